What follows belongs to an exercise in optimizing a design on an open flow for small area; a production flow would make more cautious choices. Where RTL was checked, it was by simulation tests only, not by an equivalence proof against the original. The runs stand in the order in which they began. Some may have run side by side, so a run need not build on the results above it, and the first need not be the original design. Not every run is shown, and edits may drop behaviour that the tests do not exercise. For run 16, only the layout was checked, not whether the RTL still works. No activity file was given, so power comes from the tool's default toggle rates.

==> flow/design.v <==
package cracker_pkg;
  localparam int NUM_LANES   = 4;
  localparam int PW_DIGITS   = 8;
  localparam int TIME_DIGITS = 10;
  localparam int HASH_BITS   = 128;
  localparam logic [2:0] S_IDLE       = 3'd0;
  localparam logic [2:0] S_HASH_RESET = 3'd1;
  localparam logic [2:0] S_LOAD       = 3'd2;
  localparam logic [2:0] S_HASH_WAIT  = 3'd3;
  localparam logic [2:0] S_COMPARE    = 3'd4;
  localparam logic [2:0] S_FOUND      = 3'd5;
  function automatic logic [3:0] bcd_toggle(input logic [3:0] d, input logic en);
    bcd_toggle[0] = en;
    bcd_toggle[1] = en & d[0] & ~d[3];
    bcd_toggle[2] = en & d[0] & d[1];
    bcd_toggle[3] = en & d[0] & (d[3] | (d[2] & d[1]));
  endfunction
  function automatic logic bcd_carry(input logic [3:0] d, input logic en);
    bcd_carry = en & d[0] & d[3];
  endfunction
  function automatic logic [3:0] bcd_add5(input logic [3:0] d);
    case (d)
      4'd0: bcd_add5 = 4'd5;
      4'd1: bcd_add5 = 4'd6;
      4'd2: bcd_add5 = 4'd7;
      4'd3: bcd_add5 = 4'd8;
      4'd4: bcd_add5 = 4'd9;
      4'd5: bcd_add5 = 4'd0;
      4'd6: bcd_add5 = 4'd1;
      4'd7: bcd_add5 = 4'd2;
      4'd8: bcd_add5 = 4'd3;
      default: bcd_add5 = 4'd4;
    endcase
  endfunction
  function automatic logic [3:0] bcd_add2c(input logic [3:0] d, input logic c);
    logic [4:0] s;
    s = {1'b0, d} + 5'd2 + {4'd0, c};
    bcd_add2c = (s >= 5'd10) ? 4'(s - 5'd10) : s[3:0];
  endfunction
endpackage
`timescale 1ns/1ps
module crack_ctrl (
  input  logic       clk,
  input  logic       reset_n,
  input  logic       start,
  input  logic       hash_done,
  input  logic       hit,
  output logic [2:0] state,
  output logic       in_compare,
  output logic       in_idle,
  output logic       in_found,
  output logic       hash_reset,
  output logic       hash_start,
  output logic       found
);
  logic       hr;
  logic [2:0] sq;
  logic       hr_next;
  logic [2:0] sq_next;
  always_ff @(posedge clk) begin
    if (!reset_n) begin
      hr <= 1'b0;
      sq <= 3'd0;
    end else begin
      hr <= hr_next;
      sq <= sq_next;
    end
  end
  always_comb begin
    hr_next = hr;
    sq_next = sq;
    if (hr) begin
      if (sq == 3'd7) begin
        hr_next = 1'b0;
        sq_next = cracker_pkg::S_LOAD;
      end else begin
        sq_next = sq + 3'd1;
      end
    end else begin
      case (sq)
        cracker_pkg::S_IDLE: begin
          if (start) begin
            hr_next = 1'b1;
            sq_next = 3'd0;
          end
        end
        cracker_pkg::S_LOAD: sq_next = cracker_pkg::S_HASH_WAIT;
        cracker_pkg::S_HASH_WAIT: begin
          if (hash_done) sq_next = cracker_pkg::S_COMPARE;
        end
        cracker_pkg::S_COMPARE: begin
          if (hit) begin
            sq_next = cracker_pkg::S_FOUND;
          end else begin
            hr_next = 1'b1;
            sq_next = 3'd0;
          end
        end
        cracker_pkg::S_FOUND: begin
          if (start) sq_next = cracker_pkg::S_IDLE;
        end
        default: sq_next = cracker_pkg::S_IDLE;
      endcase
    end
  end
  assign state      = hr ? cracker_pkg::S_HASH_RESET : sq;
  assign in_idle    = !hr && (sq == cracker_pkg::S_IDLE);
  assign in_compare = !hr && (sq == cracker_pkg::S_COMPARE);
  assign in_found   = !hr && (sq == cracker_pkg::S_FOUND);
  assign hash_reset = hr;
  assign hash_start = !hr && (sq == cracker_pkg::S_LOAD);
  assign found      = in_found;
endmodule
`timescale 1ns/1ps
module candidate_gen (
  input  logic         clk,
  input  logic         reset_n,
  input  logic         advance,
  output logic [31:0]  digits,      
  output logic [3:0]   d6_odd,      
  output logic [3:0]   d7_l1,
  output logic [3:0]   d7_l2,
  output logic [3:0]   d7_l3,
  output logic [255:0] candidates
);
  logic [8:0] carry;
  always_ff @(posedge clk) begin
    for (int d = 0; d < 8; d++) begin
      if (!reset_n) digits[4*d +: 4] <= 4'd0;
      else          digits[4*d +: 4] <= digits[4*d +: 4] ^ cracker_pkg::bcd_toggle(digits[4*d +: 4], carry[d]);
    end
  end
  always_comb begin
    carry[0] = advance;
    for (int d = 0; d < 8; d++) begin
      carry[d+1] = cracker_pkg::bcd_carry(digits[4*d +: 4], carry[d]);
    end
  end
  logic c6_hi;
  assign c6_hi  = digits[27] | (digits[26] & (digits[25] | digits[24]));    
  assign d6_odd = cracker_pkg::bcd_add5(digits[27:24]);
  assign d7_l1  = cracker_pkg::bcd_add2c(digits[31:28], c6_hi);
  assign d7_l2  = cracker_pkg::bcd_add5(digits[31:28]);
  assign d7_l3  = cracker_pkg::bcd_add5(d7_l1);
  logic [31:0] lane_bcd [4];
  assign lane_bcd[0] = digits;
  assign lane_bcd[1] = {d7_l1, d6_odd,        digits[23:0]};
  assign lane_bcd[2] = {d7_l2, digits[27:24], digits[23:0]};
  assign lane_bcd[3] = {d7_l3, d6_odd,        digits[23:0]};
  always_comb begin
    for (int l = 0; l < 4; l++) begin
      for (int d = 0; d < 8; d++) begin
        candidates[64*l + 8*d +: 8] = {4'h3, lane_bcd[l][4*d +: 4]};
      end
    end
  end
endmodule
`timescale 1ns/1ps
module match_unit (
  input  logic [511:0] hashes,
  input  logic [127:0] target_hash,
  output logic         hit,
  output logic [1:0]   lane      
);
  logic [3:0] eq;
  always_comb begin
    for (int l = 0; l < 4; l++) begin
      eq[l] = (hashes[128*l +: 128] == target_hash);
    end
  end
  assign hit     = |eq;
  assign lane[0] = !eq[0] && (eq[1] || !eq[2]);
  assign lane[1] = !eq[0] && !eq[1];
endmodule
`timescale 1ns/1ps
module result_buffer (
  input  logic        clk,
  input  logic        reset_n,
  input  logic        in_idle,
  input  logic        in_found,
  input  logic        take_result,
  input  logic [1:0]  hit_lane,
  input  logic [31:0] digits,
  input  logic [3:0]  d6_odd,
  input  logic [3:0]  d7_l1,
  input  logic [3:0]  d7_l2,
  input  logic [3:0]  d7_l3,
  output logic [39:0] elapsed,
  output logic [63:0] password
);
  logic [10:0] carry;
  always_comb begin
    carry[0] = !in_found;
    for (int d = 0; d < 10; d++) begin
      carry[d+1] = cracker_pkg::bcd_carry(elapsed[4*d +: 4], carry[d]);
    end
  end
  always_ff @(posedge clk) begin
    for (int d = 0; d < 10; d++) begin
      if (!reset_n || in_idle) elapsed[4*d +: 4] <= 4'd0;
      else                     elapsed[4*d +: 4] <= elapsed[4*d +: 4] ^ cracker_pkg::bcd_toggle(elapsed[4*d +: 4], carry[d]);
    end
  end
  logic [1:0] lane_q;
  always_ff @(posedge clk) begin
    if (take_result) lane_q <= hit_lane;
  end
  logic [3:0] p7, p6;
  always_comb begin
    case (lane_q)
      2'd0: begin p7 = digits[31:28]; p6 = digits[27:24]; end
      2'd1: begin p7 = d7_l1;         p6 = d6_odd;        end
      2'd2: begin p7 = d7_l2;         p6 = digits[27:24]; end
      default: begin p7 = d7_l3;      p6 = d6_odd;        end
    endcase
  end
  logic [31:0] pw_bcd;
  assign pw_bcd = {p7, p6, digits[23:0]};
  always_comb begin
    for (int d = 0; d < 8; d++) begin
      password[8*d +: 8] = {4'h3, pw_bcd[4*d +: 4]};
    end
  end
endmodule
`timescale 1ns/1ps
module password_cracker (
  input  logic         clk,
  input  logic         reset_n,
  input  logic         start,
  input  logic [127:0] target_hash,
  input  logic         hash_done,
  input  logic [511:0] hashes,
  output logic [255:0] candidates,
  output logic         hash_reset,
  output logic         hash_start,
  output logic         found,
  output logic [63:0]  password,
  output logic [39:0]  elapsed,
  output logic [2:0]   state
);
  logic        hit;
  logic [1:0]  hit_lane;
  logic        in_compare, in_idle, in_found;
  logic [31:0] digits;
  logic [3:0]  d6_odd, d7_l1, d7_l2, d7_l3;
  crack_ctrl ctrl0 (
    .clk        (clk),
    .reset_n    (reset_n),
    .start      (start),
    .hash_done  (hash_done),
    .hit        (hit),
    .state      (state),
    .in_compare (in_compare),
    .in_idle    (in_idle),
    .in_found   (in_found),
    .hash_reset (hash_reset),
    .hash_start (hash_start),
    .found      (found)
  );
  candidate_gen gen0 (
    .clk        (clk),
    .reset_n    (reset_n),
    .advance    (in_compare && !hit),
    .digits     (digits),
    .d6_odd     (d6_odd),
    .d7_l1      (d7_l1),
    .d7_l2      (d7_l2),
    .d7_l3      (d7_l3),
    .candidates (candidates)
  );
  match_unit match0 (
    .hashes      (hashes),
    .target_hash (target_hash),
    .hit         (hit),
    .lane        (hit_lane)
  );
  result_buffer result0 (
    .clk         (clk),
    .reset_n     (reset_n),
    .in_idle     (in_idle),
    .in_found    (in_found),
    .take_result (in_compare && hit),
    .hit_lane    (hit_lane),
    .digits      (digits),
    .d6_odd      (d6_odd),
    .d7_l1       (d7_l1),
    .d7_l2       (d7_l2),
    .d7_l3       (d7_l3),
    .elapsed     (elapsed),
    .password    (password)
  );
endmodule
==> flow/run.sh <==
#!/bin/bash
# synth_recipe.tcl (not shown) runs the flow's synth.tcl, then flattens the netlist and writes it again
# the make line also repeats each setting of config.mk as NAME=value (left out here)
make -C /OpenROAD-flow-scripts/flow DESIGN_CONFIG=/design/flow/config.mk WORK_HOME=/design/flow/orfs CLKGATE_MAP_FILE= SYNTH_SCRIPT=/design/flow/synth_recipe.tcl finish
==> flow/config.mk <==
export PLATFORM = sky130hd
export DESIGN_NAME = password_cracker
export DESIGN_NICKNAME = password_cracker
export VERILOG_FILES = /design/flow/design.v
export SDC_FILE = /design/flow/constraint.sdc
export NUM_CORES = 4
export LEC_CHECK = 0
export CAP_MARGIN = 20
export CORE_AREA = 10 10 370 370
export DIE_AREA = 0 0 380 380
export SLEW_MARGIN = 20
==> flow/constraint.sdc <==
create_clock -name core_clock -period 6.0 [get_ports {clk}]
set_input_delay 1.2000 -clock core_clock [delete_from_list [all_inputs] [get_ports {clk}]]
set_output_delay 1.2000 -clock core_clock [all_outputs]
set_load 0.01 [all_outputs]
==> results of run 1 <==
## logic make-up (layout without fill, tap and decap cells)
family                   after synthesis  in the layout  synth area share, %
XOR/XNOR                             551            551                 41.1
adder cells (fa/ha/maj)               39             39                 4.15
multiplexers                          22             22                 2.38
AND/OR/NAND/NOR                      355            355                 17.2
flip-flops                            86             86                 14.8
AO/OA/AOI/OAI                         46             46                 2.29
buffers and inverters                299           1272                 18.1
other                                  2            189               0.0639
## synthesized netlist by cell type, types with 4 or more instances
library cell  instances  share of area [%]
a21oi_1              19               0.81
and2_1               46                2.4
and3_1               11               0.59
buf_4               264                 17
clkbuf_1             10               0.32
dfxtp_1              84                 14
ha_1                 39                4.2
inv_1                24               0.77
mux2_2                5               0.48
mux2i_1              13                1.1
nand2_1              36                1.1
nand2b_1             19                1.0
nand3_1              23               0.98
nand4_1             110                5.9
nor2_1               35                1.1
nor2b_1              11               0.59
nor4_1               58                3.1
o21ai_0              10               0.43
o22ai_1               4               0.21
xnor2_1             411                 31
xor2_1              140                 10
## layout make-up
class	count	area [µm²]	area share (%)
timing repair buffer	1232	12500	46.6
multi-input combinational	1173	9860	36.8
tap	1742	2180	8.15
sequential	86	1740	6.51
clock buffer	10	239	0.893
clock inverter	6	100	0.374
inverter	24	95.1	0.355
antenna	29	72.6	0.271
## registers in the layout, summed over array words and instances, names as in the netlist
register,cells
ctrl0.hr,1
ctrl0.sq,3
gen0.digits,32
result0.d6_odd,4
result0.d7_l2,4
result0.elapsed,40
result0.lane_q,2
## worst reg2reg max path: cells and delay by family (launching register included)
family / cells / cell delay, ns
buffers and inverters: 1 / 0.12
AND/OR/NAND/NOR: 13 / 2.28
flip-flops: 1 / 0.48
adder cells (fa/ha/maj): 10 / 2.39
XOR/XNOR: 1 / 0.14
## power by group through the flow
stage | logic [mW] | clock network (mW) | registers (mW)
after floorplan | 0.479 | 0 | 0.599
after global placement | 1.55 | 0 | 0.598
after detailed placement | 1.55 | 0 | 0.599
after CTS | 1.62 | 0.727 | 0.585
after global routing | 1.72 | 0.742 | 0.587
final | 1.64 | 0.686 | 0.585
## path summary, 6_finish.rpt
kind	to	slack, ns	cells after the start
hold reg to reg	result0.elapsed[11]$_SDFF_PP0_	0.51	2
setup reg to reg	result0.elapsed[37]$_SDFF_PP0_	0.49	25
setup / recovery	result0.d7_l2[1]$_DFF_P_	-0.49	30
hold / removal	result0.elapsed[11]$_SDFF_PP0_	0.51	2
## timing repair
item	4_1_cts	5_1_grt
endpoints found under the setup margin	27	14
setup buffers	48	22
pin swaps	91	84
resized for setup	400	138
hold buffers	0	0
## per-layer routing
layer / wire length (µm) / part of all wire, % / vias to the layer above / GRT usage, %
li1: - / - / 6554 / -
met1: 49000 / 39 / 6704 / 18.8
met2: 61200 / 49 / 738 / 28.7
met3: 11100 / 8.9 / 178 / 6.28
met4: 2790 / 2.2 / 64 / 3.25
met5: 393 / 0.32 / - / 0
==> impl_metrics.tcl, run 1 <==
set metrics [dict create \
    status "complete, but fails checks" \
    check.faults "negative setup slack" \
    dp_cells 4193 \
    vdd_ir_drop_max_v 0.000119 \
    min_period_ns 6.49 \
    grt_first_pass_wirelength_um 156000 \
    cp_max_fo 2 \
    final_area_mm2 0.0268 \
    cpPeakStageDelay_ns 0.50 \
    maxCapViolCount 0 \
    hold_start "result0.elapsed[11]$_SDFF_PP0_" \
    dr.pass1.iters 5 \
    cp_top_family "simple AND/OR/NAND/NOR gates" \
    syn_inst 1400 \
    critical_path_arrival_ns 6.77 \
    crit_start "hashes[384]" \
    via_count 14200 \
    nets 3209 \
    mostFrequentLayoutCell "clkdlybuf4s50_1" \
    die_x_um 380 \
    rows 132 \
    critPathMostFrequentCell "ha_4" \
    clkPwrFrac_pct 23.6 \
    start_kind "primary input" \
    synthArstFlopShare_pct 0 \
    dpl-instance-area_mm2 0.0243 \
    netlist_area_mm2 0.0118 \
    fmax_mhz 154 \
    synth_cell_type_count 42 \
    dieArea_mm2 0.144 \
    routed_via_density 3.31 \
    fin_util_pct 20.7 \
    grt_pass1_vias 15100 \
    clk_path_buf_depth 2 \
    slew_viol_final 0 \
    drc 0 \
    power_switching_mw 1.08 \
    io_buffers 849 \
    synth_seq_cells 86 \
    yosysSeqAreaShare_pct 14.8 \
    finalSetupViolCount 10 \
    cp_num_buf_inv 3 \
    drive_above_1_share_pct 23.5 \
    worst_setup_path_end_kind "flip-flop" \
    avgSynthCellArea_um2 8.40 \
    power_leakage_nw 10.6 \
    io_pins 1010 \
    tightest_slew_ns 0.742 \
    ant_nets 0 \
    clkLatencyLatePin_ns 0.39 \
    drt_iter0_markers 755 \
    overflow 0 \
    yosysWarnings 5 \
    hold_viol 0 \
    power_frac_seq_pct 20.1 \
    grt_util_all_layers_pct 16.4 \
    ys.flop_type "dfxtp_1" \
    grt_setup_unrepaired "true" \
    regToRegStartpoint "ctrl0.sq[2]$_SDFFE_PN0P_" \
    gp_congestion 0.967 \
    setup_ws_ns -0.494 \
    power_mw 2.91 \
    fin_hold_ws_ns 0.509 \
    layout_common_cells "clkdlybuf4s50_1, xnor2_1, buf_4" \
    path_clk_slew_ns 0.07 \
    cts_buffers 9 \
    grt_max_degree 30 \
    place_hpwl_um 115000 \
    fill_cells 14400 \
    critPathRequiredTime_ns 6.28 \
    cts_tree "built" \
    coreArea_mm2 0.129 \
    htree_num_levels 3 \
    die_h_um 380 \
    synth_edf_count 2 \
    clock-sinks 86 \
    p_int_mw 1.84 \
    syn_to_final_growth_pct 128 \
    instances_no_fill 4302 \
    critPathKind "primary input to flip-flop" \
    netSwitchingFraction_pct 36.9 \
    hp-class "flip-flop to flip-flop" \
    fin_crit_sh_pct 108 \
    antenna_found_initial 102 \
    fin_tns_setup_ns -3.21 \
    dpl_worst_slack_ns -2.75 \
    pwr_density_cell_mw_per_mm2 109 \
    relSlewSlack_pct 50.4 \
    wl_per_cell_um 28.9 \
    finalWirelength_um 124000 \
    power_frac_comb_pct 56.3 \
    slowest_stage "clkdlybuf4s50_1" \
    cts-root-buf "clkbuf_16" \
    finalClockSkew_ns 0.0153 \
    initial_core_util_pct 9.10 \
]
==> inputs of run 2 (changes only) <==
--- a/flow/design.v
+++ b/flow/design.v
@@ -17,23 +17,22 @@
   endfunction
-  function automatic logic bcd_carry(input logic [3:0] d, input logic en);
-    bcd_carry = en & d[0] & d[3];
-  endfunction
   function automatic logic [3:0] bcd_add5(input logic [3:0] d);
-    case (d)
-      4'd0: bcd_add5 = 4'd5;
-      4'd1: bcd_add5 = 4'd6;
-      4'd2: bcd_add5 = 4'd7;
-      4'd3: bcd_add5 = 4'd8;
-      4'd4: bcd_add5 = 4'd9;
-      4'd5: bcd_add5 = 4'd0;
-      4'd6: bcd_add5 = 4'd1;
-      4'd7: bcd_add5 = 4'd2;
-      4'd8: bcd_add5 = 4'd3;
-      default: bcd_add5 = 4'd4;
-    endcase
+    bcd_add5[0] = (~d[0]);
+    bcd_add5[1] = (~d[0] & d[3]) | (d[0] & d[1] & d[2]) | (~d[0] & d[1] & ~d[2]) | (d[0] & ~d[1] & ~d[2] & ~d[3]);
+    bcd_add5[2] = (~d[1] & ~d[2] & ~d[3]) | (d[0] & d[3]) | (~d[0] & ~d[2] & ~d[3]);
+    bcd_add5[3] = (d[0] & d[1] & ~d[2]) | (~d[0] & ~d[1] & d[2]);
   endfunction
   function automatic logic [3:0] bcd_add2c(input logic [3:0] d, input logic c);
-    logic [4:0] s;
-    s = {1'b0, d} + 5'd2 + {4'd0, c};
-    bcd_add2c = (s >= 5'd10) ? 4'(s - 5'd10) : s[3:0];
+    bcd_add2c[0] = (~d[0] & c) | (d[0] & ~c);
+    bcd_add2c[1] = (~d[0] & ~d[1] & ~d[3]) | (~d[1] & ~d[3] & ~c) | (d[0] & d[3] & c) | (d[0] & d[1] & ~d[2] & c);
+    bcd_add2c[2] = (d[1] & ~d[2]) | (~d[0] & ~d[1] & d[2]) | (~d[1] & d[2] & ~c) | (d[0] & ~d[2] & ~d[3] & c);
+    bcd_add2c[3] = (~d[0] & d[1] & d[2]) | (d[1] & d[2] & ~c) | (d[0] & ~d[1] & d[2] & c);
+  endfunction
+  function automatic logic [3:0] bcd_add7c(input logic [3:0] d, input logic c);
+    bcd_add7c[0] = (~d[0] & ~c) | (d[0] & c);
+    bcd_add7c[1] = (d[3] & c) | (d[0] & ~d[1] & d[2]) | (d[0] & d[3]) | (~d[1] & d[2] & c) | (~d[0] & d[1] & d[2] & ~c) | (~d[0] & ~d[1] & ~d[2] & ~d[3] & ~c);
+    bcd_add7c[2] = (d[3]) | (d[1] & d[2] & c) | (d[0] & d[1] & d[2]) | (~d[0] & ~d[1] & ~d[2] & ~c);
+    bcd_add7c[3] = (d[0] & ~d[1] & ~d[2] & ~d[3]) | (~d[0] & d[1] & ~d[2] & ~c) | (~d[1] & ~d[2] & ~d[3] & c);
+  endfunction
+  function automatic logic bcd_is9(input logic [3:0] d);
+    bcd_is9 = d[0] & d[3];
   endfunction
@@ -125,3 +124,3 @@
 );
-  logic [8:0] carry;
+  logic [7:0] nines;
   always_ff @(posedge clk) begin
@@ -129,9 +128,9 @@
       if (!reset_n) digits[4*d +: 4] <= 4'd0;
-      else          digits[4*d +: 4] <= digits[4*d +: 4] ^ cracker_pkg::bcd_toggle(digits[4*d +: 4], carry[d]);
-    end
-  end
-  always_comb begin
-    carry[0] = advance;
-    for (int d = 0; d < 8; d++) begin
-      carry[d+1] = cracker_pkg::bcd_carry(digits[4*d +: 4], carry[d]);
+      else          digits[4*d +: 4] <= digits[4*d +: 4] ^ cracker_pkg::bcd_toggle(digits[4*d +: 4], advance & nines[d]);
+    end
+  end
+  always_comb begin
+    nines[0] = 1'b1;
+    for (int d = 0; d < 7; d++) begin
+      nines[d+1] = nines[d] & cracker_pkg::bcd_is9(digits[4*d +: 4]);
     end
@@ -143,13 +142,13 @@
   assign d7_l2  = cracker_pkg::bcd_add5(digits[31:28]);
-  assign d7_l3  = cracker_pkg::bcd_add5(d7_l1);
-  logic [31:0] lane_bcd [4];
-  assign lane_bcd[0] = digits;
-  assign lane_bcd[1] = {d7_l1, d6_odd,        digits[23:0]};
-  assign lane_bcd[2] = {d7_l2, digits[27:24], digits[23:0]};
-  assign lane_bcd[3] = {d7_l3, d6_odd,        digits[23:0]};
-  always_comb begin
-    for (int l = 0; l < 4; l++) begin
-      for (int d = 0; d < 8; d++) begin
-        candidates[64*l + 8*d +: 8] = {4'h3, lane_bcd[l][4*d +: 4]};
-      end
+  assign d7_l3  = cracker_pkg::bcd_add7c(digits[31:28], c6_hi);
+  logic [31:0] lane1_bcd, lane2_bcd, lane3_bcd;
+  assign lane1_bcd = {d7_l1, d6_odd,        digits[23:0]};
+  assign lane2_bcd = {d7_l2, digits[27:24], digits[23:0]};
+  assign lane3_bcd = {d7_l3, d6_odd,        digits[23:0]};
+  always_comb begin
+    for (int d = 0; d < 8; d++) begin
+      candidates[      8*d +: 8] = {4'h3, digits[4*d +: 4]};
+      candidates[ 64 + 8*d +: 8] = {4'h3, lane1_bcd[4*d +: 4]};
+      candidates[128 + 8*d +: 8] = {4'h3, lane2_bcd[4*d +: 4]};
+      candidates[192 + 8*d +: 8] = {4'h3, lane3_bcd[4*d +: 4]};
     end
@@ -190,7 +189,7 @@
 );
-  logic [10:0] carry;
-  always_comb begin
-    carry[0] = !in_found;
-    for (int d = 0; d < 10; d++) begin
-      carry[d+1] = cracker_pkg::bcd_carry(elapsed[4*d +: 4], carry[d]);
+  logic [9:0] nines;
+  always_comb begin
+    nines[0] = 1'b1;
+    for (int d = 0; d < 9; d++) begin
+      nines[d+1] = nines[d] & cracker_pkg::bcd_is9(elapsed[4*d +: 4]);
     end
@@ -200,3 +199,3 @@
       if (!reset_n || in_idle) elapsed[4*d +: 4] <= 4'd0;
-      else                     elapsed[4*d +: 4] <= elapsed[4*d +: 4] ^ cracker_pkg::bcd_toggle(elapsed[4*d +: 4], carry[d]);
+      else                     elapsed[4*d +: 4] <= elapsed[4*d +: 4] ^ cracker_pkg::bcd_toggle(elapsed[4*d +: 4], !in_found & nines[d]);
     end
==> flow/flow/run.sh (new file) <==
#!/bin/bash
# The standard ORFS flow (standard.sh), with two changes to how the layout is made:
#  - ports get the smallest buffer (buf_1) instead of the resizer's default choice
#  - the clock tree uses mid-size clock buffers and no dummy loads
# Each tool's output goes to the ORFS logs under orfs/logs; make's own output to standard.log.
set -o pipefail
export BUFFER_PORTS_ARGS="-buffer_cell sky130_fd_sc_hd__buf_1"
export CTS_ARGS="-buf_list {sky130_fd_sc_hd__clkbuf_4 sky130_fd_sc_hd__clkbuf_8} -sink_clustering_enable -sink_clustering_size 10 -sink_clustering_max_diameter 60 -dont_use_dummy_load"
bash standard.sh > standard.log 2>&1
==> flow/standard.sh (new file) <==
#!/bin/bash
# synth_recipe.tcl (not shown) runs the flow's synth.tcl, then flattens the netlist and writes it again
# the make line also repeats each setting of config.mk as NAME=value (left out here)
make -C /OpenROAD-flow-scripts/flow DESIGN_CONFIG=/design/flow/config.mk WORK_HOME=/design/flow/orfs CLKGATE_MAP_FILE= SYNTH_SCRIPT=/design/flow/synth_recipe.tcl "${@:-finish}"
removed: flow/run.sh
==> run 2 against run 1 <==
Synthesized cell count decreased by 1.6%. The run now finishes clean. First-iteration DRC count decreased by 11%. Highest routed layer unchanged. Critical path type unchanged. Clock skew increased by 0.012 ns. Cell count decreased by 8.7%. Sequential share of layout area increased by 3.4 points. Register-to-register slack improved by 2.7 ns. Clock power decreased by 51%. Clock-buffer cell count decreased by 1.
==> impl_metrics.tcl, run 2 <==
set metrics [dict create \
    antenna_found_initial 69 \
    grt_setup_unrepaired "false" \
    netlist_area_mm2 0.0114 \
    critPathMostFrequentCell "nor2_1" \
    coreArea_mm2 0.129 \
    via_count 12800 \
    dr.pass1.iters 5 \
    cpPeakStageDelay_ns 0.69 \
    cp_num_buf_inv 1 \
    syn_to_final_growth_pct 40.4 \
    hp-class "flip-flop to flip-flop" \
    r2r.worst_path.cells 12 \
    synth_top_area_share_pct 31.1 \
    rr_endpoint "result0.elapsed[37]$_SDFF_PP0_" \
    relSlewSlack_pct 35.8 \
    fmax_mhz 204 \
    critical_path_arrival_ns 5.14 \
    cts-root-buf "clkbuf_8" \
    regMostFlops "result0.elapsed" \
    regToRegStartpoint "ctrl0.hr$_SDFF_PN0_" \
    setup_ws_ns 1.11 \
    syn_inst 1378 \
    wl_per_cell_um 28.9 \
    slowest_stage "buf_1" \
    post-synth-top-area-cell "xnor2_1" \
    clock-sinks 78 \
    dieArea_mm2 0.144 \
    gp_congestion 0.924 \
    crit_chain "buf_1 > xnor2_1 > nand4_1 > nor4_1 > nand4_1 > nor2_1 > a2111oi_4 > nand3_2 > nor2_1 > ha_1 > nor2b_1 > xnor2_1 > nor2_1" \
    dpl_worst_slack_ns 0.290 \
    rrSetupSlack_ns 3.14 \
    power_leakage_nw 4.86 \
    critPathRequiredTime_ns 6.25 \
    finalSetupViolCount 0 \
    post_cts_buffers 0 \
    routed_via_density 3.25 \
    ant_nets 0 \
    fin_tns_setup_ns 0 \
    grt_pass1_vias 13700 \
    grt_first_pass_wirelength_um 142000 \
    synthMostInstantiatedCell "xnor2_1" \
    initial_core_util_pct 8.81 \
    grt_max_degree 31 \
    ys.flop_type "dfxtp_1" \
    cp_max_fo 6 \
    finalClockSkew_ns 0.0273 \
    cts_tree "built" \
    tightest_slew_ns 0.963 \
    reg.largest.list "result0.elapsed x40, gen0.digits x32, ctrl0.sq x3" \
    cp_top_family "simple AND/OR/NAND/NOR gates" \
    clkLatencyLatePin_ns 0.40 \
    avgSynthCellArea_um2 8.26 \
    finalWirelength_um 114000 \
    crit_start "target_hash[53]" \
    worst_setup_path_end_kind "flip-flop" \
    cts_buffers 9 \
    synth_commonest_cells "xnor2_1, buf_4, xor2_1, nand4_1, dfxtp_1" \
    clk_path_buf_depth 2 \
    start_kind "primary input" \
    ys_top_cells_by_area "xnor2_1, buf_4, dfxtp_1" \
    min_period_ns 4.89 \
    io_buffers 849 \
    die_x_um 380 \
    cts-hold-fix-buffers 0 \
    cp.depth 13 \
    drc 0 \
    place_hpwl_um 107000 \
    vdd_ir_drop_max_v 0.0000856 \
    nets 2843 \
    fin_crit_sh_pct 81.6 \
    synth_edf_count 2 \
    htree_num_levels 3 \
    io_pins 1010 \
    yosysSeqAreaShare_pct 13.9 \
    maxCapViolCount 0 \
    cts-resized-gates 0 \
    hold_viol 0 \
    pwr_density_cell_mw_per_mm2 113 \
    worstSetupEndpoint "gen0.digits[9]$_SDFF_PN0_" \
    synthArstFlopShare_pct 0 \
    synth_cell_type_count 49 \
    yosysWarnings 4 \
    slew_viol_final 0 \
    status "timing/DRC/antenna clean" \
    die_h_um 380 \
    drive_above_1_share_pct 4.79 \
    largest_reg_flops 40 \
    rows 132 \
    overflow 0 \
    mostFrequentLayoutCell "buf_1" \
    critPathKind "primary input to flip-flop" \
    layout_common_cells "buf_1, xnor2_1, conb_1" \
    path_clk_slew_ns 0.09 \
    synth_seq_cells 78 \
    drt_iter0_markers 675 \
    grt_util_all_layers_pct 14.9 \
]
## run 2: cell count changes in the layout (fill, tap and decap cells not counted), moves of 32 or more
| cell | before | now |
|---|---|---|
| buf_1 | 0 | 849 |
| clkdlybuf4s50_1 | 647 | 0 |
| buf_4 | 255 | 56 |
| dlygate4sd2_1 | 112 | 0 |
| buf_12 | 80 | 0 |
| xnor2_1 | 332 | 403 |
| xnor2_2 | 66 | 1 |
| buf_6 | 48 | 0 |
| dlymetal6s2s_1 | 45 | 0 |
| nor2_1 | 33 | 65 |
## run 2: worst register-to-register path: stages, from the launching register on
cell      delay [ns]
dfxtp_1         0.58
nand3b_2        0.27
and3_4          0.22
and4_4          0.23
and3_4          0.19
and3_4          0.18
and3_4          0.19
and3_4          0.18
and3_1          0.16
ha_1            0.19
nor2b_1         0.20
xnor2_1         0.13
nor2_1          0.05
## run 2: worst min path at each step
stage | from | endpoint | slack (ns) | cells past startpoint
2_1_floorplan | result0.elapsed[35]$_SDFF_PP0_ | result0.elapsed[35]$_SDFF_PP0_ | 0.51 | 2
3_3_place_gp | result0.elapsed[23]$_SDFF_PP0_ | result0.elapsed[23]$_SDFF_PP0_ | 0.49 | 2
3_5_place_dp | result0.elapsed[26]$_SDFF_PP0_ | result0.elapsed[27]$_SDFF_PP0_ | 0.50 | 2
4_1_cts | result0.elapsed[26]$_SDFF_PP0_ | result0.elapsed[27]$_SDFF_PP0_ | 0.50 | 2
5_1_grt | result0.elapsed[26]$_SDFF_PP0_ | result0.elapsed[27]$_SDFF_PP0_ | 0.53 | 2
6_report | result0.elapsed[26]$_SDFF_PP0_ | result0.elapsed[27]$_SDFF_PP0_ | 0.50 | 2
## run 2: kinds of logic (layout without fill, tap and decap cells)
logic type                 Yosys count  after routing  share of synthesized area (%)
AOI/OAI and AO/OA                   46             46                           2.51
xor gates and xnor gates           552            552                           42.5
adders and majority gates           24             24                           2.64
buffers and inverters              291            928                           18.3
DFF                                 78             78                           13.9
muxes                               11             11                           1.36
other                                2            171                         0.0660
and+or+nand+nor                    374            374                           18.7
## run 2: final cells by class
| class | instances | area (µm²) |
|---|---|---|
| Fill cell | 15300 | 113000 |
| Inverter | 13 | 48.8 |
| Timing Repair Buffer | 906 | 3620 |
| Antenna cell | 11 | 27.5 |
| Clock buffer | 9 | 124 |
| Tap cell | 1742 | 2180 |
| Sequential cell | 78 | 1580 |
| Multi-Input combinational cell | 1167 | 8380 |
## run 2: layer usage
metal | track usage [%] | share of wire (%) | vias up
li1 | - | - | 5785
met1 | 15.8 | 36 | 6073
met2 | 28.5 | 53 | 739
met3 | 5.29 | 8.9 | 146
met4 | 1.86 | 1.4 | 32
met5 | 0 | 0.18 | -
## run 2: metrics by stage
stage | power, mW | area [µm²] | utilization [%] | instances | hold WS [ns]
floorplan | 1.01 | 12000 | - | 1536 | 0.513
global placement | 1.49 | 15700 | 12.2 | 3901 | 0.490
detailed placement | 1.50 | 15800 | 12.2 | 3905 | 0.500
CTS | 1.85 | 15900 | 12.3 | 3914 | 0.500
global route | 1.92 | 15900 | 12.3 | 3916 | 0.533
finish | 1.81 | 16000 | 12.4 | 3926 | 0.498
## run 2: power breakdown
| part | switching, mW | total (mW) | internal, mW |
|---|---|---|---|
| Clock | 0.202 | 0.336 | 0.134 |
| Combinational | 0.594 | 0.940 | 0.346 |
| Sequential | 0.00655 | 0.530 | 0.523 |
==> inputs of run 3 (changes only) <==
--- a/flow/config.mk
+++ b/flow/config.mk
@@ -8,4 +8,4 @@
 export CAP_MARGIN = 20
-export CORE_AREA = 10 10 370 370
-export DIE_AREA = 0 0 380 380
+export CORE_AREA = 10 10 290 290
+export DIE_AREA = 0 0 300 300
 export SLEW_MARGIN = 20
==> run 3 against run 2 <==
Die area fell by 38%. Clock skew rose by 0.017 ns. Sequential cell count did not move. Worst hold slack got worse by 0.021 ns. Non-clock buffer count fell by 36. Register-to-register slack got worse by 0.02 ns. Critical path depth did not move. Sequential power barely moved. Worst setup slack improved by 0.27 ns. Area after synthesis did not move. Critical path type unchanged. Critical endpoint is now gen0.digits[17]$_SDFF_PN0_.
==> impl_metrics.tcl, run 3 <==
set metrics [dict create \
    synth_cell_type_count 49 \
    start_kind "primary input" \
    rows 102 \
    grt_setup_unrepaired "false" \
    grt_first_pass_wirelength_um 130000 \
    die_x_um 300 \
    critPathKind "primary input to flip-flop" \
    power_leakage_nw 4.65 \
    nets 2807 \
    fin_crit_sh_pct 77.0 \
    cts-root-buf "clkbuf_8" \
    overflow 0 \
    hp-class "flip-flop to flip-flop" \
    worst_setup_path_end_kind "flip-flop" \
    clk_path_buf_depth 2 \
    post-synth-top-area-cell "xnor2_1" \
    pwr_density_cell_mw_per_mm2 115 \
    maxCapViolCount 0 \
    fmax_mhz 216 \
    relSlewSlack_pct 30.0 \
    muxShareOfSynthArea_pct 1.36 \
    antenna_found_initial 89 \
    ys.flop_type "dfxtp_1" \
    vdd_ir_drop_max_v 0.0000875 \
    coreArea_mm2 0.0776 \
    ys_top_cells_by_area "xnor2_1, buf_4, dfxtp_1" \
    syn_to_final_growth_pct 29.9 \
    cts-resized-gates 0 \
    via_count 12700 \
    synth_commonest_cells "xnor2_1, buf_4, xor2_1, nand4_1, dfxtp_1" \
    cts-hold-fix-buffers 0 \
    synth_top_area_share_pct 31.1 \
    setup_ws_ns 1.38 \
    power_mw 1.71 \
    fin_hold_ws_ns 0.477 \
    routed_via_density 3.98 \
    hold_viol 0 \
    path_clk_slew_ns 0.11 \
    synth_seq_cells 78 \
    drt_iter0_markers 863 \
    reg.largest.list "result0.elapsed x40, gen0.digits x32, ctrl0.sq x3" \
    synth_comb_area_leader "XOR/XNOR gates" \
    mostFrequentLayoutCell "buf_1" \
    grt_pass1_vias 13300 \
    synthMostInstantiatedCell "xnor2_1" \
    largest_reg_flops 40 \
    instances_no_fill 3190 \
    slew_viol_final 0 \
    clock-sinks 78 \
    syn_inst 1378 \
    avgSynthCellArea_um2 8.26 \
    yosysSeqAreaShare_pct 13.9 \
    dp_cells 3168 \
    clkLatencyLatePin_ns 0.37 \
    layout_common_cells "buf_1, xnor2_1, conb_1" \
    post_cts_buffers 0 \
    io_buffers 849 \
    ant_nets 0 \
    finalSetupViolCount 0 \
    synth_xor_area_share_pct 42.5 \
    cts_tree "built" \
    synth_compound_area_share_pct 2.51 \
    cp_max_fo 6 \
    synth_edf_count 2 \
    place_hpwl_um 96200 \
    multi_input_area_mm2 0.00835 \
    synthArstFlopShare_pct 0 \
    io_pins 1010 \
    drc 0 \
    tightest_slew_ns 1.05 \
    gp_congestion 0.980 \
    regMostFlops "result0.elapsed" \
    min_period_ns 4.62 \
    fin_tns_setup_ns 0 \
    yosys.area_share.adder_pct 2.64 \
    yosysWarnings 4 \
    dieArea_mm2 0.0900 \
    initial_core_util_pct 14.7 \
    drive_above_1_share_pct 3.09 \
    finalWirelength_um 103000 \
    fill_cells 9063 \
    wl_per_cell_um 32.4 \
    cts_buffers 9 \
    netlist_area_mm2 0.0114 \
    critical_path_arrival_ns 4.82 \
    status "timing/DRC/antenna clean" \
    dpl_worst_slack_ns 0.594 \
    yosys.area_share.simple_pct 18.7 \
    finalClockSkew_ns 0.0439 \
    htree_num_levels 3 \
    dr.pass1.iters 5 \
    critPathRequiredTime_ns 6.20 \
    grt_max_degree 31 \
    grt_util_all_layers_pct 21.6 \
    final-seq-area_mm2 0.00158 \
    die_h_um 300 \
]
## run 3: cell counts after synthesis
No cell type changed its count.
## run 3: layout make-up
cell class	count	share of cell area (%)
well taps	1040	8.80
multi-input cells	1167	56.5
flip-flops and latches	78	10.7
inverters	13	0.330
diodes	13	0.220
clock buffers	9	0.838
repair buffers	870	22.6
## run 3: power breakdown
group          switching [mW]  leakage, nW  internal [mW]
clock network           0.181       0.0648          0.134
logic                   0.532         3.95          0.328
registers             0.00611        0.636          0.523
total                   0.719         4.65          0.986
## run 3: routing by layer
metal	global-route usage [%]	share of wire, %
met5	0	0.24
met2	40.1	51
met4	3.55	2.3
met1	24.6	38
met3	5.66	8.3
## run 3: final timing paths
| path | startpoint | endpoint | slack, ns | cells after the start |
|---|---|---|---|---|
| worst max register to register | ctrl0.sq[1]$_SDFFE_PN0P_ | result0.elapsed[37]$_SDFF_PP0_ | 3.12 | 14 |
| worst min-delay path | result0.elapsed[29]$_SDFF_PP0_ | result0.elapsed[31]$_SDFF_PP0_ | 0.48 | 2 |
| worst max-delay path | target_hash[7] | gen0.digits[17]$_SDFF_PN0_ | 1.38 | 13 |
| worst min register to register | result0.elapsed[29]$_SDFF_PP0_ | result0.elapsed[31]$_SDFF_PP0_ | 0.48 | 2 |
## run 3: metrics by stage
stage	util, %	instance area [µm²]
5_1_grt	19.0	14800
3_3_place_gp	18.8	14600
6_report	19.1	14800
4_1_cts	19.0	14800
2_1_floorplan	-	12000
3_5_place_dp	18.9	14600
## run 3: logic make-up (layout without fill, tap and decap cells)
family | Yosys count | after routing
compound gates | 46 | 46
xor+xnor | 552 | 552
fa+ha+maj | 24 | 24
buf+inv | 291 | 892
flops | 78 | 78
mux | 11 | 11
other cells | 2 | 173
simple gates | 374 | 374
## run 3: critical path: stages
cell	delay [ns]
buf_1	0.31
xnor2_1	0.60
nand4_1	0.18
nor4_1	0.78
nand4_1	0.36
nor2_1	0.36
a2111oi_4	0.16
nand3_2	0.23
nor2_1	0.07
ha_1	0.19
nor2b_1	0.15
xnor2_1	0.16
nor2_1	0.05
==> inputs of run 4 (changes only) <==
--- a/flow/design.v
+++ b/flow/design.v
@@ -55,58 +55,32 @@
   logic       hr;
-  logic [2:0] sq;
-  logic       hr_next;
-  logic [2:0] sq_next;
+  logic [2:0] abc;
+  logic       st_idle, st_load, st_wait, st_cmp, st_found;
+  logic       step, enter_hr, leave_hr, to_idle;
+  assign st_idle  = !hr && !abc[2] && !abc[1];
+  assign st_load  = !hr &&  abc[1] && !abc[0];
+  assign st_wait  = !hr &&  abc[1] &&  abc[0];
+  assign st_cmp   = !hr &&  abc[2] && !abc[0];
+  assign st_found = !hr &&  abc[2] &&  abc[0];
+  assign leave_hr = hr && (abc == 3'd1);
+  assign enter_hr = (st_idle && start) || (st_cmp && !hit);
+  assign step     = hr || st_load || (st_wait && hash_done) || (st_cmp && hit);
+  assign to_idle  = st_found && start;
   always_ff @(posedge clk) begin
     if (!reset_n) begin
-      hr <= 1'b0;
-      sq <= 3'd0;
+      hr  <= 1'b0;
+      abc <= 3'd0;
     end else begin
-      hr <= hr_next;
-      sq <= sq_next;
-    end
-  end
-  always_comb begin
-    hr_next = hr;
-    sq_next = sq;
-    if (hr) begin
-      if (sq == 3'd7) begin
-        hr_next = 1'b0;
-        sq_next = cracker_pkg::S_LOAD;
-      end else begin
-        sq_next = sq + 3'd1;
-      end
-    end else begin
-      case (sq)
-        cracker_pkg::S_IDLE: begin
-          if (start) begin
-            hr_next = 1'b1;
-            sq_next = 3'd0;
-          end
-        end
-        cracker_pkg::S_LOAD: sq_next = cracker_pkg::S_HASH_WAIT;
-        cracker_pkg::S_HASH_WAIT: begin
-          if (hash_done) sq_next = cracker_pkg::S_COMPARE;
-        end
-        cracker_pkg::S_COMPARE: begin
-          if (hit) begin
-            sq_next = cracker_pkg::S_FOUND;
-          end else begin
-            hr_next = 1'b1;
-            sq_next = 3'd0;
-          end
-        end
-        cracker_pkg::S_FOUND: begin
-          if (start) sq_next = cracker_pkg::S_IDLE;
-        end
-        default: sq_next = cracker_pkg::S_IDLE;
-      endcase
-    end
-  end
-  assign state      = hr ? cracker_pkg::S_HASH_RESET : sq;
-  assign in_idle    = !hr && (sq == cracker_pkg::S_IDLE);
-  assign in_compare = !hr && (sq == cracker_pkg::S_COMPARE);
-  assign in_found   = !hr && (sq == cracker_pkg::S_FOUND);
+      hr <= enter_hr || (hr && !leave_hr);
+      if (step)          abc <= abc + 3'd1;
+      else if (enter_hr) abc <= 3'd2;
+      else if (to_idle)  abc <= 3'd0;
+    end
+  end
+  assign state      = {!hr && abc[2], !hr && abc[1], hr || abc[0]};
+  assign in_idle    = st_idle;
+  assign in_compare = st_cmp;
+  assign in_found   = st_found;
   assign hash_reset = hr;
-  assign hash_start = !hr && (sq == cracker_pkg::S_LOAD);
-  assign found      = in_found;
+  assign hash_start = st_load;
+  assign found      = st_found;
 endmodule
==> flow/flow/run.sh (replaced) <==
#!/bin/bash
# The standard ORFS flow (standard.sh) with these changes to how the layout is made:
#  - synthesis maps logic with an area-oriented abc script (flow/synth.tcl, flow/abc_area.script);
#    everything else in it is synth_recipe.tcl, so registers and their names are unchanged
#  - after floorplan, each conb_1 tie cell drives one tie-low and one tie-high net (flow/pair_ties.tcl)
#  - ports get the smallest buffer (buf_1)
#  - the clock tree uses mid-size clock buffers and no dummy loads
# make's output goes to standard_*.log; each tool's full log is under orfs/logs/.
set -eo pipefail
W=$PWD
export BUFFER_PORTS_ARGS="-buffer_cell sky130_fd_sc_hd__buf_1"
export CTS_ARGS="-buf_list {sky130_fd_sc_hd__clkbuf_4 sky130_fd_sc_hd__clkbuf_8} -sink_clustering_enable -sink_clustering_size 10 -sink_clustering_max_diameter 60 -dont_use_dummy_load"
export FLOW_ABC_SCRIPT=$W/flow/abc_area.script
sed "s#SYNTH_SCRIPT=[^ ]*#SYNTH_SCRIPT=$W/flow/synth.tcl#" standard.sh > own_standard.sh
R=$W/orfs/results/$FLOW_PLATFORM/password_cracker/base
bash own_standard.sh $R/2_1_floorplan.odb > standard_floorplan.log 2>&1
TIE_ODB=$R/2_1_floorplan.odb openroad -no_init -exit flow/pair_ties.tcl > pair_ties.log 2>&1
bash own_standard.sh > standard.log 2>&1
==> flow/flow/abc_area.script (new file) <==
&get -n
&st
&syn2
&dch -f
&nf -R 1000
&put
==> flow/flow/pair_ties.tcl (new file) <==
# After floorplan: repair_tie_fanout gave every constant load its own conb_1,
# using only one of its two outputs. Let one conb_1 drive one tie-low net from
# LO and one tie-high net from HI, and delete the conb_1 left without a load.
read_db $::env(TIE_ODB)
set block [ord::get_db_block]
set lo {}
set hi {}
foreach inst [$block getInsts] {
  if { [[$inst getMaster] getName] ne "sky130_fd_sc_hd__conb_1" } { continue }
  set lo_net [[$inst findITerm LO] getNet]
  set hi_net [[$inst findITerm HI] getNet]
  if { $lo_net ne "NULL" && $hi_net eq "NULL" } { lappend lo [list [$lo_net getName] $inst] }
  if { $hi_net ne "NULL" && $lo_net eq "NULL" } { lappend hi [list [$hi_net getName] $inst] }
}
set lo [lsort -dictionary -index 0 $lo]
set hi [lsort -dictionary -index 0 $hi]
set n [expr {min([llength $lo], [llength $hi])}]
puts "pair_ties: [llength $lo] tie-low, [llength $hi] tie-high, pairing $n"
for {set i 0} {$i < $n} {incr i} {
  set keep [lindex $lo $i 1]
  set drop [lindex $hi $i 1]
  set it [$drop findITerm HI]
  set net [$it getNet]
  $it disconnect
  [$keep findITerm HI] connect $net
  odb::dbInst_destroy $drop
}
write_db $::env(TIE_ODB)
==> flow/flow/synth.tcl (new file) <==
# The standard flow's synthesis script (synth_recipe.tcl) with one change: the final abc
# mapping uses flow/abc_area.script, an area-oriented script, instead of the
# platform's speed script. Registers are untouched (abc runs without -dff).
proc synth {args} { yosys synth -nofsm -noshare {*}$args }
proc abc {args} {
  set i [lsearch -exact $args -script]
  if { $i >= 0 } { lset args [expr {$i + 1}] $::env(FLOW_ABC_SCRIPT) }
  yosys abc {*}$args
}
source $::env(SCRIPTS_DIR)/synth.tcl
# left out here: clear keep_hierarchy, flatten, clean up, hide names made inside functions, write 1_2_yosys.v
==> run 4 against run 3 <==
Still clean. Via count down 0.42%. Sequential cell count unchanged. First-iteration DRC count down 23%. Cell count down 2.1%. Synthesized cell count down 3.5%. Sequential power up 5.3%. Highest routed layer unchanged.
==> impl_metrics.tcl, run 4 <==
set metrics [dict create \
    dpl-instance-area_mm2 0.0143 \
    cts-hold-fix-buffers 0 \
    coreArea_mm2 0.0776 \
    maxCapViolCount 0 \
    tightest_slew_ns 0.941 \
    path_clk_slew_ns 0.11 \
    regMostFlops "result0.elapsed" \
    synth_edf_count 2 \
    min_period_ns 5.35 \
    syn_to_final_growth_pct 31.3 \
    finalClockSkew_ns 0.0337 \
    fmax_mhz 187 \
    grt_pass1_vias 13200 \
    synthArstFlopShare_pct 0 \
    cp_max_fo 4 \
    post-synth-top-area-cell "xnor2_1" \
    synthMostInstantiatedCell "xnor2_1" \
    finalWirelength_um 95000 \
    drt_iter0_markers 664 \
    grt_util_all_layers_pct 19.8 \
    clock-sinks 78 \
    dr.pass1.iters 5 \
    clk_path_buf_depth 2 \
    synth_cell_type_count 35 \
    mostFrequentLayoutCell "buf_1" \
    power_frac_seq_pct 30.9 \
    io_buffers 849 \
    syn_inst 1330 \
    finalSetupViolCount 0 \
    p_int_mw 1.03 \
    yosysWarnings 4 \
    layout_common_cells "buf_1, xnor2_1, xor2_1" \
    power_mw 1.81 \
    ant_nets 0 \
    drive_above_1_share_pct 3.63 \
    rows 102 \
    status "timing/DRC/antenna clean" \
    overflow 0 \
    netSwitchingFraction_pct 43.2 \
    avgSynthCellArea_um2 8.30 \
    critPathRequiredTime_ns 6.22 \
    yosysSeqAreaShare_pct 14.3 \
    pwr_density_cell_mw_per_mm2 125 \
    antenna_found_initial 83 \
    ys_top_cells_by_area "xnor2_1, xor2_1, buf_4" \
    reg.largest.list "result0.elapsed x40, gen0.digits x32, ctrl0.abc x3" \
    vdd_ir_drop_max_v 0.0000889 \
    wl_per_cell_um 30.4 \
    io_pins 1010 \
    power_leakage_nw 4.76 \
    worst_setup_path_end_kind "flip-flop" \
    cts-root-buf "clkbuf_8" \
    fin_crit_sh_pct 89.2 \
    netlist_area_mm2 0.0110 \
    nets 2812 \
    grt_setup_unrepaired "false" \
    hp-class "flip-flop to flip-flop" \
    power_switching_mw 0.779 \
    clkPwrFrac_pct 17.7 \
    via_count 12700 \
    power_frac_comb_pct 51.4 \
    clkLatencyLatePin_ns 0.37 \
    drc 0 \
    critPathKind "primary input to flip-flop" \
    routed_via_density 4.05 \
    largest_reg_flops 40 \
    slew_viol_final 0 \
    final_area_mm2 0.0145 \
    grt_first_pass_wirelength_um 121000 \
    relSlewSlack_pct 36.7 \
    die_h_um 300 \
    critical_path_arrival_ns 5.57 \
    place_hpwl_um 89800 \
    synth_seq_cells 78 \
    grt_max_degree 26 \
    dieArea_mm2 0.0900 \
    cts-resized-gates 0 \
    ys.flop_type "dfxtp_1" \
    synth_commonest_cells "xnor2_1, buf_4, xor2_1, nand4_1, nor4_1" \
    hold_viol 0 \
    gp_congestion 0.982 \
    initial_core_util_pct 14.2 \
    cts_buffers 9 \
    cts_tree "built" \
    start_kind "primary input" \
    die_x_um 300 \
    synth_top_area_share_pct 21.4 \
    fin_tns_setup_ns 0 \
    htree_num_levels 3 \
    post_cts_buffers 0 \
]
run 4: changes by cell type after synthesis, moves of 10 or more:
cell,previous run,this run
and2_0,0,24
and2_1,19,0
and3_1,4,18
clkbuf_1,10,0
clkinv_1,0,15
inv_1,12,0
mux2_1,0,13
nand2_1,39,15
nand4_1,111,85
nor2_1,65,51
nor4_1,56,84
xnor2_1,404,270
xor2_1,148,262
run 4: through the flow:
stage	utilization, %	instances	hold slack [ns]	setup slack, ns
5_1_grt	18.6	3114	0.512	0.345
2_1_floorplan	-	1488	0.484	1.97
6_report	18.7	3122	0.493	0.646
4_1_cts	18.6	3106	0.495	0.479
3_3_place_gp	18.4	3096	0.457	-0.0452
3_5_place_dp	18.5	3097	0.472	0.0819
run 4: final timing paths:
path	startpoint	end	slack, ns	cells after the start
worst max register to register	ctrl0.hr$_SDFF_PN0_	result0.elapsed[39]$_SDFF_PP0_	2.36	17
worst max-delay path	target_hash[81]	gen0.digits[30]$_SDFF_PN0_	0.65	19
worst min register to register	result0.elapsed[39]$_SDFF_PP0_	result0.elapsed[39]$_SDFF_PP0_	0.49	1
worst min-delay path	result0.elapsed[39]$_SDFF_PP0_	result0.elapsed[39]$_SDFF_PP0_	0.49	1
run 4: area by class of cell:
| class | count | area, µm² |
|---|---|---|
| tap | 1040 | 1300 |
| antenna | 16 | 40.0 |
| sequential | 78 | 1580 |
| clock buffer | 9 | 124 |
| fill | 9034 | 63100 |
| inverter | 15 | 56.3 |
| timing repair buffer | 913 | 3670 |
| multi-input combinational | 1051 | 7710 |
run 4: cells by family (layout without fill, tap and decap cells):
group	count (synthesis)	in the layout	synth area share (%)
adder cells (fa/ha/maj)	20	20	2.27
AO/OA/AOI/OAI	64	64	3.31
flip-flops	78	78	14.3
AND/OR/NAND/NOR	339	339	17.5
buffers and inverters	279	937	18.5
multiplexers	16	16	1.82
other	2	96	0.0680
XOR/XNOR	532	532	42.2
run 4: critical path: stages:
cell and delay (ns):
buf_1 0.54, xor2_1 0.15, nor4_1 0.62, nand4_1 0.22, buf_4 0.22, nor4_1 0.29
a21oi_1 0.15, and2_0 0.27, nand2_1 0.16, nor2_1 0.07, and3_1 0.23, and3_1 0.21
and3_1 0.20, and3_1 0.20, and3_1 0.18, ha_1 0.20, and2_0 0.20, o21ai_0 0.17
a21oi_1 0.07
run 4: routing by layer:
layer | global-route usage, % | share of wire (%) | up-vias
met4 | 5.86 | 3.2 | 26
met5 | 0 | 0.19 | -
met3 | 5.98 | 8.6 | 164
met1 | 22.7 | 39 | 5952
met2 | 34.9 | 49 | 784
li1 | - | - | 5733
run 4: power groups by stage:
stage	combinational (mW)	sequential [mW]	clock (mW)
finish	0.927	0.558	0.320
global route	1.00	0.561	0.357
CTS	0.919	0.557	0.341
detailed placement	0.914	0.570	0
global placement	0.908	0.569	0
floorplan	0.501	0.565	0
==> inputs of run 5 (changes only) <==
--- a/flow/flow/run.sh
+++ b/flow/flow/run.sh
@@ -12,2 +12,3 @@
 export CTS_ARGS="-buf_list {sky130_fd_sc_hd__clkbuf_4 sky130_fd_sc_hd__clkbuf_8} -sink_clustering_enable -sink_clustering_size 10 -sink_clustering_max_diameter 60 -dont_use_dummy_load"
+export REMOVE_ABC_BUFFERS=1
 export FLOW_ABC_SCRIPT=$W/flow/abc_area.script
--- a/flow/config.mk
+++ b/flow/config.mk
@@ -10,2 +10,3 @@
 export DIE_AREA = 0 0 300 300
+export GPL_TIMING_DRIVEN = 0
 export SLEW_MARGIN = 20
==> run 5 against run 4 <==
Still clean. Register-to-register slack improved by 0.12 ns. Cell count fell by 2.0%. Critical path depth did not move. Area after synthesis did not move. Die area did not move. Utilization fell by 0.47 points. Worst setup slack got worse by 0.39 ns. Global-route usage fell by 1.5 points. Non-clock buffer count fell by 64. Via count fell by 2.3%. Final area fell by 2.5%.
==> impl_metrics.tcl, run 5 <==
set metrics [dict create \
    coreArea_mm2 0.0776 \
    initial_core_util_pct 14.2 \
    via_count 12400 \
    clkPwrFrac_pct 18.1 \
    dr.pass1.iters 5 \
    p_int_mw 1.00 \
    rrSetupSlack_ns 2.48 \
    vdd_ir_drop_max_v 0.0000953 \
    critical_path_arrival_ns 5.96 \
    path_clk_slew_ns 0.09 \
    yosysSeqAreaShare_pct 14.3 \
    die_h_um 300 \
    post_cts_buffers 0 \
    reg.largest.list "result0.elapsed x40, gen0.digits x32, ctrl0.abc x3" \
    grt_util_all_layers_pct 18.3 \
    syn_inst 1330 \
    nets 2748 \
    yosysWarnings 4 \
    dp_cells 3033 \
    die_x_um 300 \
    muxShareOfSynthArea_pct 1.82 \
    cts-hold-fix-buffers 0 \
    post-synth-top-area-cell "xnor2_1" \
    yosys.area_share.adder_pct 2.27 \
    ant_nets 0 \
    synth_top_area_share_pct 21.4 \
    synth_commonest_cells "xnor2_1, buf_4, xor2_1, nand4_1, nor4_1" \
    grt_max_degree 30 \
    synth_cell_type_count 35 \
    synthMostInstantiatedCell "xnor2_1" \
    synth_comb_area_leader "XOR/XNOR gates" \
    finalSetupViolCount 0 \
    power_switching_mw 0.787 \
    hold_viol 0 \
    crit_start "target_hash[83]" \
    drive_above_1_share_pct 1.55 \
    gp_congestion 0.964 \
    final_area_mm2 0.0141 \
    fin_hold_ws_ns 0.506 \
    place_hpwl_um 83000 \
    power_leakage_nw 4.45 \
    fmax_mhz 174 \
    dieArea_mm2 0.0900 \
    regMostFlops "result0.elapsed" \
    dpl-instance-area_mm2 0.0139 \
    overflow 0 \
    wl_per_cell_um 28.9 \
    htree_num_levels 3 \
    drc 0 \
    critPathRequiredTime_ns 6.22 \
    finalWirelength_um 88500 \
    start_kind "primary input" \
    synthArstFlopShare_pct 0 \
    cp_max_fo 4 \
    synth_compound_area_share_pct 3.31 \
    antenna_found_initial 64 \
    grt_setup_unrepaired "false" \
    hp-class "flip-flop to flip-flop" \
    tightest_slew_ns 0.891 \
    ys_top_cells_by_area "xnor2_1, xor2_1, buf_4" \
    largest_reg_flops 40 \
    yosys.area_share.simple_pct 17.5 \
    clock-sinks 78 \
    synth_xor_area_share_pct 42.2 \
    pwr_density_cell_mw_per_mm2 127 \
    finalClockSkew_ns 0.0226 \
    status "timing/DRC/antenna clean" \
    syn_to_final_growth_pct 28.0 \
    clk_path_buf_depth 2 \
    netSwitchingFraction_pct 44.0 \
    cts_buffers 9 \
    grt_pass1_vias 13000 \
    rr_endpoint "result0.elapsed[39]$_SDFF_PP0_" \
    regToRegStartpoint "ctrl0.hr$_SDFF_PN0_" \
    cts-root-buf "clkbuf_8" \
    drt_iter0_markers 625 \
    worstSetupEndpoint "gen0.digits[30]$_SDFF_PN0_" \
    routed_via_density 4.04 \
    grt_first_pass_wirelength_um 114000 \
    power_frac_seq_pct 31.0 \
    ys.flop_type "dfxtp_1" \
    synth_seq_cells 78 \
    cts_tree "built" \
    clkLatencyLatePin_ns 0.36 \
    r2r.worst_path.cells 17 \
    worst_setup_path_end_kind "flip-flop" \
    relSlewSlack_pct 40.6 \
    io_pins 1010 \
    fin_crit_sh_pct 95.7 \
    slew_viol_final 0 \
    layout_common_cells "buf_1, xnor2_1, xor2_1" \
    power_frac_comb_pct 50.9 \
    avgSynthCellArea_um2 8.30 \
    critPathKind "primary input to flip-flop" \
    rows 102 \
    synth_edf_count 2 \
    netlist_area_mm2 0.0110 \
    maxCapViolCount 0 \
    instances_no_fill 3060 \
    io_buffers 849 \
    mostFrequentLayoutCell "buf_1" \
    min_period_ns 5.74 \
]
run 5: power groups by stage:
stage / clock [mW] / sequential [mW] / combinational [mW]
floorplan: 0 / 0.567 / 0.419
global placement: 0 / 0.567 / 0.878
detailed placement: 0 / 0.568 / 0.878
CTS: 0.348 / 0.556 / 0.886
global route: 0.358 / 0.560 / 0.978
finish: 0.324 / 0.555 / 0.910
run 5: how the worst min path moves through the flow:
stage / startpoint / to / slack [ns] / cells past startpoint
floorplan: result0.elapsed[39]$_SDFF_PP0_ / result0.elapsed[39]$_SDFF_PP0_ / 0.48 / 1
global placement: result0.elapsed[39]$_SDFF_PP0_ / result0.elapsed[39]$_SDFF_PP0_ / 0.46 / 1
detailed placement: result0.elapsed[39]$_SDFF_PP0_ / result0.elapsed[39]$_SDFF_PP0_ / 0.48 / 1
CTS: result0.elapsed[39]$_SDFF_PP0_ / result0.elapsed[39]$_SDFF_PP0_ / 0.50 / 1
global route: result0.elapsed[6]$_SDFF_PP0_ / result0.elapsed[6]$_SDFF_PP0_ / 0.55 / 2
finish: result0.elapsed[35]$_SDFF_PP0_ / result0.elapsed[35]$_SDFF_PP0_ / 0.51 / 2
run 5: timing repair:
action                     in CTS  in global routing
pin swaps                       0                  0
hold endpoints to repair        0                  0
setup endpoints to repair       7                  3
resized for setup              11                  9
run 5: worst max-delay path, stage by stage:
cell and delay (ns):
buf_1 0.50, xnor2_1 0.19, nand4_1 0.27, nor4_2 0.81
nand4_1 0.33, nor2_1 0.27, a21oi_1 0.10, and2_0 0.28
nand2_1 0.22, nor2_1 0.09, and3_1 0.20, and3_1 0.23
and3_1 0.22, and3_1 0.20, and3_1 0.19, ha_1 0.20
and2_0 0.21, o21ai_0 0.17, a21oi_1 0.06
run 5: metal layers:
layer  vias to the layer above  GRT usage [%]  part of all wire (%)
li1                       5597              -                     -
met1                      5863           20.3                    38
met2                       743           33.0                    50
met3                       147           5.02                   7.9
met4                        12           6.61                   4.2
met5                         -              0                 0.084
run 5: cell type report:
cell class / instances / area [µm²]
fillers: 8985 / 63500
multi-input cells: 1051 / 7830
repair buffers: 849 / 3190
flip-flops and latches: 78 / 1580
well taps: 1040 / 1300
clock buffers: 9 / 124
inverters: 15 / 56.3
diodes: 18 / 45.0
run 5: through the flow:
step	power, mW	setup slack (ns)	TNS, ns	utilization [%]
floorplan	0.986	1.97	0	-
global placement	1.44	-0.998	-11.16	17.8
detailed placement	1.45	-0.751	-5.43	17.9
CTS	1.79	0.00972	0	18.1
global route	1.90	0.00320	0	18.2
finish	1.79	0.261	0	18.2
run 5: cell families after synthesis:
logic type | Yosys count
xor+xnor | 532
simple gates | 339
buf+inv | 279
flops | 78
compound gates | 64
fa+ha+maj | 20
mux | 16
other cells | 2
==> inputs of run 6 (changes only) <==
--- a/flow/flow/run.sh
+++ b/flow/flow/run.sh
@@ -2,5 +2,6 @@
 # The standard ORFS flow (standard.sh) with these changes to how the layout is made:
-#  - synthesis maps logic with an area-oriented abc script (flow/synth.tcl, flow/abc_area.script);
+#  - synthesis maps logic with an area-oriented abc script (flow/synth.tcl, flow/abc_area.script),
+#    without xor2 cells and without the half/full adder cells (both simulate slowly at gate level);
 #    everything else in it is synth_recipe.tcl, so registers and their names are unchanged
-#  - after floorplan, each conb_1 tie cell drives one tie-low and one tie-high net (flow/pair_ties.tcl)
+#  - after floorplan, one conb_1 tie cell drives all constant outputs (flow/pair_ties.tcl)
 #  - ports get the smallest buffer (buf_1)
@@ -16,4 +17,5 @@
 R=$W/orfs/results/$FLOW_PLATFORM/password_cracker/base
-bash own_standard.sh $R/2_1_floorplan.odb > standard_floorplan.log 2>&1
-TIE_ODB=$R/2_1_floorplan.odb openroad -no_init -exit flow/pair_ties.tcl > pair_ties.log 2>&1
+FLOW_ABC_DONT_USE="sky130_fd_sc_hd__xor2_1 sky130_fd_sc_hd__xor2_2 sky130_fd_sc_hd__xor2_4" ADDER_MAP_FILE= \
+  bash own_standard.sh $R/2_1_floorplan.odb > standard_floorplan.log 2>&1
+TIE_GROUP=80 TIE_ODB=$R/2_1_floorplan.odb openroad -no_init -exit flow/pair_ties.tcl > pair_ties.log 2>&1
 bash own_standard.sh > standard.log 2>&1
==> flow/flow/abc_area.script (replaced) <==
&get -n
&st
&dc2
&dc2
&dch -f
&nf -R 1000
&put
==> flow/flow/pair_ties.tcl (replaced) <==
# After floorplan: repair_tie_fanout gave every constant load its own conb_1,
# using only one of its two outputs. The constants here drive only output
# ports, so let one conb_1 drive up to TIE_GROUP tie-low nets from LO and up to
# TIE_GROUP tie-high nets from HI (each group merged into one net), and delete
# the conb_1 cells left without a load.
read_db $::env(TIE_ODB)
set group $::env(TIE_GROUP)
set block [ord::get_db_block]
set lo {}
set hi {}
foreach inst [$block getInsts] {
  if { [[$inst getMaster] getName] ne "sky130_fd_sc_hd__conb_1" } { continue }
  set lo_net [[$inst findITerm LO] getNet]
  set hi_net [[$inst findITerm HI] getNet]
  if { $lo_net ne "NULL" && $hi_net eq "NULL" } { lappend lo [list [$lo_net getName] $inst] }
  if { $hi_net ne "NULL" && $lo_net eq "NULL" } { lappend hi [list [$hi_net getName] $inst] }
}
set lo [lsort -dictionary -index 0 $lo]
set hi [lsort -dictionary -index 0 $hi]
puts "pair_ties: [llength $lo] tie-low, [llength $hi] tie-high, groups of $group"

# Move every load of net src onto net dst, then destroy src
proc merge_net { src dst } {
  foreach it [$src getITerms] { $it disconnect; $it connect $dst }
  foreach bt [$src getBTerms] { $bt disconnect; $bt connect $dst }
  odb::dbNet_destroy $src
}

set n [expr {max([llength $lo], [llength $hi])}]
set removed 0
for {set g 0} {$g < $n} {incr g $group} {
  set keep ""
  foreach {list pin} [list $lo LO $hi HI] {
    set dst ""
    foreach item [lrange $list $g [expr {$g + $group - 1}]] {
      set inst [lindex $item 1]
      set it [$inst findITerm $pin]
      set net [$it getNet]
      if { $keep eq "" } { set keep $inst }
      if { $dst eq "" } {
        if { $inst ne $keep } { $it disconnect; [$keep findITerm $pin] connect $net }
        set dst $net
      } else {
        $it disconnect
        merge_net $net $dst
      }
      if { $inst ne $keep } { odb::dbInst_destroy $inst; incr removed }
    }
  }
}
puts "pair_ties: removed $removed conb_1"
write_db $::env(TIE_ODB)
--- a/flow/flow/synth.tcl
+++ b/flow/flow/synth.tcl
@@ -2,3 +2,5 @@
 # mapping uses flow/abc_area.script, an area-oriented script, instead of the
-# platform's speed script. Registers are untouched (abc runs without -dff).
+# platform's speed script, and leaves out the cells named in FLOW_ABC_DONT_USE
+# (xor2: its liberty function simulates slowly at gate level; xnor2 is used
+# instead, at the same area). Registers are untouched (abc runs without -dff).
 proc synth {args} { yosys synth -nofsm -noshare {*}$args }
@@ -7,2 +9,5 @@
   if { $i >= 0 } { lset args [expr {$i + 1}] $::env(FLOW_ABC_SCRIPT) }
+  foreach c [regexp -all -inline {\S+} [env_var_or_empty FLOW_ABC_DONT_USE]] {
+    lappend args -dont_use $c
+  }
   yosys abc {*}$args
==> run 6 against run 5 <==
Largest cell class unchanged. Utilization down 0.57 points. Still clean. Total power up 3.4%. Synthesized cell count rose by 0.98%. Highest routed layer unchanged. Sequential share of layout area is 0.36 points higher. Critical path type unchanged. Critical endpoint is now gen0.digits[29]$_SDFF_PN0_.
==> impl_metrics.tcl, run 6 <==
set metrics [dict create \
    drive_above_1_share_pct 3.40 \
    grt_first_pass_wirelength_um 120000 \
    netlist_area_mm2 0.0108 \
    synth_xor_area_share_pct 41.8 \
    place_hpwl_um 88000 \
    cp_max_fo 8 \
    syn_inst 1343 \
    fin_crit_sh_pct 94.3 \
    finalClockSkew_ns 0.0244 \
    synthMostInstantiatedCell "xnor2_1" \
    yosys.area_share.simple_pct 17.6 \
    gp_congestion 0.991 \
    wl_per_cell_um 31.5 \
    syn_to_final_growth_pct 26.6 \
    grt_util_all_layers_pct 19.7 \
    yosysWarnings 4 \
    synth_comb_area_leader "XOR/XNOR gates" \
    start_kind "primary input" \
    grt_pass1_vias 12900 \
    hp-class "flip-flop to flip-flop" \
    r2r.worst_path.cells 16 \
    hold_viol 0 \
    critPathKind "primary input to flip-flop" \
    worst_setup_path_end_kind "flip-flop" \
    ys_top_cells_by_area "xnor2_1, buf_4, dfxtp_1" \
    antenna_found_initial 68 \
    routed_via_density 4.18 \
    dieArea_mm2 0.0900 \
    io_pins 1010 \
    rr_endpoint "result0.elapsed[39]$_SDFF_PP0_" \
    dr.pass1.iters 5 \
    cts_tree "built" \
    nets 2588 \
    muxShareOfSynthArea_pct 0.833 \
    rrSetupSlack_ns 0.78 \
    regToRegStartpoint "ctrl0.hr$_SDFF_PN0_" \
    largest_reg_flops 40 \
    critPathRequiredTime_ns 6.23 \
    clkLatencyLatePin_ns 0.38 \
    via_count 12500 \
    yosys.area_share.adder_pct 0 \
    ant_nets 0 \
    status "timing/DRC/antenna clean" \
    mostFrequentLayoutCell "buf_1" \
    clock-sinks 78 \
    synth_top_area_share_pct 41.8 \
    post-synth-top-area-cell "xnor2_1" \
    yosysSeqAreaShare_pct 14.6 \
    worstHoldEndpoint "result0.elapsed[39]$_SDFF_PP0_" \
    coreArea_mm2 0.0776 \
    htree_num_levels 3 \
    regMostFlops "result0.elapsed" \
    synth_commonest_cells "xnor2_1, buf_4, nand4_1, dfxtp_1, a21oi_1" \
    path_clk_slew_ns 0.07 \
    io_buffers 849 \
    clk_path_buf_depth 2 \
    avgSynthCellArea_um2 8.05 \
    die_h_um 300 \
    tightest_slew_ns 0.869 \
    slew_viol_final 0 \
    final_area_mm2 0.0137 \
    finalSetupViolCount 0 \
    hold_start "result0.elapsed[39]$_SDFF_PP0_" \
    cts-root-buf "clkbuf_8" \
    setup_ws_ns 0.340 \
    die_x_um 300 \
    cts-hold-fix-buffers 0 \
    relSlewSlack_pct 41.5 \
    reg.largest.list "result0.elapsed x40, gen0.digits x32, ctrl0.abc x3" \
    cts_buffers 9 \
    finalWirelength_um 94300 \
    maxCapViolCount 0 \
    synth_edf_count 2 \
    synthArstFlopShare_pct 0 \
    initial_core_util_pct 13.9 \
    fmax_mhz 177 \
    synth_compound_area_share_pct 5.77 \
    whs_path_depth 1 \
    rows 102 \
    synth_cell_type_count 32 \
    drt_iter0_markers 830 \
    grt_max_degree 81 \
    post_cts_buffers 0 \
    critical_path_arrival_ns 5.89 \
    ys.flop_type "dfxtp_1" \
    fin_util_pct 17.6 \
    overflow 0 \
    synth_seq_cells 78 \
    min_period_ns 5.66 \
    pwr_density_cell_mw_per_mm2 135 \
    drc 0 \
    dpl_worst_slack_ns -1.19 \
    vdd_ir_drop_max_v 0.0000899 \
    power_leakage_nw 3.60 \
    dpl-instance-area_mm2 0.0134 \
    layout_common_cells "buf_1, xnor2_1, nand4_1" \
    fill_cells 9148 \
]
run 6: metal layers:
metal / share of wire [%] / GRT usage [%]
met3: 7.4 / 4.61
met2: 51 / 36.4
met1: 38 / 21.9
met5: 0.14 / 0
met4: 3.7 / 6.31
run 6: worst max path at each step:
stage | startpoint | end | slack, ns | cells after the start
6_report | target_hash[37] | gen0.digits[29]$_SDFF_PN0_ | 0.34 | 21
5_1_grt | target_hash[86] | gen0.digits[31]$_SDFF_PN0_ | -0.001 | 21
4_1_cts | target_hash[83] | gen0.digits[29]$_SDFF_PN0_ | 0.0003 | 21
3_5_place_dp | target_hash[43] | gen0.digits[31]$_SDFF_PN0_ | -1.19 | 21
3_3_place_gp | target_hash[43] | gen0.digits[31]$_SDFF_PN0_ | -1.65 | 21
2_1_floorplan | hashes[121] | gen0.digits[31]$_SDFF_PN0_ | 1.43 | 20
run 6: metrics by stage:
stage               power [mW]  hold WS [ns]  instances  setup TNS (ns)
floorplan                 1.02         0.494       1237               0
global placement          1.53         0.487       2967          -15.60
detailed placement        1.54         0.497       2972           -8.12
CTS                       1.87         0.503       2981               0
global route              1.95         0.519       2993        -0.00106
finish                    1.85         0.501       2993               0
run 6: layout make-up:
class,instances,area (µm²),share of cell area [%]
Multi-Input combinational cell,971,7250,53.0
Timing Repair Buffer,854,3290,24.1
Sequential cell,78,1580,11.6
Tap cell,1040,1300,9.51
Clock buffer,9,124,0.905
Inverter,29,109,0.795
Antenna cell,12,30.0,0.219
run 6: timing repair:
item	CTS	global route
endpoints found under the setup margin	10	7
endpoints found under the hold margin	0	0
pin swaps	1	2
resized for setup	10	35
run 6: critical path: stages:
cell,delay [ns]
buf_1,0.44
xnor2_1,0.19
nand4_1,0.11
nor4_1,0.78
nand4_1,0.46
nor2_1,0.32
nor4_4,0.11
nand2_1,0.11
clkinv_1,0.12
nand3_1,0.16
nor3_2,0.08
and2_1,0.20
and3_2,0.28
and3_2,0.28
and3_1,0.24
and2_0,0.22
nor2b_2,0.21
nand2_1,0.09
nor2_1,0.06
o21ai_0,0.16
a21oi_1,0.05
run 6: report_power, final:
part           switching (mW)  total [mW]  internal [mW]
clock                   0.182       0.316          0.134
combinational           0.595       0.977          0.382
sequential             0.0242       0.557          0.533
run 6: cell families (layout without fill, tap and decap cells):
group,after synthesis,count (layout)
AO/OA/AOI/OAI,111,111
XOR/XNOR,516,516
buffers and inverters,293,892
flip-flops,78,78
multiplexers,5,5
other,2,13
AND/OR/NAND/NOR,338,338
==> inputs of run 7 (changes only) <==
--- a/flow/flow/run.sh
+++ b/flow/flow/run.sh
@@ -12,3 +12,3 @@
 export BUFFER_PORTS_ARGS="-buffer_cell sky130_fd_sc_hd__buf_1"
-export CTS_ARGS="-buf_list {sky130_fd_sc_hd__clkbuf_4 sky130_fd_sc_hd__clkbuf_8} -sink_clustering_enable -sink_clustering_size 10 -sink_clustering_max_diameter 60 -dont_use_dummy_load"
+export CTS_ARGS="-buf_list {sky130_fd_sc_hd__clkbuf_4} -root_buf sky130_fd_sc_hd__clkbuf_8 -sink_clustering_enable -sink_clustering_size 12 -sink_clustering_max_diameter 50 -dont_use_dummy_load"
 export REMOVE_ABC_BUFFERS=1
==> run 7 against run 6 <==
Sequential cell count stayed put. Utilization is the same. Register-to-register slack hardly changed. Worst setup slack did not move. Die area is the same. Clock skew unchanged. Clock power is essentially flat. Total power is the same. Area after synthesis is the same. Sequential power is essentially flat. Global-route usage did not move. Critical path type unchanged. Largest cell class unchanged. Largest power group unchanged.
==> impl_metrics.tcl, run 7 <==
set metrics [dict create \
    setup_ws_ns 0.340 \
    power_leakage_nw 3.60 \
    ys.flop_type "dfxtp_1" \
    post_cts_buffers 0 \
    r2r.worst_path.cells 16 \
    clock-sinks 78 \
    clkLatencyLatePin_ns 0.38 \
    critPathKind "primary input to flip-flop" \
    tightest_slew_ns 0.869 \
    fmax_mhz 177 \
    finalSetupViolCount 0 \
    nets 2588 \
    place_hpwl_um 88000 \
    grt_pass1_vias 12900 \
    hold_viol 0 \
    grt_max_degree 81 \
    synthArstFlopShare_pct 0 \
    cts-root-buf "clkbuf_8" \
    avgSynthCellArea_um2 8.05 \
    post-synth-top-area-cell "xnor2_1" \
    wl_per_cell_um 31.5 \
    synth_edf_count 2 \
    instances_no_fill 2993 \
    status "timing/DRC/antenna clean" \
    maxCapViolCount 0 \
    worstHoldEndpoint "result0.elapsed[39]$_SDFF_PP0_" \
    slew_viol_final 0 \
    mostFrequentLayoutCell "buf_1" \
    cp_max_fo 8 \
    via_count 12500 \
    dpl_worst_slack_ns -1.19 \
    regToRegStartpoint "ctrl0.hr$_SDFF_PN0_" \
    layout_common_cells "buf_1, xnor2_1, nand4_1" \
    antenna_found_initial 68 \
    die_h_um 300 \
    coreArea_mm2 0.0776 \
    relSlewSlack_pct 41.5 \
    dr.pass1.iters 5 \
    drc 0 \
    crit_start "target_hash[37]" \
    dieArea_mm2 0.0900 \
    rr_endpoint "result0.elapsed[39]$_SDFF_PP0_" \
    whs_path_depth 1 \
    fin_crit_sh_pct 94.3 \
    netlist_area_mm2 0.0108 \
    hold_start "result0.elapsed[39]$_SDFF_PP0_" \
    overflow 0 \
    grt_util_all_layers_pct 19.7 \
    dp_cells 2972 \
    min_period_ns 5.66 \
    cts-hold-fix-buffers 0 \
    ant_nets 0 \
    regMostFlops "result0.elapsed" \
    die_x_um 300 \
    grt_first_pass_wirelength_um 120000 \
    path_clk_slew_ns 0.07 \
    finalClockSkew_ns 0.0244 \
    start_kind "primary input" \
    syn_inst 1343 \
    rows 102 \
    cts_tree "built" \
    yosysWarnings 4 \
    power_mw 1.85 \
    vdd_ir_drop_max_v 0.0000899 \
    largest_reg_flops 40 \
    synth_commonest_cells "xnor2_1, buf_4, nand4_1, dfxtp_1, a21oi_1" \
    critical_path_arrival_ns 5.89 \
    reg.largest.list "result0.elapsed x40, gen0.digits x32, ctrl0.abc x3" \
    syn_to_final_growth_pct 26.6 \
    io_buffers 849 \
    gp_congestion 0.991 \
    hp-class "flip-flop to flip-flop" \
    cts_buffers 9 \
    finalWirelength_um 94300 \
    synth_cell_type_count 32 \
    initial_core_util_pct 13.9 \
    drive_above_1_share_pct 3.40 \
    rrSetupSlack_ns 0.78 \
    yosysSeqAreaShare_pct 14.6 \
    synth_top_area_share_pct 41.8 \
    io_pins 1010 \
    ys_top_cells_by_area "xnor2_1, buf_4, dfxtp_1" \
    worst_setup_path_end_kind "flip-flop" \
    htree_num_levels 3 \
    critPathRequiredTime_ns 6.23 \
    drt_iter0_markers 830 \
    pwr_density_cell_mw_per_mm2 135 \
    routed_via_density 4.18 \
    synthMostInstantiatedCell "xnor2_1" \
    synth_seq_cells 78 \
    clk_path_buf_depth 2 \
]
## run 7: cell counts in the layout (fill, tap and decap cells not counted)
Identical to the previous run, type by type.
## run 7: cell families (layout without fill, tap and decap cells)
logic type             count (synthesis)  after routing  share of synthesized area, %
multiplexers                           5              5                         0.833
flip-flops                            78             78                          14.6
AND/OR/NAND/NOR                      338            338                          17.6
buffers and inverters                293            892                          19.3
other                                  2             13                        0.0695
XOR/XNOR                             516            516                          41.8
AO/OA/AOI/OAI                        111            111                          5.77
## run 7: metal layers
| layer | vias to the layer above | part of all wire [%] | GRT usage, % |
|---|---|---|---|
| met5 | - | 0.14 | 0 |
| met4 | 20 | 3.7 | 6.31 |
| met3 | 165 | 7.4 | 4.61 |
| met2 | 796 | 51 | 36.4 |
| met1 | 5967 | 38 | 21.9 |
| li1 | 5550 | - | - |
## run 7: repair_timing
| item | CTS | global route |
|---|---|---|
| cloned | 0 | 0 |
| pin swaps | 1 | 2 |
| endpoints found under the setup margin | 10 | 7 |
| gates resized for setup | 10 | 35 |
## run 7: power by group
part | switching, mW | internal (mW)
combinational | 0.595 | 0.382
clock | 0.182 | 0.134
sequential | 0.0242 | 0.533
## run 7: worst max path at each step
stage | to | cells past startpoint
after global routing | gen0.digits[31]$_SDFF_PN0_ | 21
after detailed placement | gen0.digits[31]$_SDFF_PN0_ | 21
final | gen0.digits[29]$_SDFF_PN0_ | 21
after CTS | gen0.digits[29]$_SDFF_PN0_ | 21
after floorplan | gen0.digits[31]$_SDFF_PN0_ | 20
after global placement | gen0.digits[31]$_SDFF_PN0_ | 21
## run 7: worst max-delay path: stages
cell and delay (ns):
buf_1 0.44, xnor2_1 0.19, nand4_1 0.11, nor4_1 0.78, nand4_1 0.46, nor2_1 0.32
nor4_4 0.11, nand2_1 0.11, clkinv_1 0.12, nand3_1 0.16, nor3_2 0.08, and2_1 0.20
and3_2 0.28, and3_2 0.28, and3_1 0.24, and2_0 0.22, nor2b_2 0.21, nand2_1 0.09
nor2_1 0.06, o21ai_0 0.16, a21oi_1 0.05
## run 7: area by class of cell
class / count / area [µm²]
Antenna cell: 12 / 30.0
Fill cell: 9148 / 63900
Inverter: 29 / 109
Sequential cell: 78 / 1580
Clock buffer: 9 / 124
Timing Repair Buffer: 854 / 3290
Multi-Input combinational cell: 971 / 7250
Tap cell: 1040 / 1300
## run 7: through the flow
| step | TNS, ns | utilization, % | instance area (µm²) | hold WS, ns |
|---|---|---|---|---|
| 5_1_grt | -0.00106 | 17.6 | 13700 | 0.519 |
| 3_5_place_dp | -8.12 | 17.3 | 13400 | 0.497 |
| 4_1_cts | 0 | 17.5 | 13600 | 0.503 |
| 2_1_floorplan | 0 | - | 9420 | 0.494 |
| 3_3_place_gp | -15.60 | 17.2 | 13300 | 0.487 |
| 6_report | 0 | 17.6 | 13700 | 0.501 |
==> inputs of run 8 (changes only) <==
--- a/flow/flow/run.sh
+++ b/flow/flow/run.sh
@@ -12,3 +12,3 @@
 export BUFFER_PORTS_ARGS="-buffer_cell sky130_fd_sc_hd__buf_1"
-export CTS_ARGS="-buf_list {sky130_fd_sc_hd__clkbuf_4} -root_buf sky130_fd_sc_hd__clkbuf_8 -sink_clustering_enable -sink_clustering_size 12 -sink_clustering_max_diameter 50 -dont_use_dummy_load"
+export CTS_ARGS="-buf_list {sky130_fd_sc_hd__clkbuf_4 sky130_fd_sc_hd__clkbuf_8} -sink_clustering_enable -sink_clustering_size 10 -sink_clustering_max_diameter 60 -dont_use_dummy_load"
 export REMOVE_ABC_BUFFERS=1
--- a/flow/config.mk
+++ b/flow/config.mk
@@ -8,4 +8,4 @@
 export CAP_MARGIN = 20
-export CORE_AREA = 10 10 290 290
-export DIE_AREA = 0 0 300 300
+export CORE_AREA = 10 10 274 274
+export DIE_AREA = 0 0 284 284
 export GPL_TIMING_DRIVEN = 0
==> run 8 against run 7 <==
Still clean on timing, DRC and antenna. Clock-buffer cell count did not move. Via count increased by 0.15%. Sequential power barely moved. Global-route usage increased by 2.5 points. Utilization rose by 2.1 points. Combinational power is 0.9% lower. Cell count fell by 3.5%. Sequential cell count unchanged. First-iteration DRC count grew 19%. Die area is 10% lower. Non-clock buffer count is 2 lower. Sequential share of layout area grew 0.10 points. Largest cell class unchanged. Highest routed layer unchanged.
==> impl_metrics.tcl, run 8 <==
set metrics [dict create \
    finalWirelength_um 94500 \
    dieArea_mm2 0.0807 \
    yosysSeqAreaShare_pct 14.6 \
    hp-class "flip-flop to flip-flop" \
    vdd_ir_drop_max_v 0.0000934 \
    status "timing/DRC/antenna clean" \
    cts_tree "built" \
    rows 96 \
    synthArstFlopShare_pct 0 \
    fin_util_pct 19.7 \
    routed_via_density 4.33 \
    fmax_mhz 176 \
    yosysWarnings 4 \
    synth_cell_type_count 32 \
    grt_max_degree 81 \
    grtUsageMet3_pct 5.79 \
    tightest_slew_ns 0.944 \
    largest_reg_flops 40 \
    gp_congestion 0.999 \
    die_h_um 284 \
    maxCapViolCount 0 \
    fin_hold_ws_ns 0.502 \
    regToRegStartpoint "ctrl0.hr$_SDFF_PN0_" \
    syn_to_final_growth_pct 25.5 \
    power_mw 1.84 \
    regMostFlops "result0.elapsed" \
    ys_top_cells_by_area "xnor2_1, buf_4, dfxtp_1" \
    critPathKind "primary input to flip-flop" \
    drive_above_1_share_pct 2.58 \
    clkLatencyLatePin_ns 0.39 \
    cts-root-buf "clkbuf_8" \
    synth_edf_count 2 \
    syn_inst 1343 \
    clock-sinks 78 \
    drc 0 \
    finalClockSkew_ns 0.0349 \
    top_usage_layer "met2" \
    dr.pass1.iters 5 \
    relSlewSlack_pct 36.6 \
    netlist_area_mm2 0.0108 \
    grt_first_pass_wirelength_um 121000 \
    hold_start "result0.elapsed[39]$_SDFF_PP0_" \
    worst_setup_path_end_kind "flip-flop" \
    cts_buffers 9 \
    crit_start "target_hash[49]" \
    grt_use_met1_pct 25.0 \
    hold_viol 0 \
    post-synth-top-area-cell "xnor2_1" \
    initial_core_util_pct 15.7 \
    critical_path_arrival_ns 5.94 \
    synth_seq_cells 78 \
    htree_num_levels 3 \
    layout_common_cells "buf_1, xnor2_1, nand4_1" \
    mostFrequentLayoutCell "buf_1" \
    place_hpwl_um 87700 \
    nets 2586 \
    use_met2_pct 39.4 \
    start_kind "primary input" \
    drt_iter0_markers 990 \
    synth_commonest_cells "xnor2_1, buf_4, nand4_1, dfxtp_1, a21oi_1" \
    critPathRequiredTime_ns 6.26 \
    wl_per_cell_um 32.7 \
    finalSetupViolCount 0 \
    io_pins 1010 \
    clk_path_buf_depth 2 \
    avgSynthCellArea_um2 8.05 \
    pwr_density_cell_mw_per_mm2 136 \
    overflow 0 \
    coreArea_mm2 0.0688 \
    min_period_ns 5.68 \
    reg.largest.list "result0.elapsed x40, gen0.digits x32, ctrl0.abc x3" \
    synthMostInstantiatedCell "xnor2_1" \
    die_x_um 284 \
    cp_max_fo 8 \
    synth_top_area_share_pct 41.8 \
    grt_pass1_vias 13000 \
    ant_nets 0 \
    ys.flop_type "dfxtp_1" \
    fin_crit_sh_pct 94.6 \
    antenna_found_initial 66 \
    path_clk_slew_ns 0.09 \
    power_leakage_nw 3.58 \
    grt_util_all_layers_pct 22.2 \
    io_buffers 849 \
    slew_viol_final 0 \
    via_count 12500 \
]
[run 8: cell counts after synthesis]
Identical to the previous run, type by type.
[run 8: cell type report]
type	instances	area (µm²)
diodes	19	47.5
clock buffers	9	124
fillers	8066	55300
inverters	29	109
multi-input cells	971	7240
flip-flops and latches	78	1580
well taps	931	1160
repair buffers	852	3300
[run 8: kinds of logic (layout without fill, tap and decap cells)]
kind of cell	count (synthesis)	count (layout)	synth area share, %
buffers and inverters	293	890	19.3
AO/OA/AOI/OAI	111	111	5.77
multiplexers	5	5	0.833
AND/OR/NAND/NOR	338	338	17.6
other	2	20	0.0695
XOR/XNOR	516	516	41.8
flip-flops	78	78	14.6
[run 8: power by group]
part / internal (mW) / switching (mW) / leakage (nW)
combinational: 0.380 / 0.588 / 2.88
clock: 0.134 / 0.182 / 0.0648
sequential: 0.533 / 0.0231 / 0.637
[run 8: metal layers]
metal  share of wire [%]  up-vias
met3                 8.9      174
met1                  37     5872
met4                 4.9       20
li1                    -     5563
met5                0.15        -
met2                  49      888
[run 8: critical path, cell delays in order]
cell,delay (ns)
buf_1,0.45
xnor2_1,0.19
nand4_1,0.11
nor4_1,0.73
nand4_1,0.40
nor2_1,0.37
nor4_4,0.10
nand2_1,0.15
clkinv_1,0.16
nand3_1,0.21
nor3_4,0.07
and2_1,0.21
and3_2,0.28
and3_1,0.27
and3_1,0.26
and2_0,0.23
nor2b_4,0.18
nand2_1,0.08
nor2_1,0.06
o21ai_0,0.16
a21oi_1,0.06
[run 8: repair_timing]
item,in CTS,in global routing
pin swaps,3,3
hold buffers,0,0
endpoints found under the setup margin,11,5
gates resized for setup,33,10
setup buffers,0,0
[run 8: final timing paths]
kind | to | slack (ns) | depth (start not counted)
setup / recovery | gen0.digits[29]$_SDFF_PN0_ | 0.32 | 21
hold reg to reg | result0.elapsed[39]$_SDFF_PP0_ | 0.50 | 1
hold / removal | result0.elapsed[39]$_SDFF_PP0_ | 0.50 | 1
setup reg to reg | result0.elapsed[39]$_SDFF_PP0_ | 0.78 | 16
[run 8: stage by stage]
step / TNS, ns / instance area [µm²] / setup slack [ns] / std cells
2_1_floorplan: 0 / 9420 / 1.43 / 1237
3_3_place_gp: -10.09 / 13200 / -1.34 / 2858
3_5_place_dp: -9.80 / 13200 / -1.34 / 2861
4_1_cts: 0 / 13500 / 0.0641 / 2870
5_1_grt: -0.0209 / 13500 / -0.0194 / 2879
6_report: 0 / 13600 / 0.322 / 2889
==> inputs of run 9 (changes only) <==
--- a/flow/config.mk
+++ b/flow/config.mk
@@ -8,4 +8,4 @@
 export CAP_MARGIN = 20
-export CORE_AREA = 10 10 274 274
-export DIE_AREA = 0 0 284 284
+export CORE_AREA = 10 10 280 280
+export DIE_AREA = 0 0 290 290
 export GPL_TIMING_DRIVEN = 0
==> run 9 against run 8 <==
Critical path depth is the same. Maximum frequency rose by 1.3%. Combinational power shrank 2%. Critical path type unchanged. Largest cell class unchanged. Highest routed layer unchanged.
==> impl_metrics.tcl, run 9 <==
set metrics [dict create \
    yosys.area_share.adder_pct 0 \
    regToRegStartpoint "ctrl0.hr$_SDFF_PN0_" \
    via_count 12600 \
    finalClockSkew_ns 0.0253 \
    largest_reg_flops 40 \
    hp-class "flip-flop to flip-flop" \
    tightest_slew_ns 0.921 \
    hold_start "result0.elapsed[0]$_SDFF_PP0_" \
    crit_chain "buf_1 > xnor2_1 > nand4_1 > nor4_2 > nand4_1 > nor2_1 > nor4_4 > nand2_1 > clkinv_1 > nand3_1 > nor3_2 > and2_0 > and3_1 > and3_2 > and3_1 > and2_0 > nor2b_2 > nand2_1 > nor2_1 > o21ai_0 > a21oi_1" \
    post-synth-top-area-cell "xnor2_1" \
    cpPeakStageDelay_ns 0.63 \
    grt_setup_unrepaired "false" \
    worstHoldEndpoint "result0.elapsed[0]$_SDFF_PP0_" \
    synth_xor_area_share_pct 41.8 \
    synth_edf_count 2 \
    synth_comb_area_leader "XOR/XNOR gates" \
    slew_viol_final 0 \
    io_buffers 849 \
    instances_no_fill 2906 \
    die_h_um 290 \
    overflow 0 \
    avgSynthCellArea_um2 8.05 \
    relSlewSlack_pct 38.6 \
    dpl_worst_slack_ns -1.03 \
    drive_above_1_share_pct 2.63 \
    clk_path_buf_depth 2 \
    power_leakage_nw 3.57 \
    dieArea_mm2 0.0841 \
    rrSetupSlack_ns 1.07 \
    dr.pass1.iters 5 \
    htree_num_levels 3 \
    netlist_area_mm2 0.0108 \
    synth_compound_area_share_pct 5.77 \
    path_clk_slew_ns 0.10 \
    critPathKind "primary input to flip-flop" \
    wl_per_cell_um 31.9 \
    grt_max_degree 81 \
    io_pins 1010 \
    clock-sinks 78 \
    dp_cells 2880 \
    clkLatencyLatePin_ns 0.38 \
    syn_to_final_growth_pct 25.3 \
    die_x_um 290 \
    final-seq-area_mm2 0.00158 \
    status "timing/DRC/antenna clean" \
    reg.largest.list "result0.elapsed x40, gen0.digits x32, ctrl0.abc x3" \
    regMostFlops "result0.elapsed" \
    gp_congestion 1.00 \
    fin_util_pct 18.9 \
    drc 0 \
    setup_ws_ns 0.393 \
    fmax_mhz 178 \
    yosysSeqAreaShare_pct 14.6 \
    worst_setup_path_end_kind "flip-flop" \
    yosysWarnings 4 \
    r2r.worst_path.cells 16 \
    fill_cells 8387 \
    power_mw 1.82 \
    pwr_density_cell_mw_per_mm2 135 \
    coreArea_mm2 0.0719 \
    cp_top_family "simple AND/OR/NAND/NOR gates" \
    finalWirelength_um 92800 \
    rr_endpoint "result0.elapsed[39]$_SDFF_PP0_" \
    grt_util_all_layers_pct 20.6 \
    vdd_ir_drop_max_v 0.000109 \
    synthArstFlopShare_pct 0 \
    finalSetupViolCount 0 \
    muxShareOfSynthArea_pct 0.833 \
    multi_input_area_mm2 0.00724 \
    rows 98 \
    start_kind "primary input" \
    critPathRequiredTime_ns 6.23 \
    min_period_ns 5.61 \
    nets 2586 \
    cts_buffers 9 \
    critical_path_arrival_ns 5.83 \
    grt_first_pass_wirelength_um 119000 \
    yosys.area_share.simple_pct 17.6 \
    synth_cell_type_count 32 \
    drt_iter0_markers 755 \
    grt_pass1_vias 12700 \
    maxCapViolCount 0 \
    synth_commonest_cells "xnor2_1, buf_4, nand4_1, dfxtp_1, a21oi_1" \
    slowest_stage "nor4_2" \
    cts-hold-fix-buffers 0 \
    synth_top_area_share_pct 41.8 \
    ant_nets 0 \
    initial_core_util_pct 15.0 \
    layout_common_cells "buf_1, xnor2_1, nand4_1" \
    cp_num_buf_inv 2 \
    whs_path_depth 2 \
    cts_tree "built" \
    fin_crit_sh_pct 93.4 \
    mostFrequentLayoutCell "buf_1" \
    cp_max_fo 8 \
    antenna_found_initial 84 \
    cts-root-buf "clkbuf_8" \
    synthMostInstantiatedCell "xnor2_1" \
    ys.flop_type "dfxtp_1" \
    ys_top_cells_by_area "xnor2_1, buf_4, dfxtp_1" \
    hold_viol 0 \
    routed_via_density 4.33 \
    place_hpwl_um 86300 \
    synth_seq_cells 78 \
    syn_inst 1343 \
]
==> run 9: worst max path at each step <==
stage	end	start	cells after the start
floorplan	gen0.digits[31]$_SDFF_PN0_	hashes[121]	20
global placement	gen0.digits[31]$_SDFF_PN0_	target_hash[43]	21
detailed placement	gen0.digits[31]$_SDFF_PN0_	target_hash[43]	21
CTS	gen0.digits[31]$_SDFF_PN0_	target_hash[74]	21
global route	gen0.digits[31]$_SDFF_PN0_	target_hash[39]	21
finish	gen0.digits[29]$_SDFF_PN0_	target_hash[85]	21
==> run 9: layout make-up <==
cell class / count / share of cell area, %
Inverter: 29 / 0.803
Antenna cell: 17 / 0.314
Clock buffer: 9 / 0.914
Timing Repair Buffer: 852 / 24.1
Tap cell: 950 / 8.77
Multi-Input combinational cell: 971 / 53.4
Sequential cell: 78 / 11.7
==> run 9: through the flow <==
| step | area, µm² | TNS (ns) | hold WS [ns] |
|---|---|---|---|
| floorplan | 9420 | 0 | 0.494 |
| global placement | 13200 | -13.95 | 0.489 |
| detailed placement | 13300 | -8.46 | 0.499 |
| CTS | 13500 | 0 | 0.518 |
| global route | 13500 | 0 | 0.548 |
| finish | 13600 | 0 | 0.509 |
==> run 9: worst min-delay path, stage by stage (launching register included) <==
cell     delay, ns
dfxtp_1       0.33
nor2_1        0.10
nor3_1        0.05
==> run 9: cells by family (layout without fill, tap and decap cells) <==
| logic type | count (synthesis) | in the layout |
|---|---|---|
| other | 2 | 18 |
| XOR/XNOR | 516 | 516 |
| multiplexers | 5 | 5 |
| buffers and inverters | 293 | 890 |
| flip-flops | 78 | 78 |
| AND/OR/NAND/NOR | 338 | 338 |
| AO/OA/AOI/OAI | 111 | 111 |
==> run 9: per-layer routing <==
layer / vias up / share of wire (%) / track usage, %
met5: - / 0.22 / 0
met4: 32 / 4.4 / 8.15
met3: 217 / 8.9 / 5.77
met2: 917 / 50 / 37.3
met1: 5867 / 36 / 22.3
li1: 5564 / - / -
==> run 9: where the power goes <==
| part | switching, mW | leakage (nW) | total [mW] | internal, mW |
|---|---|---|---|---|
| sequential | 0.0212 | 0.637 | 0.554 | 0.533 |
| clock | 0.183 | 0.0648 | 0.317 | 0.134 |
| combinational | 0.574 | 2.86 | 0.953 | 0.378 |
==> run 9: what timing repair did <==
item | CTS | global route
setup buffers | 0 | 0
resized for setup | 15 | 19
pin swaps | 3 | 2
endpoints found under the setup margin | 11 | 4
==> inputs of run 10 (changes only) <==
==> flow/flow/abc_area.script (replaced) <==
&get -n
&st
&dc2
&dc2
&dch -f
&nf -R 100
&put
--- a/flow/config.mk
+++ b/flow/config.mk
@@ -8,4 +8,4 @@
 export CAP_MARGIN = 20
-export CORE_AREA = 10 10 280 280
-export DIE_AREA = 0 0 290 290
+export CORE_AREA = 10 10 290 290
+export DIE_AREA = 0 0 300 300
 export GPL_TIMING_DRIVEN = 0
==> run 10 against run 9 <==
Cell count up 3.0%. Critical path type unchanged. Register-to-register slack lost 0.29 ns. Via count is 0.79% lower. Still clean. Non-clock buffer count grew 2. Clock-buffer cell count stayed put. Wire length increased by 1.6%. Area after synthesis did not move. Sequential cell count did not move. Critical endpoint unchanged. Global-route usage shrank 0.90 points.
==> impl_metrics.tcl, run 10 <==
set metrics [dict create \
    status "timing/DRC/antenna clean" \
    wl_per_cell_um 31.5 \
    coreArea_mm2 0.0776 \
    clkLatencyLatePin_ns 0.38 \
    synth_commonest_cells "xnor2_1, buf_4, nand4_1, dfxtp_1, a21oi_1" \
    start_kind "primary input" \
    path_clk_slew_ns 0.07 \
    synth_cell_type_count 32 \
    pwr_density_cell_mw_per_mm2 135 \
    largest_reg_flops 40 \
    dp_cells 2972 \
    muxShareOfSynthArea_pct 0.833 \
    critPathKind "primary input to flip-flop" \
    critPathRequiredTime_ns 6.23 \
    synth_compound_area_share_pct 5.77 \
    cp_max_fo 8 \
    ys.flop_type "dfxtp_1" \
    grt_max_degree 81 \
    slew_viol_final 0 \
    layout_common_cells "buf_1, xnor2_1, nand4_1" \
    reg.largest.list "result0.elapsed x40, gen0.digits x32, ctrl0.abc x3" \
    finalSetupViolCount 0 \
    syn_inst 1343 \
    power_leakage_nw 3.60 \
    drive_above_1_share_pct 3.40 \
    relSlewSlack_pct 41.5 \
    synth_seq_cells 78 \
    io_pins 1010 \
    synth_edf_count 2 \
    gp_congestion 0.991 \
    fmax_mhz 177 \
    grt_util_all_layers_pct 19.7 \
    cp_num_buf_inv 2 \
    die_h_um 300 \
    cts-root-buf "clkbuf_8" \
    finalClockSkew_ns 0.0244 \
    crit_chain "buf_1 > xnor2_1 > nand4_1 > nor4_1 > nand4_1 > nor2_1 > nor4_4 > nand2_1 > clkinv_1 > nand3_1 > nor3_2 > and2_1 > and3_2 > and3_2 > and3_1 > and2_0 > nor2b_2 > nand2_1 > nor2_1 > o21ai_0 > a21oi_1" \
    cpPeakStageDelay_ns 0.78 \
    synth_top_area_share_pct 41.8 \
    synthArstFlopShare_pct 0 \
    worst_setup_path_end_kind "flip-flop" \
    dr.pass1.iters 5 \
    io_buffers 849 \
    post-synth-top-area-cell "xnor2_1" \
    clock-sinks 78 \
    clk_path_buf_depth 2 \
    whs_path_depth 1 \
    routed_via_density 4.18 \
    yosys.area_share.adder_pct 0 \
    htree_num_levels 3 \
    regToRegStartpoint "ctrl0.hr$_SDFF_PN0_" \
    worstHoldEndpoint "result0.elapsed[39]$_SDFF_PP0_" \
    fin_util_pct 17.6 \
    rr_endpoint "result0.elapsed[39]$_SDFF_PP0_" \
    hold_start "result0.elapsed[39]$_SDFF_PP0_" \
    die_x_um 300 \
    cts_buffers 9 \
    fin_crit_sh_pct 94.3 \
    fin_hold_ws_ns 0.501 \
    multi_input_area_mm2 0.00725 \
    nets 2588 \
    mostFrequentLayoutCell "buf_1" \
    grt_first_pass_wirelength_um 120000 \
    drc 0 \
    synthMostInstantiatedCell "xnor2_1" \
    dieArea_mm2 0.0900 \
    hold_viol 0 \
    ys_top_cells_by_area "xnor2_1, buf_4, dfxtp_1" \
    netlist_area_mm2 0.0108 \
    min_period_ns 5.66 \
    drt_iter0_markers 830 \
    setup_ws_ns 0.340 \
    hp-class "flip-flop to flip-flop" \
    via_count 12500 \
    antenna_found_initial 68 \
    final-seq-area_mm2 0.00158 \
    rrSetupSlack_ns 0.78 \
    overflow 0 \
    cts_tree "built" \
    instances_no_fill 2993 \
    syn_to_final_growth_pct 26.6 \
    synth_comb_area_leader "XOR/XNOR gates" \
    yosys.area_share.simple_pct 17.6 \
    r2r.worst_path.cells 16 \
    avgSynthCellArea_um2 8.05 \
    yosysWarnings 4 \
    regMostFlops "result0.elapsed" \
    initial_core_util_pct 13.9 \
    place_hpwl_um 88000 \
    tightest_slew_ns 0.869 \
    synth_xor_area_share_pct 41.8 \
    yosysSeqAreaShare_pct 14.6 \
    rows 102 \
    critical_path_arrival_ns 5.89 \
    vdd_ir_drop_max_v 0.0000899 \
    dpl_worst_slack_ns -1.19 \
    cp_top_family "simple AND/OR/NAND/NOR gates" \
    ant_nets 0 \
    fill_cells 9148 \
    finalWirelength_um 94300 \
    post_cts_buffers 0 \
    maxCapViolCount 0 \
    grt_pass1_vias 12900 \
    slowest_stage "nor4_1" \
]
-- run 10: what timing repair did --
item / CTS / global route
resized for setup: 10 / 35
endpoints found under the setup margin: 10 / 7
hold buffers: 0 / 0
pin swaps: 1 / 2
-- run 10: through the flow --
| step | cell area, µm² | TNS, ns | total power [mW] |
|---|---|---|---|
| after detailed placement | 13400 | -8.12 | 1.54 |
| after CTS | 13600 | 0 | 1.87 |
| after floorplan | 9420 | 0 | 1.02 |
| after global routing | 13700 | -0.00106 | 1.95 |
| after global placement | 13300 | -15.60 | 1.53 |
| final | 13700 | 0 | 1.85 |
-- run 10: cell type report --
class                   instances  area share, %
multi-input cells             971           53.0
clock buffers                   9          0.905
diodes                         12          0.219
well taps                    1040           9.51
inverters                      29          0.795
repair buffers                854           24.1
flip-flops and latches         78           11.6
-- run 10: kinds of logic (layout without fill, tap and decap cells) --
kind of cell           Yosys count  after routing
other                            2             13
XOR/XNOR                       516            516
flip-flops                      78             78
AO/OA/AOI/OAI                  111            111
buffers and inverters          293            892
AND/OR/NAND/NOR                338            338
multiplexers                     5              5
-- run 10: metal layers --
metal | wire (µm) | vias to the layer above | GRT usage [%]
li1 | - | 5550 | -
met1 | 35500 | 5967 | 21.9
met2 | 48200 | 796 | 36.4
met3 | 6990 | 165 | 4.61
met4 | 3470 | 20 | 6.31
met5 | 134 | - | 0
-- run 10: worst max path at each step --
stage / startpoint / end / cells past startpoint
final: target_hash[37] / gen0.digits[29]$_SDFF_PN0_ / 21
after global routing: target_hash[86] / gen0.digits[31]$_SDFF_PN0_ / 21
after CTS: target_hash[83] / gen0.digits[29]$_SDFF_PN0_ / 21
after detailed placement: target_hash[43] / gen0.digits[31]$_SDFF_PN0_ / 21
after global placement: target_hash[43] / gen0.digits[31]$_SDFF_PN0_ / 21
after floorplan: hashes[121] / gen0.digits[31]$_SDFF_PN0_ / 20
-- run 10: power by group --
part	switching, mW	total [mW]	internal (mW)	leakage [nW]
registers	0.0242	0.557	0.533	0.637
clock network	0.182	0.316	0.134	0.0648
logic	0.595	0.977	0.382	2.90
==> inputs of run 11 (changes only) <==
--- a/flow/config.mk
+++ b/flow/config.mk
@@ -8,4 +8,4 @@
 export CAP_MARGIN = 20
-export CORE_AREA = 10 10 290 290
-export DIE_AREA = 0 0 300 300
+export CORE_AREA = 10 10 280 280
+export DIE_AREA = 0 0 290 290
 export GPL_TIMING_DRIVEN = 0
==> run 11 against run 10 <==
Still clean. Synthesized cell count is the same. Die area decreased by 6.6%. Non-clock buffer count fell by 2. Register-to-register slack better by 0.29 ns. Wire length decreased by 1.6%. Combinational power decreased by 2.5%. Critical path type unchanged.
==> impl_metrics.tcl, run 11 <==
set metrics [dict create \
    status "timing/DRC/antenna clean" \
    cp_max_fo 8 \
    wl_per_cell_um 31.9 \
    initial_core_util_pct 15.0 \
    critPathKind "primary input to flip-flop" \
    grt_max_degree 81 \
    synthMostInstantiatedCell "xnor2_1" \
    place_hpwl_um 86300 \
    post-synth-top-area-cell "xnor2_1" \
    synth_top_area_share_pct 41.8 \
    grt_first_pass_wirelength_um 119000 \
    cts_tree "built" \
    die_h_um 290 \
    gp_congestion 1.00 \
    cpPeakStageDelay_ns 0.63 \
    layout_common_cells "buf_1, xnor2_1, nand4_1" \
    crit_chain "buf_1 > xnor2_1 > nand4_1 > nor4_2 > nand4_1 > nor2_1 > nor4_4 > nand2_1 > clkinv_1 > nand3_1 > nor3_2 > and2_0 > and3_1 > and3_2 > and3_1 > and2_0 > nor2b_2 > nand2_1 > nor2_1 > o21ai_0 > a21oi_1" \
    clkLatencyLatePin_ns 0.38 \
    grt_setup_unrepaired "false" \
    drt_iter0_markers 755 \
    grt_util_all_layers_pct 20.6 \
    reg.largest.list "result0.elapsed x40, gen0.digits x32, ctrl0.abc x3" \
    synth_commonest_cells "xnor2_1, buf_4, nand4_1, dfxtp_1, a21oi_1" \
    grt_pass1_vias 12700 \
    finalClockSkew_ns 0.0253 \
    multi_input_area_mm2 0.00724 \
    synth_edf_count 2 \
    post_cts_buffers 0 \
    final-seq-area_mm2 0.00158 \
    io_buffers 849 \
    fin_crit_sh_pct 93.4 \
    critical_path_arrival_ns 5.83 \
    die_x_um 290 \
    dieArea_mm2 0.0841 \
    regMostFlops "result0.elapsed" \
    tightest_slew_ns 0.921 \
    cts_buffers 9 \
    maxCapViolCount 0 \
    antenna_found_initial 84 \
    routed_via_density 4.33 \
    cts-hold-fix-buffers 0 \
    cts-root-buf "clkbuf_8" \
    synth_seq_cells 78 \
    relSlewSlack_pct 38.6 \
    start_kind "primary input" \
    dr.pass1.iters 5 \
    ys_top_cells_by_area "xnor2_1, buf_4, dfxtp_1" \
    nets 2586 \
    ant_nets 0 \
    ys.flop_type "dfxtp_1" \
    netlist_area_mm2 0.0108 \
    yosysSeqAreaShare_pct 14.6 \
    slowest_stage "nor4_2" \
    clk_path_buf_depth 2 \
    drive_above_1_share_pct 2.63 \
    finalSetupViolCount 0 \
    hp-class "flip-flop to flip-flop" \
    power_leakage_nw 3.57 \
    min_period_ns 5.61 \
    power_mw 1.82 \
    fmax_mhz 178 \
    pwr_density_cell_mw_per_mm2 135 \
    vdd_ir_drop_max_v 0.000109 \
    via_count 12600 \
    hold_viol 0 \
    path_clk_slew_ns 0.10 \
    mostFrequentLayoutCell "buf_1" \
    syn_inst 1343 \
    rrSetupSlack_ns 1.07 \
    critPathRequiredTime_ns 6.23 \
    coreArea_mm2 0.0719 \
    slew_viol_final 0 \
    synth_cell_type_count 32 \
    overflow 0 \
    yosysWarnings 4 \
    fin_tns_setup_ns 0 \
    fin_hold_ws_ns 0.509 \
    clock-sinks 78 \
    rows 98 \
    htree_num_levels 3 \
    io_pins 1010 \
    worst_setup_path_end_kind "flip-flop" \
    synthArstFlopShare_pct 0 \
    drc 0 \
    fill_cells 8387 \
    avgSynthCellArea_um2 8.05 \
    syn_to_final_growth_pct 25.3 \
    largest_reg_flops 40 \
    finalWirelength_um 92800 \
]
## run 11: path summary, 6_finish.rpt
| path | startpoint | endpoint | cells after the start |
|---|---|---|---|
| worst max-delay path | target_hash[85] | gen0.digits[29]$_SDFF_PN0_ | 21 |
| worst min-delay path | result0.elapsed[0]$_SDFF_PP0_ | result0.elapsed[0]$_SDFF_PP0_ | 2 |
| worst max register to register | ctrl0.hr$_SDFF_PN0_ | result0.elapsed[39]$_SDFF_PP0_ | 16 |
| worst min register to register | result0.elapsed[0]$_SDFF_PP0_ | result0.elapsed[0]$_SDFF_PP0_ | 2 |
## run 11: critical path: cells and delay by family
family | cells | cell delay [ns]
simple gates | 16 | 3.64
buf+inv | 2 | 0.56
compound gates | 2 | 0.22
xor+xnor | 1 | 0.18
## run 11: final cells by class
type	count	area share [%]
diodes	17	0.314
clock buffers	9	0.914
inverters	29	0.803
multi-input cells	971	53.4
flip-flops and latches	78	11.7
well taps	950	8.77
repair buffers	852	24.1
## run 11: cell families (layout without fill, tap and decap cells)
| family | after synthesis | after routing | share of synthesized area [%] |
|---|---|---|---|
| AO/OA/AOI/OAI | 111 | 111 | 5.77 |
| XOR/XNOR | 516 | 516 | 41.8 |
| flip-flops | 78 | 78 | 14.6 |
| AND/OR/NAND/NOR | 338 | 338 | 17.6 |
| other | 2 | 18 | 0.0695 |
| multiplexers | 5 | 5 | 0.833 |
| buffers and inverters | 293 | 890 | 19.3 |
## run 11: layer usage
layer / share of wire [%] / global-route usage, % / up-vias
li1: - / - / 5564
met1: 36 / 22.3 / 5867
met2: 50 / 37.3 / 917
met3: 8.9 / 5.77 / 217
met4: 4.4 / 8.15 / 32
met5: 0.22 / 0 / -
## run 11: what timing repair did
item,in CTS,in global routing
cloned,0,0
gates resized for setup,15,19
endpoints found under the setup margin,11,4
pin swaps,3,2
## run 11: report_power, final
part | switching, mW | internal, mW | leakage (nW)
registers | 0.0212 | 0.533 | 0.637
clock network | 0.183 | 0.134 | 0.0648
logic | 0.574 | 0.378 | 2.86
## run 11: through the flow
step,setup slack [ns],util (%),instance area (µm²),std cells
finish,0.393,18.9,13600,2906
floorplan,1.43,-,9420,1237
global placement,-1.43,18.4,13200,2877
global route,0.0441,18.8,13500,2901
detailed placement,-1.03,18.5,13300,2880
CTS,0.00567,18.7,13500,2889
==> inputs of run 12 (changes only) <==
==> flow/flow/abc_area.script (replaced) <==
&get -n
&st
&dc2
&dc2
&dch -f
&nf -R 10
&put
--- a/flow/config.mk
+++ b/flow/config.mk
@@ -8,4 +8,4 @@
 export CAP_MARGIN = 20
-export CORE_AREA = 10 10 280 280
-export DIE_AREA = 0 0 290 290
+export CORE_AREA = 10 10 290 290
+export DIE_AREA = 0 0 300 300
 export GPL_TIMING_DRIVEN = 0
==> run 12 against run 11 <==
Still clean on timing, DRC and antenna. Wire length grew 13%. Combinational power grew 0.5%. Clock-buffer cell count is the same. Worst setup slack lost 0.091 ns. Utilization shrank 1.2 points. Largest power group unchanged. Sequential share of layout area shrank 0.13 points.
==> impl_metrics.tcl, run 12 <==
set metrics [dict create \
    final_area_mm2 0.0137 \
    drc 0 \
    overflow 0 \
    maxCapViolCount 0 \
    io_buffers 849 \
    power_switching_mw 0.780 \
    status "timing/DRC/antenna clean" \
    pwr_density_cell_mw_per_mm2 133 \
    yosysWarnings 4 \
    dr.pass1.iters 5 \
    avgSynthCellArea_um2 8.03 \
    vdd_ir_drop_max_v 0.0000810 \
    synth_seq_cells 78 \
    critical_path_arrival_ns 5.95 \
    hold_start "result0.elapsed[16]$_SDFF_PP0_" \
    fin_crit_sh_pct 95.0 \
    clkLatencyLatePin_ns 0.38 \
    fin_tns_setup_ns 0 \
    final-seq-area_mm2 0.00158 \
    cts-hold-fix-buffers 0 \
    htree_num_levels 3 \
    cts-root-buf "clkbuf_8" \
    regMostFlops "result0.elapsed" \
    synthArstFlopShare_pct 0 \
    nets 2596 \
    via_count 12700 \
    die_x_um 300 \
    gp_congestion 1.01 \
    dpl-instance-area_mm2 0.0134 \
    post-synth-top-area-cell "xnor2_1" \
    ys_top_cells_by_area "xnor2_1, buf_4, dfxtp_1" \
    layout_common_cells "buf_1, xnor2_1, nand4_1" \
    largest_reg_flops 40 \
    synth_commonest_cells "xnor2_1, buf_4, nand4_1, dfxtp_1, a21oi_1" \
    slew_viol_final 0 \
    r2r.worst_path.cells 14 \
    crit_start "target_hash[34]" \
    regToRegStartpoint "ctrl0.hr$_SDFF_PN0_" \
    netSwitchingFraction_pct 42.7 \
    hp-class "flip-flop to flip-flop" \
    drt_iter0_markers 771 \
    cts_tree "built" \
    syn_to_final_growth_pct 26.4 \
    clock-sinks 78 \
    tightest_slew_ns 1.11 \
    ant_nets 0 \
    worst_setup_path_end_kind "flip-flop" \
    place_hpwl_um 97100 \
    start_kind "primary input" \
    netlist_area_mm2 0.0108 \
    finalClockSkew_ns 0.0376 \
    yosysSeqAreaShare_pct 14.6 \
    rows 102 \
    grt_max_degree 81 \
    grt_first_pass_wirelength_um 130000 \
    relSlewSlack_pct 25.6 \
    cts_buffers 9 \
    die_h_um 300 \
    p_int_mw 1.05 \
    fin_hold_ws_ns 0.523 \
    antenna_found_initial 127 \
    hold_viol 0 \
    critPathRequiredTime_ns 6.25 \
    syn_inst 1350 \
    grt_util_all_layers_pct 22.0 \
    ys.flop_type "dfxtp_1" \
    dieArea_mm2 0.0900 \
    fmax_mhz 176 \
    post_cts_buffers 0 \
    multi_input_area_mm2 0.00722 \
    fin_util_pct 17.7 \
    routed_via_density 4.19 \
    min_period_ns 5.70 \
    power_leakage_nw 3.49 \
    synth_cell_type_count 39 \
    wl_per_cell_um 34.6 \
    whs_path_depth 2 \
    clk_path_buf_depth 2 \
    clkPwrFrac_pct 17.2 \
    synth_edf_count 2 \
    critPathKind "primary input to flip-flop" \
    mostFrequentLayoutCell "buf_1" \
    cp_max_fo 9 \
    io_pins 1010 \
    initial_core_util_pct 14.0 \
    grt_pass1_vias 13100 \
    synth_top_area_share_pct 41.7 \
    coreArea_mm2 0.0776 \
    power_mw 1.83 \
    power_frac_comb_pct 52.4 \
    grt_setup_unrepaired "false" \
    synthMostInstantiatedCell "xnor2_1" \
    reg.largest.list "result0.elapsed x40, gen0.digits x32, ctrl0.abc x3" \
    path_clk_slew_ns 0.08 \
    finalSetupViolCount 0 \
    drive_above_1_share_pct 1.39 \
    fill_cells 9121 \
    finalWirelength_um 105000 \
    cts-resized-gates 3 \
    power_frac_seq_pct 30.4 \
]
[run 12: cell count changes after synthesis, moves of 4 or more]
cell	before	now
nor2_1	44	53
and2_0	7	3
a21oi_1	62	56
o21ai_0	23	27
and3_1	40	34
[run 12: logic make-up after synthesis]
| kind of cell | synth area share, % |
|---|---|
| other | 0.0692 |
| AOI/OAI and AO/OA | 5.84 |
| buffers and inverters | 19.3 |
| and+or+nand+nor | 17.7 |
| DFF | 14.6 |
| muxes | 0.830 |
| xor gates and xnor gates | 41.7 |
[run 12: worst paths after layout]
| kind | end | slack, ns |
|---|---|---|
| max | gen0.digits[31]$_SDFF_PN0_ | 0.30 |
| min | result0.elapsed[16]$_SDFF_PP0_ | 0.52 |
| max reg2reg | result0.elapsed[39]$_SDFF_PP0_ | 1.34 |
| min reg2reg | result0.elapsed[16]$_SDFF_PP0_ | 0.52 |
[run 12: final cells by class]
class	instances	share of cell area, %
antenna	40	0.730
timing repair buffer	855	23.8
inverter	30	0.822
tap	1040	9.49
sequential	78	11.5
clock buffer	9	0.904
multi-input combinational	977	52.7
[run 12: layer usage]
metal | global-route usage, % | part of all wire [%]
met1 | 20.5 | 32
met2 | 43.1 | 55
met3 | 5.63 | 7.2
met4 | 11.3 | 6.0
met5 | 0 | 0.14
[run 12: power groups by stage]
| stage | Sequential (mW) | Combinational, mW | Clock (mW) |
|---|---|---|---|
| 2_1_floorplan | 0.564 | 0.457 | 0 |
| 3_3_place_gp | 0.567 | 0.939 | 0 |
| 3_5_place_dp | 0.567 | 0.955 | 0 |
| 4_1_cts | 0.555 | 0.960 | 0.322 |
| 5_1_grt | 0.560 | 1.03 | 0.342 |
| 6_report | 0.556 | 0.958 | 0.314 |
[run 12: worst max-delay path: stages]
cell	delay (ns)
clkdlybuf4s15_1	0.65
xnor2_1	0.57
nand4_1	0.47
nor4_1	1.03
nand4_1	0.16
nor2_1	0.21
nor4_2	0.05
buf_4	0.19
nand3_1	0.22
nor4_2	0.10
and4_1	0.31
nand4_1	0.20
nor3_2	0.11
nand3_1	0.14
nor3_1	0.08
o221a_1	0.22
[run 12: stage by stage]
stage | cells | worst slack (ns)
floorplan | 1244 | 1.70
global placement | 2974 | -1.89
detailed placement | 2979 | -0.469
CTS | 2988 | 0.176
global route | 3012 | 0.0109
finish | 3029 | 0.302
==> inputs of run 13 (changes only) <==
==> flow/flow/abc_area.script (replaced) <==
&get -n
&st
&dc2
&dc2
&dch -f
&nf -R 20
&put
==> run 13 against run 12 <==
Critical path depth is 1 higher. Global-route usage down 2.1 points. Total power is 0.64% higher. Clock-buffer cell count is the same. Sequential power is essentially flat. Non-clock buffer count unchanged. Combinational power grew 2%. Register-to-register slack lost 0.37 ns. Largest cell class unchanged.
==> impl_metrics.tcl, run 13 <==
set metrics [dict create \
    synth_compound_area_share_pct 5.90 \
    dr.pass1.iters 5 \
    grt_util_all_layers_pct 19.9 \
    grt_pass1_vias 12900 \
    slowest_stage "nor4_2" \
    cts_tree "built" \
    io_buffers 849 \
    muxShareOfSynthArea_pct 0.833 \
    yosysWarnings 4 \
    synth_top_area_share_pct 41.8 \
    netlist_area_mm2 0.0108 \
    vdd_ir_drop_max_v 0.0000855 \
    r2r.worst_path.cells 16 \
    cts_buffers 9 \
    power_leakage_nw 3.50 \
    crit_chain "buf_1 > xnor2_1 > nand4_1 > nor4_2 > nand4_1 > nor2_1 > nor4_2 > buf_4 > and3_1 > and4_1 > and4_1 > and3_1 > and4_1 > nand4_1 > nor2_1 > o21ai_0 > a21oi_1" \
    relSlewSlack_pct 26.2 \
    place_hpwl_um 87900 \
    post-synth-top-area-cell "xnor2_1" \
    ys.flop_type "dfxtp_1" \
    cp_top_family "simple AND/OR/NAND/NOR gates" \
    critPathRequiredTime_ns 6.24 \
    wl_per_cell_um 31.5 \
    syn_to_final_growth_pct 26.0 \
    via_count 12500 \
    yosys.area_share.adder_pct 0 \
    synth_seq_cells 78 \
    setup_ws_ns 0.338 \
    die_h_um 300 \
    yosysSeqAreaShare_pct 14.6 \
    path_clk_slew_ns 0.08 \
    start_kind "primary input" \
    antenna_found_initial 64 \
    min_period_ns 5.66 \
    clock-sinks 78 \
    synth_comb_area_leader "XOR/XNOR gates" \
    mostFrequentLayoutCell "buf_1" \
    finalClockSkew_ns 0.0364 \
    drc 0 \
    finalWirelength_um 94600 \
    clkLatencyLatePin_ns 0.39 \
    regMostFlops "result0.elapsed" \
    cts-hold-fix-buffers 0 \
    routed_via_density 4.18 \
    grt_first_pass_wirelength_um 121000 \
    coreArea_mm2 0.0776 \
    synthMostInstantiatedCell "xnor2_1" \
    grt_max_degree 81 \
    whs_path_depth 1 \
    grt_setup_unrepaired "false" \
    hp-class "flip-flop to flip-flop" \
    worst_setup_path_end_kind "flip-flop" \
    status "timing/DRC/antenna clean" \
    dieArea_mm2 0.0900 \
    instances_no_fill 2999 \
    largest_reg_flops 40 \
    htree_num_levels 3 \
    maxCapViolCount 0 \
    critical_path_arrival_ns 5.90 \
    fin_tns_setup_ns 0 \
    pwr_density_cell_mw_per_mm2 135 \
    finalSetupViolCount 0 \
    post_cts_buffers 0 \
    dpl_worst_slack_ns -0.660 \
    cpPeakStageDelay_ns 0.75 \
    drt_iter0_markers 820 \
    dp_cells 2973 \
    slew_viol_final 0 \
    synth_commonest_cells "xnor2_1, buf_4, nand4_1, dfxtp_1, a21oi_1" \
    die_x_um 300 \
    fin_hold_ws_ns 0.510 \
    hold_viol 0 \
    synth_xor_area_share_pct 41.8 \
    rows 102 \
    synthArstFlopShare_pct 0 \
    yosys.area_share.simple_pct 17.5 \
    synth_cell_type_count 35 \
    gp_congestion 1.03 \
    synth_edf_count 2 \
    clk_path_buf_depth 2 \
    io_pins 1010 \
    critPathKind "primary input to flip-flop" \
    power_mw 1.84 \
    initial_core_util_pct 13.9 \
    ant_nets 0 \
    drive_above_1_share_pct 1.70 \
    cp_max_fo 9 \
    cp.depth 17 \
    tightest_slew_ns 1.10 \
    fin_crit_sh_pct 94.4 \
    layout_common_cells "buf_1, xnor2_1, nand4_1" \
    overflow 0 \
    fmax_mhz 177 \
    nets 2589 \
    syn_inst 1343 \
    reg.largest.list "result0.elapsed x40, gen0.digits x32, ctrl0.abc x3" \
    cp_num_buf_inv 2 \
    avgSynthCellArea_um2 8.06 \
    cts-root-buf "clkbuf_8" \
    ys_top_cells_by_area "xnor2_1, buf_4, dfxtp_1" \
]
-- run 13: changes by cell type in the layout (fill, tap and decap cells not counted), moves of 2 or more --
cell / before / now
buf_2: 0 / 3
o21ai_0: 27 / 24
diode_2: 40 / 17
nor2b_1: 2 / 4
nor4_2: 6 / 8
nor2_1: 53 / 42
nand2_1: 18 / 20
a21oi_1: 56 / 63
nor4_1: 29 / 24
clkdlybuf4s15_1: 2 / 0
and4_1: 1 / 3
and3_1: 34 / 36
-- run 13: worst register-to-register path, stage by stage, from the launching register on --
cell,delay [ns]
dfxtp_1,0.45
nand2b_1,0.19
clkinv_1,0.09
nand2_1,0.14
and2_0,0.44
and3_1,0.39
and3_1,0.34
and3_1,0.36
and3_1,0.35
and3_1,0.37
and3_1,0.36
and3_1,0.36
and3_1,0.37
and3_1,0.30
and3_1,0.20
nor2_1,0.04
a211oi_1,0.20
-- run 13: report_power, final --
group	total [mW]	internal, mW	switching (mW)
registers	0.554	0.533	0.0210
clock network	0.312	0.134	0.178
logic	0.974	0.379	0.595
total	1.84	1.05	0.794
-- run 13: cells by family after synthesis --
family | Yosys count
XOR/XNOR | 516
AO/OA/AOI/OAI | 113
buffers and inverters | 293
flip-flops | 78
AND/OR/NAND/NOR | 336
other | 2
multiplexers | 5
-- run 13: cell type report --
cell class | instances | area [µm²]
Multi-Input combinational cell | 971 | 7230
Clock buffer | 9 | 124
Inverter | 29 | 109
Tap cell | 1040 | 1300
Sequential cell | 78 | 1580
Timing Repair Buffer | 855 | 3250
Fill cell | 9033 | 64000
Antenna cell | 17 | 42.5
-- run 13: metal layers --
metal	track usage, %	vias to the layer above	wire length [µm]	share of wire [%]
met5	0	-	131	0.14
met4	10.2	20	5670	6.0
met3	4.77	200	7560	8.0
met2	35.2	827	46500	49
met1	21.8	5899	34700	37
li1	-	5576	-	-
-- run 13: worst paths after layout --
check                                      start                        endpoint  slack, ns
setup / recovery                  target_hash[1]      gen0.digits[29]$_SDFF_PN0_       0.34
hold / removal    result0.elapsed[39]$_SDFF_PP0_  result0.elapsed[39]$_SDFF_PP0_       0.51
setup reg to reg             ctrl0.hr$_SDFF_PN0_  result0.elapsed[39]$_SDFF_PP0_       0.97
hold reg to reg   result0.elapsed[39]$_SDFF_PP0_  result0.elapsed[39]$_SDFF_PP0_       0.51
-- run 13: stage by stage --
stage                     area [µm²]  util [%]
after CTS                      13600      17.5
after detailed placement       13400      17.3
after global routing           13600      17.6
after global placement         13300      17.2
final                          13600      17.6
after floorplan                 9430         -
-- run 13: repair_timing --
action / 4_1_cts / 5_1_grt
gates cloned: 0 / 0
pin swaps: 1 / 1
endpoints found under the setup margin: 8 / 3
resized for setup: 3 / 3
==> inputs of run 14 (changes only) <==
--- a/flow/config.mk
+++ b/flow/config.mk
@@ -7,3 +7,3 @@
 export LEC_CHECK = 0
-export CAP_MARGIN = 20
+export CAP_MARGIN = 0
 export CORE_AREA = 10 10 290 290
@@ -11,2 +11,2 @@
 export GPL_TIMING_DRIVEN = 0
-export SLEW_MARGIN = 20
+export SLEW_MARGIN = 0
==> run 14 against run 13 <==
Worst setup slack got worse by 0.13 ns. Total power down 0.31%. Global-route usage barely moved. Utilization about the same. Non-clock buffer count fell by 4. Wire length is 0.28% higher. Critical endpoint unchanged. Largest power group unchanged.
==> impl_metrics.tcl, run 14 <==
set metrics [dict create \
    drc 0 \
    reg.largest.list "result0.elapsed x40, gen0.digits x32, ctrl0.abc x3" \
    post_cts_buffers 0 \
    rows 102 \
    io_pins 1010 \
    htree_num_levels 3 \
    power_leakage_nw 3.47 \
    yosys.area_share.adder_pct 0 \
    dp_cells 2969 \
    post-synth-top-area-cell "xnor2_1" \
    syn_to_final_growth_pct 25.8 \
    cts_tree "built" \
    start_kind "primary input" \
    relSlewSlack_pct 27.1 \
    grt_max_degree 81 \
    io_buffers 849 \
    layout_common_cells "buf_1, xnor2_1, nand4_1" \
    status "timing/DRC/antenna clean" \
    synth_edf_count 2 \
    critPathKind "primary input to flip-flop" \
    worst_setup_path_end_kind "flip-flop" \
    fin_crit_sh_pct 96.6 \
    critical_path_arrival_ns 6.04 \
    initial_core_util_pct 13.9 \
    hp-class "flip-flop to flip-flop" \
    min_period_ns 5.79 \
    nets 2585 \
    finalSetupViolCount 0 \
    fmax_mhz 173 \
    grt_util_all_layers_pct 19.8 \
    routed_via_density 4.15 \
    final_area_mm2 0.0136 \
    ys_top_cells_by_area "xnor2_1, buf_4, dfxtp_1" \
    path_clk_slew_ns 0.07 \
    yosysWarnings 4 \
    die_h_um 300 \
    maxCapViolCount 0 \
    synthMostInstantiatedCell "xnor2_1" \
    die_x_um 300 \
    pwr_density_cell_mw_per_mm2 135 \
    synth_cell_type_count 35 \
    muxShareOfSynthArea_pct 0.833 \
    wl_per_cell_um 31.6 \
    dieArea_mm2 0.0900 \
    ant_nets 0 \
    largest_reg_flops 40 \
    finalClockSkew_ns 0.0355 \
    regMostFlops "result0.elapsed" \
    grt_setup_unrepaired "false" \
    grt_first_pass_wirelength_um 120000 \
    synth_commonest_cells "xnor2_1, buf_4, nand4_1, dfxtp_1, a21oi_1" \
    slew_viol_final 0 \
    cts-root-buf "clkbuf_8" \
    coreArea_mm2 0.0776 \
    vdd_ir_drop_max_v 0.0000919 \
    synth_xor_area_share_pct 41.8 \
    synth_comb_area_leader "XOR/XNOR gates" \
    gp_congestion 1.03 \
    place_hpwl_um 87800 \
    critPathRequiredTime_ns 6.24 \
    cp_max_fo 9 \
    via_count 12400 \
    dpl-instance-area_mm2 0.0134 \
    synth_seq_cells 78 \
    antenna_found_initial 64 \
    clock-sinks 78 \
    dr.pass1.iters 5 \
    drt_iter0_markers 921 \
    ys.flop_type "dfxtp_1" \
    clkLatencyLatePin_ns 0.39 \
    yosysSeqAreaShare_pct 14.6 \
    synth_top_area_share_pct 41.8 \
    synth_compound_area_share_pct 5.90 \
    grt_pass1_vias 12800 \
    mostFrequentLayoutCell "buf_1" \
    cts_buffers 9 \
    clk_path_buf_depth 2 \
    synthArstFlopShare_pct 0 \
    netlist_area_mm2 0.0108 \
    syn_inst 1343 \
    avgSynthCellArea_um2 8.06 \
    fin_tns_setup_ns 0 \
    drive_above_1_share_pct 1.55 \
    instances_no_fill 3000 \
    tightest_slew_ns 1.08 \
    yosys.area_share.simple_pct 17.5 \
    hold_viol 0 \
    finalWirelength_um 94800 \
    fin_hold_ws_ns 0.507 \
    overflow 0 \
]
run 14: layout make-up:
cell class / count / area (µm²)
flip-flops and latches: 78 / 1580
fillers: 9096 / 64000
multi-input cells: 971 / 7230
diodes: 22 / 55.1
repair buffers: 851 / 3210
inverters: 29 / 109
well taps: 1040 / 1300
clock buffers: 9 / 124
run 14: through the flow:
step,setup WS (ns),power [mW],util (%)
detailed placement,-0.800,1.52,17.2
finish,0.206,1.83,17.5
CTS,0.0238,1.85,17.4
global placement,-1.32,1.52,17.2
floorplan,1.91,1.02,-
global route,0.0210,1.93,17.5
run 14: worst max-delay path: stages:
cell and delay [ns]:
buf_1 0.59, xnor2_1 0.19, nand4_1 0.59, nor4_2 0.86, nand4_1 0.18, nor2_1 0.28, nor4_4 0.14, and3_1 0.31
and4_1 0.25, and4_1 0.30, and3_1 0.33, and4_1 0.32, nand4_1 0.17, nor2_1 0.07, o21ai_0 0.16, a21oi_1 0.06
run 14: what timing repair did:
item / 4_1_cts / 5_1_grt
pin swaps: 1 / 0
setup endpoints to repair: 11 / 6
resized for setup: 6 / 6
hold buffers: 0 / 0
hold endpoints to repair: 0 / 0
run 14: path summary, 6_finish.rpt:
path,to,cells past startpoint,slack (ns),startpoint
worst max-delay path,gen0.digits[29]$_SDFF_PN0_,16,0.21,target_hash[9]
worst min-delay path,result0.elapsed[39]$_SDFF_PP0_,1,0.51,result0.elapsed[39]$_SDFF_PP0_
worst max register to register,result0.elapsed[39]$_SDFF_PP0_,16,0.94,ctrl0.hr$_SDFF_PN0_
worst min register to register,result0.elapsed[39]$_SDFF_PP0_,1,0.51,result0.elapsed[39]$_SDFF_PP0_
run 14: per-layer routing:
layer / GRT usage [%] / routed length, µm
met5: 0 / 117
met4: 10.7 / 6190
met1: 21.5 / 35300
met2: 35.0 / 46200
met3: 5.15 / 7130
run 14: power breakdown:
group          total, mW  internal (mW)  switching [mW]
sequential         0.554          0.533          0.0214
clock              0.318          0.134           0.184
combinational      0.962          0.368           0.593
total               1.83           1.04           0.799
run 14: cells by family after synthesis:
kind of cell,Yosys count
buf+inv,293
flops,78
simple gates,336
xor+xnor,516
other cells,2
compound gates,113
mux,5
==> inputs of run 15 (changes only) <==
--- a/flow/config.mk
+++ b/flow/config.mk
@@ -8,4 +8,4 @@
 export CAP_MARGIN = 0
-export CORE_AREA = 10 10 290 290
-export DIE_AREA = 0 0 300 300
+export CORE_AREA = 10 10 280 280
+export DIE_AREA = 0 0 290 290
 export GPL_TIMING_DRIVEN = 0
==> run 15 against run 14 <==
Sequential cell count unchanged. Sequential power about the same. Worst setup slack improved by 0.20 ns. Synthesized cell count unchanged. Cell count decreased by 3.3%. Via count decreased by 0.18%. Register-to-register slack improved by 0.13 ns. Largest cell class unchanged. Highest routed layer unchanged.
==> impl_metrics.tcl, run 15 <==
set metrics [dict create \
    fin_crit_sh_pct 93.3 \
    clk_path_buf_depth 2 \
    clock-sinks 78 \
    layout_common_cells "buf_1, xnor2_1, nand4_1" \
    wl_per_cell_um 31.5 \
    grt_util_all_layers_pct 20.4 \
    synth_edf_count 2 \
    avgSynthCellArea_um2 8.06 \
    crit_chain "buf_1 > xnor2_1 > nand4_1 > nor4_1 > nand4_1 > nor2_1 > nor4_4 > and3_1 > and4_1 > and4_1 > and3_1 > and4_1 > nand4_1 > nor2_1 > o21ai_0 > a21oi_1" \
    regToRegStartpoint "ctrl0.hr$_SDFF_PN0_" \
    dr.pass1.iters 5 \
    die_x_um 290 \
    slew_viol_final 0 \
    hold_start "result0.elapsed[39]$_SDFF_PP0_" \
    pwr_density_cell_mw_per_mm2 135 \
    yosysWarnings 4 \
    fmax_mhz 179 \
    grt_max_degree 81 \
    largest_reg_flops 40 \
    nets 2584 \
    synthArstFlopShare_pct 0 \
    relSlewSlack_pct 21.7 \
    initial_core_util_pct 15.1 \
    path_clk_slew_ns 0.08 \
    drc 0 \
    rrSetupSlack_ns 1.07 \
    hold_viol 0 \
    io_buffers 849 \
    via_count 12400 \
    dpl-instance-area_mm2 0.0132 \
    cp_max_fo 9 \
    setup_ws_ns 0.402 \
    routed_via_density 4.29 \
    overflow 0 \
    finalSetupViolCount 0 \
    maxCapViolCount 0 \
    ys_top_cells_by_area "xnor2_1, buf_4, dfxtp_1" \
    grt_pass1_vias 12700 \
    worst_setup_path_end_kind "flip-flop" \
    rr_endpoint "result0.elapsed[39]$_SDFF_PP0_" \
    finalClockSkew_ns 0.0277 \
    coreArea_mm2 0.0719 \
    ant_nets 0 \
    min_period_ns 5.60 \
    synthMostInstantiatedCell "xnor2_1" \
    fill_cells 8457 \
    rows 98 \
    dpl_worst_slack_ns -0.494 \
    worstHoldEndpoint "result0.elapsed[39]$_SDFF_PP0_" \
    synth_cell_type_count 35 \
    antenna_found_initial 54 \
    critPathKind "primary input to flip-flop" \
    status "timing/DRC/antenna clean" \
    cpPeakStageDelay_ns 0.99 \
    post-synth-top-area-cell "xnor2_1" \
    synth_commonest_cells "xnor2_1, buf_4, nand4_1, dfxtp_1, a21oi_1" \
    ys.flop_type "dfxtp_1" \
    grt_first_pass_wirelength_um 118000 \
    post_cts_buffers 0 \
    synth_seq_cells 78 \
    start_kind "primary input" \
    cts_buffers 9 \
    vdd_ir_drop_max_v 0.000174 \
    drt_iter0_markers 860 \
    dieArea_mm2 0.0841 \
    whs_path_depth 1 \
    htree_num_levels 3 \
    regMostFlops "result0.elapsed" \
    yosysSeqAreaShare_pct 14.6 \
    cts_tree "built" \
    tightest_slew_ns 1.16 \
    slowest_stage "nor4_1" \
    synth_top_area_share_pct 41.8 \
    syn_to_final_growth_pct 24.2 \
    final_area_mm2 0.0134 \
    grt_setup_unrepaired "false" \
    reg.largest.list "result0.elapsed x40, gen0.digits x32, ctrl0.abc x3" \
    r2r.worst_path.cells 16 \
    gp_congestion 0.987 \
    io_pins 1010 \
    mostFrequentLayoutCell "buf_1" \
    syn_inst 1343 \
    drive_above_1_share_pct 1.14 \
    clkLatencyLatePin_ns 0.38 \
    power_mw 1.81 \
    place_hpwl_um 85700 \
    die_h_um 290 \
    finalWirelength_um 91500 \
    power_leakage_nw 3.45 \
    critical_path_arrival_ns 5.85 \
    netlist_area_mm2 0.0108 \
    cts-root-buf "clkbuf_8" \
    hp-class "flip-flop to flip-flop" \
    critPathRequiredTime_ns 6.25 \
]
==> run 15: cell counts after synthesis <==
Identical to the previous run, type by type.
==> run 15: worst max path at each step <==
stage,from,end,depth (start not counted)
floorplan,ctrl0.hr$_SDFF_PN0_,result0.elapsed[39]$_SDFF_PP0_,16
global placement,target_hash[43],gen0.digits[29]$_SDFF_PN0_,16
detailed placement,target_hash[43],gen0.digits[29]$_SDFF_PN0_,16
CTS,target_hash[81],gen0.digits[29]$_SDFF_PN0_,16
global route,target_hash[9],gen0.digits[29]$_SDFF_PN0_,16
finish,target_hash[97],gen0.digits[29]$_SDFF_PN0_,16
==> run 15: worst max-delay path: cells and delay by family <==
| kind | cells | cell delay (ns) |
|---|---|---|
| xor gates and xnor gates | 1 | 0.24 |
| buffers and inverters | 1 | 0.41 |
| AOI/OAI and AO/OA | 2 | 0.22 |
| and+or+nand+nor | 12 | 3.74 |
==> run 15: cell type report <==
type | instances | area (µm²) | area share [%]
multi-input combinational | 971 | 7210 | 53.6
timing repair buffer | 850 | 3190 | 23.8
sequential | 78 | 1580 | 11.8
tap | 950 | 1190 | 8.85
clock buffer | 9 | 124 | 0.922
inverter | 29 | 109 | 0.810
antenna | 13 | 32.5 | 0.242
==> run 15: what timing repair did <==
action | CTS | global route
pin swaps | 0 | 0
setup endpoints to repair | 3 | 2
resized for setup | 1 | 4
hold buffers | 0 | 0
==> run 15: cells by family after synthesis <==
| family | count (synthesis) | synth area share [%] |
|---|---|---|
| XOR/XNOR | 516 | 41.8 |
| AND/OR/NAND/NOR | 336 | 17.5 |
| buffers and inverters | 293 | 19.3 |
| AO/OA/AOI/OAI | 113 | 5.90 |
| flip-flops | 78 | 14.6 |
| multiplexers | 5 | 0.833 |
| other | 2 | 0.0694 |
==> run 15: routing by layer <==
metal | share of wire, % | global-route usage [%] | routed length (µm)
met5 | 0.10 | 0 | 95
met3 | 7.9 | 4.80 | 7220
met4 | 4.7 | 7.82 | 4280
met1 | 37 | 22.6 | 33800
met2 | 50 | 37.2 | 46100
==> run 15: power breakdown <==
part | leakage [nW] | total [mW] | internal (mW) | switching (mW)
logic | 2.75 | 0.943 | 0.367 | 0.575
registers | 0.637 | 0.554 | 0.533 | 0.0210
clock network | 0.0648 | 0.316 | 0.134 | 0.182
total | 3.45 | 1.81 | 1.03 | 0.778
==> run 15: through the flow <==
step	cells	utilization, %	hold slack (ns)	setup TNS [ns]
floorplan	1237	-	0.494	0
global placement	2877	18.4	0.484	-10.02
detailed placement	2878	18.4	0.491	-3.46
CTS	2887	18.6	0.504	0
global route	2897	18.7	0.525	0
finish	2900	18.7	0.500	0
==> inputs of run 16 (changes only) <==
--- a/flow/design.v
+++ b/flow/design.v
@@ -46,3 +46,5 @@
   input  logic       hit,
+  input  logic [1:0] hit_lane,
   output logic [2:0] state,
+  output logic [1:0] found_lane,
   output logic       in_compare,
@@ -57,12 +59,10 @@
   logic       st_idle, st_load, st_wait, st_cmp, st_found;
-  logic       step, enter_hr, leave_hr, to_idle;
-  assign st_idle  = !hr && !abc[2] && !abc[1];
-  assign st_load  = !hr &&  abc[1] && !abc[0];
-  assign st_wait  = !hr &&  abc[1] &&  abc[0];
-  assign st_cmp   = !hr &&  abc[2] && !abc[0];
-  assign st_found = !hr &&  abc[2] &&  abc[0];
-  assign leave_hr = hr && (abc == 3'd1);
-  assign enter_hr = (st_idle && start) || (st_cmp && !hit);
-  assign step     = hr || st_load || (st_wait && hash_done) || (st_cmp && hit);
-  assign to_idle  = st_found && start;
+  logic       step, leave_hr;
+  assign st_idle  = !hr && !abc[2] && !abc[1] && !abc[0];
+  assign st_load  = !hr && !abc[2] && !abc[1] &&  abc[0];
+  assign st_wait  = !hr && !abc[2] &&  abc[1] && !abc[0];
+  assign st_cmp   = !hr && !abc[2] &&  abc[1] &&  abc[0];
+  assign st_found = !hr &&  abc[2];
+  assign leave_hr = hr && (abc == 3'd0);
+  assign step     = hr || st_load || (st_wait && hash_done);
   always_ff @(posedge clk) begin
@@ -72,9 +72,14 @@
     end else begin
-      hr <= enter_hr || (hr && !leave_hr);
-      if (step)          abc <= abc + 3'd1;
-      else if (enter_hr) abc <= 3'd2;
-      else if (to_idle)  abc <= 3'd0;
-    end
-  end
-  assign state      = {!hr && abc[2], !hr && abc[1], hr || abc[0]};
+      hr <= (st_idle && start) || (st_cmp && !hit) || (hr && !leave_hr);
+      if (step)                     abc <= abc + 3'd1;
+      else if (st_idle && start)    abc <= 3'd1;
+      else if (st_cmp && !hit)      abc <= 3'd1;
+      else if (st_cmp)              abc <= {1'b1, hit_lane};
+      else if (st_found && start)   abc <= 3'd0;
+    end
+  end
+  assign state      = {!hr && (abc[2] || (abc[1] && abc[0])),
+                       !hr && !abc[2] && (abc[1] != abc[0]),
+                       hr || abc[2] || (abc[1] && !abc[0])};
+  assign found_lane = abc[1:0];
   assign in_idle    = st_idle;
@@ -153,4 +158,3 @@
   input  logic        in_found,
-  input  logic        take_result,
-  input  logic [1:0]  hit_lane,
+  input  logic [1:0]  found_lane,
   input  logic [31:0] digits,
@@ -176,9 +180,5 @@
   end
-  logic [1:0] lane_q;
-  always_ff @(posedge clk) begin
-    if (take_result) lane_q <= hit_lane;
-  end
   logic [3:0] p7, p6;
   always_comb begin
-    case (lane_q)
+    case (found_lane)
       2'd0: begin p7 = digits[31:28]; p6 = digits[27:24]; end
@@ -214,3 +214,3 @@
   logic        hit;
-  logic [1:0]  hit_lane;
+  logic [1:0]  hit_lane, found_lane;
   logic        in_compare, in_idle, in_found;
@@ -224,3 +224,5 @@
     .hit        (hit),
+    .hit_lane   (hit_lane),
     .state      (state),
+    .found_lane (found_lane),
     .in_compare (in_compare),
@@ -254,4 +256,3 @@
     .in_found    (in_found),
-    .take_result (in_compare && hit),
-    .hit_lane    (hit_lane),
+    .found_lane  (found_lane),
     .digits      (digits),
==> run 16 against run 15 <==
Via count grew 8.2%. Maximum frequency shrank 3.6%. Non-clock buffer count grew 2. Worst setup slack lost 0.21 ns. Worst hold slack better by 0.0039 ns. Cell count grew 3.1%. Sequential power about the same. Sequential share of layout area fell by 0.65 points. Synthesized cell count is 4.3% higher. First-iteration DRC count rose by 23%. Critical path depth down 1.
==> impl_metrics.tcl, run 16 <==
set metrics [dict create \
    status "timing/DRC/antenna clean" \
    maxCapViolCount 0 \
    fmax_mhz 172 \
    fin_hold_ws_ns 0.504 \
    yosysWarnings 4 \
    die_h_um 290 \
    critPathKind "primary input to flip-flop" \
    hold_viol 0 \
    vdd_ir_drop_max_v 0.000160 \
    min_period_ns 5.81 \
    cpPeakStageDelay_ns 0.84 \
    grt_pass1_vias 13400 \
    netSwitchingFraction_pct 47.4 \
    dpl_worst_slack_ns -0.968 \
    avgSynthCellArea_um2 7.81 \
    syn_to_final_growth_pct 25.0 \
    pwr_density_cell_mw_per_mm2 148 \
    power_frac_comb_pct 57.6 \
    clk_path_buf_depth 2 \
    setup_ws_ns 0.194 \
    finalSetupViolCount 0 \
    drc 0 \
    coreArea_mm2 0.0719 \
    antenna_found_initial 135 \
    grt_setup_unrepaired "false" \
    ys_top_cells_by_area "xnor2_1, buf_4, dfxtp_1" \
    synthMostInstantiatedCell "xnor2_1" \
    yosysSeqAreaShare_pct 13.9 \
    fin_crit_sh_pct 96.8 \
    grt_util_all_layers_pct 25.2 \
    rows 98 \
    clkLatencyLatePin_ns 0.36 \
    synth_top_area_share_pct 39.3 \
    relSlewSlack_pct 19.2 \
    slew_viol_final 0 \
    final_area_mm2 0.0137 \
    cts-hold-fix-buffers 0 \
    synth_edf_count 0 \
    hp-class "flip-flop to flip-flop" \
    routed_via_density 4.50 \
    nets 2644 \
    tightest_slew_ns 1.21 \
    slowest_stage "or4_1" \
    grt_first_pass_wirelength_um 140000 \
    initial_core_util_pct 15.2 \
    synthArstFlopShare_pct 0 \
    gp_congestion 1.00 \
    layout_common_cells "buf_1, xnor2_1, nand4_1" \
    synth_commonest_cells "xnor2_1, buf_4, nand4_1, dfxtp_1, nor2_1" \
    netlist_area_mm2 0.0109 \
    start_kind "primary input" \
    grt_max_degree 81 \
    reg.largest.list "result0.elapsed x40, gen0.digits x32, ctrl0.abc x3" \
    post_cts_buffers 0 \
    ant_nets 0 \
    dpl-instance-area_mm2 0.0134 \
    synth_cell_type_count 40 \
    synth_seq_cells 76 \
    via_count 13400 \
    critical_path_arrival_ns 6.02 \
    worst_setup_path_end_kind "flip-flop" \
    syn_inst 1401 \
    path_clk_slew_ns 0.07 \
    die_x_um 290 \
    cts-root-buf "clkbuf_8" \
    place_hpwl_um 103000 \
    finalWirelength_um 112000 \
    cp_max_fo 8 \
    wl_per_cell_um 37.6 \
    power_mw 2.02 \
    largest_reg_flops 40 \
    cp_num_buf_inv 3 \
    clock-sinks 76 \
    dr.pass1.iters 5 \
    power_leakage_nw 3.58 \
    critPathRequiredTime_ns 6.22 \
    drt_iter0_markers 1061 \
    ys.flop_type "dfxtp_1" \
    mostFrequentLayoutCell "buf_1" \
    finalClockSkew_ns 0.0295 \
    overflow 0 \
    power_switching_mw 0.958 \
    cts_buffers 9 \
    dieArea_mm2 0.0841 \
    cts_tree "built" \
    htree_num_levels 3 \
    crit_chain "clkdlybuf4s15_1 > xnor2_1 > nand4_1 > or4_1 > nor4_4 > clkinv_1 > nand4_1 > nor4_2 > buf_4 > nand3_1 > nor4_4 > nand3_1 > nor2_1 > a41oi_1 > nor3_1" \
    post-synth-top-area-cell "xnor2_1" \
    power_frac_seq_pct 27.3 \
    io_buffers 849 \
    cp_top_family "simple AND/OR/NAND/NOR gates" \
    io_pins 1010 \
    clkPwrFrac_pct 15.1 \
    drive_above_1_share_pct 0.951 \
    p_int_mw 1.06 \
    regMostFlops "result0.elapsed" \
]
-- run 16: cell types whose count changed after synthesis, moves of 6 or more --
| cell | change |
|---|---|
| nor4_1 | -7 |
| nand2_1 | +17 |
| o221ai_1 | +15 |
| xnor2_1 | -25 |
| nand4_1 | -20 |
| a22oi_1 | +6 |
| clkinv_1 | +25 |
| nor2_1 | +24 |
| or4_1 | +7 |
-- run 16: worst register-to-register path, stage by stage, from the launching register on --
cell      delay (ns)
dfxtp_1         0.47
nand2b_1        0.19
and2_0          0.34
and3_1          0.36
and3_1          0.35
and3_1          0.34
and3_1          0.34
and3_1          0.34
and3_1          0.34
and3_1          0.34
and3_1          0.36
and3_1          0.31
and3_1          0.20
nor2_1          0.04
a211oi_1        0.15
-- run 16: final cells by class --
type	count	area, µm²
flip-flops and latches	76	1520
multi-input cells	1006	7300
diodes	42	105
well taps	950	1190
fillers	8441	58200
repair buffers	852	3240
inverters	54	203
clock buffers	9	124
-- run 16: logic make-up after synthesis --
logic type      count (synthesis)  synth area share [%]
simple gates                  367                  18.3
buf+inv                       318                  20.0
xor+xnor                      491                  39.3
flops                          76                  13.9
other cells                     2                0.0686
mux                             3                 0.309
compound gates                144                  8.19
-- run 16: path summary, 6_finish.rpt --
kind / start / endpoint / slack (ns) / cells past startpoint
setup / recovery: target_hash[48] / gen0.digits[31]$_SDFF_PN0_ / 0.19 / 15
hold / removal: result0.elapsed[39]$_SDFF_PP0_ / result0.elapsed[39]$_SDFF_PP0_ / 0.50 / 1
setup reg to reg: ctrl0.hr$_SDFF_PN0_ / result0.elapsed[39]$_SDFF_PP0_ / 1.43 / 14
hold reg to reg: result0.elapsed[39]$_SDFF_PP0_ / result0.elapsed[39]$_SDFF_PP0_ / 0.50 / 1
-- run 16: through the flow --
step,utilization (%),std cells,setup TNS (ns)
2_1_floorplan,-,1295,0
3_3_place_gp,18.6,2935,-58.49
3_5_place_dp,18.6,2938,-14.13
4_1_cts,18.9,2947,0
5_1_grt,19.0,2971,0
6_report,19.0,2989,0
-- run 16: metal layers --
| layer | up-vias | global-route usage (%) | routed length (µm) | part of all wire (%) |
|---|---|---|---|---|
| met3 | 293 | 4.79 | 8400 | 7.5 |
| met1 | 6319 | 26.8 | 39300 | 35 |
| li1 | 5795 | - | - | - |
| met5 | - | 0 | 126 | 0.11 |
| met2 | 1020 | 47.2 | 57700 | 51 |
| met4 | 20 | 11.8 | 6940 | 6.2 |
-- run 16: repair_timing --
item | CTS | global route
resized for setup | 6 | 4
setup endpoints to repair | 15 | 7
hold endpoints to repair | 0 | 0
-- run 16: power by group through the flow --
stage	Combinational [mW]	Sequential [mW]	Clock [mW]
after CTS	1.16	0.551	0.314
after detailed placement	1.15	0.563	0
after global routing	1.23	0.555	0.332
after global placement	1.14	0.562	0
after floorplan	0.518	0.557	0
final	1.16	0.552	0.305
==> inputs of run 17 (changes only) <==
==> flow/design.v: back to that of run 4 <==
--- a/flow/flow/run.sh
+++ b/flow/flow/run.sh
@@ -12,3 +12,3 @@
 export BUFFER_PORTS_ARGS="-buffer_cell sky130_fd_sc_hd__buf_1"
-export CTS_ARGS="-buf_list {sky130_fd_sc_hd__clkbuf_4 sky130_fd_sc_hd__clkbuf_8} -sink_clustering_enable -sink_clustering_size 10 -sink_clustering_max_diameter 60 -dont_use_dummy_load"
+export CTS_ARGS="-buf_list {sky130_fd_sc_hd__clkbuf_8} -sink_clustering_enable -sink_clustering_size 20 -sink_clustering_max_diameter 100 -dont_use_dummy_load"
 export REMOVE_ABC_BUFFERS=1
==> run 17 against run 16 <==
Critical path depth rose by 1. Clock-buffer cell count stayed put. Highest routed layer unchanged. Largest cell class unchanged. Global-route usage is 4.8 points lower. Critical path type unchanged. Register-to-register slack got worse by 0.36 ns. Utilization is 0.34 points lower. Non-clock buffer count fell by 2. Sequential cell count increased by 2. Final area is 1.8% lower.
==> impl_metrics.tcl, run 17 <==
set metrics [dict create \
    fin_util_pct 18.7 \
    ys.flop_type "dfxtp_1" \
    dpl-instance-area_mm2 0.0132 \
    synth_compound_area_share_pct 5.90 \
    fin_crit_sh_pct 93.3 \
    synth_top_area_share_pct 41.8 \
    ys_top_cells_by_area "xnor2_1, buf_4, dfxtp_1" \
    overflow 0 \
    synthMostInstantiatedCell "xnor2_1" \
    cts-root-buf "clkbuf_8" \
    dpl_worst_slack_ns -0.494 \
    syn_inst 1343 \
    syn_to_final_growth_pct 24.2 \
    wl_met1_um 33800 \
    mostFrequentLayoutCell "buf_1" \
    routed_via_density 4.29 \
    regMostFlops "result0.elapsed" \
    yosysWarnings 4 \
    dp_cells 2878 \
    coreArea_mm2 0.0719 \
    grt_util_all_layers_pct 20.4 \
    cts_tree "built" \
    grt_first_pass_wirelength_um 118000 \
    gp_congestion 0.987 \
    wl_met3_um 7220 \
    rows 98 \
    synth_seq_cells 78 \
    cp_max_fo 9 \
    clock-sinks 78 \
    synth_cell_type_count 35 \
    route.met2.wl_um 46100 \
    status "timing/DRC/antenna clean" \
    antenna_found_initial 54 \
    layout_common_cells "buf_1, xnor2_1, nand4_1" \
    power_leakage_nw 3.45 \
    min_period_ns 5.60 \
    grt_pass1_vias 12700 \
    critPathRequiredTime_ns 6.25 \
    drive_above_1_share_pct 1.14 \
    clk_path_buf_depth 2 \
    netlist_area_mm2 0.0108 \
    synthArstFlopShare_pct 0 \
    nets 2584 \
    critPathKind "primary input to flip-flop" \
    finalWirelength_um 91500 \
    pwr_density_cell_mw_per_mm2 135 \
    final_area_mm2 0.0134 \
    clkLatencyLatePin_ns 0.38 \
    drt_iter0_markers 860 \
    yosysSeqAreaShare_pct 14.6 \
    largest_reg_flops 40 \
    relSlewSlack_pct 21.7 \
    critical_path_arrival_ns 5.85 \
    die_h_um 290 \
    ant_nets 0 \
    grt_setup_unrepaired "false" \
    fmax_mhz 179 \
    yosys.area_share.adder_pct 0 \
    finalSetupViolCount 0 \
    maxCapViolCount 0 \
    instances_no_fill 2900 \
    die_x_um 290 \
    synth_comb_area_leader "XOR/XNOR gates" \
    grt_max_degree 81 \
    synth_commonest_cells "xnor2_1, buf_4, nand4_1, dfxtp_1, a21oi_1" \
    htree_num_levels 3 \
    dr.pass1.iters 5 \
    vdd_ir_drop_max_v 0.000174 \
    cts_buffers 9 \
    yosys.area_share.simple_pct 17.5 \
    hp-class "flip-flop to flip-flop" \
    muxShareOfSynthArea_pct 0.833 \
    io_buffers 849 \
    slew_viol_final 0 \
    hold_viol 0 \
    synth_xor_area_share_pct 41.8 \
    reg.largest.list "result0.elapsed x40, gen0.digits x32, ctrl0.abc x3" \
    avgSynthCellArea_um2 8.06 \
    fin_hold_ws_ns 0.500 \
    place_hpwl_um 85700 \
    routed.top_layer "met5" \
    initial_core_util_pct 15.1 \
    start_kind "primary input" \
    path_clk_slew_ns 0.08 \
    post-synth-top-area-cell "xnor2_1" \
    synth_edf_count 2 \
    drc 0 \
    dieArea_mm2 0.0841 \
    setup_ws_ns 0.402 \
    via_count 12400 \
    worst_setup_path_end_kind "flip-flop" \
    finalClockSkew_ns 0.0277 \
    tightest_slew_ns 1.16 \
    wl_per_cell_um 31.5 \
    io_pins 1010 \
]
## run 17: kinds of logic (layout without fill, tap and decap cells)
family / after synthesis / after routing
other: 2 / 14
AO/OA/AOI/OAI: 113 / 113
XOR/XNOR: 516 / 516
flip-flops: 78 / 78
buffers and inverters: 293 / 888
multiplexers: 5 / 5
AND/OR/NAND/NOR: 336 / 336
## run 17: final cells by class
class,instances,area [µm²]
tap,950,1190
timing repair buffer,850,3190
sequential,78,1580
clock buffer,9,124
fill,8457,58400
antenna,13,32.5
inverter,29,109
multi-input combinational,971,7210
## run 17: power by group
group / internal (mW) / switching (mW) / total [mW]
clock: 0.134 / 0.182 / 0.316
combinational: 0.367 / 0.575 / 0.943
sequential: 0.533 / 0.0210 / 0.554
## run 17: critical path: stages
cell and delay, ns:
buf_1 0.41, xnor2_1 0.24, nand4_1 0.14, nor4_1 0.99, nand4_1 0.46, nor2_1 0.31
nor4_4 0.11, and3_1 0.29, and4_1 0.26, and4_1 0.29, and3_1 0.33, and4_1 0.31
nand4_1 0.18, nor2_1 0.07, o21ai_0 0.17, a21oi_1 0.05
## run 17: repair_timing
item                       4_1_cts  5_1_grt
gates resized for setup          1        4
hold buffers                     0        0
setup endpoints to repair        3        2
setup buffers                    0        0
## run 17: per-stage QoR
stage | setup TNS, ns | total power [mW]
after global routing | 0 | 1.91
after floorplan | 0 | 1.02
after detailed placement | -3.46 | 1.51
final | 0 | 1.81
after global placement | -10.02 | 1.51
after CTS | 0 | 1.83
## run 17: routing by layer
metal / track usage (%) / up-vias
met5: 0 / -
met4: 7.82 / 14
met3: 4.80 / 172
met2: 37.2 / 819
met1: 22.6 / 5873
li1: - / 5549
## run 17: worst paths after layout
| path | slack, ns | end | from | cells past startpoint |
|---|---|---|---|---|
| hold / removal | 0.50 | result0.elapsed[39]$_SDFF_PP0_ | result0.elapsed[39]$_SDFF_PP0_ | 1 |
| hold reg to reg | 0.50 | result0.elapsed[39]$_SDFF_PP0_ | result0.elapsed[39]$_SDFF_PP0_ | 1 |
| setup / recovery | 0.40 | gen0.digits[29]$_SDFF_PN0_ | target_hash[97] | 16 |
| setup reg to reg | 1.07 | result0.elapsed[39]$_SDFF_PP0_ | ctrl0.hr$_SDFF_PN0_ | 16 |
==> inputs of run 18 (changes only) <==
--- a/flow/flow/run.sh
+++ b/flow/flow/run.sh
@@ -12,3 +12,3 @@
 export BUFFER_PORTS_ARGS="-buffer_cell sky130_fd_sc_hd__buf_1"
-export CTS_ARGS="-buf_list {sky130_fd_sc_hd__clkbuf_8} -sink_clustering_enable -sink_clustering_size 20 -sink_clustering_max_diameter 100 -dont_use_dummy_load"
+export CTS_ARGS="-buf_list {sky130_fd_sc_hd__clkbuf_4 sky130_fd_sc_hd__clkbuf_8} -sink_clustering_enable -sink_clustering_size 10 -sink_clustering_max_diameter 60 -dont_use_dummy_load"
 export REMOVE_ABC_BUFFERS=1
--- a/flow/config.mk
+++ b/flow/config.mk
@@ -11,2 +11,3 @@
 export GPL_TIMING_DRIVEN = 0
+export PLACE_DENSITY = 0.9
 export SLEW_MARGIN = 0
==> run 18 against run 17 <==
Worst hold slack better by 0.0093 ns. Sequential power about the same. Clock-buffer cell count stayed put. Still clean on timing, DRC and antenna. Final area grew 0.16%. Combinational power grew 2.2%. Worst setup slack worse by 0.15 ns. Clock power fell by 3%. Die area did not move. Sequential share of layout area is essentially flat. Clock skew decreased by 0.013 ns. Critical path depth unchanged.
==> impl_metrics.tcl, run 18 <==
set metrics [dict create \
    tightest_slew_ns 0.991 \
    cts-root-buf "clkbuf_8" \
    critPathKind "primary input to flip-flop" \
    p_int_mw 1.03 \
    largest_reg_flops 40 \
    ys.flop_type "dfxtp_1" \
    synth_seq_cells 78 \
    critPathRequiredTime_ns 6.21 \
    cts_tree "built" \
    final_area_mm2 0.0135 \
    cp_max_fo 9 \
    min_period_ns 5.75 \
    finalSetupViolCount 0 \
    cp_num_buf_inv 1 \
    mostFrequentLayoutCell "buf_1" \
    instances_no_fill 2907 \
    syn_to_final_growth_pct 24.4 \
    relSlewSlack_pct 33.3 \
    gp_congestion 1.00 \
    clkLatencyLatePin_ns 0.36 \
    maxCapViolCount 0 \
    hp-class "flip-flop to flip-flop" \
    die_x_um 290 \
    cp_top_family "simple AND/OR/NAND/NOR gates" \
    htree_num_levels 3 \
    synth_compound_area_share_pct 5.90 \
    cts-hold-fix-buffers 0 \
    routed_via_density 4.40 \
    rrSetupSlack_ns 0.96 \
    power_frac_seq_pct 30.3 \
    synthArstFlopShare_pct 0 \
    power_frac_comb_pct 52.9 \
    rows 98 \
    antenna_found_initial 78 \
    crit_chain "buf_1 > xnor2_1 > nand4_1 > nor4_2 > nand4_1 > nor2_1 > nor4_4 > and3_1 > and4_1 > and4_1 > and3_1 > and4_1 > nand4_1 > nor2_1 > o21ai_0 > a21oi_1" \
    coreArea_mm2 0.0719 \
    regToRegStartpoint "ctrl0.hr$_SDFF_PN0_" \
    fin_tns_setup_ns 0 \
    grt_max_degree 81 \
    power_leakage_nw 3.46 \
    worst_setup_path_end_kind "flip-flop" \
    finalClockSkew_ns 0.0147 \
    grt_setup_unrepaired "false" \
    via_count 12800 \
    cpPeakStageDelay_ns 0.62 \
    slew_viol_final 0 \
    ant_nets 0 \
    slowest_stage "nor4_2" \
    post-synth-top-area-cell "xnor2_1" \
    synth_xor_area_share_pct 41.8 \
    critical_path_arrival_ns 5.97 \
    netlist_area_mm2 0.0108 \
    yosysSeqAreaShare_pct 14.6 \
    clkPwrFrac_pct 16.8 \
    dp_cells 2880 \
    overflow 0 \
    die_h_um 290 \
    dr.pass1.iters 6 \
    muxShareOfSynthArea_pct 0.833 \
    yosysWarnings 4 \
    place_hpwl_um 90800 \
    drive_above_1_share_pct 1.24 \
    synthMostInstantiatedCell "xnor2_1" \
    drc 0 \
    ys_top_cells_by_area "xnor2_1, buf_4, dfxtp_1" \
    clock-sinks 78 \
    synth_commonest_cells "xnor2_1, buf_4, nand4_1, dfxtp_1, a21oi_1" \
    hold_viol 0 \
    vdd_ir_drop_max_v 0.000208 \
    final-seq-area_mm2 0.00158 \
    fill_cells 8347 \
    synth_cell_type_count 35 \
    post_cts_buffers 0 \
    rr_endpoint "result0.elapsed[39]$_SDFF_PP0_" \
    drt_iter0_markers 909 \
    r2r.worst_path.cells 16 \
    worstHoldEndpoint "result0.elapsed[0]$_SDFF_PP0_" \
    finalWirelength_um 97600 \
    regMostFlops "result0.elapsed" \
    wl_per_cell_um 33.6 \
    synth_top_area_share_pct 41.8 \
    power_mw 1.82 \
    multi_input_area_mm2 0.00720 \
    power_switching_mw 0.790 \
    reg.largest.list "result0.elapsed x40, gen0.digits x32, ctrl0.abc x3" \
    grt_util_all_layers_pct 21.8 \
    start_kind "primary input" \
    yosys.area_share.simple_pct 17.5 \
    grt_first_pass_wirelength_um 124000 \
    io_buffers 849 \
    fin_crit_sh_pct 95.9 \
    fin_util_pct 18.7 \
    synth_edf_count 2 \
    status "timing/DRC/antenna clean" \
    nets 2586 \
    path_clk_slew_ns 0.07 \
    clk_path_buf_depth 2 \
    dpl-instance-area_mm2 0.0133 \
    dieArea_mm2 0.0841 \
    initial_core_util_pct 15.1 \
    fmax_mhz 174 \
    pwr_density_cell_mw_per_mm2 136 \
    io_pins 1010 \
    yosys.area_share.adder_pct 0 \
    grt_pass1_vias 13200 \
    whs_path_depth 2 \
    avgSynthCellArea_um2 8.06 \
    syn_inst 1343 \
    layout_common_cells "buf_1, xnor2_1, nand4_1" \
    hold_start "result0.elapsed[0]$_SDFF_PP0_" \
    cts_buffers 9 \
    synth_comb_area_leader "XOR/XNOR gates" \
    netSwitchingFraction_pct 43.3 \
]
==> run 18: cell counts after synthesis <==
No cell type changed its count.
==> run 18: timing repair <==
action / in CTS / in global routing
pin swaps: 0 / 0
resized for setup: 3 / 3
endpoints found under the hold margin: 0 / 0
setup endpoints to repair: 7 / 9
==> run 18: final cells by class <==
cell class | instances | share of cell area [%]
Clock buffer | 9 | 0.920
Inverter | 29 | 0.809
Tap cell | 950 | 8.83
Sequential cell | 78 | 11.8
Antenna cell | 18 | 0.335
Multi-Input combinational cell | 971 | 53.5
Timing Repair Buffer | 852 | 23.9
==> run 18: layer usage <==
metal	up-vias	global-route usage, %	share of wire [%]
met5	-	0	0.13
met4	18	9.02	5.4
met3	234	4.79	7.0
met2	917	40.6	51
met1	6056	23.3	36
li1	5558	-	-
==> run 18: per-stage QoR <==
| stage | setup WS (ns) | hold WS (ns) |
|---|---|---|
| after floorplan | 1.91 | 0.494 |
| after global placement | -0.960 | 0.487 |
| after detailed placement | -0.606 | 0.491 |
| after CTS | 0.0488 | 0.506 |
| after global routing | 0.00199 | 0.543 |
| final | 0.247 | 0.509 |
==> run 18: worst max path at each step <==
stage | startpoint | to | cells past startpoint
detailed placement | target_hash[65] | gen0.digits[29]$_SDFF_PN0_ | 16
global placement | target_hash[43] | gen0.digits[29]$_SDFF_PN0_ | 16
global route | target_hash[65] | gen0.digits[29]$_SDFF_PN0_ | 16
CTS | target_hash[65] | gen0.digits[29]$_SDFF_PN0_ | 16
floorplan | ctrl0.hr$_SDFF_PN0_ | result0.elapsed[39]$_SDFF_PP0_ | 16
finish | target_hash[81] | gen0.digits[29]$_SDFF_PN0_ | 16
==> run 18: tightest hold or removal path, stage by stage, from the launching register on <==
cell	delay [ns]
dfxtp_1	0.32
nor2_1	0.10
nor3_1	0.05
==> run 18: power groups by stage <==
stage | clock network [mW] | logic, mW | registers [mW]
5_1_grt | 0.334 | 1.02 | 0.556
2_1_floorplan | 0 | 0.454 | 0.564
4_1_cts | 0.316 | 0.962 | 0.552
3_3_place_gp | 0 | 0.954 | 0.563
3_5_place_dp | 0 | 0.957 | 0.564
6_report | 0.307 | 0.964 | 0.553
==> run 18: logic make-up after synthesis <==
family                    count (synthesis)
AOI/OAI and AO/OA                       113
buffers and inverters                   293
DFF                                      78
other                                     2
xor gates and xnor gates                516
muxes                                     5
and+or+nand+nor                         336
==> inputs of run 19 (changes only) <==
--- a/flow/flow/run.sh
+++ b/flow/flow/run.sh
@@ -12,3 +12,3 @@
 export BUFFER_PORTS_ARGS="-buffer_cell sky130_fd_sc_hd__buf_1"
-export CTS_ARGS="-buf_list {sky130_fd_sc_hd__clkbuf_4 sky130_fd_sc_hd__clkbuf_8} -sink_clustering_enable -sink_clustering_size 10 -sink_clustering_max_diameter 60 -dont_use_dummy_load"
+export CTS_ARGS="-buf_list {sky130_fd_sc_hd__clkbuf_8} -dont_use_dummy_load"
 export REMOVE_ABC_BUFFERS=1
--- a/flow/config.mk
+++ b/flow/config.mk
@@ -11,3 +11,2 @@
 export GPL_TIMING_DRIVEN = 0
-export PLACE_DENSITY = 0.9
 export SLEW_MARGIN = 0
==> run 19 against run 18 <==
Via count shrank 2.8%. Area after synthesis is the same. Synthesized cell count is the same. Combinational power shrank 2.2%. Sequential power is essentially flat. Critical path depth is the same. Clock-buffer cell count is the same.
==> impl_metrics.tcl, run 19 <==
set metrics [dict create \
    synth_edf_count 2 \
    die_x_um 290 \
    syn_inst 1343 \
    yosysSeqAreaShare_pct 14.6 \
    hold_start "result0.elapsed[39]$_SDFF_PP0_" \
    synthMostInstantiatedCell "xnor2_1" \
    reg.largest.list "result0.elapsed x40, gen0.digits x32, ctrl0.abc x3" \
    synth_cell_type_count 35 \
    grt_first_pass_wirelength_um 118000 \
    syn_to_final_growth_pct 24.2 \
    mostFrequentLayoutCell "buf_1" \
    avgSynthCellArea_um2 8.06 \
    cp_max_fo 9 \
    grt_pass1_vias 12700 \
    fin_crit_sh_pct 93.3 \
    initial_core_util_pct 15.1 \
    dr.pass1.iters 5 \
    finalSetupViolCount 0 \
    place_hpwl_um 85700 \
    drive_above_1_share_pct 1.14 \
    hold_viol 0 \
    coreArea_mm2 0.0719 \
    via_count 12400 \
    min_period_ns 5.60 \
    netlist_area_mm2 0.0108 \
    io_pins 1010 \
    drc 0 \
    vdd_ir_drop_max_v 0.000174 \
    status "timing/DRC/antenna clean" \
    yosysWarnings 4 \
    clock-sinks 78 \
    synth_top_area_share_pct 41.8 \
    wl_per_cell_um 31.5 \
    rows 98 \
    worstSetupEndpoint "gen0.digits[29]$_SDFF_PN0_" \
    grt_max_degree 81 \
    rrSetupSlack_ns 1.07 \
    finalClockSkew_ns 0.0277 \
    worst_setup_path_end_kind "flip-flop" \
    maxCapViolCount 0 \
    overflow 0 \
    grt_util_all_layers_pct 20.4 \
    routed_via_density 4.29 \
    cts-root-buf "clkbuf_8" \
    path_clk_slew_ns 0.08 \
    ys.flop_type "dfxtp_1" \
    power_leakage_nw 3.45 \
    rr_endpoint "result0.elapsed[39]$_SDFF_PP0_" \
    critPathKind "primary input to flip-flop" \
    die_h_um 290 \
    start_kind "primary input" \
    relSlewSlack_pct 21.7 \
    antenna_found_initial 54 \
    nets 2584 \
    power_mw 1.81 \
    crit_start "target_hash[97]" \
    synth_commonest_cells "xnor2_1, buf_4, nand4_1, dfxtp_1, a21oi_1" \
    slew_viol_final 0 \
    htree_num_levels 3 \
    regMostFlops "result0.elapsed" \
    largest_reg_flops 40 \
    hp-class "flip-flop to flip-flop" \
    critPathRequiredTime_ns 6.25 \
    post_cts_buffers 0 \
    finalWirelength_um 91500 \
    fin_hold_ws_ns 0.500 \
    synth_seq_cells 78 \
    synthArstFlopShare_pct 0 \
    tightest_slew_ns 1.16 \
    regToRegStartpoint "ctrl0.hr$_SDFF_PN0_" \
    post-synth-top-area-cell "xnor2_1" \
    dieArea_mm2 0.0841 \
    drt_iter0_markers 860 \
    r2r.worst_path.cells 16 \
    gp_congestion 0.987 \
    fmax_mhz 179 \
    ys_top_cells_by_area "xnor2_1, buf_4, dfxtp_1" \
    ant_nets 0 \
    cts_tree "built" \
    pwr_density_cell_mw_per_mm2 135 \
    grt_setup_unrepaired "false" \
    io_buffers 849 \
    clk_path_buf_depth 2 \
    critical_path_arrival_ns 5.85 \
    layout_common_cells "buf_1, xnor2_1, nand4_1" \
    clkLatencyLatePin_ns 0.38 \
    fill_cells 8457 \
    cts_buffers 9 \
]
run 19: logic make-up after synthesis:
family | Yosys count | share of synthesized area [%]
DFF | 78 | 14.6
and+or+nand+nor | 336 | 17.5
AOI/OAI and AO/OA | 113 | 5.90
buffers and inverters | 293 | 19.3
other | 2 | 0.0694
muxes | 5 | 0.833
xor gates and xnor gates | 516 | 41.8
run 19: how the worst min path moves through the flow:
stage,to,slack [ns],cells after the start
3_5_place_dp,result0.elapsed[39]$_SDFF_PP0_,0.49,1
2_1_floorplan,ctrl0.abc[0]$_SDFFE_PN0P_,0.49,1
3_3_place_gp,result0.elapsed[39]$_SDFF_PP0_,0.48,1
6_report,result0.elapsed[39]$_SDFF_PP0_,0.50,1
5_1_grt,result0.elapsed[39]$_SDFF_PP0_,0.53,1
4_1_cts,result0.elapsed[39]$_SDFF_PP0_,0.50,1
run 19: critical path, stage by stage:
cell	delay [ns]
buf_1	0.41
xnor2_1	0.24
nand4_1	0.14
nor4_1	0.99
nand4_1	0.46
nor2_1	0.31
nor4_4	0.11
and3_1	0.29
and4_1	0.26
and4_1	0.29
and3_1	0.33
and4_1	0.31
nand4_1	0.18
nor2_1	0.07
o21ai_0	0.17
a21oi_1	0.05
run 19: timing repair:
action,CTS,global route
hold buffers,0,0
gates resized for setup,1,4
endpoints found under the setup margin,3,2
cloned,0,0
run 19: per-layer routing:
metal | up-vias | routed length [µm] | global-route usage [%]
li1 | 5549 | - | -
met1 | 5873 | 33800 | 22.6
met2 | 819 | 46100 | 37.2
met3 | 172 | 7220 | 4.80
met4 | 14 | 4280 | 7.82
met5 | - | 95 | 0
run 19: stage by stage:
stage | setup slack (ns) | cells | instance area, µm² | setup TNS [ns] | utilization (%)
after floorplan | 1.91 | 1237 | 9430 | 0 | -
final | 0.402 | 2900 | 13400 | 0 | 18.7
after detailed placement | -0.494 | 2878 | 13200 | -3.46 | 18.4
after CTS | 0.0145 | 2887 | 13400 | 0 | 18.6
after global routing | 0.0381 | 2897 | 13400 | 0 | 18.7
after global placement | -0.933 | 2877 | 13200 | -10.02 | 18.4
run 19: cell type report:
class                           instances  area, µm²  area share, %
Timing Repair Buffer                  850       3190           23.8
Multi-Input combinational cell        971       7210           53.6
Antenna cell                           13       32.5          0.242
Inverter                               29        109          0.810
Sequential cell                        78       1580           11.8
Clock buffer                            9        124          0.922
Tap cell                              950       1190           8.85
run 19: power by group:
group | internal, mW | switching [mW]
clock network | 0.134 | 0.182
registers | 0.533 | 0.0210
logic | 0.367 | 0.575
==> inputs of run 20 (changes only) <==
--- a/flow/flow/run.sh
+++ b/flow/flow/run.sh
@@ -12,3 +12,3 @@
 export BUFFER_PORTS_ARGS="-buffer_cell sky130_fd_sc_hd__buf_1"
-export CTS_ARGS="-buf_list {sky130_fd_sc_hd__clkbuf_8} -dont_use_dummy_load"
+export CTS_ARGS="-buf_list {sky130_fd_sc_hd__clkbuf_8} -sink_clustering_enable -sink_clustering_size 30 -sink_clustering_max_diameter 200 -sink_clustering_levels 1 -dont_use_dummy_load"
 export REMOVE_ABC_BUFFERS=1
==> run 20 against run 19 <==
Still clean. Sequential power barely moved. Final area did not move. Wire length did not move. Utilization did not move. Critical endpoint unchanged. Largest power group unchanged.
==> impl_metrics.tcl, run 20 <==
set metrics [dict create \
    yosys.area_share.simple_pct 17.5 \
    fin_crit_sh_pct 93.3 \
    maxCapViolCount 0 \
    min_period_ns 5.60 \
    cp_top_family "simple AND/OR/NAND/NOR gates" \
    grt_max_degree 81 \
    status "timing/DRC/antenna clean" \
    synthMostInstantiatedCell "xnor2_1" \
    critical_path_arrival_ns 5.85 \
    post-synth-top-area-cell "xnor2_1" \
    largest_reg_flops 40 \
    via_count 12400 \
    io_buffers 849 \
    antenna_found_initial 54 \
    instances_no_fill 2900 \
    slowest_stage "nor4_1" \
    routed_via_density 4.29 \
    dieArea_mm2 0.0841 \
    grt_pass1_vias 12700 \
    grt_first_pass_wirelength_um 118000 \
    nets 2584 \
    slew_viol_final 0 \
    netlist_area_mm2 0.0108 \
    ant_nets 0 \
    clock-sinks 78 \
    finalWirelength_um 91500 \
    cp_max_fo 9 \
    critPathRequiredTime_ns 6.25 \
    synthArstFlopShare_pct 0 \
    cp_num_buf_inv 1 \
    coreArea_mm2 0.0719 \
    worst_setup_path_end_kind "flip-flop" \
    relSlewSlack_pct 21.7 \
    crit_chain "buf_1 > xnor2_1 > nand4_1 > nor4_1 > nand4_1 > nor2_1 > nor4_4 > and3_1 > and4_1 > and4_1 > and3_1 > and4_1 > nand4_1 > nor2_1 > o21ai_0 > a21oi_1" \
    clk_path_buf_depth 2 \
    cts_buffers 9 \
    grt_setup_unrepaired "false" \
    die_h_um 290 \
    power_leakage_nw 3.45 \
    rows 98 \
    critPathKind "primary input to flip-flop" \
    fin_util_pct 18.7 \
    tightest_slew_ns 1.16 \
    synth_cell_type_count 35 \
    yosysWarnings 4 \
    synth_compound_area_share_pct 5.90 \
    hp-class "flip-flop to flip-flop" \
    clkLatencyLatePin_ns 0.38 \
    post_cts_buffers 0 \
    fill_cells 8457 \
    yosysSeqAreaShare_pct 14.6 \
    path_clk_slew_ns 0.08 \
    dp_cells 2878 \
    htree_num_levels 3 \
    drive_above_1_share_pct 1.14 \
    syn_inst 1343 \
    grt_util_all_layers_pct 20.4 \
    hold_viol 0 \
    finalSetupViolCount 0 \
    start_kind "primary input" \
    cts-hold-fix-buffers 0 \
    synth_seq_cells 78 \
    cts-root-buf "clkbuf_8" \
    synth_edf_count 2 \
    synth_comb_area_leader "XOR/XNOR gates" \
    vdd_ir_drop_max_v 0.000174 \
    regMostFlops "result0.elapsed" \
    muxShareOfSynthArea_pct 0.833 \
    ys_top_cells_by_area "xnor2_1, buf_4, dfxtp_1" \
    synth_commonest_cells "xnor2_1, buf_4, nand4_1, dfxtp_1, a21oi_1" \
    place_hpwl_um 85700 \
    dr.pass1.iters 5 \
    ys.flop_type "dfxtp_1" \
    cpPeakStageDelay_ns 0.99 \
    drc 0 \
    avgSynthCellArea_um2 8.06 \
    layout_common_cells "buf_1, xnor2_1, nand4_1" \
    finalClockSkew_ns 0.0277 \
    final-seq-area_mm2 0.00158 \
    drt_iter0_markers 860 \
    syn_to_final_growth_pct 24.2 \
    io_pins 1010 \
    initial_core_util_pct 15.1 \
    pwr_density_cell_mw_per_mm2 135 \
    wl_per_cell_um 31.5 \
    synth_top_area_share_pct 41.8 \
    overflow 0 \
    yosys.area_share.adder_pct 0 \
    die_x_um 290 \
    multi_input_area_mm2 0.00721 \
    fmax_mhz 179 \
    cts_tree "built" \
    gp_congestion 0.987 \
    mostFrequentLayoutCell "buf_1" \
    reg.largest.list "result0.elapsed x40, gen0.digits x32, ctrl0.abc x3" \
    synth_xor_area_share_pct 41.8 \
]
-- run 20: cell counts in the layout (fill, tap and decap cells not counted) --
Identical to the previous run, type by type.
-- run 20: final timing paths --
kind                                        from                             end  slack [ns]  cells past startpoint
setup / recovery                 target_hash[97]      gen0.digits[29]$_SDFF_PN0_        0.40                     16
hold / removal    result0.elapsed[39]$_SDFF_PP0_  result0.elapsed[39]$_SDFF_PP0_        0.50                      1
setup reg to reg             ctrl0.hr$_SDFF_PN0_  result0.elapsed[39]$_SDFF_PP0_        1.07                     16
hold reg to reg   result0.elapsed[39]$_SDFF_PP0_  result0.elapsed[39]$_SDFF_PP0_        0.50                      1
-- run 20: power breakdown --
part           switching [mW]  leakage [nW]  total (mW)  internal [mW]
sequential             0.0210         0.637       0.554          0.533
combinational           0.575          2.75       0.943          0.367
clock                   0.182        0.0648       0.316          0.134
-- run 20: area by class of cell --
type | count | area share, %
timing repair buffer | 850 | 23.8
multi-input combinational | 971 | 53.6
antenna | 13 | 0.242
sequential | 78 | 11.8
tap | 950 | 8.85
clock buffer | 9 | 0.922
inverter | 29 | 0.810
-- run 20: what timing repair did --
item	CTS	global route
cloned	0	0
endpoints found under the setup margin	3	2
gates resized for setup	1	4
-- run 20: logic make-up (layout without fill, tap and decap cells) --
| family | after synthesis | after routing |
|---|---|---|
| buf+inv | 293 | 888 |
| mux | 5 | 5 |
| flops | 78 | 78 |
| compound gates | 113 | 113 |
| simple gates | 336 | 336 |
| other cells | 2 | 14 |
| xor+xnor | 516 | 516 |
-- run 20: metrics by stage --
stage	hold WS (ns)	setup WS [ns]	cell area, µm²	setup TNS [ns]	power (mW)
after global placement	0.484	-0.933	13200	-10.02	1.51
after CTS	0.504	0.0145	13400	0	1.83
after detailed placement	0.491	-0.494	13200	-3.46	1.51
after floorplan	0.494	1.91	9430	0	1.02
after global routing	0.525	0.0381	13400	0	1.91
final	0.500	0.402	13400	0	1.81
-- run 20: layer usage --
metal  track usage, %  routed length [µm]  share of wire, %  up-vias
met5                0                  95              0.10        -
met2             37.2               46100                50      819
met3             4.80                7220               7.9      172
li1                 -                   -                 -     5549
met4             7.82                4280               4.7       14
met1             22.6               33800                37     5873
==> inputs of run 21 (changes only) <==
--- a/flow/flow/run.sh
+++ b/flow/flow/run.sh
@@ -12,3 +12,3 @@
 export BUFFER_PORTS_ARGS="-buffer_cell sky130_fd_sc_hd__buf_1"
-export CTS_ARGS="-buf_list {sky130_fd_sc_hd__clkbuf_8} -sink_clustering_enable -sink_clustering_size 30 -sink_clustering_max_diameter 200 -sink_clustering_levels 1 -dont_use_dummy_load"
+export CTS_ARGS="-buf_list {sky130_fd_sc_hd__clkbuf_4 sky130_fd_sc_hd__clkbuf_8} -sink_clustering_enable -sink_clustering_size 10 -sink_clustering_max_diameter 60 -dont_use_dummy_load"
 export REMOVE_ABC_BUFFERS=1
--- a/flow/config.mk
+++ b/flow/config.mk
@@ -11,2 +11,3 @@
 export GPL_TIMING_DRIVEN = 0
+export PLACE_DENSITY = 0.3
 export SLEW_MARGIN = 0
==> run 21 against run 20 <==
Still clean. Wire length grew 4.2%. Via count down 1.1%. Clock skew grew 0.0072 ns.
==> impl_metrics.tcl, run 21 <==
set metrics [dict create \
    synth_top_area_share_pct 41.8 \
    synth_commonest_cells "xnor2_1, buf_4, nand4_1, dfxtp_1, a21oi_1" \
    whs_path_depth 2 \
    worst_setup_path_end_kind "flip-flop" \
    grt_util_all_layers_pct 21.5 \
    grt_pass1_vias 13100 \
    avgSynthCellArea_um2 8.06 \
    critPathKind "primary input to flip-flop" \
    cp_top_family "simple AND/OR/NAND/NOR gates" \
    vdd_ir_drop_max_v 0.0000708 \
    critPathRequiredTime_ns 6.25 \
    reg.largest.list "result0.elapsed x40, gen0.digits x32, ctrl0.abc x3" \
    layout_common_cells "buf_1, xnor2_1, nand4_1" \
    synth_edf_count 2 \
    r2r.worst_path.cells 16 \
    yosysWarnings 4 \
    ys.flop_type "dfxtp_1" \
    overflow 0 \
    netlist_area_mm2 0.0108 \
    critical_path_arrival_ns 5.96 \
    relSlewSlack_pct 19.1 \
    ant_nets 0 \
    grt_first_pass_wirelength_um 124000 \
    synth_seq_cells 78 \
    rr_endpoint "result0.elapsed[39]$_SDFF_PP0_" \
    htree_num_levels 3 \
    power_leakage_nw 3.44 \
    mostFrequentLayoutCell "buf_1" \
    drive_above_1_share_pct 1.03 \
    worstHoldEndpoint "result0.elapsed[0]$_SDFF_PP0_" \
    regToRegStartpoint "ctrl0.hr$_SDFF_PN0_" \
    dp_cells 2877 \
    rrSetupSlack_ns 0.94 \
    fin_util_pct 18.7 \
    maxCapViolCount 0 \
    cts-root-buf "clkbuf_8" \
    grt_setup_unrepaired "false" \
    rows 98 \
    via_count 12300 \
    synthArstFlopShare_pct 0 \
    largest_reg_flops 40 \
    die_x_um 290 \
    grt_max_degree 81 \
    wl_per_cell_um 32.8 \
    drt_iter0_markers 644 \
    finalClockSkew_ns 0.0349 \
    cts_buffers 9 \
    finalWirelength_um 95300 \
    crit_chain "buf_1 > xnor2_1 > nand4_1 > nor4_2 > nand4_1 > nor2_1 > nor4_2 > and3_1 > and4_1 > and4_1 > and3_1 > and4_1 > nand4_1 > nor2_1 > o21ai_0 > a21oi_1" \
    io_pins 1010 \
    hold_start "result0.elapsed[0]$_SDFF_PP0_" \
    finalSetupViolCount 0 \
    hp-class "flip-flop to flip-flop" \
    crit_start "target_hash[8]" \
    clk_path_buf_depth 2 \
    drc 0 \
    status "timing/DRC/antenna clean" \
    slew_viol_final 0 \
    start_kind "primary input" \
    die_h_um 290 \
    cp_num_buf_inv 1 \
    tightest_slew_ns 1.20 \
    clkLatencyLatePin_ns 0.39 \
    cpPeakStageDelay_ns 0.93 \
    cts_tree "built" \
    syn_inst 1343 \
    instances_no_fill 2903 \
    path_clk_slew_ns 0.08 \
    nets 2583 \
    gp_congestion 0.953 \
    routed_via_density 4.23 \
    slowest_stage "nor4_2" \
    regMostFlops "result0.elapsed" \
    hold_viol 0 \
    fill_cells 8421 \
    post-synth-top-area-cell "xnor2_1" \
    antenna_found_initial 71 \
    dr.pass1.iters 5 \
    synthMostInstantiatedCell "xnor2_1" \
    post_cts_buffers 0 \
    pwr_density_cell_mw_per_mm2 135 \
    ys_top_cells_by_area "xnor2_1, buf_4, dfxtp_1" \
    clock-sinks 78 \
    dieArea_mm2 0.0841 \
    multi_input_area_mm2 0.00718 \
    min_period_ns 5.71 \
    fin_crit_sh_pct 95.2 \
    syn_to_final_growth_pct 24.0 \
    yosysSeqAreaShare_pct 14.6 \
    synth_cell_type_count 35 \
    cp_max_fo 9 \
    io_buffers 849 \
    place_hpwl_um 89700 \
    final-seq-area_mm2 0.00158 \
    initial_core_util_pct 15.1 \
    fmax_mhz 175 \
    coreArea_mm2 0.0719 \
]
[run 21: cell type report]
class / instances / area share [%]
multi-input combinational: 971 / 53.5
sequential: 78 / 11.8
tap: 950 / 8.86
inverter: 29 / 0.811
antenna: 17 / 0.317
clock buffer: 9 / 0.923
timing repair buffer: 849 / 23.8
[run 21: timing repair]
item / CTS / global route
setup endpoints to repair: 3 / 5
hold buffers: 0 / 0
cloned: 0 / 0
gates resized for setup: 3 / 5
[run 21: cells by family (layout without fill, tap and decap cells)]
family | Yosys count | after routing | share of synthesized area, %
XOR/XNOR | 516 | 516 | 41.8
AND/OR/NAND/NOR | 336 | 336 | 17.5
buffers and inverters | 293 | 887 | 19.3
AO/OA/AOI/OAI | 113 | 113 | 5.90
flip-flops | 78 | 78 | 14.6
multiplexers | 5 | 5 | 0.833
other | 2 | 18 | 0.0694
[run 21: per-layer routing]
layer / part of all wire [%] / wire (µm) / up-vias / track usage (%)
met4: 2.0 / 1890 / 40 / 3.86
met3: 8.8 / 8360 / 130 / 7.40
met2: 51 / 48200 / 638 / 39.2
met1: 38 / 36600 / 5906 / 23.8
li1: - / - / 5575 / -
met5: 0.27 / 254 / - / 0
[run 21: power by group]
group / leakage, nW / switching (mW) / internal, mW / total [mW]
clock network: 0.0648 / 0.193 / 0.134 / 0.328
registers: 0.637 / 0.0214 / 0.533 / 0.554
logic: 2.74 / 0.562 / 0.368 / 0.929
[run 21: worst max-delay path by stage]
stage | cells after the start | end | slack, ns
6_report | 16 | gen0.digits[29]$_SDFF_PN0_ | 0.29
5_1_grt | 16 | gen0.digits[29]$_SDFF_PN0_ | 0.02
4_1_cts | 16 | gen0.digits[29]$_SDFF_PN0_ | 0.03
3_5_place_dp | 16 | gen0.digits[29]$_SDFF_PN0_ | -0.57
3_3_place_gp | 16 | gen0.digits[29]$_SDFF_PN0_ | -0.57
2_1_floorplan | 16 | result0.elapsed[39]$_SDFF_PP0_ | 1.91
[run 21: stage by stage]
| step | setup TNS (ns) | power (mW) | setup WS (ns) | cell area, µm² | hold slack [ns] |
|---|---|---|---|---|---|
| after global routing | 0 | 1.93 | 0.0197 | 13400 | 0.554 |
| after global placement | -3.85 | 1.51 | -0.575 | 13200 | 0.495 |
| after floorplan | 0 | 1.02 | 1.91 | 9430 | 0.494 |
| final | 0 | 1.81 | 0.289 | 13400 | 0.513 |
| after detailed placement | -3.62 | 1.51 | -0.568 | 13200 | 0.499 |
| after CTS | 0 | 1.84 | 0.0348 | 13400 | 0.515 |
[run 21: worst reg2reg max path, delay by kind of cell, from the launching register on]
kind,cells,cell delay (ns)
AOI/OAI and AO/OA,1,0.19
and+or+nand+nor,14,4.26
buffers and inverters,1,0.11
DFF,1,0.48
==> inputs of run 22 (changes only) <==
--- a/flow/flow/run.sh
+++ b/flow/flow/run.sh
@@ -2,4 +2,4 @@
 # The standard ORFS flow (standard.sh) with these changes to how the layout is made:
-#  - synthesis maps logic with an area-oriented abc script (flow/synth.tcl, flow/abc_area.script),
-#    without xor2 cells and without the half/full adder cells (both simulate slowly at gate level);
+#  - synthesis maps logic with its own abc script (flow/synth.tcl, flow/abc_area.script: area first
+#    within 20% of the best delay), without xor2 cells and without the half/full adder cells (both simulate slowly at gate level);
 #    everything else in it is synth_recipe.tcl, so registers and their names are unchanged
--- a/flow/flow/synth.tcl
+++ b/flow/flow/synth.tcl
@@ -1,4 +1,4 @@
 # The standard flow's synthesis script (synth_recipe.tcl) with one change: the final abc
-# mapping uses flow/abc_area.script, an area-oriented script, instead of the
-# platform's speed script, and leaves out the cells named in FLOW_ABC_DONT_USE
+# mapping uses flow/abc_area.script (area first, within 20% of the best delay)
+# instead of the platform's speed script, and leaves out the cells named in FLOW_ABC_DONT_USE
 # (xor2: its liberty function simulates slowly at gate level; xnor2 is used
==> run 22 against run 21 <==
Still clean. Largest cell class unchanged. Synthesized cell count is the same. Cell count stayed put. Non-clock buffer count is the same.
==> impl_metrics.tcl, run 22 <==
set metrics [dict create \
    drc 0 \
    hp-class "flip-flop to flip-flop" \
    syn_to_final_growth_pct 24.0 \
    largest_reg_flops 40 \
    grt_setup_unrepaired "false" \
    synth_commonest_cells "xnor2_1, buf_4, nand4_1, dfxtp_1, a21oi_1" \
    status "timing/DRC/antenna clean" \
    tightest_slew_ns 1.20 \
    grt_first_pass_wirelength_um 124000 \
    finalWirelength_um 95300 \
    cts-root-buf "clkbuf_8" \
    regMostFlops "result0.elapsed" \
    clkLatencyLatePin_ns 0.39 \
    dr.pass1.iters 5 \
    reg.largest.list "result0.elapsed x40, gen0.digits x32, ctrl0.abc x3" \
    synth_top_area_share_pct 41.8 \
    path_clk_slew_ns 0.08 \
    via_count 12300 \
    pwr_density_cell_mw_per_mm2 135 \
    die_h_um 290 \
    overflow 0 \
    netlist_area_mm2 0.0108 \
    grt_pass1_vias 13100 \
    critPathKind "primary input to flip-flop" \
    initial_core_util_pct 15.1 \
    dpl_worst_slack_ns -0.568 \
    synthMostInstantiatedCell "xnor2_1" \
    cp_max_fo 9 \
    gp_congestion 0.953 \
    io_buffers 849 \
    ys.flop_type "dfxtp_1" \
    htree_num_levels 3 \
    clk_path_buf_depth 2 \
    post-synth-top-area-cell "xnor2_1" \
    yosysSeqAreaShare_pct 14.6 \
    setup_ws_ns 0.289 \
    wl_per_cell_um 32.8 \
    mostFrequentLayoutCell "buf_1" \
    fin_crit_sh_pct 95.2 \
    min_period_ns 5.71 \
    layout_common_cells "buf_1, xnor2_1, nand4_1" \
    fin_util_pct 18.7 \
    start_kind "primary input" \
    routed_via_density 4.23 \
    grt_max_degree 81 \
    cts_buffers 9 \
    hold_viol 0 \
    post_cts_buffers 0 \
    clock-sinks 78 \
    antenna_found_initial 71 \
    synth_seq_cells 78 \
    critPathRequiredTime_ns 6.25 \
    finalSetupViolCount 0 \
    slew_viol_final 0 \
    fmax_mhz 175 \
    grt_util_all_layers_pct 21.5 \
    ys_top_cells_by_area "xnor2_1, buf_4, dfxtp_1" \
    finalClockSkew_ns 0.0349 \
    vdd_ir_drop_max_v 0.0000708 \
    instances_no_fill 2903 \
    power_leakage_nw 3.44 \
    die_x_um 290 \
    syn_inst 1343 \
    synth_cell_type_count 35 \
    maxCapViolCount 0 \
    cts_tree "built" \
    synthArstFlopShare_pct 0 \
    avgSynthCellArea_um2 8.06 \
    place_hpwl_um 89700 \
    io_pins 1010 \
    dieArea_mm2 0.0841 \
    rows 98 \
    yosysWarnings 4 \
    drt_iter0_markers 644 \
    drive_above_1_share_pct 1.03 \
    relSlewSlack_pct 19.1 \
    ant_nets 0 \
    critical_path_arrival_ns 5.96 \
    dp_cells 2877 \
    worst_setup_path_end_kind "flip-flop" \
    nets 2583 \
    coreArea_mm2 0.0719 \
    synth_edf_count 2 \
]
==> run 22: cell counts after synthesis <==
Identical to the previous run, type by type.
==> run 22: worst max-delay path, stage by stage <==
cell and delay (ns):
buf_1 0.49, xnor2_1 0.18, nand4_1 0.58, nor4_2 0.93
nand4_1 0.15, nor2_1 0.23, nor4_2 0.13, and3_1 0.29
and4_1 0.27, and4_1 0.29, and3_1 0.32, and4_1 0.33
nand4_1 0.20, nor2_1 0.08, o21ai_0 0.18, a21oi_1 0.06
==> run 22: report_power, final <==
part | leakage (nW) | internal (mW) | switching (mW)
Sequential | 0.637 | 0.533 | 0.0214
Clock | 0.0648 | 0.134 | 0.193
Combinational | 2.74 | 0.368 | 0.562
Total | 3.44 | 1.03 | 0.776
==> run 22: area by class of cell <==
cell class	count	area, µm²
antenna	17	42.5
clock buffer	9	124
fill	8421	58400
inverter	29	109
multi-input combinational	971	7180
sequential	78	1580
tap	950	1190
timing repair buffer	849	3190
==> run 22: layer usage <==
metal	up-vias	GRT usage, %	routed length (µm)
li1	5575	-	-
met1	5906	23.8	36600
met2	638	39.2	48200
met3	130	7.40	8360
met4	40	3.86	1890
met5	-	0	254
==> run 22: worst paths after layout <==
kind	from	endpoint	slack [ns]	cells after the start
hold reg to reg	result0.elapsed[0]$_SDFF_PP0_	result0.elapsed[0]$_SDFF_PP0_	0.51	2
setup reg to reg	ctrl0.hr$_SDFF_PN0_	result0.elapsed[39]$_SDFF_PP0_	0.94	16
hold / removal	result0.elapsed[0]$_SDFF_PP0_	result0.elapsed[0]$_SDFF_PP0_	0.51	2
setup / recovery	target_hash[8]	gen0.digits[29]$_SDFF_PN0_	0.29	16
==> run 22: timing repair <==
item                       in CTS  in global routing
setup endpoints to repair       3                  5
gates resized for setup         3                  5
cloned                          0                  0
hold buffers                    0                  0
==> run 22: kinds of logic (layout without fill, tap and decap cells) <==
kind of cell | Yosys count | after routing | share of synthesized area (%)
xor+xnor | 516 | 516 | 41.8
simple gates | 336 | 336 | 17.5
buf+inv | 293 | 887 | 19.3
compound gates | 113 | 113 | 5.90
flops | 78 | 78 | 14.6
mux | 5 | 5 | 0.833
other cells | 2 | 18 | 0.0694
==> run 22: through the flow <==
| step | hold slack (ns) | power [mW] | TNS, ns | cell area (µm²) |
|---|---|---|---|---|
| 4_1_cts | 0.515 | 1.84 | 0 | 13400 |
| 5_1_grt | 0.554 | 1.93 | 0 | 13400 |
| 6_report | 0.513 | 1.81 | 0 | 13400 |
| 3_3_place_gp | 0.495 | 1.51 | -3.85 | 13200 |
| 2_1_floorplan | 0.494 | 1.02 | 0 | 9430 |
| 3_5_place_dp | 0.499 | 1.51 | -3.62 | 13200 |

## afterwards: timing with drivers on the ports
The flow's constraints put no driver on any port. The routed layouts listed below were extracted and timed again, unchanged, in two steps.
Step 1 sets driving cells, clkbuf_16 on the clock port and buf_2 on the other inputs (assumed; they add their load-dependent delay and slew).
Step 2 also shifts input and output timing later by t, the mid clock arrival at the registers, as if the neighbouring blocks saw the same clock.
Three values: ideal ports, drivers, drivers and shift; two values: the first two.
run	t, ns	setup slack, ns	hold slack, ns	latest minus earliest clock arrival (ns)
run 1	0.436	-0.494 / -0.504 / -0.940	0.509 / 0.509 / 0.509	0.016 / 0.017
run 2	0.434	1.107 / 1.108 / 0.674	0.498 / 0.498 / 0.498	0.028 / 0.028
run 3	0.385	1.380 / 1.380 / 0.995	0.477 / 0.477 / 0.477	0.045 / 0.045
run 4	0.396	0.646 / 0.638 / 0.241	0.493 / 0.493 / 0.493	0.046 / 0.045
run 5	0.380	0.261 / 0.257 / -0.123	0.506 / 0.506 / 0.506	0.026 / 0.026
run 6	0.405	0.340 / 0.250 / -0.155	0.501 / 0.501 / 0.501	0.024 / 0.024
run 7	0.405	0.340 / 0.250 / -0.155	0.501 / 0.501 / 0.501	0.024 / 0.024
run 8	0.409	0.322 / 0.156 / -0.253	0.502 / 0.502 / 0.502	0.035 / 0.036
run 9	0.396	0.393 / 0.286 / -0.111	0.509 / 0.509 / 0.509	0.039 / 0.039
run 10	0.405	0.340 / 0.250 / -0.155	0.501 / 0.501 / 0.501	0.024 / 0.024
run 11	0.396	0.393 / 0.286 / -0.111	0.509 / 0.509 / 0.509	0.039 / 0.039
run 12	0.400	0.302 / 0.264 / -0.136	0.523 / 0.523 / 0.523	0.043 / 0.042
run 13	0.402	0.338 / 0.317 / -0.085	0.510 / 0.510 / 0.510	0.036 / 0.036
run 14	0.405	0.206 / 0.066 / -0.339	0.507 / 0.507 / 0.507	0.035 / 0.036
run 15	0.398	0.402 / 0.219 / -0.179	0.500 / 0.500 / 0.500	0.032 / 0.033
run 16	0.377	0.194 / 0.192 / -0.185	0.504 / 0.504 / 0.504	0.029 / 0.030
run 17	0.398	0.402 / 0.219 / -0.179	0.500 / 0.500 / 0.500	0.032 / 0.033
run 18	0.388	0.247 / 0.217 / -0.171	0.509 / 0.509 / 0.509	0.016 / 0.017
run 19	0.398	0.402 / 0.219 / -0.179	0.500 / 0.500 / 0.500	0.032 / 0.033
run 20	0.398	0.402 / 0.219 / -0.179	0.500 / 0.500 / 0.500	0.032 / 0.033
run 21	0.419	0.289 / 0.171 / -0.248	0.513 / 0.513 / 0.513	0.039 / 0.039
run 22	0.419	0.289 / 0.171 / -0.248	0.513 / 0.513 / 0.513	0.039 / 0.039
With both steps, setup timing fails in 18 of these runs, where it was met with ideal ports.
